What follows belongs to an exercise in optimizing a design on an open flow for small area; a production flow would make more cautious choices.
RTL that was checked went through simulation tests only; none was proved equivalent to the original.
Runs are listed by start time; runs that overlapped did not see each other's results, and the first one shown may already differ from the original design.
Some runs may be left out. An edit can pass the tests and still lose a function that they never use.
Function not checked in run 11: the RTL went through the layout flow alone.
The flow treats the clock pin as an ideal source, which a real chip does not have.
Power is estimated from default activity; no workload was simulated.

**run.sh**
```bash
#!/bin/bash
# synth_recipe.tcl (not shown) runs the flow's synth.tcl, then flattens the netlist and writes it again
# the make line also repeats each setting of config.mk as NAME=value (left out here)
make -C /OpenROAD-flow-scripts/flow DESIGN_CONFIG=/design/flow/config.mk WORK_HOME=/design/flow/orfs CLKGATE_MAP_FILE= SYNTH_SCRIPT=/design/flow/synth_recipe.tcl finish
```
**config.mk**
```make
export PLATFORM = sky130hd
export DESIGN_NAME = pmem_line_responder
export DESIGN_NICKNAME = pmem_line_responder
export VERILOG_FILES = /design/flow/design.v
export SDC_FILE = /design/flow/constraint.sdc
export NUM_CORES = 4
export LEC_CHECK = 0
export CAP_MARGIN = 20
export CORE_MARGIN = 2
export CORE_UTILIZATION = 40
export SLEW_MARGIN = 20
```
**constraint.sdc**
```tcl
create_clock -name core_clock -period 10.0 [get_ports {clk}]
set_input_delay 2.0000 -clock core_clock [delete_from_list [all_inputs] [get_ports {clk}]]
set_output_delay 2.0000 -clock core_clock [all_outputs]
set_load 0.01 [all_outputs]
```
**design.v**
```verilog
package lc3b_types;
  typedef logic [15:0]  lc3b_word;
  typedef logic [255:0] lc3b_32bytes;
  typedef enum logic [1:0] {
    IDLE = 2'd0,
    BUSY = 2'd1,
    RESP = 2'd2
  } pmem_resp_state_t;
  function automatic int pmem_max(input int a, input int b);
    pmem_max = (a > b) ? a : b;
  endfunction
endpackage
module pmem_line_array
#(
  parameter int SLOTS = 8
) (
  input  logic                    clk,
  input  logic                    ins_a_i,
  input  logic                    ins_b_i,
  input  lc3b_types::lc3b_32bytes din_i,
  output lc3b_types::lc3b_32bytes tap_a_o,
  output lc3b_types::lc3b_32bytes tap_b_o
);
  localparam int W = 256;
  logic [SLOTS*W-1:0] ring_a_q;
  logic [SLOTS*W-1:0] ring_b_q;
  assign tap_a_o = ring_a_q[SLOTS*W-1 -: W];
  assign tap_b_o = ring_b_q[SLOTS*W-1 -: W];
  always_ff @(posedge clk) begin
    ring_a_q <= {ring_a_q[(SLOTS-1)*W-1:0], (ins_a_i ? din_i : tap_a_o)};
    ring_b_q <= {ring_b_q[(SLOTS-1)*W-1:0], (ins_b_i ? din_i : tap_b_o)};
  end
endmodule
module pmem_line_responder
#(
  parameter int LINES         = 16,
  parameter int READ_LATENCY  = 8,
  parameter int WRITE_LATENCY = 8
) (
  input  logic        clk,
  input  logic        reset,
  input  logic        pmem_read,
  input  logic        pmem_write,
  input  lc3b_types::lc3b_word    pmem_address,
  input  lc3b_types::lc3b_32bytes pmem_wdata,
  output logic        pmem_resp,
  output lc3b_types::lc3b_32bytes pmem_rdata,
  output logic        protocol_error
);
  logic          busy_q;    
  logic [2:0]    cnt_q;     
  logic          wr_q;
  logic [10:0]   tag_q;     
  logic          resp_q;
  logic          perr_q;
  logic [2:0]    ph_q;
  logic [15:0]   valid_q;
  lc3b_types::lc3b_32bytes buf_q;
  lc3b_types::lc3b_32bytes tap_a, tap_b;
  logic       accept;
  logic [3:0] line;
  logic       at_tap;
  logic       line_valid;
  logic       req_changed;
  logic       sel_w, sel_a, sel_b, sel_h, cap;
  logic       ins_a, ins_b;
  assign accept = !busy_q && (pmem_read || pmem_write);
  assign line   = busy_q ? tag_q[3:0] : pmem_address[8:5];
  assign at_tap = (line[2:0] == ~ph_q);
  assign line_valid = valid_q[line];
  assign cap   = (busy_q ? !wr_q : (pmem_read && !pmem_write)) && at_tap;
  assign sel_w = !busy_q && pmem_write;
  assign sel_a = cap && line_valid && !line[3];
  assign sel_b = cap && line_valid &&  line[3];
  assign sel_h = !sel_w && !cap;
  assign ins_a = busy_q && wr_q && at_tap && !line[3];
  assign ins_b = busy_q && wr_q && at_tap &&  line[3];
  assign req_changed = (wr_q ? !pmem_write : !pmem_read) || (pmem_address[15:5] != tag_q);
  pmem_line_array #(
    .SLOTS(8)
  ) u_array (
    .clk    (clk),
    .ins_a_i(ins_a),
    .ins_b_i(ins_b),
    .din_i  (buf_q),
    .tap_a_o(tap_a),
    .tap_b_o(tap_b)
  );
  always_ff @(posedge clk) begin
    buf_q <= ({256{sel_w}} & pmem_wdata) | ({256{sel_a}} & tap_a) |
             ({256{sel_b}} & tap_b)      | ({256{sel_h}} & buf_q);
  end
  always_ff @(posedge clk) begin
    if (reset) begin
      busy_q  <= 1'b0;
      resp_q  <= 1'b0;
      perr_q  <= 1'b0;
      ph_q    <= '0;
      valid_q <= '0;
    end else begin
      ph_q   <= ph_q + 3'd1;
      resp_q <= busy_q && (cnt_q == 3'd6);
      if (busy_q) begin
        cnt_q <= cnt_q + 3'd1;
        if (resp_q) begin
          busy_q <= 1'b0;
        end else if (req_changed) begin
          perr_q <= 1'b1;
        end
      end else if (accept) begin
        busy_q <= 1'b1;
        cnt_q  <= '0;
        wr_q   <= pmem_write;
        tag_q  <= pmem_address[15:5];
        if (pmem_write) begin
          valid_q[pmem_address[8:5]] <= 1'b1;
        end
        if (pmem_write && pmem_read) begin
          perr_q <= 1'b1;
        end
      end
    end
  end
  assign pmem_resp      = resp_q;
  assign pmem_rdata     = buf_q;
  assign protocol_error = perr_q;
endmodule
```
==> reports/qor.csv, run 1 <==
stage,metric,value,unit
place,Routability Congestion,0.7500,
routing,antenna-violating nets left,0,
critical_path,r2r startpoint,busy_q,
critical_path,Reg2Reg Setup Slack,5.32,ns
routing,via count,47371,
grt,Overall Global Routing Usage,14.17,%
floorplanning,Die H,512.1,um
clock_tree,setup repair bufs after CTS,0,
floorplanning,Starting Density,40.23,%
layout,Final Instance Area,0.1259,sq mm
routing,Total Wirelength,189.6,mm
clock_tree,CTS resizes,0,
power,power density over the cells,291.3,mW/mm^2
critical_path,critical path endpoint category,register,
sta,worst clock skew,0.06267,ns
hold_path,hold crit path type,reg2reg,
critical_path,Crit Path Max Fanout,76,
sta,relative slew slack,23.93,%
job,Max Cap Viol,0,
floorplanning,Row Count,186,
power,maximum vdd drop,0.1757,mV
sta,hold slack,0.2652,ns
sta,Final Hold Violating Endpoints,0,
clock_tree,clk sinks,4389,
synth,post-synth net total,6827,
grt,pin count of the biggest net entering global routing,161,
hold_path,HP Start,u_array.ring_b_q[253],
synth,synthesized area per cell,15.78,sq um
clock_tree,CTS Buffer Depth,4,
clock_tree,"Reg clk slew, reported paths",0.06,ns
critical_path,WS Path Type,in2reg,
sta,post-route minimum period,5.521,ns
critical_path,FF-to-FF path depth,7,
synth,register bit total from synthesis,4389,
sta,Setup TNS,0,ns
floorplanning,CORE AREA,0.2567,sq mm
floorplanning,die area,0.2623,sq mm
place,hpwl dp,104.8,mm
clock_tree,CTS H-tree depth,5,
synth,Yosys cell types,42,
clock_tree,CTS tree,built,
hold_path,WHS Endpoint,u_array.ring_b_q[509],
critical_path,Worst setup startpoint,pmem_address[5],
place,"Cell Area, Placed",0.1120,sq mm
sta,final setup vio count,0,
place,number of I/O port buffers,528,
clock_tree,"Clk Latency, worst-skew pair",0.89,ns
sta,fmax,0.1811,GHz
critical_path,critical path arrival,6.26,ns
power,leakage power,0.05005,uW
synth,Post-Syn Area,0.1033,sq mm
critical_path,reg-to-reg endpoint,buf_q[134],
synth,Post-Syn Instances,6544,
hold_path,hold depth,0,
critical_path,CP required,10.74,ns
synth,total of warnings raised by yosys,2,
routing,Detailed Route Iter0 Violations,2095,
sta,max-slew violation count,0,
grt,vias in the first global route,48487,
floorplanning,Die W,512.1,um
routing,DR pass1 iterations,5,
grt,GRT overflow,0,
routing,DRC viols,0,
clock_tree,hold buffer count at CTS,0,
clock_tree,clock root buffer,clkbuf_16,
layout,Area Overhead vs Synth,21.89,%
grt,initial antenna violation count,47,
synth,register area share after synthesis,85.23,%
routing,WL/cell,17.25,um
layout,layout cell share with drive strength beyond 1,15.68,%
layout,nets,7560,
layout,FILL cells,21516,
routing,Via density,4.309,
clock_tree,total CTS buffers,404,
outcome,status,timing/DRC/antenna clean,
sta,Worst Tran Pin Value,1.141,ns
sta,Final period util,55.21,%
critical_path,Critical Path Start Type,primary input,
floorplanning,number of I/O pins,534,
grt,first-pass GRT wire length,288.9,mm
sta,RSZ-0062 raised after global routing,false,
power by group:
part | switching (uW) | total [uW] | internal (uW)
logic | 795 | 1710 | 912
clock network | 6400 | 15600 | 9190
registers | 577 | 19400 | 18800
total | 7770 | 36700 | 28900
sequential cells by signal, indices dropped and copies added, names as in the netlist:
register and flops:
u_array.ring_b_q 2048, buf_q 256, ph_q 3, tag_q 11
resp_q 1, wr_q 1, perr_q 1, u_array.ring_a_q 2048
valid_q 16, cnt_q 3, busy_q 1
layout make-up:
cell class	count	area [sq um]	share of cell area [%]
multi-input combinational	1658	13080	10.39
clock buffer	569	11700	9.294
inverter	262	983.4	0.7813
timing repair buffer	562	5665	4.501
tap	3384	4234	3.364
clock inverter	160	2177	1.730
sequential	4389	88010	69.92
antenna	10	25.02	0.01988
worst max-delay path, stage by stage:
cell	delay, ns
clkdlybuf4s50_1	0.62
mux2i_1	0.67
xnor2_1	0.23
and4_4	0.73
buf_4	0.59
buf_4	0.87
a2bb2oi_1	0.28
o211ai_1	0.13
through the flow:
stage / total power, uW / worst slack (ns) / instances / util [%]
finish: 36670 / 4.479 / 10994 / 49.04
global route: 38010 / 4.345 / 10989 / 49.03
CTS: 37090 / 4.558 / 10984 / 49.03
detailed placement: 21460 / 3.608 / 10255 / 43.62
global placement: 21400 / 3.676 / 10255 / 43.62
floorplan: 20330 / 5.994 / 6544 / -
cell usage after synthesis (all sizes together):
library cell,count,area (sq um)
dfxtp,4374,87560
mux2,512,5766
inv,262,983.4
nand2,259,972.2
nand3,259,1296
a2bb2oi,256,2242
o211ai,256,1922
buf,120,814.5
clkbuf,115,431.7
nor2,27,101.4
a21oi,19,95.09
edfxtp,15,450.4
xor2,12,105.1
ha,7,87.58
mux2i,6,63.81
nor2b,5,31.28
nor4,5,31.28
xnor2,5,43.79
mux4,3,67.56
nand3b,3,22.52
nor3,3,15.01
o21ai,3,15.01
a22o,2,17.52
a31oi,2,12.51
or3,2,12.51
a32o,1,10.01
and2,1,6.260
and4,1,8.760
and4b,1,10.01
nand2b,1,6.260
nand4b,1,8.760
nand4bb,1,11.26
nor3b,1,7.510
o2111ai,1,15.01
o31a,1,8.760
or2,1,6.260
or3b,1,8.760
metal layers:
layer	routed length (um)	part of all wire, %	vias up	track usage [%]
li1	-	-	23050	-
met2	81120	43	959	21.39
met5	345	0.18	-	0
met4	6558	3.5	56	5.773
met3	13650	7.2	434	4.839
met1	87940	46	22872	18.55
cell usage in the layout (no fill, tap or decap), drive strengths merged, types with 6 or more instances in the layout:
master	synthesis	final
ha	7	7
edfxtp	15	15
dfxtp	4374	4374
clkinvlp	0	18
buf	120	34
xor2	12	12
clkbuf	115	569
diode	0	10
mux2	512	512
bufinv	0	38
clkdlybuf4s50	0	528
a21oi	19	19
clkinv	0	88
a2bb2oi	256	256
nor2	27	27
nand2	259	259
inv	262	278
mux2i	6	6
nand3	259	259
o211ai	256	256
worst max path at each step:
stage	endpoint	cells after the start	slack [ns]
2_1_floorplan	u_array.ring_a_q[215]	8	5.99
3_3_place_gp	buf_q[117]	8	3.68
3_5_place_dp	buf_q[129]	8	3.61
4_1_cts	buf_q[134]	8	4.56
5_1_grt	buf_q[134]	8	4.34
6_report	buf_q[134]	8	4.48
cells by family (layout without fill, tap and decap cells):
logic type      Yosys count  count (layout)  share of synthesized area [%]
simple gates            572             572                          2.475
xor+xnor                 17              17                         0.1442
compound gates          541             541                          4.200
mux                     521             521                          5.710
flops                  4389            4389                          85.23
fa+ha+maj                 7               7                        0.08481
buf+inv                 497            1553                          2.159
other cells               0              10                              0
==> run 2, diff against run 1 <==
--- a/config.mk
+++ b/config.mk
@@ -8,4 +8,6 @@
 export CAP_MARGIN = 20
 export CORE_MARGIN = 2
 export CORE_UTILIZATION = 40
+export CTS_CLUSTER_DIAMETER = 80
+export CTS_CLUSTER_SIZE = 24
 export SLEW_MARGIN = 20
==> reports/qor.csv, run 2 <==
stage,metric,value,unit,change
outcome,status,timing/DRC/antenna clean,,
layout,Finished Layout Cells,10519,,-4.3%
grt,first-pass GRT wire length,278.1,mm,-3.7%
clock_tree,"Reg clk slew, reported paths",0.09,ns,+0.03 ns
grt,Most Crowded Layer GR,met2,,
grt,met3 Use GR,4.676,%,-0.16 points
layout,"commonest non-fill, non-tap cell in the layout",dfxtp_1,,
critical_path,Crit Path Max Fanout,76,,unchanged
sta,RSZ-0062 raised after global routing,false,,
job,Max Cap Viol,0,,unchanged
synth,Synth top cells by count,"4374 x dfxtp_1, 492 x mux2_2, 262 x inv_1",,
place,hpwl dp,104.8,mm,unchanged
critical_path,critical path arrival,6.20,ns,-0.06 ns
floorplanning,Row Count,186,,unchanged
critical_path,Critical Path Start Type,primary input,,
layout,most frequent cells in the layout,"4374 x dfxtp_1, 528 x clkdlybuf4s50_1, 492 x mux2_2",,
clock_tree,CTS H-tree depth,4,,-1
critical_path,WS Path Type,in2reg,,
synth,"count leader, synth",dfxtp_1,,
routing,WL/cell,17.45,um,+1.2%
grt,initial antenna violation count,52,,+11%
sta,relative slew slack,27.03,%,+3.1 points
critical_path,CP required,10.71,ns,-0.03 ns
sta,Worst Tran Pin Value,1.095,ns,-0.04650 ns
grt,vias in the first global route,45889,,-5.4%
floorplanning,Starting Density,40.23,%,unchanged
place,post-placement cell count,10255,,unchanged
place,worst slack at placement,3.608,ns,unchanged
synth,register bit total from synthesis,4389,,unchanged
routing,antenna-violating nets left,0,,unchanged
synth,total of warnings raised by yosys,2,,unchanged
clock_tree,CTS tree,built,,
layout,Area Overhead vs Synth,14.26,%,
layout,FILL cells,22208,,+3.2%
clock_tree,clk sinks,4389,,unchanged
sta,Final period util,54.90,%,-0.31 points
power,maximum vdd drop,0.1553,mV,-12%
clock_tree,"Clk Latency, worst-skew pair",0.86,ns,-0.03 ns
grt,Overall Global Routing Usage,13.73,%,-0.43 points
synth,top cell type's share of synthesized area,84.79,%,unchanged
layout,top flop regs,"u_array.ring_a_q x2048, u_array.ring_b_q x2048, buf_q x256",,
routing,via count,45698,,-3.5%
grt,met2 usage,20.78,%,-0.61 points
floorplanning,die area,0.2623,sq mm,unchanged
routing,Detailed Route Iter0 Violations,2233,,+6.6%
clock_tree,CTS Buffer Depth,3,,-1
sta,fmax,0.1822,GHz,+0.57%
routing,DRC viols,0,,unchanged
power,leakage power,0.04617,uW,-7.8%
layout,nets,7367,,-2.6%
hold_path,hold crit path type,reg2reg,,
sta,worst clock skew,0.05618,ns,-0.006488 ns
place,Routability Congestion,0.7500,,unchanged
clock_tree,total CTS buffers,211,,-48%
synth,largest area contributor in the netlist,dfxtp_1,,
grt,GRT overflow,0,,unchanged
routing,Total Wirelength,183.6,mm,-3.2%
sta,max-slew violation count,0,,unchanged
synth,register area share after synthesis,85.23,%,unchanged
place,number of I/O port buffers,528,,unchanged
power,power density over the cells,256.4,mW/mm^2,-12%
floorplanning,number of I/O pins,534,,unchanged
synth,Post-synth EDFFs,15,,unchanged
synth,synthesized area per cell,15.78,sq um,unchanged
sta,PnR worst setup slack,4.510,ns,+0.03107 ns
critical_path,critical path endpoint category,register,,
grt,pin count of the biggest net entering global routing,161,,unchanged
sta,Final Hold Violating Endpoints,0,,unchanged
synth,ranking of synthesized cells by area,"dfxtp_1 85%, mux2_2 5.4%, a2bb2oi_1 2.2%",,
synth,Async SR Flop Fraction,0,%,unchanged
clock_tree,setup repair bufs after CTS,0,,unchanged
floorplanning,Die W,512.1,um,unchanged
clock_tree,hold buffer count at CTS,0,,unchanged
synth,post-synth net total,6827,,unchanged
floorplanning,Die H,512.1,um,unchanged
synth,Post-Syn Instances,6544,,unchanged
sta,post-route minimum period,5.490,ns,-0.03107 ns
sta,Setup TNS,0,ns,unchanged
floorplanning,CORE AREA,0.2567,sq mm,unchanged
clock_tree,clock root buffer,clkbuf_16,,
synth,ys flop type,dfxtp_1,,
layout,layout cell share with drive strength beyond 1,11.05,%,-4.6 points
clock_tree,CTS resizes,0,,unchanged
sta,final setup vio count,0,,unchanged
grt,met1 usage,18.41,%,-0.14 points
routing,Via density,4.344,,+0.82%
synth,Yosys cell types,42,,unchanged
synth,Post-Syn Area,0.1033,sq mm,unchanged
routing,DR pass1 iterations,6,,+1
## run 2: cell counts after synthesis
No cell type changed its count.
## run 2: critical path, stage by stage
cell and delay [ns]:
clkdlybuf4s50_1 0.63, mux2i_1 0.67, xnor2_1 0.23, and4_4 0.71, buf_4 0.60, buf_4 0.86
a2bb2oi_1 0.27, o211ai_1 0.10
## run 2: worst paths after layout
| kind | to | depth (start not counted) | slack, ns | start |
|---|---|---|---|---|
| min | u_array.ring_b_q[729] | 0 | 0.28 | u_array.ring_b_q[473] |
| max reg2reg | buf_q[129] | 7 | 5.39 | busy_q |
| min reg2reg | u_array.ring_b_q[729] | 0 | 0.28 | u_array.ring_b_q[473] |
| max | buf_q[129] | 8 | 4.51 | pmem_address[5] |
## run 2: cell families after synthesis
group	synth area share [%]
xor gates and xnor gates	0.1442
AOI/OAI and AO/OA	4.200
and+or+nand+nor	2.475
buffers and inverters	2.159
muxes	5.710
DFF	85.23
adders and majority gates	0.08481
## run 2: cell type report
class | count | area (sq um) | area share (%)
Multi-Input combinational cell | 1658 | 13080 | 11.08
Tap cell | 3384 | 4234 | 3.588
Timing Repair Buffer | 562 | 5665 | 4.801
Clock buffer | 218 | 5368 | 4.549
Inverter | 262 | 983.4 | 0.8335
Antenna cell | 14 | 35.03 | 0.02969
Clock inverter | 32 | 618.1 | 0.5238
Sequential cell | 4389 | 88010 | 74.59
## run 2: metrics by stage
step           area [sq um]  utilization, %  power, uW  hold slack, ns
6_report             118000           45.97      30250          0.2827
5_1_grt              118000           45.96      31470          0.2848
4_1_cts              118000           45.95      30630          0.2756
3_5_place_dp         112000           43.62      21460          0.3121
3_3_place_gp         112000           43.62      21400          0.3096
2_1_floorplan        103300               -      20330          0.3096
## run 2: routing by layer
metal	vias up	share of wire [%]
li1	22374	-
met1	22086	47
met2	836	43
met3	350	7.1
met4	52	2.9
met5	-	0.18
## run 2: report_power, final
group          switching, uW  leakage (uW)  internal (uW)  total (uW)
logic                    791       0.00767            912        1700
clock network           5280       0.00291           3940        9210
registers                571        0.0356          18800       19300
==> run 3, diff against run 2 <==
--- a/config.mk
+++ b/config.mk
@@ -8,6 +8,6 @@
 export CAP_MARGIN = 20
 export CORE_MARGIN = 2
 export CORE_UTILIZATION = 40
-export CTS_CLUSTER_DIAMETER = 80
-export CTS_CLUSTER_SIZE = 24
+export CTS_CLUSTER_DIAMETER = 100
+export CTS_CLUSTER_SIZE = 30
 export SLEW_MARGIN = 20
==> reports/qor.csv, run 3 <==
stage,metric,value,unit,change
power,power density over the cells,250.3,mW/mm^2,-2.4%
sta,post-route minimum period,5.471,ns,-0.01895 ns
grt,pin count of the biggest net entering global routing,161,,unchanged
synth,Synth top cells by count,"4374 x dfxtp_1, 492 x mux2_2, 262 x inv_1",,
synth,total of warnings raised by yosys,2,,unchanged
sta,PnR worst setup slack,4.529,ns,+0.01895 ns
floorplanning,Die W,512.1,um,unchanged
power,Overall Power,29210,uW,-3.4%
critical_path,WS Path Type,in2reg,,
routing,via count,45390,,-0.67%
grt,GRT overflow,0,,unchanged
layout,FILL cells,22349,,+0.63%
synth,Compound-Gate Fraction of Synth Area,4.200,%,unchanged
clock_tree,total CTS buffers,168,,-20%
grt,Overall Global Routing Usage,13.61,%,-0.12 points
layout,Area Overhead vs Synth,13.02,%,
clock_tree,CTS Buffer Depth,3,,unchanged
routing,Via density,4.338,,-0.14%
sta,Final period util,54.71,%,-0.19 points
sta,relative slew slack,25.36,%,-1.7 points
routing,Detailed Route Iter0 Violations,2159,,-3.3%
hold_path,hold crit path type,reg2reg,,
sta,Worst Tran Pin Value,1.120,ns,+0.02496 ns
floorplanning,Starting Density,40.23,%,unchanged
clock_tree,CTS H-tree depth,4,,unchanged
clock_tree,"Reg clk slew, reported paths",0.10,ns,about the same
layout,top flop regs,"u_array.ring_a_q x2048, u_array.ring_b_q x2048, buf_q x256",,
clock_tree,"Clk Latency, worst-skew pair",0.87,ns,about the same
floorplanning,Row Count,186,,unchanged
floorplanning,number of I/O pins,534,,unchanged
synth,synthesized area per cell,15.78,sq um,unchanged
critical_path,Reg2Reg Setup Slack,5.42,ns,+0.03 ns
synth,simple-gate area share of the yosys netlist,2.475,%,unchanged
layout,nets,7324,,-0.58%
grt,first-pass GRT wire length,275.6,mm,-0.91%
layout,most frequent cells in the layout,"4374 x dfxtp_1, 528 x clkdlybuf4s50_1, 492 x mux2_2",,
clock_tree,clock root buffer,clkbuf_16,,
synth,register bit total from synthesis,4389,,unchanged
sta,fmax,0.1828,GHz,+0.35%
synth,post-synthesis adder-cell area fraction,0.08481,%,unchanged
routing,WL/cell,17.40,um,-0.31%
synth,largest area contributor in the netlist,dfxtp_1,,
clock_tree,clk sinks,4389,,unchanged
sta,Setup TNS,0,ns,unchanged
critical_path,critical path endpoint category,register,,
synth,main combinational cell family by area after synthesis,multiplexers,,
power,leakage power,0.04555,uW,-1.3%
clock_tree,hold buffer count at CTS,0,,unchanged
synth,ranking of synthesized cells by area,"dfxtp_1 85%, mux2_2 5.4%, a2bb2oi_1 2.2%",,
synth,top cell type's share of synthesized area,84.79,%,unchanged
synth,Post-Syn Instances,6544,,unchanged
sta,max-slew violation count,0,,unchanged
place,Routability Congestion,0.7500,,unchanged
routing,DR pass1 iterations,6,,unchanged
synth,Post-Syn Area,0.1033,sq mm,unchanged
synth,register area share after synthesis,85.23,%,unchanged
sta,worst clock skew,0.05779,ns,+0.001608 ns
layout,"commonest non-fill, non-tap cell in the layout",dfxtp_1,,
place,post-placement cell count,10255,,unchanged
clock_tree,setup repair bufs after CTS,0,,unchanged
critical_path,critical path arrival,6.15,ns,-0.05 ns
synth,post-synthesis xor/xnor area fraction,0.1442,%,unchanged
clock_tree,CTS tree,built,,
synth,proportion of synthesized area in mux cells,5.710,%,unchanged
power,maximum vdd drop,0.1652,mV,+6.4%
routing,antenna-violating nets left,0,,unchanged
sta,RSZ-0062 raised after global routing,false,,
place,hpwl dp,104.8,mm,unchanged
synth,post-synth net total,6827,,unchanged
layout,layout cell share with drive strength beyond 1,10.39,%,-0.66 points
synth,Async SR Flop Fraction,0,%,unchanged
place,worst slack at placement,3.608,ns,unchanged
clock_tree,CTS resizes,0,,unchanged
floorplanning,die area,0.2623,sq mm,unchanged
critical_path,CP required,10.68,ns,-0.03 ns
synth,Post-synth EDFFs,15,,unchanged
critical_path,Critical Path Start Type,primary input,,
routing,DRC viols,0,,unchanged
floorplanning,CORE AREA,0.2567,sq mm,unchanged
layout,Finished Layout Cells,10463,,-0.53%
outcome,status,timing/DRC/antenna clean,,
sta,Final Hold Violating Endpoints,0,,unchanged
place,number of I/O port buffers,528,,unchanged
critical_path,Crit Path Max Fanout,76,,unchanged
floorplanning,Die H,512.1,um,unchanged
synth,ys flop type,dfxtp_1,,
synth,"count leader, synth",dfxtp_1,,
routing,Total Wirelength,182.0,mm,-0.84%
job,Max Cap Viol,0,,unchanged
grt,vias in the first global route,45336,,-1.2%
grt,initial antenna violation count,46,,-12%
synth,Yosys cell types,42,,unchanged
sta,final setup vio count,0,,unchanged
==> run 3: cell counts after synthesis <==
Identical to the previous run, type by type.
==> run 3: cells by family (layout without fill, tap and decap cells) <==
family / Yosys count / count (layout)
DFF: 4389 / 4389
and+or+nand+nor: 572 / 572
AOI/OAI and AO/OA: 541 / 541
muxes: 521 / 521
buffers and inverters: 497 / 1024
xor gates and xnor gates: 17 / 17
adders and majority gates: 7 / 7
other: 0 / 8
==> run 3: stage by stage <==
stage / util (%) / area, sq um / hold slack (ns)
detailed placement: 43.62 / 112000 / 0.3121
CTS: 45.46 / 116700 / 0.2909
finish: 45.47 / 116700 / 0.2914
floorplan: - / 103300 / 0.3096
global placement: 43.62 / 112000 / 0.3096
global route: 45.47 / 116700 / 0.2892
==> run 3: layout make-up <==
| type | instances | area (sq um) | area share, % |
|---|---|---|---|
| flip-flops and latches | 4389 | 88010 | 75.41 |
| diodes | 8 | 20.02 | 0.01715 |
| repair buffers | 562 | 5665 | 4.854 |
| clock inverters | 26 | 465.4 | 0.3988 |
| well taps | 3384 | 4234 | 3.628 |
| multi-input cells | 1658 | 13080 | 11.20 |
| clock buffers | 174 | 4258 | 3.648 |
| inverters | 262 | 983.4 | 0.8426 |
==> run 3: path summary, 6_finish.rpt <==
path,from,end,cells after the start
hold reg to reg,u_array.ring_a_q[1394],u_array.ring_a_q[1650],0
hold / removal,u_array.ring_a_q[1394],u_array.ring_a_q[1650],0
setup / recovery,pmem_address[5],buf_q[189],8
setup reg to reg,busy_q,buf_q[189],7
==> run 3: where the power goes <==
group | switching [uW] | internal [uW] | leakage, uW
clock | 5010 | 3160 | 0.00229
combinational | 792 | 912 | 0.00767
sequential | 570 | 18800 | 0.0356
total | 6370 | 22800 | 0.0456
==> run 3: worst max-delay path, stage by stage <==
cell             delay, ns
clkdlybuf4s50_1       0.63
mux2i_1               0.66
xnor2_1               0.23
and4_4                0.70
buf_4                 0.61
buf_4                 0.86
a2bb2oi_1             0.25
o211ai_1              0.12
==> run 3: metal layers <==
metal / up-vias / track usage [%] / share of wire (%)
met2: 719 / 20.68 / 43
met5: - / 0 / 0.20
met1: 22061 / 18.29 / 47
li1: 22259 / - / -
met3: 295 / 4.514 / 6.9
met4: 56 / 4.297 / 2.7
==> run 4, diff against run 3 <==
--- a/design.v
+++ b/design.v
@@ -86,9 +86,20 @@
     .tap_a_o(tap_a),
     .tap_b_o(tap_b)
   );
+  lc3b_types::lc3b_32bytes buf_d;
+  pmem_line_select u_sel (
+    .sel_w_i(sel_w),
+    .sel_a_i(sel_a),
+    .sel_b_i(sel_b),
+    .sel_h_i(sel_h),
+    .w_i    (pmem_wdata),
+    .a_i    (tap_a),
+    .b_i    (tap_b),
+    .h_i    (buf_q),
+    .d_o    (buf_d)
+  );
   always_ff @(posedge clk) begin
-    buf_q <= ({256{sel_w}} & pmem_wdata) | ({256{sel_a}} & tap_a) |
-             ({256{sel_b}} & tap_b)      | ({256{sel_h}} & buf_q);
+    buf_q <= buf_d;
   end
   always_ff @(posedge clk) begin
     if (reset) begin
@@ -125,3 +136,17 @@
   assign pmem_rdata     = buf_q;
   assign protocol_error = perr_q;
 endmodule
+module pmem_line_select (
+  input  logic                    sel_w_i,
+  input  logic                    sel_a_i,
+  input  logic                    sel_b_i,
+  input  logic                    sel_h_i,
+  input  lc3b_types::lc3b_32bytes w_i,
+  input  lc3b_types::lc3b_32bytes a_i,
+  input  lc3b_types::lc3b_32bytes b_i,
+  input  lc3b_types::lc3b_32bytes h_i,
+  output lc3b_types::lc3b_32bytes d_o
+);
+  assign d_o = ({256{sel_w_i}} & w_i) | ({256{sel_a_i}} & a_i) |
+               ({256{sel_b_i}} & b_i) | ({256{sel_h_i}} & h_i);
+endmodule
--- a/config.mk
+++ b/config.mk
@@ -11,3 +11,5 @@
 export CTS_CLUSTER_DIAMETER = 100
 export CTS_CLUSTER_SIZE = 30
 export SLEW_MARGIN = 20
+export SYNTH_HIERARCHICAL = 1
+export SYNTH_MINIMUM_KEEP_SIZE = 0
==> reports/qor.csv, run 4 <==
stage,metric,value,unit,change
clock_tree,CTS resizes,0,,unchanged
routing,DRC viols,0,,unchanged
critical_path,WS Path Type,in2reg,,
clock_tree,CTS Buffer Depth,3,,unchanged
critical_path,"slowest stage delay, CP",0.70,ns,-0.16 ns
critical_path,CP required,10.73,ns,+0.05 ns
sta,post-route minimum period,5.539,ns,+0.06826 ns
place,hpwl dp,97.07,mm,-7.4%
sta,relative slew slack,26.49,%,+1.1 points
floorplanning,Starting Density,40.30,%,+0.072 points
routing,WL/cell,16.90,um,-2.9%
synth,register bit total from synthesis,4389,,unchanged
job,Max Cap Viol,0,,unchanged
layout,"commonest non-fill, non-tap cell in the layout",dfxtp_1,,
synth,top cell type's share of synthesized area,83.58,%,-1.2 points
grt,initial antenna violation count,49,,+6.5%
sta,PnR worst setup slack,4.461,ns,-0.06826 ns
clock_tree,"Clk Latency, worst-skew pair",0.84,ns,-0.03 ns
critical_path,Critical Path Start Type,primary input,,
synth,Post-Syn Area,0.1048,sq mm,+1.4%
synth,Async SR Flop Fraction,0,%,unchanged
sta,final setup vio count,0,,unchanged
floorplanning,Die W,515.8,um,+0.72%
synth,ys flop type,dfxtp_1,,
sta,Final period util,55.39,%,+0.68 points
synth,Yosys cell types,43,,+2.4%
floorplanning,Row Count,187,,+0.54%
clock_tree,hold buffer count at CTS,0,,unchanged
synth,post-synth net total,6780,,-0.69%
critical_path,Buf/Inv on CP,3,,unchanged
routing,via count,42156,,-7.1%
grt,Overall Global Routing Usage,12.46,%,-1.2 points
clock_tree,total CTS buffers,168,,unchanged
place,number of I/O port buffers,528,,unchanged
clock_tree,CTS H-tree depth,4,,unchanged
grt,vias in the first global route,41764,,-7.9%
floorplanning,number of I/O pins,534,,unchanged
synth,Synth top cells by count,"4374 x dfxtp_1, 520 x buf_4, 513 x mux2_2",,
layout,top flop regs,"u_array.ring_a_q x2048, u_array.ring_b_q x2048, buf_q x256",,
sta,worst clock skew,0.05265,ns,-0.005135 ns
synth,synthesized area per cell,16.13,sq um,+2.2%
sta,RSZ-0062 raised after global routing,false,,
critical_path,CP max-delay cell,nor2_4,,
layout,FILL cells,22663,,+1.4%
floorplanning,Die H,515.8,um,+0.72%
synth,register area share after synthesis,84.01,%,-1.2 points
routing,Total Wirelength,170.3,mm,-6.5%
floorplanning,CORE AREA,0.2599,sq mm,+1.3%
critical_path,Reg2Reg Setup Slack,5.52,ns,+0.10 ns
sta,Setup TNS,0,ns,unchanged
clock_tree,"Reg clk slew, reported paths",0.10,ns,about the same
routing,Detailed Route Iter0 Violations,2107,,-2.4%
synth,Post-synth EDFFs,15,,unchanged
routing,Via density,4.183,,-3.6%
synth,total of warnings raised by yosys,8,,+6
critical_path,"CP delay by family, top",buffers and inverters,,
clock_tree,CTS tree,built,,
layout,register area,0.08801,sq mm,unchanged
clock_tree,clock root buffer,clkbuf_16,,
layout,nets,6818,,-6.9%
clock_tree,clk sinks,4389,,unchanged
outcome,status,timing/DRC/antenna clean,,
hold_path,hold crit path type,reg2reg,,
layout,layout cell share with drive strength beyond 1,11.37,%,+0.97 points
power,leakage power,0.04519,uW,-0.79%
synth,ranking of synthesized cells by area,"dfxtp_1 84%, mux2_2 5.5%, buf_4 3.7%",,
power,maximum vdd drop,0.1734,mV,+5.0%
synth,"count leader, synth",dfxtp_1,,
layout,post-layout util,43.99,%,-1.5 points
place,Routability Congestion,0.7323,,-2.4%
routing,DR pass1 iterations,7,,+1
layout,Area Overhead vs Synth,9.147,%,
critical_path,crit-path cells,clkdlybuf4s50_1 -> mux2i_1 -> xor2_1 -> nor2_1 -> nand4_1 -> nor2_4 -> buf_4 -> buf_12 -> mux2_2,,
critical_path,critical path endpoint category,register,,
critical_path,critical path arrival,6.27,ns,+0.12 ns
sta,Final Hold Violating Endpoints,0,,unchanged
place,worst slack at placement,3.606,ns,-0.001660 ns
grt,pin count of the biggest net entering global routing,116,,-28%
sta,max-slew violation count,0,,unchanged
routing,antenna-violating nets left,0,,unchanged
layout,area of the multi-input gates,0.01147,sq mm,-12%
power,power density over the cells,245.0,mW/mm^2,-2.1%
floorplanning,die area,0.2660,sq mm,+1.4%
clock_tree,setup repair bufs after CTS,0,,unchanged
synth,Post-Syn Instances,6497,,-0.72%
layout,most frequent cells in the layout,"4374 x dfxtp_1, 528 x clkdlybuf4s50_1, 513 x mux2_2",,
critical_path,Crit Path Max Fanout,65,,-14%
sta,Worst Tran Pin Value,1.099,ns,-0.02049 ns
sta,fmax,0.1805,GHz,-1.2%
grt,first-pass GRT wire length,253.6,mm,-8.0%
synth,largest area contributor in the netlist,dfxtp_1,,
grt,GRT overflow,0,,unchanged
[run 4: metal layers]
layer	GRT usage, %	vias to the layer above	wire length, um
li1	-	20728	-
met4	4.033	42	4355
met5	0	-	266
met3	4.427	287	12060
met1	17.07	20422	82730
met2	18.25	677	70870
[run 4: path summary, 6_finish.rpt]
kind,endpoint,start,depth (start not counted)
max,u_array.ring_b_q[109],pmem_address[7],9
min,u_array.ring_a_q[1657],u_array.ring_a_q[1401],0
max reg2reg,u_array.ring_b_q[109],busy_q,8
min reg2reg,u_array.ring_a_q[1657],u_array.ring_a_q[1401],0
[run 4: stage by stage]
stage | instance area (sq um) | cells | total power, uW | hold slack, ns
2_1_floorplan | 104800 | 6497 | 19630 | 0.3096
3_3_place_gp | 109600 | 9861 | 20240 | 0.3095
3_5_place_dp | 109600 | 9861 | 20280 | 0.3121
4_1_cts | 114300 | 10059 | 28370 | 0.2694
5_1_grt | 114300 | 10072 | 29120 | 0.2714
6_report | 114400 | 10078 | 28020 | 0.2791
[run 4: power by group]
group / leakage, uW / switching, uW / internal [uW]
registers: 0.0356 / 369 / 18400
clock network: 0.00227 / 4970 / 3170
logic: 0.00732 / 508 / 568
total: 0.0452 / 5850 / 22200
[run 4: kinds of logic (layout without fill, tap and decap cells)]
logic type | Yosys count | count (layout) | synth area share (%)
AND/OR/NAND/NOR | 306 | 306 | 1.157
adder cells (fa/ha/maj) | 7 | 7 | 0.08360
multiplexers | 519 | 519 | 5.599
buffers and inverters | 709 | 775 | 5.089
XOR/XNOR | 19 | 19 | 0.1588
flip-flops | 4389 | 4389 | 84.01
other | 0 | 19 | 0
AO/OA/AOI/OAI | 548 | 548 | 3.903
[run 4: cell type report]
| cell class | count | share of cell area [%] |
|---|---|---|
| flip-flops and latches | 4389 | 76.97 |
| multi-input cells | 1399 | 10.03 |
| repair buffers | 556 | 4.959 |
| well taps | 3496 | 3.825 |
| clock buffers | 177 | 3.771 |
| clock inverters | 21 | 0.3315 |
| inverters | 21 | 0.07112 |
| diodes | 19 | 0.04158 |
[run 4: worst reg2reg max path: stages, from the launching register on]
cell and delay [ns]:
dfxtp_1 0.76, mux2i_1 0.61, xor2_1 0.14, nor2_1 0.29, nand4_1 0.29, nor2_4 0.70
buf_4 0.55, buf_12 0.41, mux2_2 0.63
[run 4: modules after synthesis, one instance, submodules excluded, a selection]
| module | flip-flops and latches | cells |
|---|---|---|
| pmem_line_responder | 293 | 441 |
| pmem_line_select | 0 | 880 |
==> run 5, diff against run 4 <==
==> flow/run.sh (new file) <==
#!/bin/bash
# Standard ORFS layout (standard.sh, unchanged synthesis and steps), except that the
# port buffers are the smallest buffer cell instead of the one buffer_ports picks by itself.
set -euo pipefail
export BUFFER_PORTS_ARGS="-buffer_cell sky130_fd_sc_hd__buf_1"
bash standard.sh > standard.log 2>&1
==> standard.sh (new file) <==
#!/bin/bash
# synth_recipe.tcl (not shown) runs the flow's synth.tcl, then flattens the netlist and writes it again
# the make line also repeats each setting of config.mk as NAME=value (left out here)
make -C /OpenROAD-flow-scripts/flow DESIGN_CONFIG=/design/flow/config.mk WORK_HOME=/design/flow/orfs CLKGATE_MAP_FILE= SYNTH_SCRIPT=/design/flow/synth_recipe.tcl "${@:-finish}"
removed: run.sh
==> reports/qor.csv, run 5 <==
stage,metric,value,unit,change
critical_path,CP required,10.72,ns,about the same
sta,hold slack,0.2991,ns,+0.01999 ns
sta,max-slew violation count,0,,unchanged
synth,ranking of synthesized cells by area,"dfxtp_1 84%, mux2_2 5.5%, buf_4 3.7%",,
grt,GRT overflow,0,,unchanged
routing,WL/cell,16.73,um,-0.97%
clock_tree,CTS Buffer Depth,3,,unchanged
synth,top cell type's share of synthesized area,83.58,%,unchanged
sta,relative slew slack,24.72,%,-1.8 points
power,leakage power,0.04382,uW,-3.0%
synth,Synth top cells by count,"4374 x dfxtp_1, 520 x buf_4, 513 x mux2_2",,
synth,Yosys cell types,43,,unchanged
synth,largest area contributor in the netlist,dfxtp_1,,
critical_path,Critical Path Start Type,primary input,,
sta,worst clock skew,0.04907,ns,-0.003582 ns
routing,Via density,4.205,,+0.52%
routing,antenna-violating nets left,0,,unchanged
critical_path,FF-to-FF path depth,8,,unchanged
critical_path,critical path arrival,6.03,ns,-0.24 ns
critical_path,reg-to-reg endpoint,u_array.ring_a_q[123],,
sta,post-route minimum period,5.309,ns,-0.2300 ns
critical_path,"CP delay by family, top",simple AND/OR/NAND/NOR gates,,
hold_path,hold crit path type,reg2reg,,
routing,Total Wirelength,168.5,mm,-1.0%
power,sequential share of power,67.6,%,+0.5 points
critical_path,Crit path top cell by count,buf_12,,
sta,Final period util,53.09,%,-2.3 points
clock_tree,total CTS buffers,169,,+0.60%
clock_tree,CTS tree,built,,
layout,post-layout util,42.73,%,-1.3 points
layout,"commonest non-fill, non-tap cell in the layout",dfxtp_1,,
routing,via count,42341,,+0.44%
place,"Cell Area, Placed",0.1063,sq mm,-3.0%
sta,RSZ-0062 raised after global routing,false,,
power,power density over the cells,250.4,mW/mm^2,+2.2%
sta,Setup TNS,0,ns,unchanged
routing,DRC viols,0,,unchanged
critical_path,crit-path cells,buf_1 -> mux2i_1 -> xor2_1 -> nor2_1 -> nand4_1 -> nor2_4 -> buf_12 -> buf_12 -> mux2_2,,
layout,top flop regs,"u_array.ring_a_q x2048, u_array.ring_b_q x2048, buf_q x256",,
clock_tree,clk sinks,4389,,unchanged
synth,Async SR Flop Fraction,0,%,unchanged
critical_path,Buf/Inv on CP,3,,unchanged
grt,first-pass GRT wire length,252.5,mm,-0.46%
sta,Worst Tran Pin Value,1.127,ns,+0.02745 ns
critical_path,WS Path Type,in2reg,,
clock_tree,hold buffer count at CTS,0,,unchanged
synth,register area share after synthesis,84.01,%,unchanged
floorplanning,die area,0.2660,sq mm,unchanged
clock_tree,clock root buffer,clkbuf_16,,
synth,register bit total from synthesis,4389,,unchanged
critical_path,critical path endpoint category,register,,
hold_path,HP Start,u_array.ring_b_q[889],,
power,Power Internal,21920,uW,-1.1%
outcome,status,timing/DRC/antenna clean,,
floorplanning,number of I/O pins,534,,unchanged
synth,synthesized area per cell,16.13,sq um,unchanged
synth,ys flop type,dfxtp_1,,
synth,Post-synth EDFFs,15,,unchanged
layout,Final Instance Area,0.1111,sq mm,-2.9%
grt,initial antenna violation count,46,,-6.1%
floorplanning,Starting Density,40.30,%,unchanged
clock_tree,CTS H-tree depth,4,,unchanged
synth,"count leader, synth",dfxtp_1,,
place,Routability Congestion,0.7372,,+0.67%
sta,PnR worst setup slack,4.691,ns,+0.2300 ns
layout,nets,6817,,-0.015%
power,Comb power frac,2.9,%,-0.9 points
clock_tree,"Clk Latency, worst-skew pair",0.85,ns,about the same
clock_tree,CTS resizes,0,,unchanged
sta,Final Hold Violating Endpoints,0,,unchanged
routing,DR pass1 iterations,5,,-2
place,worst slack at placement,3.899,ns,+0.2922 ns
floorplanning,Die H,515.8,um,unchanged
synth,Post-Syn Instances,6497,,unchanged
critical_path,Reg2Reg Setup Slack,5.38,ns,-0.14 ns
floorplanning,Die W,515.8,um,unchanged
clock_tree,"Reg clk slew, reported paths",0.10,ns,about the same
layout,layout cell share with drive strength beyond 1,11.43,%,+0.059 points
power,switching part of the total,21.20,%,+0.33 points
job,Max Cap Viol,0,,unchanged
power,Net Sw Power,5899,uW,+0.84%
critical_path,Crit Path Max Fanout,61,,-6.2%
grt,Overall Global Routing Usage,12.30,%,-0.16 points
synth,post-synth net total,6780,,unchanged
synth,Post-Syn Area,0.1048,sq mm,unchanged
clock_tree,setup repair bufs after CTS,0,,unchanged
synth,total of warnings raised by yosys,8,,unchanged
critical_path,CP max-delay cell,nor2_4,,
sta,fmax,0.1884,GHz,+4.3%
grt,pin count of the biggest net entering global routing,108,,-6.9%
hold_path,hold depth,0,,unchanged
floorplanning,Row Count,187,,unchanged
layout,most frequent cells in the layout,"4374 x dfxtp_1, 527 x buf_1, 513 x mux2_2",,
power,clock share of power,29.5,%,+0.4 points
grt,vias in the first global route,42213,,+1.1%
critical_path,r2r startpoint,busy_q,,
floorplanning,CORE AREA,0.2599,sq mm,unchanged
hold_path,WHS Endpoint,u_array.ring_b_q[1145],,
critical_path,"slowest stage delay, CP",0.95,ns,+0.25 ns
routing,Detailed Route Iter0 Violations,2110,,+0.14%
place,hpwl dp,97.23,mm,+0.16%
sta,final setup vio count,0,,unchanged
place,number of I/O port buffers,528,,unchanged
power,maximum vdd drop,0.1990,mV,+15%
layout,Area Overhead vs Synth,6.024,%,
-- run 5: cell counts after synthesis --
Identical to the previous run, type by type.
-- run 5: power by group through the flow --
stage	Combinational (uW)	Clock (uW)	Sequential [uW]
6_report	815	8210	18800
3_3_place_gp	824	0	19100
5_1_grt	894	9090	18900
4_1_cts	834	8500	18800
2_1_floorplan	490	0	19100
3_5_place_dp	827	0	19200
-- run 5: worst reg2reg max path: cells and delay by family, from the launching register on --
kind | cells | cell delay [ns]
mux | 2 | 1.07
buf+inv | 2 | 0.97
simple gates | 3 | 1.54
xor+xnor | 1 | 0.13
flops | 1 | 0.79
-- run 5: kinds of logic after synthesis --
| group | synth area share (%) |
|---|---|
| XOR/XNOR | 0.1588 |
| AND/OR/NAND/NOR | 1.157 |
| multiplexers | 5.599 |
| adder cells (fa/ha/maj) | 0.08360 |
| AO/OA/AOI/OAI | 3.903 |
| buffers and inverters | 5.089 |
| flip-flops | 84.01 |
-- run 5: cell type report --
type | count | area, sq um
Timing Repair Buffer | 554 | 2341
Tap cell | 3496 | 4374
Antenna cell | 10 | 25.02
Clock buffer | 173 | 4254
Multi-Input combinational cell | 1399 | 11470
Sequential cell | 4389 | 88010
Fill cell | 23117 | 148900
Clock inverter | 28 | 516.7
Inverter | 21 | 81.33
-- run 5: how the worst max path moves through the flow --
stage                               start                    end  slack [ns]  depth (start not counted)
final                     pmem_address[7]  u_array.ring_a_q[123]        4.69                          9
after global routing      pmem_address[7]  u_array.ring_a_q[102]        4.64                          9
after CTS                 pmem_address[7]  u_array.ring_a_q[125]        4.84                          9
after detailed placement  pmem_address[7]   u_array.ring_a_q[94]        3.90                          9
after global placement    pmem_address[7]   u_array.ring_a_q[98]        3.93                          9
after floorplan           pmem_address[5]  u_array.ring_b_q[213]        6.11                          9
-- run 5: per-stage QoR --
stage | power [uW] | instances
3_3_place_gp | 19970 | 9859
4_1_cts | 28140 | 10060
3_5_place_dp | 20020 | 9859
5_1_grt | 28890 | 10066
6_report | 27820 | 10070
2_1_floorplan | 19630 | 6497
-- run 5: layer usage --
metal / vias up / global-route usage [%] / part of all wire [%]
met2: 730 / 18.21 / 41
li1: 20694 / - / -
met1: 20555 / 16.79 / 48
met3: 306 / 4.238 / 7.2
met4: 56 / 3.908 / 2.8
met5: - / 0 / 0.20
-- run 5: per-module statistics from Yosys (local to each module, per instance), a selection --
module               flip-flops and latches  area (sq um)
pmem_line_responder                     293          6988
pmem_line_select                          0          5560
==> run 6, diff against run 5 <==
--- a/config.mk
+++ b/config.mk
@@ -7,8 +7,8 @@
 export LEC_CHECK = 0
 export CAP_MARGIN = 20
 export CORE_MARGIN = 2
-export CORE_UTILIZATION = 40
-export CTS_CLUSTER_DIAMETER = 100
+export CORE_UTILIZATION = 60
+export CTS_CLUSTER_DIAMETER = 80
 export CTS_CLUSTER_SIZE = 30
 export SLEW_MARGIN = 20
 export SYNTH_HIERARCHICAL = 1
==> reports/qor.csv, run 6 <==
stage,metric,value,unit,change
outcome,status,timing/DRC/antenna clean,,
layout,nets,6809,,-0.12%
clock_tree,clock root buffer,clkbuf_16,,
critical_path,WS Path Type,in2reg,,
sta,relative slew slack,26.50,%,+1.8 points
critical_path,Critical Path Start Type,primary input,,
critical_path,CP required,10.71,ns,about the same
layout,Final Instance Area,0.1093,sq mm,-1.6%
critical_path,critical path arrival,5.76,ns,-0.27 ns
floorplanning,Row Count,153,,-18%
sta,RSZ-0062 raised after global routing,false,,
synth,Post-Syn Instances,6497,,unchanged
critical_path,"slowest stage delay, CP",0.92,ns,-0.03 ns
power,clock share of power,28.9,%,-0.6 points
sta,Setup TNS,0,ns,unchanged
synth,Async SR Flop Fraction,0,%,unchanged
routing,via count,41853,,-1.2%
critical_path,reg-to-reg endpoint,u_array.ring_a_q[185],,
synth,ys flop type,dfxtp_1,,
sta,Worst Tran Pin Value,1.100,ns,-0.02661 ns
routing,DRC viols,0,,unchanged
synth,register area share after synthesis,84.01,%,unchanged
critical_path,FF-to-FF path depth,7,,-1
sta,max-slew violation count,0,,unchanged
synth,Post-Syn Area,0.1048,sq mm,unchanged
sta,post-route minimum period,5.046,ns,-0.2627 ns
sta,Final period util,50.46,%,-2.6 points
synth,Post-synth EDFFs,15,,unchanged
floorplanning,die area,0.1780,sq mm,-33%
floorplanning,Starting Density,60.34,%,+20 points
grt,pin count of the biggest net entering global routing,130,,+20%
grt,GRT overflow,0,,unchanged
place,Routability Congestion,0.7643,,+3.7%
critical_path,CP Depth,8,,-1
routing,DR pass1 iterations,5,,unchanged
power,Power Internal,21930,uW,about the same
grt,Overall Global Routing Usage,18.05,%,+5.7 points
critical_path,CP max-delay cell,nor2_4,,
floorplanning,Die H,421.9,um,-18%
layout,layout cell share with drive strength beyond 1,11.18,%,-0.24 points
clock_tree,CTS H-tree depth,4,,unchanged
hold_path,hold depth,0,,unchanged
layout,register area,0.08801,sq mm,unchanged
place,hpwl dp,91.57,mm,-5.8%
sta,worst clock skew,0.01827,ns,-0.03080 ns
synth,Synth top cells by count,"4374 x dfxtp_1, 520 x buf_4, 513 x mux2_2",,
job,Max Cap Viol,0,,unchanged
routing,Via density,4.714,,+12%
synth,register bit total from synthesis,4389,,unchanged
clock_tree,CTS tree,built,,
synth,synthesized area per cell,16.13,sq um,unchanged
power,switching part of the total,20.50,%,-0.71 points
critical_path,Buf/Inv on CP,2,,-1
layout,area of the multi-input gates,0.01147,sq mm,unchanged
grt,vias in the first global route,41317,,-2.1%
power,power density over the cells,252.4,mW/mm^2,+0.79%
synth,"count leader, synth",dfxtp_1,,
critical_path,crit-path cells,buf_1 -> mux2i_1 -> xor2_1 -> nor2_1 -> nand4_1 -> nor2_4 -> buf_4 -> mux2_2,,
critical_path,Reg2Reg Setup Slack,5.62,ns,+0.24 ns
power,Net Sw Power,5653,uW,-4.2%
sta,fmax,0.1982,GHz,+5.2%
power,maximum vdd drop,0.2026,mV,+1.8%
layout,top flop regs,"u_array.ring_a_q x2048, u_array.ring_b_q x2048, buf_q x256",,
hold_path,WHS Endpoint,u_array.ring_a_q[1888],,
routing,WL/cell,18.36,um,+9.7%
place,number of I/O port buffers,528,,unchanged
floorplanning,Die W,421.9,um,-18%
place,"Cell Area, Placed",0.1047,sq mm,-1.5%
floorplanning,number of I/O pins,534,,unchanged
power,Comb power frac,3.0,%,about the same
critical_path,r2r startpoint,busy_q,,
clock_tree,CTS Buffer Depth,3,,unchanged
power,sequential share of power,68.1,%,+0.5 points
synth,largest area contributor in the netlist,dfxtp_1,,
clock_tree,hold buffer count at CTS,0,,unchanged
hold_path,HP Start,u_array.ring_a_q[1632],,
synth,top cell type's share of synthesized area,83.58,%,unchanged
hold_path,hold crit path type,reg2reg,,
routing,Total Wirelength,163.0,mm,-3.2%
layout,Area Overhead vs Synth,4.284,%,
critical_path,"CP delay by family, top",simple AND/OR/NAND/NOR gates,,
power,leakage power,0.04368,uW,-0.33%
critical_path,Crit Path Max Fanout,37,,-39%
routing,Detailed Route Iter0 Violations,2112,,+0.095%
layout,FILL cells,12955,,-44%
grt,first-pass GRT wire length,245.8,mm,-2.6%
grt,initial antenna violation count,35,,-24%
clock_tree,"Clk Latency, worst-skew pair",0.82,ns,-0.03 ns
synth,total of warnings raised by yosys,8,,unchanged
sta,hold slack,0.3186,ns,+0.01949 ns
critical_path,critical path endpoint category,register,,
sta,Final Hold Violating Endpoints,0,,unchanged
routing,antenna-violating nets left,0,,unchanged
clock_tree,clk sinks,4389,,unchanged
sta,final setup vio count,0,,unchanged
synth,Yosys cell types,43,,unchanged
clock_tree,total CTS buffers,165,,-2.4%
layout,most frequent cells in the layout,"4374 x dfxtp_1, 527 x buf_1, 513 x mux2_2",,
clock_tree,setup repair bufs after CTS,0,,unchanged
clock_tree,CTS resizes,0,,unchanged
clock_tree,"Reg clk slew, reported paths",0.11,ns,about the same
synth,ranking of synthesized cells by area,"dfxtp_1 84%, mux2_2 5.5%, buf_4 3.7%",,
floorplanning,CORE AREA,0.1736,sq mm,-33%
layout,"commonest non-fill, non-tap cell in the layout",dfxtp_1,,
synth,post-synth net total,6780,,unchanged
## run 6: cell counts after synthesis
Identical to the previous run, type by type.
## run 6: per-layer routing
metal / part of all wire (%) / wire length, um / global-route usage (%)
met1: 45 / 73990 / 23.30
met2: 46 / 74970 / 29.38
met4: 4.0 / 6522 / 7.676
met5: 0.12 / 195 / 0
met3: 4.5 / 7323 / 4.000
## run 6: layout make-up
| class | instances | area share [%] |
|---|---|---|
| Sequential cell | 4389 | 80.56 |
| Antenna cell | 8 | 0.01832 |
| Timing Repair Buffer | 550 | 2.069 |
| Inverter | 21 | 0.07444 |
| Tap cell | 2325 | 2.663 |
| Clock inverter | 8 | 0.08933 |
| Clock buffer | 178 | 4.028 |
| Multi-Input combinational cell | 1399 | 10.50 |
## run 6: power by group through the flow
stage	Sequential (uW)	Combinational [uW]	Clock, uW
after floorplan	19100	490	0
final	18800	814	7980
after global routing	18900	881	8850
after CTS	18800	836	8230
after detailed placement	19200	830	0
after global placement	19100	824	0
## run 6: modules after synthesis, one instance, submodules excluded, a selection
| module | cell area [sq um] | flops+latches | times used | cells inside |
|---|---|---|---|---|
| pmem_line_responder | 6988 | 293 | 1 | 441 |
| pmem_line_select | 5560 | 0 | 1 | 880 |
## run 6: how the worst max path moves through the flow
stage	start	end	slack, ns
after floorplan	pmem_address[5]	u_array.ring_b_q[213]	6.11
after global placement	pmem_address[7]	u_array.ring_a_q[192]	4.09
after detailed placement	pmem_address[7]	u_array.ring_a_q[190]	4.08
after CTS	pmem_address[7]	u_array.ring_a_q[185]	5.01
after global routing	pmem_address[7]	u_array.ring_a_q[192]	4.81
final	pmem_address[7]	u_array.ring_a_q[185]	4.95
## run 6: kinds of logic (layout without fill, tap and decap cells)
kind of cell,after synthesis,in the layout,synth area share [%]
flip-flops,4389,4389,84.01
buffers and inverters,709,757,5.089
AO/OA/AOI/OAI,548,548,3.903
multiplexers,519,519,5.599
AND/OR/NAND/NOR,306,306,1.157
XOR/XNOR,19,19,0.1588
adder cells (fa/ha/maj),7,7,0.08360
other,0,8,0
## run 6: worst register-to-register path, cell delays in order, from the launching register on
cell     delay [ns]
dfxtp_1        0.77
mux2i_1        0.64
xor2_1         0.13
nor2_1         0.29
nand4_1        0.27
nor2_4         0.92
buf_4          0.78
mux2_2         0.49
## run 6: metrics by stage
step,power [uW],util [%],std cells,setup WS [ns]
2_1_floorplan,19630,-,6497,6.111
3_3_place_gp,19970,60.32,8684,4.093
3_5_place_dp,20010,60.32,8684,4.081
4_1_cts,27870,62.91,8870,5.013
5_1_grt,28630,62.92,8876,4.808
6_report,27580,62.92,8878,4.954
==> run 7, diff against run 6 <==
--- a/config.mk
+++ b/config.mk
@@ -8,8 +8,8 @@
 export CAP_MARGIN = 20
 export CORE_MARGIN = 2
 export CORE_UTILIZATION = 60
-export CTS_CLUSTER_DIAMETER = 80
-export CTS_CLUSTER_SIZE = 30
+export CTS_CLUSTER_DIAMETER = 70
+export CTS_CLUSTER_SIZE = 36
 export SLEW_MARGIN = 20
 export SYNTH_HIERARCHICAL = 1
 export SYNTH_MINIMUM_KEEP_SIZE = 0
==> reports/qor.csv, run 7 <==
stage,metric,value,unit,change
outcome,status,timing/DRC/antenna clean,,
place,post-placement cell count,8684,,unchanged
routing,Total Wirelength,162.8,mm,-0.12%
synth,Post-synth EDFFs,15,,unchanged
place,number of I/O port buffers,528,,unchanged
synth,Async SR Flop Fraction,0,%,unchanged
clock_tree,hold buffer count at CTS,0,,unchanged
clock_tree,CTS tree,built,,
synth,ranking of synthesized cells by area,"dfxtp_1 84%, mux2_2 5.5%, buf_4 3.7%",,
synth,total of warnings raised by yosys,8,,unchanged
sta,relative slew slack,24.68,%,-1.8 points
critical_path,crit-path cells,buf_1 -> mux2i_1 -> xor2_1 -> nor2_1 -> nand4_1 -> nor2_4 -> buf_4 -> mux2_2,,
layout,Area Overhead vs Synth,4.789,%,
grt,pin count of the biggest net entering global routing,130,,unchanged
sta,final setup vio count,0,,unchanged
layout,layout cell share with drive strength beyond 1,11.90,%,+0.72 points
sta,Final period util,50.70,%,+0.24 points
layout,Finished Layout Cells,8939,,+0.69%
floorplanning,Die H,421.9,um,unchanged
hold_path,hold depth,0,,unchanged
hold_path,hold crit path type,reg2reg,,
critical_path,CP required,10.72,ns,about the same
clock_tree,"Reg clk slew, reported paths",0.12,ns,about the same
power,maximum vdd drop,0.1954,mV,-3.5%
layout,"commonest non-fill, non-tap cell in the layout",dfxtp_1,,
synth,"count leader, synth",dfxtp_1,,
floorplanning,number of I/O pins,534,,unchanged
sta,post-route minimum period,5.070,ns,+0.02416 ns
critical_path,Buf/Inv on CP,2,,unchanged
routing,DR pass1 iterations,5,,unchanged
floorplanning,Die W,421.9,um,unchanged
synth,largest area contributor in the netlist,dfxtp_1,,
synth,Post-Syn Area,0.1048,sq mm,unchanged
routing,via count,41984,,+0.31%
floorplanning,CORE AREA,0.1736,sq mm,unchanged
sta,max-slew violation count,0,,unchanged
routing,Via density,4.697,,-0.37%
critical_path,Critical Path Start Type,primary input,,
synth,Synth top cells by count,"4374 x dfxtp_1, 520 x buf_4, 513 x mux2_2",,
critical_path,"CP delay by family, top",simple AND/OR/NAND/NOR gates,,
routing,Detailed Route Iter0 Violations,2315,,+9.6%
critical_path,Crit Path Max Fanout,37,,unchanged
layout,register area,0.08801,sq mm,unchanged
layout,FILL cells,12916,,-0.30%
layout,Final Instance Area,0.1098,sq mm,+0.48%
clock_tree,setup repair bufs after CTS,0,,unchanged
routing,antenna-violating nets left,0,,unchanged
grt,initial antenna violation count,34,,-2.9%
place,"Cell Area, Placed",0.1047,sq mm,unchanged
critical_path,critical path arrival,5.79,ns,+0.03 ns
clock_tree,CTS H-tree depth,4,,unchanged
synth,synthesized area per cell,16.13,sq um,unchanged
layout,most frequent cells in the layout,"4374 x dfxtp_1, 527 x buf_1, 513 x mux2_2",,
critical_path,FF-to-FF path depth,7,,unchanged
power,power density over the cells,254.7,mW/mm^2,+0.89%
critical_path,critical path endpoint category,register,,
grt,GRT overflow,0,,unchanged
synth,post-synth net total,6780,,unchanged
synth,Yosys cell types,43,,unchanged
place,hpwl dp,91.57,mm,unchanged
critical_path,CP max-delay cell,nor2_4,,
clock_tree,"Clk Latency, worst-skew pair",0.84,ns,+0.02 ns
synth,register bit total from synthesis,4389,,unchanged
synth,top cell type's share of synthesized area,83.58,%,unchanged
grt,vias in the first global route,41197,,-0.29%
layout,area of the multi-input gates,0.01147,sq mm,unchanged
power,leakage power,0.04392,uW,+0.54%
sta,Setup TNS,0,ns,unchanged
grt,first-pass GRT wire length,245.0,mm,-0.35%
floorplanning,Starting Density,60.34,%,unchanged
layout,nets,6798,,-0.16%
clock_tree,total CTS buffers,154,,-6.7%
floorplanning,die area,0.1780,sq mm,unchanged
routing,WL/cell,18.21,um,-0.80%
routing,DRC viols,0,,unchanged
clock_tree,CTS resizes,0,,unchanged
critical_path,Reg2Reg Setup Slack,5.60,ns,-0.02 ns
synth,register area share after synthesis,84.01,%,unchanged
synth,Post-Syn Instances,6497,,unchanged
sta,worst clock skew,0.02550,ns,+0.007234 ns
clock_tree,clk sinks,4389,,unchanged
sta,RSZ-0062 raised after global routing,false,,
sta,Worst Tran Pin Value,1.127,ns,+0.02725 ns
grt,Overall Global Routing Usage,18.00,%,-0.046 points
layout,top flop regs,"u_array.ring_a_q x2048, u_array.ring_b_q x2048, buf_q x256",,
floorplanning,Row Count,153,,unchanged
sta,fmax,0.1972,GHz,-0.48%
synth,ys flop type,dfxtp_1,,
job,Max Cap Viol,0,,unchanged
place,Routability Congestion,0.7643,,unchanged
critical_path,CP Depth,8,,unchanged
critical_path,"slowest stage delay, CP",0.94,ns,+0.02 ns
sta,Final Hold Violating Endpoints,0,,unchanged
clock_tree,CTS Buffer Depth,3,,unchanged
clock_tree,clock root buffer,clkbuf_16,,
critical_path,WS Path Type,in2reg,,
## run 7: cell types whose count changed in the layout (fill, tap and decap cells not counted), moves of 7 or more
cell | previous run | this run
clkbuf_16 | 175 | 159
inv_8 | 1 | 8
clkinv_8 | 0 | 9
inv_6 | 1 | 19
clkinv_2 | 0 | 8
## run 7: report_power, final
| group | leakage [uW] | switching [uW] | internal (uW) |
|---|---|---|---|
| Clock | 0.00244 | 5050 | 3300 |
| Sequential | 0.0356 | 360 | 18400 |
| Combinational | 0.00587 | 511 | 303 |
## run 7: cell type report
cell class	instances	area share (%)
Sequential cell	4389	80.17
Timing Repair Buffer	550	2.059
Multi-Input combinational cell	1399	10.45
Antenna cell	9	0.02051
Clock inverter	72	0.8377
Tap cell	2325	2.650
Inverter	21	0.07408
Clock buffer	174	3.739
## run 7: cells by family after synthesis
kind of cell / synth area share (%)
simple gates: 1.157
mux: 5.599
xor+xnor: 0.1588
fa+ha+maj: 0.08360
flops: 84.01
buf+inv: 5.089
compound gates: 3.903
## run 7: per-module statistics from Yosys (local to each module, per instance), a selection
module	cell area [sq um]	cells
pmem_line_select	5560	880
pmem_line_responder	6988	441
## run 7: layer usage
| layer | routed length (um) | global-route usage (%) | vias to the layer above |
|---|---|---|---|
| li1 | - | - | 20760 |
| met1 | 73760 | 23.24 | 20261 |
| met2 | 75040 | 29.34 | 613 |
| met3 | 7267 | 4.126 | 320 |
| met4 | 6549 | 7.366 | 30 |
| met5 | 192 | 0 | - |
## run 7: final timing paths
path	start	end
hold / removal	u_array.ring_a_q[277]	u_array.ring_a_q[533]
setup / recovery	pmem_address[7]	u_array.ring_a_q[185]
setup reg to reg	busy_q	u_array.ring_a_q[185]
hold reg to reg	u_array.ring_a_q[277]	u_array.ring_a_q[533]
## run 7: worst reg2reg max path, delay by kind of cell (launching register included)
family / cells / cell delay [ns]
muxes: 2 / 1.12
xor gates and xnor gates: 1 / 0.13
and+or+nand+nor: 3 / 1.50
buffers and inverters: 1 / 0.78
DFF: 1 / 0.77
## run 7: stage by stage
stage | util, % | hold slack (ns) | power (uW) | setup WS, ns
after floorplan | - | 0.3096 | 19630 | 6.111
after global placement | 60.32 | 0.3095 | 19970 | 4.093
after detailed placement | 60.32 | 0.3121 | 20010 | 4.081
after CTS | 63.21 | 0.3193 | 28250 | 5.015
after global routing | 63.22 | 0.3205 | 29000 | 4.817
final | 63.23 | 0.3180 | 27960 | 4.930
==> run 8, diff against run 7 <==
--- a/config.mk
+++ b/config.mk
@@ -8,8 +8,9 @@
 export CAP_MARGIN = 20
 export CORE_MARGIN = 2
 export CORE_UTILIZATION = 60
-export CTS_CLUSTER_DIAMETER = 70
-export CTS_CLUSTER_SIZE = 36
+export CTS_BUF_LIST = sky130_fd_sc_hd__clkbuf_8
+export CTS_CLUSTER_DIAMETER = 50
+export CTS_CLUSTER_SIZE = 18
 export SLEW_MARGIN = 20
 export SYNTH_HIERARCHICAL = 1
 export SYNTH_MINIMUM_KEEP_SIZE = 0
==> reports/qor.csv, run 8 <==
stage,metric,value,unit,change
routing,Total Wirelength,165.4,mm,+1.6%
synth,Synth top cells by count,"4374 x dfxtp_1, 520 x buf_4, 513 x mux2_2",,
routing,met2 routed WL,75.90,mm,+1.2%
synth,register bit total from synthesis,4389,,unchanged
sta,Final period util,48.57,%,-2.1 points
critical_path,Crit Path Max Fanout,37,,unchanged
critical_path,critical path arrival,5.76,ns,-0.03 ns
routing,via count,42682,,+1.7%
synth,"count leader, synth",dfxtp_1,,
sta,RSZ-0062 raised after global routing,false,,
critical_path,crit-path cells,buf_1 -> mux2i_1 -> xor2_1 -> nor2_1 -> nand4_1 -> nor2_4 -> buf_4 -> mux2_2,,
routing,antenna-violating nets left,0,,unchanged
place,hpwl dp,91.57,mm,unchanged
layout,nets,6946,,+2.2%
clock_tree,setup repair bufs after CTS,0,,unchanged
sta,final setup vio count,0,,unchanged
sta,relative slew slack,26.58,%,+1.9 points
layout,most frequent cells in the layout,"4374 x dfxtp_1, 527 x buf_1, 513 x mux2_2",,
routing,Detailed Route Iter0 Violations,2039,,-12%
routing,Via density,4.720,,+0.49%
clock_tree,CTS H-tree depth,5,,+1
clock_tree,"Clk Latency, worst-skew pair",1.03,ns,+0.19 ns
place,Routability Congestion,0.7643,,unchanged
critical_path,Critical Path Start Type,primary input,,
grt,Overall Global Routing Usage,18.36,%,+0.36 points
layout,Finished Layout Cells,9043,,+1.2%
floorplanning,Row Count,153,,unchanged
grt,GRT overflow,0,,unchanged
synth,largest area contributor in the netlist,dfxtp_1,,
floorplanning,die area,0.1780,sq mm,unchanged
synth,register area share after synthesis,84.01,%,unchanged
floorplanning,CORE AREA,0.1736,sq mm,unchanged
clock_tree,total CTS buffers,302,,+96%
layout,top flop regs,"u_array.ring_a_q x2048, u_array.ring_b_q x2048, buf_q x256",,
sta,Worst Tran Pin Value,1.099,ns,-0.02849 ns
clock_tree,hold buffer count at CTS,0,,unchanged
grt,pin count of the biggest net entering global routing,130,,unchanged
synth,synthesized area per cell,16.13,sq um,unchanged
grt,first-pass GRT wire length,250.4,mm,+2.2%
grt,initial antenna violation count,36,,+5.9%
critical_path,CP max-delay cell,nor2_4,,
floorplanning,Starting Density,60.34,%,unchanged
synth,total of warnings raised by yosys,8,,unchanged
routing,DRC viols,0,,unchanged
sta,worst clock skew,0.04696,ns,+0.02145 ns
synth,Post-synth EDFFs,15,,unchanged
synth,Post-Syn Instances,6497,,unchanged
clock_tree,CTS tree,built,,
layout,"commonest non-fill, non-tap cell in the layout",dfxtp_1,,
clock_tree,CTS resizes,0,,unchanged
place,post-placement cell count,8684,,unchanged
grt,vias in the first global route,42797,,+3.9%
sta,Final Hold Violating Endpoints,0,,unchanged
place,number of I/O port buffers,528,,unchanged
synth,top cell type's share of synthesized area,83.58,%,unchanged
job,Max Cap Viol,0,,unchanged
routing,WL/cell,18.29,um,+0.43%
clock_tree,"Reg clk slew, reported paths",0.10,ns,-0.02 ns
floorplanning,Die W,421.9,um,unchanged
critical_path,WS Path Type,in2reg,,
floorplanning,Die H,421.9,um,unchanged
synth,Async SR Flop Fraction,0,%,unchanged
clock_tree,CTS Buffer Depth,4,,+1
sta,Setup TNS,0,ns,unchanged
layout,FILL cells,12957,,+0.32%
layout,layout cell share with drive strength beyond 1,13.16,%,+1.3 points
routing,met3 wire length,7.694,mm,+5.9%
critical_path,"slowest stage delay, CP",0.92,ns,-0.02 ns
critical_path,critical path endpoint category,register,,
synth,ranking of synthesized cells by area,"dfxtp_1 84%, mux2_2 5.5%, buf_4 3.7%",,
power,power density over the cells,252.1,mW/mm^2,-1.0%
hold_path,hold crit path type,reg2reg,,
outcome,status,timing/DRC/antenna clean,,
routing,DR pass1 iterations,7,,+2
routing,Post-Route M1 WL,73.73,mm,about the same
synth,Post-Syn Area,0.1048,sq mm,unchanged
floorplanning,number of I/O pins,534,,unchanged
synth,Yosys cell types,43,,unchanged
synth,post-synth net total,6780,,unchanged
sta,fmax,0.2059,GHz,+4.4%
routing,Max Used Layer,met5,,
clock_tree,clock root buffer,clkbuf_8,,
power,maximum vdd drop,0.1656,mV,-15%
sta,post-route minimum period,4.857,ns,-0.2137 ns
critical_path,CP required,10.90,ns,+0.18 ns
power,leakage power,0.04396,uW,+0.10%
synth,ys flop type,dfxtp_1,,
layout,Area Overhead vs Synth,4.498,%,
sta,max-slew violation count,0,,unchanged
clock_tree,clk sinks,4389,,unchanged
-- run 8: Yosys stat by module, one instance, submodules excluded, a selection --
module	flip-flops and latches	cells
pmem_line_responder	293	441
pmem_line_select	0	880
-- run 8: area by class of cell --
class / count / area, sq um / share of cell area, %
Inverter: 21 / 81.33 / 0.07429
Clock buffer: 313 / 4308 / 3.935
Antenna cell: 10 / 25.02 / 0.02286
Multi-Input combinational cell: 1399 / 11470 / 10.48
Timing Repair Buffer: 550 / 2261 / 2.065
Sequential cell: 4389 / 88010 / 80.39
Clock inverter: 36 / 409.1 / 0.3737
Tap cell: 2325 / 2909 / 2.657
-- run 8: metrics by stage --
stage / cell area, sq um / util (%) / hold WS (ns) / power (uW) / setup WS, ns
2_1_floorplan: 104800 / - / 0.3096 / 19630 / 6.111
3_3_place_gp: 104700 / 60.32 / 0.3095 / 19970 / 4.093
3_5_place_dp: 104700 / 60.32 / 0.3121 / 20010 / 4.081
4_1_cts: 109500 / 63.04 / 0.2743 / 27940 / 5.243
5_1_grt: 109500 / 63.05 / 0.2774 / 28730 / 5.046
6_report: 109500 / 63.05 / 0.2912 / 27600 / 5.143
-- run 8: where the power goes --
part | switching, uW | internal, uW | total [uW]
sequential | 359 | 18400 | 18800
combinational | 510 | 303 | 813
clock | 4960 | 3050 | 8010
-- run 8: cells by family (layout without fill, tap and decap cells) --
group                      Yosys count  count (layout)  synth area share [%]
and+or+nand+nor                    306             306                 1.157
buffers and inverters              709             920                 5.089
adders and majority gates            7               7               0.08360
DFF                               4389            4389                 84.01
AOI/OAI and AO/OA                  548             548                 3.903
muxes                              519             519                 5.599
other                                0              10                     0
xor gates and xnor gates            19              19                0.1588
-- run 8: layer usage --
layer / vias to the layer above / GRT usage (%)
li1: 20963 / -
met4: 30 / 9.283
met1: 20501 / 23.22
met5: - / 0
met3: 448 / 4.342
met2: 740 / 29.56
-- run 8: worst max-delay path, delay by kind of cell --
family | cells | cell delay (ns)
and+or+nand+nor | 3 | 1.48
buffers and inverters | 2 | 1.16
xor gates and xnor gates | 1 | 0.23
muxes | 2 | 0.79
-- run 8: worst paths after layout --
check,end,slack [ns],depth (start not counted),startpoint
worst max-delay path,u_array.ring_a_q[185],5.14,8,pmem_address[7]
worst min-delay path,u_array.ring_b_q[918],0.29,0,u_array.ring_b_q[662]
worst max register to register,u_array.ring_a_q[185],5.63,7,busy_q
worst min register to register,u_array.ring_b_q[918],0.29,0,u_array.ring_b_q[662]
==> run 9, diff against run 8 <==
==> flow/run.sh (replaced) <==
#!/bin/bash
# Standard ORFS layout (standard.sh, unchanged synthesis and steps), except that the
# port buffers are the smallest buffer cell instead of the one buffer_ports picks by itself,
# and clock tree synthesis uses larger sink clusters without dummy loads.
set -euo pipefail
export BUFFER_PORTS_ARGS="-buffer_cell sky130_fd_sc_hd__buf_1"
export CTS_ARGS="-sink_clustering_enable -repair_clock_nets -sink_clustering_size 36 -sink_clustering_max_diameter 60 -dont_use_dummy_load"
bash standard.sh > standard.log 2>&1
--- a/config.mk
+++ b/config.mk
@@ -8,9 +8,8 @@
 export CAP_MARGIN = 20
 export CORE_MARGIN = 2
 export CORE_UTILIZATION = 60
-export CTS_BUF_LIST = sky130_fd_sc_hd__clkbuf_8
-export CTS_CLUSTER_DIAMETER = 50
-export CTS_CLUSTER_SIZE = 18
+export CTS_CLUSTER_DIAMETER = 100
+export CTS_CLUSTER_SIZE = 30
 export SLEW_MARGIN = 20
 export SYNTH_HIERARCHICAL = 1
 export SYNTH_MINIMUM_KEEP_SIZE = 0
==> reports/qor.csv, run 9 <==
stage,metric,value,unit,change
floorplanning,number of I/O pins,534,,unchanged
place,number of I/O port buffers,528,,unchanged
power,maximum vdd drop,0.1749,mV,+5.6%
synth,register area share after synthesis,84.01,%,unchanged
floorplanning,Die W,421.9,um,unchanged
grt,vias in the first global route,41404,,-3.3%
synth,Yosys cell types,43,,unchanged
critical_path,r2r startpoint,busy_q,,
place,"Cell Area, Placed",0.1047,sq mm,unchanged
power,power density over the cells,252.3,mW/mm^2,about the same
sta,post-route minimum period,5.022,ns,+0.1650 ns
sta,RSZ-0062 raised after global routing,false,,
routing,DRC viols,0,,unchanged
floorplanning,Row Count,153,,unchanged
sta,relative slew slack,26.18,%,-0.40 points
clock_tree,clock root buffer,clkbuf_16,,
routing,antenna-violating nets left,0,,unchanged
synth,Post-synth EDFFs,15,,unchanged
synth,Post-Syn Instances,6497,,unchanged
grt,pin count of the biggest net entering global routing,130,,unchanged
clock_tree,CTS H-tree depth,4,,-1
clock_tree,CTS tree,built,,
clock_tree,total CTS buffers,179,,-41%
grt,initial antenna violation count,33,,-8.3%
clock_tree,clk sinks,4389,,unchanged
routing,WL/cell,18.35,um,+0.31%
synth,Post-Syn Area,0.1048,sq mm,unchanged
critical_path,critical path arrival,5.70,ns,-0.06 ns
sta,Final period util,50.22,%,+1.6 points
synth,largest area contributor in the netlist,dfxtp_1,,
layout,nets,6823,,-1.8%
synth,ranking of synthesized cells by area,"dfxtp_1 84%, mux2_2 5.5%, buf_4 3.7%",,
sta,Worst Tran Pin Value,1.105,ns,+0.006036 ns
synth,synthesized area per cell,16.13,sq um,unchanged
critical_path,WS Path Type,in2reg,,
synth,Synth top cells by count,"4374 x dfxtp_1, 520 x buf_4, 513 x mux2_2",,
routing,via count,41929,,-1.8%
sta,Final Hold Violating Endpoints,0,,unchanged
floorplanning,CORE AREA,0.1736,sq mm,unchanged
floorplanning,Starting Density,60.34,%,unchanged
layout,Final Instance Area,0.1092,sq mm,-0.22%
sta,worst clock skew,0.07121,ns,+0.02425 ns
routing,DR pass1 iterations,5,,-2
place,Routability Congestion,0.7643,,unchanged
synth,register bit total from synthesis,4389,,unchanged
clock_tree,CTS Buffer Depth,3,,-1
clock_tree,"Clk Latency, worst-skew pair",0.85,ns,-0.18 ns
routing,Detailed Route Iter0 Violations,2160,,+5.9%
floorplanning,die area,0.1780,sq mm,unchanged
sta,final setup vio count,0,,unchanged
clock_tree,"Reg clk slew, reported paths",0.11,ns,about the same
layout,Area Overhead vs Synth,4.264,%,
layout,layout cell share with drive strength beyond 1,11.12,%,-2.0 points
critical_path,FF-to-FF path depth,7,,unchanged
clock_tree,setup repair bufs after CTS,0,,unchanged
sta,fmax,0.1991,GHz,-3.3%
power,leakage power,0.04368,uW,-0.63%
critical_path,Crit Path Max Fanout,37,,unchanged
critical_path,CP endpoint,u_array.ring_a_q[146],,
grt,Overall Global Routing Usage,18.02,%,-0.34 points
synth,ys flop type,dfxtp_1,,
synth,Async SR Flop Fraction,0,%,unchanged
synth,post-synth net total,6780,,unchanged
critical_path,Reg2Reg Setup Slack,5.66,ns,+0.03 ns
synth,"count leader, synth",dfxtp_1,,
job,Max Cap Viol,0,,unchanged
power,Overall Power,27560,uW,-0.15%
critical_path,CP required,10.68,ns,-0.22 ns
sta,Setup TNS,0,ns,unchanged
place,hpwl dp,91.57,mm,unchanged
clock_tree,hold buffer count at CTS,0,,unchanged
layout,"commonest non-fill, non-tap cell in the layout",dfxtp_1,,
routing,Total Wirelength,162.7,mm,-1.6%
critical_path,critical path endpoint category,register,,
layout,top flop regs,"u_array.ring_a_q x2048, u_array.ring_b_q x2048, buf_q x256",,
floorplanning,Die H,421.9,um,unchanged
routing,Via density,4.727,,+0.15%
grt,GRT overflow,0,,unchanged
grt,first-pass GRT wire length,245.7,mm,-1.9%
synth,top cell type's share of synthesized area,83.58,%,unchanged
clock_tree,CTS resizes,0,,unchanged
hold_path,HP Start,u_array.ring_a_q[311],,
layout,FILL cells,12972,,+0.12%
outcome,status,timing/DRC/antenna clean,,
sta,max-slew violation count,0,,unchanged
hold_path,hold crit path type,reg2reg,,
critical_path,Worst setup startpoint,pmem_address[7],,
critical_path,reg-to-reg endpoint,u_array.ring_a_q[146],,
critical_path,Critical Path Start Type,primary input,,
layout,most frequent cells in the layout,"4374 x dfxtp_1, 527 x buf_1, 513 x mux2_2",,
synth,total of warnings raised by yosys,8,,unchanged
## run 9: cell types whose count changed in the layout (fill, tap and decap cells not counted), moves of 2 or more
cell and delta:
bufinv_16 -7, clkbuf_16 +179, clkbuf_8 -313, clkinv_2 -2
clkinv_8 -2, clkinvlp_4 -4, diode_2 -3, inv_1 -14
inv_6 -2, inv_8 -3
## run 9: per-stage QoR
step | utilization [%] | hold WS (ns) | cells | setup slack, ns
3_5_place_dp | 60.32 | 0.3121 | 8684 | 4.081
2_1_floorplan | - | 0.3096 | 6497 | 6.111
3_3_place_gp | 60.32 | 0.3095 | 8684 | 4.093
5_1_grt | 62.91 | 0.2562 | 8866 | 4.778
4_1_cts | 62.90 | 0.2600 | 8863 | 4.982
6_report | 62.91 | 0.2575 | 8870 | 4.978
## run 9: worst min-delay path by stage
stage | to | slack [ns] | cells after the start
after CTS | u_array.ring_b_q[315] | 0.26 | 0
after global placement | u_array.ring_a_q[2003] | 0.31 | 0
after floorplan | u_array.ring_a_q[1000] | 0.31 | 0
after detailed placement | u_array.ring_a_q[1004] | 0.31 | 0
final | u_array.ring_a_q[567] | 0.26 | 0
after global routing | u_array.ring_b_q[315] | 0.26 | 0
## run 9: modules after synthesis, one instance, submodules excluded, a selection
module / cells inside / flip-flops and latches
pmem_line_responder: 441 / 293
pmem_line_select: 880 / 0
## run 9: cells by family after synthesis
group                    after synthesis  share of synthesized area [%]
flip-flops                          4389                          84.01
buffers and inverters                709                          5.089
AO/OA/AOI/OAI                        548                          3.903
multiplexers                         519                          5.599
AND/OR/NAND/NOR                      306                          1.157
XOR/XNOR                              19                         0.1588
adder cells (fa/ha/maj)                7                        0.08360
## run 9: per-layer routing
layer | routed length, um | share of wire, % | GRT usage (%)
met1 | 73220 | 45 | 23.23
met2 | 75260 | 46 | 29.52
met3 | 7529 | 4.6 | 4.079
met4 | 6532 | 4.0 | 7.240
met5 | 200 | 0.12 | 0
## run 9: cell type report
class,count,area (sq um),area share (%)
flip-flops and latches,4389,88010,80.57
repair buffers,550,2261,2.070
multi-input cells,1399,11470,10.50
inverters,21,81.33,0.07445
well taps,2325,2909,2.663
clock buffers,179,4479,4.101
diodes,7,17.52,0.01604
## run 9: worst max-delay path: stages
cell,delay (ns)
buf_1,0.41
mux2i_1,0.35
xor2_1,0.22
nor2_1,0.29
nand4_1,0.28
nor2_4,0.93
buf_4,0.73
mux2_2,0.42
## run 9: report_power, final
group          internal [uW]  switching (uW)
clock                   3210            4750
sequential             18400             359
combinational            303             511
total                  21900            5620
==> run 10, diff against run 9 <==
==> flow/run.sh (replaced) <==
#!/bin/bash
# Standard ORFS layout (standard.sh, unchanged synthesis and steps), except that the
# port buffers are the smallest buffer cell instead of the one buffer_ports picks by itself,
# and clock tree synthesis uses larger sink clusters without dummy loads.
set -euo pipefail
export BUFFER_PORTS_ARGS="-buffer_cell sky130_fd_sc_hd__buf_1"
export CTS_ARGS="-sink_clustering_enable -repair_clock_nets -sink_clustering_size 32 -sink_clustering_max_diameter 70 -dont_use_dummy_load"
bash standard.sh > standard.log 2>&1
==> reports/qor.csv, run 10 <==
stage,metric,value,unit,change
power,Overall Power,27240,uW,-1.2%
grt,pin count of the biggest net entering global routing,130,,unchanged
hold_path,WHS Endpoint,u_array.ring_a_q[887],,
sta,final setup vio count,0,,unchanged
routing,DRC viols,0,,unchanged
synth,Post-synth EDFFs,15,,unchanged
clock_tree,CTS H-tree depth,4,,unchanged
synth,Synth top cells by count,"4374 x dfxtp_1, 520 x buf_4, 513 x mux2_2",,
layout,most frequent cells in the layout,"4374 x dfxtp_1, 527 x buf_1, 513 x mux2_2",,
layout,register area,0.08801,sq mm,unchanged
place,Routability Congestion,0.7643,,unchanged
synth,synthesized area per cell,16.13,sq um,unchanged
power,maximum vdd drop,0.1651,mV,-5.6%
synth,post-synth net total,6780,,unchanged
grt,initial antenna violation count,34,,+3.0%
critical_path,Crit Path Max Fanout,37,,unchanged
job,Max Cap Viol,0,,unchanged
hold_path,hold crit path type,reg2reg,,
floorplanning,Die H,421.9,um,unchanged
sta,fmax,0.1962,GHz,-1.5%
floorplanning,Row Count,153,,unchanged
place,number of I/O port buffers,528,,unchanged
sta,max-slew violation count,0,,unchanged
sta,RSZ-0062 raised after global routing,false,,
synth,register area share after synthesis,84.01,%,unchanged
critical_path,reg-to-reg endpoint,u_array.ring_a_q[185],,
grt,first-pass GRT wire length,244.9,mm,-0.33%
synth,largest area contributor in the netlist,dfxtp_1,,
power,leakage power,0.04347,uW,-0.48%
clock_tree,clk sinks,4389,,unchanged
clock_tree,"Clk Latency, worst-skew pair",0.82,ns,-0.03 ns
place,hpwl dp,91.57,mm,unchanged
grt,GRT overflow,0,,unchanged
synth,Async SR Flop Fraction,0,%,unchanged
routing,Detailed Route Iter0 Violations,2108,,-2.4%
synth,Post-Syn Instances,6497,,unchanged
clock_tree,clock root buffer,clkbuf_16,,
routing,via count,41817,,-0.27%
clock_tree,total CTS buffers,162,,-9.5%
sta,Final period util,50.98,%,+0.76 points
layout,"commonest non-fill, non-tap cell in the layout",dfxtp_1,,
sta,post-route minimum period,5.098,ns,+0.07640 ns
synth,top cell type's share of synthesized area,83.58,%,unchanged
power,power density over the cells,250.3,mW/mm^2,-0.79%
floorplanning,die area,0.1780,sq mm,unchanged
critical_path,r2r startpoint,busy_q,,
outcome,status,timing/DRC/antenna clean,,
synth,Post-Syn Area,0.1048,sq mm,unchanged
clock_tree,"Reg clk slew, reported paths",0.11,ns,about the same
routing,antenna-violating nets left,0,,unchanged
sta,Setup TNS,0,ns,unchanged
hold_path,hold depth,0,,unchanged
synth,ys flop type,dfxtp_1,,
critical_path,FF-to-FF path depth,7,,unchanged
synth,total of warnings raised by yosys,8,,unchanged
routing,Total Wirelength,162.7,mm,about the same
critical_path,critical path arrival,5.79,ns,+0.09 ns
sta,worst clock skew,0.05498,ns,-0.01623 ns
synth,register bit total from synthesis,4389,,unchanged
critical_path,Critical Path Start Type,primary input,,
sta,hold slack,0.2833,ns,+0.02585 ns
clock_tree,CTS resizes,0,,unchanged
sta,Final Hold Violating Endpoints,0,,unchanged
sta,relative slew slack,25.67,%,-0.51 points
critical_path,CP required,10.70,ns,+0.02 ns
grt,vias in the first global route,41227,,-0.43%
layout,area of the multi-input gates,0.01147,sq mm,unchanged
hold_path,HP Start,u_array.ring_a_q[631],,
layout,top flop regs,"u_array.ring_a_q x2048, u_array.ring_b_q x2048, buf_q x256",,
critical_path,WS Path Type,in2reg,,
grt,Overall Global Routing Usage,17.99,%,-0.035 points
layout,nets,6806,,-0.25%
routing,Via density,4.724,,about the same
clock_tree,hold buffer count at CTS,0,,unchanged
clock_tree,setup repair bufs after CTS,0,,unchanged
critical_path,Reg2Reg Setup Slack,5.62,ns,-0.04 ns
routing,DR pass1 iterations,5,,unchanged
layout,Area Overhead vs Synth,3.855,%,
floorplanning,number of I/O pins,534,,unchanged
critical_path,critical path endpoint category,register,,
routing,WL/cell,18.38,um,+0.17%
sta,Worst Tran Pin Value,1.112,ns,+0.007576 ns
synth,"count leader, synth",dfxtp_1,,
clock_tree,CTS Buffer Depth,3,,unchanged
synth,Yosys cell types,43,,unchanged
floorplanning,CORE AREA,0.1736,sq mm,unchanged
floorplanning,Die W,421.9,um,unchanged
floorplanning,Starting Density,60.34,%,unchanged
clock_tree,CTS tree,built,,
layout,layout cell share with drive strength beyond 1,10.89,%,-0.23 points
layout,FILL cells,13014,,+0.32%
synth,ranking of synthesized cells by area,"dfxtp_1 84%, mux2_2 5.5%, buf_4 3.7%",,
[run 10: cell types whose count changed in the layout (fill, tap and decap cells not counted)]
cell	delta
diode_2	-1
clkbuf_16	-17
[run 10: power breakdown]
part	total, uW	internal [uW]	switching, uW
sequential	18800	18400	359
combinational	814	303	511
clock	7640	2930	4710
[run 10: worst max-delay path: stages]
cell,delay [ns]
buf_1,0.42
mux2i_1,0.37
xor2_1,0.23
nor2_1,0.29
nand4_1,0.27
nor2_4,0.93
buf_4,0.74
mux2_2,0.44
[run 10: per-module statistics from Yosys (local to each module, per instance), excerpt]
module	area, sq um	cells inside	flops+latches	times used
pmem_line_responder	6988	441	293	1
pmem_line_select	5560	880	0	1
[run 10: kinds of logic (layout without fill, tap and decap cells)]
family,Yosys count,count (layout),share of synthesized area [%]
AOI/OAI and AO/OA,548,548,3.903
and+or+nand+nor,306,306,1.157
xor gates and xnor gates,19,19,0.1588
adders and majority gates,7,7,0.08360
muxes,519,519,5.599
buffers and inverters,709,733,5.089
other,0,6,0
DFF,4389,4389,84.01
[run 10: area by class of cell]
cell class | instances | share of cell area, %
flip-flops and latches | 4389 | 80.89
multi-input cells | 1399 | 10.54
well taps | 2325 | 2.674
diodes | 6 | 0.01380
repair buffers | 550 | 2.078
clock buffers | 162 | 3.726
inverters | 21 | 0.07475
[run 10: worst max path at each step]
| stage | start | endpoint | slack [ns] | depth (start not counted) |
|---|---|---|---|---|
| detailed placement | pmem_address[7] | u_array.ring_a_q[190] | 4.08 | 8 |
| CTS | pmem_address[7] | u_array.ring_a_q[185] | 4.98 | 8 |
| floorplan | pmem_address[5] | u_array.ring_b_q[213] | 6.11 | 9 |
| global placement | pmem_address[7] | u_array.ring_a_q[192] | 4.09 | 8 |
| global route | pmem_address[7] | u_array.ring_a_q[185] | 4.79 | 8 |
| finish | pmem_address[7] | u_array.ring_a_q[185] | 4.90 | 8 |
[run 10: metrics by stage]
stage / instances / instance area (sq um) / util [%] / setup slack [ns]
after global routing: 8850 / 108800 / 62.66 / 4.786
after CTS: 8846 / 108800 / 62.66 / 4.981
final: 8852 / 108800 / 62.67 / 4.902
after detailed placement: 8684 / 104700 / 60.32 / 4.081
after global placement: 8684 / 104700 / 60.32 / 4.093
after floorplan: 6497 / 104800 / - / 6.111
[run 10: per-layer routing]
| metal | up-vias | global-route usage [%] | wire, um |
|---|---|---|---|
| met5 | - | 0 | 195 |
| met4 | 30 | 7.676 | 6637 |
| met3 | 318 | 3.968 | 7202 |
| met2 | 633 | 29.27 | 74940 |
| met1 | 20177 | 23.23 | 73700 |
| li1 | 20659 | - | - |
==> run 11, diff against run 10 <==
--- a/design.v
+++ b/design.v
@@ -147,6 +147,39 @@
   input  lc3b_types::lc3b_32bytes h_i,
   output lc3b_types::lc3b_32bytes d_o
 );
-  assign d_o = ({256{sel_w_i}} & w_i) | ({256{sel_a_i}} & a_i) |
-               ({256{sel_b_i}} & b_i) | ({256{sel_h_i}} & h_i);
+  lc3b_types::lc3b_32bytes load_n;
+  pmem_line_load_nor u_load (
+    .sel_w_i (sel_w_i),
+    .sel_a_i (sel_a_i),
+    .sel_b_i (sel_b_i),
+    .w_i     (w_i),
+    .a_i     (a_i),
+    .b_i     (b_i),
+    .load_n_o(load_n)
+  );
+  lc3b_types::lc3b_32bytes hold_n;
+  pmem_line_hold_nand u_hold (
+    .sel_h_i (sel_h_i),
+    .h_i     (h_i),
+    .hold_n_o(hold_n)
+  );
+  assign d_o = ~(load_n & hold_n);
 endmodule
+module pmem_line_hold_nand (
+  input  logic                    sel_h_i,
+  input  lc3b_types::lc3b_32bytes h_i,
+  output lc3b_types::lc3b_32bytes hold_n_o
+);
+  assign hold_n_o = ~({256{sel_h_i}} & h_i);
+endmodule
+module pmem_line_load_nor (
+  input  logic                    sel_w_i,
+  input  logic                    sel_a_i,
+  input  logic                    sel_b_i,
+  input  lc3b_types::lc3b_32bytes w_i,
+  input  lc3b_types::lc3b_32bytes a_i,
+  input  lc3b_types::lc3b_32bytes b_i,
+  output lc3b_types::lc3b_32bytes load_n_o
+);
+  assign load_n_o = ~(({256{sel_w_i}} & w_i) | ({256{sel_a_i}} & a_i) | ({256{sel_b_i}} & b_i));
+endmodule
==> reports/qor.csv, run 11 <==
stage,metric,value,unit,change
outcome,status,timing/DRC/antenna clean,,
place,Routability Congestion,0.7520,,-1.6%
clock_tree,CTS tree,built,,
synth,Yosys cell types,43,,unchanged
floorplanning,Die H,421.4,um,-0.12%
synth,register bit total from synthesis,4389,,unchanged
synth,top cell type's share of synthesized area,83.79,%,+0.21 points
critical_path,Reg2Reg Setup Slack,5.44,ns,-0.18 ns
sta,RSZ-0062 raised after global routing,false,,
synth,ys flop type,dfxtp_1,,
synth,largest area contributor in the netlist,dfxtp_1,,
job,Max Cap Viol,0,,unchanged
layout,nets,6807,,+0.015%
sta,Final Hold Violating Endpoints,0,,unchanged
power,Overall Power,27160,uW,-0.27%
floorplanning,Starting Density,60.26,%,-0.081 points
clock_tree,CTS Buffer Depth,3,,unchanged
clock_tree,"Clk Latency, worst-skew pair",0.83,ns,about the same
layout,layout cell share with drive strength beyond 1,10.90,%,+0.014 points
grt,vias in the first global route,41408,,+0.44%
place,number of I/O port buffers,528,,unchanged
hold_path,hold crit path type,reg2reg,,
synth,register area share after synthesis,84.22,%,+0.21 points
layout,Final Instance Area,0.1086,sq mm,-0.21%
clock_tree,setup repair bufs after CTS,0,,unchanged
grt,pin count of the biggest net entering global routing,132,,+1.5%
sta,Final period util,53.00,%,+2.0 points
floorplanning,Row Count,153,,unchanged
synth,post-synth net total,6780,,unchanged
floorplanning,number of I/O pins,534,,unchanged
sta,final setup vio count,0,,unchanged
grt,first-pass GRT wire length,246.8,mm,+0.77%
hold_path,hold depth,0,,unchanged
critical_path,WS Path Type,in2reg,,
grt,initial antenna violation count,70,,+110%
synth,Post-synth EDFFs,15,,unchanged
clock_tree,"Reg clk slew, reported paths",0.11,ns,about the same
hold_path,WHS Endpoint,u_array.ring_b_q[1659],,
layout,top flop regs,"u_array.ring_a_q x2048, u_array.ring_b_q x2048, buf_q x256",,
clock_tree,hold buffer count at CTS,0,,unchanged
sta,max-slew violation count,0,,unchanged
clock_tree,total CTS buffers,163,,+0.62%
critical_path,critical path arrival,6.05,ns,+0.26 ns
power,power density over the cells,250.2,mW/mm^2,about the same
clock_tree,CTS resizes,0,,unchanged
power,leakage power,0.04348,uW,about the same
layout,Area Overhead vs Synth,3.896,%,about the same
synth,Async SR Flop Fraction,0,%,unchanged
synth,total of warnings raised by yosys,8,,unchanged
power,maximum vdd drop,0.1626,mV,-1.6%
floorplanning,Die W,421.4,um,-0.12%
routing,WL/cell,18.46,um,+0.43%
sta,post-route minimum period,5.300,ns,+0.2017 ns
routing,Via density,4.741,,+0.37%
critical_path,r2r startpoint,busy_q,,
grt,GRT overflow,0,,unchanged
layout,area of the multi-input gates,0.01116,sq mm,-2.7%
synth,"count leader, synth",dfxtp_1,,
hold_path,HP Start,u_array.ring_b_q[1403],,
synth,Synth top cells by count,"4374 x dfxtp_1, 540 x buf_4, 519 x nand2_1",,
layout,register area,0.08801,sq mm,unchanged
routing,Total Wirelength,164.0,mm,+0.80%
place,hpwl dp,92.12,mm,+0.60%
routing,DR pass1 iterations,6,,+1
synth,synthesized area per cell,16.09,sq um,-0.24%
critical_path,reg-to-reg endpoint,buf_q[147],,
grt,Overall Global Routing Usage,18.21,%,+0.22 points
critical_path,critical path endpoint category,register,,
layout,"commonest non-fill, non-tap cell in the layout",dfxtp_1,,
critical_path,FF-to-FF path depth,9,,+2
sta,relative slew slack,24.40,%,-1.3 points
layout,most frequent cells in the layout,"4374 x dfxtp_1, 528 x buf_1, 519 x nand2_1",,
routing,DRC viols,0,,unchanged
critical_path,Crit Path Max Fanout,131,,+250%
floorplanning,CORE AREA,0.1734,sq mm,-0.11%
sta,Worst Tran Pin Value,1.134,ns,+0.02177 ns
sta,worst clock skew,0.05979,ns,+0.004811 ns
clock_tree,CTS H-tree depth,4,,unchanged
layout,FILL cells,12905,,-0.84%
routing,antenna-violating nets left,0,,unchanged
place,"Cell Area, Placed",0.1044,sq mm,-0.31%
critical_path,Critical Path Start Type,primary input,,
critical_path,CP required,10.75,ns,+0.05 ns
synth,Post-Syn Instances,6497,,unchanged
sta,fmax,0.1887,GHz,-3.8%
synth,Post-Syn Area,0.1045,sq mm,-0.24%
clock_tree,clock root buffer,clkbuf_16,,
sta,Setup TNS,0,ns,unchanged
routing,via count,42127,,+0.74%
routing,Detailed Route Iter0 Violations,2948,,+40%
synth,ranking of synthesized cells by area,"dfxtp_1 84%, mux2_2 5.5%, buf_4 3.9%",,
floorplanning,die area,0.1775,sq mm,-0.24%
clock_tree,clk sinks,4389,,unchanged
==> run 11: cell types whose count changed after synthesis, sizes merged <==
cell / change
a22oi: -512
a222oi: +256
clkbuf: +4
nand2: +256
buf: -4
==> run 11: logic make-up after synthesis <==
logic type / after synthesis / synth area share (%)
muxes: 519 / 5.612
xor gates and xnor gates: 19 / 0.1592
adders and majority gates: 7 / 0.08380
and+or+nand+nor: 562 / 2.080
DFF: 4389 / 84.22
AOI/OAI and AO/OA: 292 / 2.687
buffers and inverters: 709 / 5.162
==> run 11: metal layers <==
| metal | vias to the layer above | GRT usage, % | part of all wire [%] |
|---|---|---|---|
| li1 | 20677 | - | - |
| met4 | 20 | 8.955 | 4.1 |
| met1 | 20303 | 23.57 | 45 |
| met5 | - | 0 | 0.079 |
| met3 | 325 | 4.120 | 5.0 |
| met2 | 802 | 29.00 | 46 |
==> run 11: how the worst max path moves through the flow <==
stage                    startpoint         end  slack [ns]  depth (start not counted)
global placement    pmem_address[7]  buf_q[247]        4.09                         10
floorplan           pmem_address[5]  buf_q[215]        6.06                          9
finish              pmem_address[7]  buf_q[147]        4.70                         10
CTS                 pmem_address[7]  buf_q[147]        4.93                         10
global route        pmem_address[7]  buf_q[239]        4.59                         10
detailed placement  pmem_address[7]  buf_q[147]        4.00                         10
==> run 11: cell type report <==
| cell class | instances | share of cell area (%) |
|---|---|---|
| multi-input combinational | 1399 | 10.27 |
| tap | 2325 | 2.679 |
| sequential | 4389 | 81.06 |
| timing repair buffer | 550 | 2.070 |
| inverter | 21 | 0.07490 |
| antenna | 38 | 0.08758 |
| clock buffer | 163 | 3.757 |
==> run 11: modules after synthesis (local to each module, per instance), a selection <==
module / flops+latches / cells / cell area, sq um
pmem_line_responder: 293 / 441 / 6988
pmem_line_select: 0 / 256 / 960.9
pmem_line_hold_nand: 0 / 284 / 1161
pmem_line_load_nor: 0 / 340 / 3182
==> run 11: per-stage QoR <==
stage	instances	hold WS [ns]	setup WS, ns	utilization (%)
after floorplan	6497	0.3096	6.060	-
after global placement	8684	0.3095	4.085	60.20
after detailed placement	8684	0.3121	3.997	60.20
after CTS	8847	0.2839	4.927	62.55
after global routing	8879	0.2780	4.586	62.60
final	8885	0.2809	4.700	62.61
==> run 11: report_power, final <==
part / switching [uW] / internal (uW)
clock network: 4660 / 2950
registers: 357 / 18400
logic: 491 / 288
==> run 11: worst max-delay path: stages <==
cell and delay (ns):
buf_1 0.44, mux2i_1 0.36, xor2_1 0.23, nor2_1 0.26
nand3_1 0.21, nor3_2 0.31, buf_12 0.62, buf_4 0.92
a222oi_1 0.24, nand2_1 0.12
==> run 12, diff against run 11 <==
--- a/design.v
+++ b/design.v
@@ -17,19 +17,43 @@
   input  logic                    clk,
   input  logic                    ins_a_i,
   input  logic                    ins_b_i,
-  input  lc3b_types::lc3b_32bytes din_i,
+  input  lc3b_types::lc3b_32bytes din_n_i,
   output lc3b_types::lc3b_32bytes tap_a_o,
   output lc3b_types::lc3b_32bytes tap_b_o
 );
   localparam int W = 256;
   logic [SLOTS*W-1:0] ring_a_q;
   logic [SLOTS*W-1:0] ring_b_q;
+  logic [W-1:0]       next_a, next_b;
   assign tap_a_o = ring_a_q[SLOTS*W-1 -: W];
   assign tap_b_o = ring_b_q[SLOTS*W-1 -: W];
+  pmem_ring_entry u_entry_a (
+    .ins_i  (ins_a_i),
+    .keep_n_i(ins_a_i),
+    .din_n_i(din_n_i),
+    .tap_i  (tap_a_o),
+    .next_o (next_a)
+  );
+  pmem_ring_entry u_entry_b (
+    .ins_i  (ins_b_i),
+    .keep_n_i(ins_b_i),
+    .din_n_i(din_n_i),
+    .tap_i  (tap_b_o),
+    .next_o (next_b)
+  );
   always_ff @(posedge clk) begin
-    ring_a_q <= {ring_a_q[(SLOTS-1)*W-1:0], (ins_a_i ? din_i : tap_a_o)};
-    ring_b_q <= {ring_b_q[(SLOTS-1)*W-1:0], (ins_b_i ? din_i : tap_b_o)};
+    ring_a_q <= {ring_a_q[(SLOTS-1)*W-1:0], next_a};
+    ring_b_q <= {ring_b_q[(SLOTS-1)*W-1:0], next_b};
   end
+endmodule
+module pmem_ring_entry (
+  input  logic                    ins_i,
+  input  logic                    keep_n_i,
+  input  lc3b_types::lc3b_32bytes din_n_i,
+  input  lc3b_types::lc3b_32bytes tap_i,
+  output lc3b_types::lc3b_32bytes next_o
+);
+  assign next_o = ~(({256{ins_i}} & din_n_i) | ({256{~keep_n_i}} & ~tap_i));
 endmodule
 module pmem_line_responder
 #(
@@ -76,27 +100,29 @@
   assign ins_a = busy_q && wr_q && at_tap && !line[3];
   assign ins_b = busy_q && wr_q && at_tap &&  line[3];
   assign req_changed = (wr_q ? !pmem_write : !pmem_read) || (pmem_address[15:5] != tag_q);
+  lc3b_types::lc3b_32bytes buf_d;
+  lc3b_types::lc3b_32bytes hold_n;
   pmem_line_array #(
     .SLOTS(8)
   ) u_array (
     .clk    (clk),
     .ins_a_i(ins_a),
     .ins_b_i(ins_b),
-    .din_i  (buf_q),
+    .din_n_i(hold_n),
     .tap_a_o(tap_a),
     .tap_b_o(tap_b)
   );
-  lc3b_types::lc3b_32bytes buf_d;
   pmem_line_select u_sel (
-    .sel_w_i(sel_w),
-    .sel_a_i(sel_a),
-    .sel_b_i(sel_b),
-    .sel_h_i(sel_h),
-    .w_i    (pmem_wdata),
-    .a_i    (tap_a),
-    .b_i    (tap_b),
-    .h_i    (buf_q),
-    .d_o    (buf_d)
+    .sel_w_i (sel_w),
+    .sel_a_i (sel_a),
+    .sel_b_i (sel_b),
+    .sel_h_i (sel_h),
+    .w_i     (pmem_wdata),
+    .a_i     (tap_a),
+    .b_i     (tap_b),
+    .h_i     (buf_q),
+    .hold_n_o(hold_n),
+    .d_o     (buf_d)
   );
   always_ff @(posedge clk) begin
     buf_q <= buf_d;
@@ -145,6 +171,7 @@
   input  lc3b_types::lc3b_32bytes a_i,
   input  lc3b_types::lc3b_32bytes b_i,
   input  lc3b_types::lc3b_32bytes h_i,
+  output lc3b_types::lc3b_32bytes hold_n_o,
   output lc3b_types::lc3b_32bytes d_o
 );
   lc3b_types::lc3b_32bytes load_n;
@@ -157,13 +184,12 @@
     .b_i     (b_i),
     .load_n_o(load_n)
   );
-  lc3b_types::lc3b_32bytes hold_n;
   pmem_line_hold_nand u_hold (
     .sel_h_i (sel_h_i),
     .h_i     (h_i),
-    .hold_n_o(hold_n)
-  );
-  assign d_o = ~(load_n & hold_n);
+    .hold_n_o(hold_n_o)
+  );
+  assign d_o = ~(load_n & hold_n_o);
 endmodule
 module pmem_line_hold_nand (
   input  logic                    sel_h_i,
==> reports/qor.csv, run 12 <==
stage,metric,value,unit,change
outcome,status,timing/DRC/antenna clean,,
synth,Async SR Flop Fraction,0,%,unchanged
place,Routability Congestion,0.7824,,+4.0%
sta,PnR worst setup slack,4.950,ns,+0.2493 ns
hold_path,WHS Endpoint,u_array.ring_b_q[1140],,
hold_path,hold crit path type,reg2reg,,
clock_tree,CTS H-tree depth,4,,unchanged
sta,worst clock skew,0.05932,ns,-0.0004717 ns
critical_path,critical path arrival,5.80,ns,-0.25 ns
place,worst slack at placement,4.133,ns,+0.1368 ns
synth,Post-Syn Area,0.1032,sq mm,-1.2%
layout,top flop regs,"u_array.ring_a_q x2048, u_array.ring_b_q x2048, buf_q x256",,
floorplanning,Row Count,152,,-0.65%
power,maximum vdd drop,0.2112,mV,+30%
power,switching part of the total,20.48,%,+0.22 points
clock_tree,setup repair bufs after CTS,0,,unchanged
layout,post-layout util,62.60,%,about the same
critical_path,Buf/Inv on CP,2,,-1
layout,layout cell share with drive strength beyond 1,3.094,%,-7.8 points
routing,antenna-violating nets left,0,,unchanged
clock_tree,hold buffer count at CTS,0,,unchanged
critical_path,crit-path cells,buf_1 -> mux2i_4 -> xor2_1 -> nor4_1 -> and3_4 -> buf_4 -> a222oi_1 -> nand2_1,,
critical_path,CP max-delay cell,and3_4,,
sta,Setup TNS,0,ns,unchanged
clock_tree,"Clk Latency, worst-skew pair",0.82,ns,about the same
layout,Area Overhead vs Synth,3.926,%,about the same
grt,first-pass GRT wire length,243.0,mm,-1.5%
clock_tree,"Reg clk slew, reported paths",0.11,ns,about the same
grt,Most Crowded Layer GR,met2,,
power,sequential share of power,69.8,%,+0.7 points
critical_path,r2r startpoint,busy_q,,
sta,fmax,0.1980,GHz,+4.9%
grt,met3 Use GR,3.980,%,-0.14 points
critical_path,"CP delay by family, top",simple AND/OR/NAND/NOR gates,,
clock_tree,CTS Buffer Depth,3,,unchanged
sta,Worst Tran Pin Value,0.9998,ns,-0.1342 ns
sta,relative slew slack,33.34,%,+8.9 points
floorplanning,number of I/O pins,534,,unchanged
clock_tree,CTS resizes,0,,unchanged
synth,ranking of synthesized cells by area,"dfxtp_1 85%, a2bb2oi_1 4.3%, buf_4 4.0%",,
grt,met2 usage,29.13,%,+0.13 points
hold_path,HP Start,u_array.ring_b_q[884],,
layout,FILL cells,12757,,-1.1%
grt,met1 usage,23.54,%,-0.028 points
sta,final setup vio count,0,,unchanged
layout,"commonest non-fill, non-tap cell in the layout",dfxtp_1,,
synth,"count leader, synth",dfxtp_1,,
critical_path,FF-to-FF path depth,7,,-2
hold_path,hold depth,0,,unchanged
critical_path,reg-to-reg endpoint,buf_q[152],,
sta,Final period util,50.50,%,-2.5 points
clock_tree,clk sinks,4389,,unchanged
routing,Detailed Route Iter0 Violations,3187,,+8.1%
grt,Overall Global Routing Usage,18.23,%,about the same
power,leakage power,0.04278,uW,-1.6%
critical_path,"slowest stage delay, CP",0.85,ns,-0.07 ns
synth,register bit total from synthesis,4389,,unchanged
synth,register area share after synthesis,85.27,%,+1.1 points
sta,max-slew violation count,0,,unchanged
grt,initial antenna violation count,63,,-10%
critical_path,Crit Path Max Fanout,55,,-58%
floorplanning,die area,0.1754,sq mm,-1.2%
routing,WL/cell,18.33,um,-0.71%
critical_path,Reg2Reg Setup Slack,5.57,ns,+0.13 ns
power,power density over the cells,265.9,mW/mm^2,+6.3%
floorplanning,CORE AREA,0.1714,sq mm,-1.2%
synth,Synth top cells by count,"4374 x dfxtp_1, 546 x buf_4, 518 x nand2_1",,
synth,top cell type's share of synthesized area,84.83,%,+1.0 points
synth,Yosys cell types,43,,unchanged
grt,vias in the first global route,41577,,+0.41%
sta,RSZ-0062 raised after global routing,false,,
critical_path,WS Path Type,in2reg,,
synth,synthesized area per cell,15.75,sq um,-2.1%
critical_path,CP required,10.75,ns,about the same
layout,nets,6814,,+0.10%
power,clock share of power,26.7,%,-1.3 points
synth,largest area contributor in the netlist,dfxtp_1,,
floorplanning,Starting Density,60.24,%,about the same
routing,via count,42873,,+1.8%
power,Net Sw Power,5843,uW,+6.2%
routing,DRC viols,0,,unchanged
place,hpwl dp,96.03,mm,+4.2%
job,Max Cap Viol,0,,unchanged
grt,pin count of the biggest net entering global routing,185,,+40%
routing,Via density,4.837,,+2.0%
grt,GRT overflow,0,,unchanged
synth,post-synth net total,6836,,+0.83%
critical_path,Critical Path Start Type,primary input,,
floorplanning,Die W,418.8,um,-0.61%
sta,post-route minimum period,5.050,ns,-0.2493 ns
power,Comb power frac,3.5,%,+0.6 points
routing,Total Wirelength,162.4,mm,-0.95%
synth,Post-synth EDFFs,15,,unchanged
clock_tree,total CTS buffers,163,,unchanged
power,Power Internal,22680,uW,+4.7%
place,number of I/O port buffers,528,,unchanged
critical_path,critical path endpoint category,register,,
floorplanning,Die H,418.8,um,-0.61%
clock_tree,CTS tree,built,,
synth,ys flop type,dfxtp_1,,
routing,DR pass1 iterations,7,,+1
sta,Final Hold Violating Endpoints,0,,unchanged
clock_tree,clock root buffer,clkbuf_16,,
synth,total of warnings raised by yosys,8,,unchanged
synth,Post-Syn Instances,6553,,+0.86%
layout,most frequent cells in the layout,"4374 x dfxtp_1, 528 x buf_1, 518 x nand2_1",,
-- run 12: worst max path at each step --
| stage | startpoint | end | cells after the start |
|---|---|---|---|
| 3_5_place_dp | pmem_address[5] | buf_q[152] | 8 |
| 2_1_floorplan | pmem_address[5] | u_array.ring_b_q[100] | 8 |
| 3_3_place_gp | pmem_address[5] | buf_q[183] | 8 |
| 6_report | pmem_address[5] | buf_q[152] | 8 |
| 5_1_grt | pmem_address[5] | buf_q[5] | 8 |
| 4_1_cts | pmem_address[5] | buf_q[152] | 8 |
-- run 12: per-layer routing --
metal  share of wire, %  up-vias
met3                4.9      359
li1                   -    21219
met5               0.13        -
met2                 45      811
met1                 45    20450
met4                4.8       34
-- run 12: final cells by class --
class / instances / area [sq um] / area share [%]
Inverter: 21 / 86.33 / 0.08048
Tap cell: 2310 / 2890 / 2.694
Timing Repair Buffer: 559 / 2277 / 2.123
Clock buffer: 163 / 4079 / 3.802
Multi-Input combinational cell: 1397 / 9866 / 9.197
Sequential cell: 4389 / 88010 / 82.05
Antenna cell: 24 / 60.06 / 0.05599
-- run 12: stage by stage --
stage          instance area (sq um)  hold slack [ns]  instances  total power, uW
2_1_floorplan                 103200           0.3096       6553            20970
3_3_place_gp                  103100           0.3096       8676            21240
3_5_place_dp                  103100           0.3121       8676            21320
4_1_cts                       107200           0.2730       8839            28830
5_1_grt                       107300           0.2697       8861            29690
6_report                      107300           0.2678       8863            28530
-- run 12: worst register-to-register path, delay by kind of cell, from the launching register on --
| kind | cells | cell delay [ns] |
|---|---|---|
| compound gates | 1 | 0.24 |
| xor+xnor | 1 | 0.15 |
| mux | 1 | 0.60 |
| buf+inv | 1 | 0.83 |
| simple gates | 3 | 1.72 |
| flops | 1 | 0.87 |
-- run 12: power by group through the flow --
| stage | sequential, uW | combinational (uW) | clock, uW |
|---|---|---|---|
| final | 19900 | 992 | 7620 |
| after CTS | 19900 | 1010 | 7880 |
| after floorplan | 20200 | 764 | 0 |
| after detailed placement | 20300 | 1000 | 0 |
| after global routing | 20100 | 1080 | 8490 |
| after global placement | 20200 | 992 | 0 |
-- run 12: modules after synthesis (local to each module, per instance), excerpt --
module | times used | flip-flops and latches | area, sq um | cells inside
pmem_ring_entry | 2 | 0 | 2531 | 312
pmem_line_responder | 1 | 293 | 7012 | 441
pmem_line_hold_nand | 1 | 0 | 1161 | 284
pmem_line_select | 1 | 0 | 960.9 | 256
pmem_line_load_nor | 1 | 0 | 3182 | 340
-- run 12: logic make-up after synthesis --
group	synth area share, %
xor gates and xnor gates	0.1442
muxes	0.1297
DFF	85.27
adders and majority gates	0.08485
buffers and inverters	5.203
AOI/OAI and AO/OA	7.057
and+or+nand+nor	2.113
==> run 13, diff against run 12 <==
==> flow/run.sh (replaced) <==
#!/bin/bash
# Standard ORFS layout (standard.sh, unchanged synthesis and steps), except that the
# port buffers are the smallest buffer cell instead of the one buffer_ports picks by itself,
# and clock tree synthesis uses larger sink clusters without dummy loads.
set -euo pipefail
export BUFFER_PORTS_ARGS="-buffer_cell sky130_fd_sc_hd__buf_1"
export CTS_ARGS="-sink_clustering_enable -repair_clock_nets -buf_list sky130_fd_sc_hd__clkbuf_8 -sink_clustering_size 20 -sink_clustering_max_diameter 50 -dont_use_dummy_load"
bash standard.sh > standard.log 2>&1
==> reports/qor.csv, run 13 <==
stage,metric,value,unit,change
layout,"commonest non-fill, non-tap cell in the layout",dfxtp_1,,
clock_tree,CTS tree,built,,
synth,top cell type's share of synthesized area,84.83,%,unchanged
critical_path,Critical Path Start Type,primary input,,
power,Overall Power,28210,uW,-1.1%
clock_tree,clk sinks,4389,,unchanged
critical_path,CP max-delay cell,and3_4,,
floorplanning,die area,0.1754,sq mm,unchanged
floorplanning,number of I/O pins,534,,unchanged
critical_path,FF-to-FF path depth,7,,unchanged
clock_tree,clock root buffer,clkbuf_8,,
clock_tree,CTS Buffer Depth,4,,+1
synth,register area share after synthesis,85.27,%,unchanged
sta,RSZ-0062 raised after global routing,false,,
clock_tree,"Clk Latency, worst-skew pair",1.03,ns,+0.21 ns
synth,Synth top cells by count,"4374 x dfxtp_1, 546 x buf_4, 518 x nand2_1",,
sta,hold slack,0.2476,ns,-0.02020 ns
critical_path,Worst setup startpoint,pmem_address[5],,
critical_path,"CP delay by family, top",simple AND/OR/NAND/NOR gates,,
hold_path,hold crit path type,reg2reg,,
sta,Worst Tran Pin Value,1.001,ns,+0.001511 ns
critical_path,Buf/Inv on CP,2,,unchanged
sta,Final period util,48.82,%,-1.7 points
sta,Final Hold Violating Endpoints,0,,unchanged
floorplanning,CORE AREA,0.1714,sq mm,unchanged
grt,pin count of the biggest net entering global routing,185,,unchanged
synth,Post-Syn Instances,6553,,unchanged
place,"Cell Area, Placed",0.1031,sq mm,unchanged
floorplanning,Die H,418.8,um,unchanged
critical_path,Reg2Reg Setup Slack,5.50,ns,-0.07 ns
critical_path,CP required,10.94,ns,+0.19 ns
job,Max Cap Viol,0,,unchanged
sta,relative slew slack,33.24,%,-0.10 points
floorplanning,Starting Density,60.24,%,unchanged
clock_tree,hold buffer count at CTS,0,,unchanged
sta,max-slew violation count,0,,unchanged
grt,vias in the first global route,42517,,+2.3%
critical_path,critical path arrival,5.82,ns,+0.02 ns
routing,Via density,4.833,,about the same
synth,total of warnings raised by yosys,8,,unchanged
place,hpwl dp,96.03,mm,unchanged
synth,Post-synth EDFFs,15,,unchanged
synth,synthesized area per cell,15.75,sq um,unchanged
synth,Yosys cell types,43,,unchanged
routing,Total Wirelength,164.3,mm,+1.1%
synth,ranking of synthesized cells by area,"dfxtp_1 85%, a2bb2oi_1 4.3%, buf_4 4.0%",,
sta,post-route minimum period,4.882,ns,-0.1687 ns
synth,Post-Syn Area,0.1032,sq mm,unchanged
clock_tree,CTS H-tree depth,5,,+1
place,Routability Congestion,0.7824,,unchanged
power,power density over the cells,263.4,mW/mm^2,-0.94%
critical_path,reg-to-reg endpoint,buf_q[147],,
sta,Setup TNS,0,ns,unchanged
layout,Area Overhead vs Synth,3.752,%,
routing,via count,43441,,+1.3%
routing,Detailed Route Iter0 Violations,2979,,-6.5%
synth,largest area contributor in the netlist,dfxtp_1,,
critical_path,WS Path Type,in2reg,,
sta,final setup vio count,0,,unchanged
layout,nets,6933,,+1.7%
layout,Final Instance Area,0.1071,sq mm,-0.17%
critical_path,CP Depth,8,,unchanged
layout,top flop regs,"u_array.ring_a_q x2048, u_array.ring_b_q x2048, buf_q x256",,
synth,post-synth net total,6836,,unchanged
critical_path,CP endpoint,buf_q[147],,
floorplanning,Row Count,152,,unchanged
outcome,status,timing/DRC/antenna clean,,
clock_tree,total CTS buffers,282,,+73%
critical_path,Crit Path Max Fanout,55,,unchanged
layout,layout cell share with drive strength beyond 1,4.829,%,+1.7 points
routing,DR pass1 iterations,9,,+2
power,maximum vdd drop,0.1683,mV,-20%
sta,worst clock skew,0.07015,ns,+0.01083 ns
routing,DRC viols,0,,unchanged
synth,Async SR Flop Fraction,0,%,unchanged
grt,first-pass GRT wire length,246.0,mm,+1.2%
grt,GRT overflow,0,,unchanged
grt,initial antenna violation count,64,,+1.6%
critical_path,r2r startpoint,busy_q,,
place,number of I/O port buffers,528,,unchanged
critical_path,critical path endpoint category,register,,
synth,"count leader, synth",dfxtp_1,,
clock_tree,setup repair bufs after CTS,0,,unchanged
sta,fmax,0.2048,GHz,+3.5%
layout,most frequent cells in the layout,"4374 x dfxtp_1, 528 x buf_1, 518 x nand2_1",,
floorplanning,Die W,418.8,um,unchanged
routing,WL/cell,18.28,um,-0.27%
critical_path,"slowest stage delay, CP",0.87,ns,+0.02 ns
synth,register bit total from synthesis,4389,,unchanged
critical_path,crit-path cells,buf_1 -> mux2i_4 -> xor2_1 -> nor4_1 -> and3_4 -> buf_4 -> a222oi_1 -> nand2_1,,
clock_tree,CTS resizes,0,,unchanged
clock_tree,"Reg clk slew, reported paths",0.11,ns,about the same
power,leakage power,0.04280,uW,about the same
routing,antenna-violating nets left,0,,unchanged
synth,ys flop type,dfxtp_1,,
grt,Overall Global Routing Usage,18.47,%,+0.24 points
## run 13: cells by family (layout without fill, tap and decap cells)
family	after synthesis	count (layout)	share of synthesized area, %
other cells	0	31	0
compound gates	802	802	7.057
mux	12	12	0.1297
xor+xnor	17	17	0.1442
simple gates	559	559	2.113
buf+inv	767	862	5.203
fa+ha+maj	7	7	0.08485
flops	4389	4389	85.27
## run 13: worst min-delay path by stage
stage	to	start	cells after the start	slack [ns]
after floorplan	u_array.ring_a_q[1000]	u_array.ring_a_q[744]	0	0.31
after global placement	u_array.ring_a_q[1583]	u_array.ring_a_q[1327]	0	0.31
after detailed placement	u_array.ring_a_q[1653]	u_array.ring_a_q[1397]	0	0.31
after CTS	u_array.ring_a_q[766]	u_array.ring_a_q[510]	0	0.25
after global routing	u_array.ring_a_q[766]	u_array.ring_a_q[510]	0	0.24
final	u_array.ring_a_q[766]	u_array.ring_a_q[510]	0	0.25
## run 13: Yosys stat by module (local to each module, per instance), a selection
module / area (sq um) / cells inside / copies in the design
pmem_line_hold_nand: 1161 / 284 / 1
pmem_ring_entry: 2531 / 312 / 2
pmem_line_load_nor: 3182 / 340 / 1
pmem_line_responder: 7012 / 441 / 1
pmem_line_select: 960.9 / 256 / 1
## run 13: report_power, final
group	internal [uW]	switching [uW]	leakage, uW
sequential	19400	537	0.0359
clock	2560	4740	0.00203
combinational	356	637	0.00483
total	22300	5920	0.0428
## run 13: worst reg2reg max path, stage by stage, from the launching register on
cell and delay (ns):
dfxtp_1 0.88, mux2i_4 0.60, xor2_1 0.15, nor4_1 0.76, and3_4 0.87, buf_4 0.83
a222oi_1 0.21, nand2_1 0.12
## run 13: layer usage
| layer | global-route usage [%] | wire (um) |
|---|---|---|
| met2 | 29.28 | 74410 |
| met3 | 4.371 | 8761 |
| met5 | 0 | 156 |
| met4 | 10.18 | 8273 |
| met1 | 23.44 | 72690 |
## run 13: area by class of cell
| type | count | area [sq um] |
|---|---|---|
| diodes | 31 | 77.57 |
| clock buffers | 282 | 3881 |
| fillers | 12825 | 64260 |
| inverters | 21 | 86.33 |
| multi-input cells | 1397 | 9866 |
| flip-flops and latches | 4389 | 88010 |
| well taps | 2310 | 2890 |
| repair buffers | 559 | 2277 |
## run 13: stage by stage
stage	cells	setup slack (ns)	util (%)
2_1_floorplan	6553	6.081	-
3_3_place_gp	8676	4.199	60.19
3_5_place_dp	8676	4.133	60.19
4_1_cts	8958	5.269	62.45
5_1_grt	8986	4.934	62.49
6_report	8989	5.118	62.50
==> run 14, diff against run 13 <==
==> flow/run.sh (replaced) <==
#!/bin/bash
# Standard ORFS layout (standard.sh, unchanged synthesis and steps), except that the
# port buffers are the smallest buffer cell instead of the one buffer_ports picks by itself,
# and clock tree synthesis uses larger sink clusters without dummy loads.
set -euo pipefail
export BUFFER_PORTS_ARGS="-buffer_cell sky130_fd_sc_hd__buf_1"
export CTS_ARGS="-sink_clustering_enable -repair_clock_nets -buf_list \"sky130_fd_sc_hd__clkbuf_8 sky130_fd_sc_hd__clkbuf_16\" -root_buf sky130_fd_sc_hd__clkbuf_16 -tree_buf sky130_fd_sc_hd__clkbuf_16 -sink_clustering_buffer sky130_fd_sc_hd__clkbuf_8 -sink_clustering_size 21 -sink_clustering_max_diameter 50 -dont_use_dummy_load"
bash standard.sh > standard.log 2>&1
==> reports/qor.csv, run 14 <==
stage,metric,value,unit,change
floorplanning,Die W,418.8,um,unchanged
floorplanning,Die H,418.8,um,unchanged
synth,ranking of synthesized cells by area,"dfxtp_1 85%, a2bb2oi_1 4.3%, buf_4 4.0%",,
layout,top flop regs,"u_array.ring_a_q x2048, u_array.ring_b_q x2048, buf_q x256",,
synth,Synth top cells by count,"4374 x dfxtp_1, 546 x buf_4, 518 x nand2_1",,
synth,Post-synth EDFFs,15,,unchanged
synth,Post-Syn Area,0.1032,sq mm,unchanged
place,Routability Congestion,0.7824,,unchanged
hold_path,hold crit path type,reg2reg,,
sta,max-slew violation count,0,,unchanged
place,post-placement cell count,8676,,unchanged
grt,initial antenna violation count,61,,-4.7%
routing,via count,43560,,+0.27%
routing,DRC viols,0,,unchanged
routing,Via density,4.854,,+0.44%
grt,first-pass GRT wire length,246.8,mm,+0.30%
sta,Setup TNS,0,ns,unchanged
sta,worst clock skew,0.06080,ns,-0.009345 ns
synth,Yosys cell types,43,,unchanged
clock_tree,total CTS buffers,274,,-2.8%
power,clock share of power,27.0,%,+1.1 points
synth,register bit total from synthesis,4389,,unchanged
outcome,status,timing/DRC/antenna clean,,
power,Net Sw Power,5970,uW,+0.91%
grt,pin count of the biggest net entering global routing,185,,unchanged
clock_tree,"Clk Latency, worst-skew pair",0.88,ns,-0.15 ns
synth,post-synth net total,6836,,unchanged
clock_tree,clock root buffer,clkbuf_16,,
sta,fmax,0.1999,GHz,-2.4%
synth,register area share after synthesis,85.27,%,unchanged
layout,nets,6925,,-0.12%
clock_tree,hold buffer count at CTS,0,,unchanged
floorplanning,CORE AREA,0.1714,sq mm,unchanged
critical_path,Critical Path Start Type,primary input,,
grt,GRT overflow,0,,unchanged
critical_path,Crit Path Max Fanout,55,,unchanged
clock_tree,clk sinks,4389,,unchanged
job,Max Cap Viol,0,,unchanged
sta,final setup vio count,0,,unchanged
place,hpwl dp,96.03,mm,unchanged
clock_tree,"Reg clk slew, reported paths",0.11,ns,about the same
power,Power Internal,22660,uW,+1.6%
critical_path,WS Path Type,in2reg,,
routing,DR pass1 iterations,10,,+1
grt,vias in the first global route,42513,,-0.0094%
layout,"commonest non-fill, non-tap cell in the layout",dfxtp_1,,
clock_tree,CTS H-tree depth,5,,unchanged
synth,Post-Syn Instances,6553,,unchanged
floorplanning,die area,0.1754,sq mm,unchanged
sta,PnR worst setup slack,4.997,ns,-0.1215 ns
layout,Finished Layout Cells,8974,,-0.17%
clock_tree,CTS Buffer Depth,4,,unchanged
power,sequential share of power,69.6,%,-1.0 points
layout,layout cell share with drive strength beyond 1,4.714,%,-0.11 points
synth,largest area contributor in the netlist,dfxtp_1,,
clock_tree,CTS tree,built,,
power,power density over the cells,266.3,mW/mm^2,+1.1%
routing,antenna-violating nets left,0,,unchanged
sta,Final period util,50.03,%,+1.2 points
floorplanning,Row Count,152,,unchanged
critical_path,critical path arrival,5.85,ns,+0.03 ns
routing,Total Wirelength,164.6,mm,+0.17%
critical_path,critical path endpoint category,register,,
synth,synthesized area per cell,15.75,sq um,unchanged
layout,most frequent cells in the layout,"4374 x dfxtp_1, 528 x buf_1, 518 x nand2_1",,
routing,WL/cell,18.34,um,+0.34%
sta,relative slew slack,30.77,%,-2.5 points
clock_tree,CTS resizes,0,,unchanged
sta,Worst Tran Pin Value,1.038,ns,+0.03713 ns
floorplanning,number of I/O pins,534,,unchanged
critical_path,CP required,10.84,ns,-0.10 ns
clock_tree,setup repair bufs after CTS,0,,unchanged
power,Comb power frac,3.5,%,about the same
sta,Final Hold Violating Endpoints,0,,unchanged
grt,Overall Global Routing Usage,18.52,%,+0.047 points
synth,"count leader, synth",dfxtp_1,,
synth,Async SR Flop Fraction,0,%,unchanged
place,worst slack at placement,4.133,ns,unchanged
power,maximum vdd drop,0.1696,mV,+0.77%
routing,Detailed Route Iter0 Violations,3132,,+5.1%
sta,RSZ-0062 raised after global routing,false,,
place,number of I/O port buffers,528,,unchanged
synth,ys flop type,dfxtp_1,,
synth,total of warnings raised by yosys,8,,unchanged
power,switching part of the total,20.85,%,-0.12 points
floorplanning,Starting Density,60.24,%,unchanged
layout,Area Overhead vs Synth,4.163,%,
sta,post-route minimum period,5.003,ns,+0.1215 ns
synth,top cell type's share of synthesized area,84.83,%,unchanged
power,leakage power,0.04299,uW,+0.45%
run 14: per-stage QoR:
| stage | utilization [%] | total power (uW) | hold slack [ns] | instance area [sq um] |
|---|---|---|---|---|
| CTS | 62.71 | 28980 | 0.2638 | 107500 |
| detailed placement | 60.19 | 21320 | 0.3121 | 103100 |
| global placement | 60.19 | 21240 | 0.3096 | 103100 |
| global route | 62.74 | 29850 | 0.2682 | 107500 |
| floorplan | - | 20970 | 0.3096 | 103200 |
| finish | 62.75 | 28630 | 0.2606 | 107500 |
run 14: final cells by class:
cell class                      instances  area (sq um)
Timing Repair Buffer                  559          2277
Fill cell                           12777         63840
Inverter                               21         86.33
Tap cell                             2310          2890
Multi-Input combinational cell       1397          9866
Antenna cell                           24         60.06
Clock buffer                          274          4323
Sequential cell                      4389         88010
run 14: modules after synthesis (local to each module, per instance), excerpt:
| module | flip-flops and latches | area (sq um) | cells inside | copies in the design |
|---|---|---|---|---|
| pmem_line_load_nor | 0 | 3182 | 340 | 1 |
| pmem_line_select | 0 | 960.9 | 256 | 1 |
| pmem_line_hold_nand | 0 | 1161 | 284 | 1 |
| pmem_ring_entry | 0 | 2531 | 312 | 2 |
| pmem_line_responder | 293 | 7012 | 441 | 1 |
run 14: metal layers:
layer	up-vias	share of wire [%]	track usage [%]
li1	21395	-	-
met1	20739	44	23.51
met2	949	45	29.37
met3	445	5.3	4.363
met4	32	5.1	10.18
met5	-	0.12	0
run 14: cell families after synthesis:
kind of cell	share of synthesized area (%)
adders and majority gates	0.08485
AOI/OAI and AO/OA	7.057
buffers and inverters	5.203
DFF	85.27
muxes	0.1297
and+or+nand+nor	2.113
xor gates and xnor gates	0.1442
run 14: path summary, 6_finish.rpt:
| path | slack, ns | cells after the start | end | start |
|---|---|---|---|---|
| worst min-delay path | 0.26 | 0 | u_array.ring_a_q[1790] | u_array.ring_a_q[1534] |
| worst min register to register | 0.26 | 0 | u_array.ring_a_q[1790] | u_array.ring_a_q[1534] |
| worst max register to register | 5.51 | 7 | buf_q[129] | busy_q |
| worst max-delay path | 5.00 | 8 | buf_q[129] | pmem_address[5] |
run 14: power by group through the flow:
stage | Clock (uW) | Sequential, uW | Combinational [uW]
final | 7720 | 19900 | 995
after global routing | 8660 | 20100 | 1090
after CTS | 8030 | 19900 | 1010
after global placement | 0 | 20200 | 992
after detailed placement | 0 | 20300 | 1000
after floorplan | 0 | 20200 | 764
run 14: critical path: stages:
cell and delay (ns):
buf_1 0.51, mux2i_4 0.29, xor2_1 0.22, nor4_1 0.74, and3_4 0.85, buf_4 0.82
a222oi_1 0.20, nand2_1 0.13
==> run 15, diff against run 14 <==
==> flow/run.sh (replaced) <==
#!/bin/bash
# Standard ORFS layout (standard.sh, unchanged synthesis and steps), except:
# - the port buffers are the smallest buffer cell instead of the one buffer_ports picks;
# - clock tree synthesis uses clkbuf_16 for the root and trunk, clkbuf_8 for the leaf
#   clusters, no dummy loads, and a post-CTS step that upsizes any leaf buffer whose
#   flip-flop clock-pin slew estimate is too high (flow/upsize_clk.tcl).
set -euo pipefail
here=$(pwd)
export BUFFER_PORTS_ARGS="-buffer_cell sky130_fd_sc_hd__buf_1"
export CTS_ARGS="-sink_clustering_enable -repair_clock_nets -buf_list \"sky130_fd_sc_hd__clkbuf_8 sky130_fd_sc_hd__clkbuf_16\" -root_buf sky130_fd_sc_hd__clkbuf_16 -tree_buf sky130_fd_sc_hd__clkbuf_16 -sink_clustering_buffer sky130_fd_sc_hd__clkbuf_8 -sink_clustering_size 23 -sink_clustering_max_diameter 60 -dont_use_dummy_load"
export POST_CTS_TCL="$here/flow/upsize_clk.tcl"
export CLK_LEAF_SLEW=0.115
bash standard.sh > standard.log 2>&1
==> flow/upsize_clk.tcl (new file) <==
# After clock tree synthesis: upsize each leaf clock buffer whose estimated slew at its
# flip-flop clock pins is above CLK_LEAF_SLEW (ns) to the next larger clock buffer, then
# legalize the placement again.
estimate_parasitics -placement
set upsized 0
foreach inst [get_cells clkbuf_leaf_*] {
  if {[get_property $inst ref_name] != "sky130_fd_sc_hd__clkbuf_8"} {
    continue
  }
  set worst 0
  foreach p [get_pins -of_objects [get_nets -of_objects [get_pins [get_full_name $inst]/X]]] {
    if {[get_property $p direction] == "input"} {
      set s [get_property $p slew_max]
      if {$s > $worst} {
        set worst $s
      }
    }
  }
  if {$worst > $::env(CLK_LEAF_SLEW)} {
    replace_cell $inst sky130_fd_sc_hd__clkbuf_16
    incr upsized
  }
}
puts "upsized $upsized leaf clock buffers"
detailed_placement
check_placement -verbose
estimate_parasitics -placement
==> reports/qor.csv, run 15 <==
stage,metric,value,unit,change
routing,Total Wirelength,163.7,mm,-0.54%
synth,Post-synth EDFFs,15,,unchanged
sta,fmax,0.1980,GHz,-0.91%
synth,ranking of synthesized cells by area,"dfxtp_1 85%, a2bb2oi_1 4.3%, buf_4 4.0%",,
sta,Worst Tran Pin Value,1.004,ns,-0.03476 ns
synth,Async SR Flop Fraction,0,%,unchanged
grt,initial antenna violation count,64,,+4.9%
critical_path,critical path endpoint category,register,,
routing,WL/cell,18.36,um,+0.14%
hold_path,HP Start,u_array.ring_a_q[1534],,
sta,relative slew slack,33.09,%,+2.3 points
synth,register bit total from synthesis,4389,,unchanged
hold_path,hold crit path type,reg2reg,,
power,power density over the cells,271.0,mW/mm^2,+1.8%
critical_path,critical path arrival,5.82,ns,-0.03 ns
critical_path,Reg2Reg Setup Slack,5.50,ns,about the same
critical_path,reg-to-reg endpoint,buf_q[135],,
synth,Synth top cells by count,"4374 x dfxtp_1, 546 x buf_4, 518 x nand2_1",,
layout,register area,0.08801,sq mm,unchanged
routing,DRC viols,0,,unchanged
floorplanning,die area,0.1754,sq mm,unchanged
synth,Post-Syn Area,0.1032,sq mm,unchanged
sta,max-slew violation count,0,,unchanged
critical_path,Critical Path Start Type,primary input,,
outcome,status,timing/DRC/antenna clean,,
synth,Yosys cell types,43,,unchanged
hold_path,hold depth,0,,unchanged
place,hpwl dp,96.03,mm,unchanged
clock_tree,"Reg clk slew, reported paths",0.08,ns,-0.03 ns
synth,"count leader, synth",dfxtp_1,,
synth,post-synth net total,6836,,unchanged
place,number of I/O port buffers,528,,unchanged
floorplanning,Starting Density,60.24,%,unchanged
floorplanning,CORE AREA,0.1714,sq mm,unchanged
synth,total of warnings raised by yosys,8,,unchanged
synth,largest area contributor in the netlist,dfxtp_1,,
layout,"commonest non-fill, non-tap cell in the layout",dfxtp_1,,
place,Routability Congestion,0.7824,,unchanged
grt,Overall Global Routing Usage,18.43,%,-0.087 points
routing,Detailed Route Iter0 Violations,3069,,-2.0%
sta,final setup vio count,0,,unchanged
sta,Final period util,50.49,%,+0.46 points
floorplanning,Row Count,152,,unchanged
layout,FILL cells,12626,,-1.2%
layout,most frequent cells in the layout,"4374 x dfxtp_1, 528 x buf_1, 518 x nand2_1",,
floorplanning,number of I/O pins,534,,unchanged
sta,Final Hold Violating Endpoints,0,,unchanged
hold_path,WHS Endpoint,u_array.ring_a_q[1790],,
sta,RSZ-0062 raised after global routing,false,,
synth,Post-Syn Instances,6553,,unchanged
critical_path,Crit Path Max Fanout,55,,unchanged
clock_tree,clk sinks,4389,,unchanged
routing,via count,43207,,-0.81%
clock_tree,CTS tree,built,,
routing,antenna-violating nets left,0,,unchanged
grt,GRT overflow,0,,unchanged
clock_tree,"Clk Latency, worst-skew pair",0.86,ns,-0.02 ns
layout,Final Instance Area,0.1083,sq mm,+0.74%
power,leakage power,0.04330,uW,+0.72%
job,Max Cap Viol,0,,unchanged
floorplanning,Die W,418.8,um,unchanged
sta,Setup TNS,0,ns,unchanged
critical_path,CP required,10.77,ns,-0.07 ns
grt,pin count of the biggest net entering global routing,185,,unchanged
grt,vias in the first global route,42129,,-0.90%
layout,area of the multi-input gates,0.009866,sq mm,unchanged
routing,DR pass1 iterations,9,,-1
routing,Via density,4.848,,-0.13%
synth,synthesized area per cell,15.75,sq um,unchanged
sta,post-route minimum period,5.049,ns,+0.04614 ns
critical_path,FF-to-FF path depth,7,,unchanged
layout,Area Overhead vs Synth,4.931,%,
place,"Cell Area, Placed",0.1031,sq mm,unchanged
critical_path,r2r startpoint,busy_q,,
synth,ys flop type,dfxtp_1,,
layout,nets,6866,,-0.85%
sta,worst clock skew,0.04687,ns,-0.01393 ns
layout,layout cell share with drive strength beyond 1,3.860,%,-0.85 points
power,maximum vdd drop,0.1971,mV,+16%
layout,top flop regs,"u_array.ring_a_q x2048, u_array.ring_b_q x2048, buf_q x256",,
critical_path,WS Path Type,in2reg,,
grt,first-pass GRT wire length,245.5,mm,-0.53%
synth,register area share after synthesis,85.27,%,unchanged
synth,top cell type's share of synthesized area,84.83,%,unchanged
floorplanning,Die H,418.8,um,unchanged
==> run 15: cell count changes in the layout (fill, tap and decap cells not counted) <==
| cell | change |
|---|---|
| diode_2 | -2 |
| clkbuf_16 | +143 |
| clkbuf_8 | -202 |
==> run 15: routing by layer <==
layer / GRT usage [%] / routed length, um / share of wire, %
met1: 23.45 / 72330 / 44
met2: 29.66 / 75050 / 46
met3: 4.341 / 8365 / 5.1
met4: 9.068 / 7724 / 4.7
met5: 0 / 214 / 0.13
==> run 15: kinds of logic after synthesis <==
| logic type | Yosys count | share of synthesized area [%] |
|---|---|---|
| DFF | 4389 | 85.27 |
| AOI/OAI and AO/OA | 802 | 7.057 |
| buffers and inverters | 767 | 5.203 |
| and+or+nand+nor | 559 | 2.113 |
| xor gates and xnor gates | 17 | 0.1442 |
| muxes | 12 | 0.1297 |
| adders and majority gates | 7 | 0.08485 |
==> run 15: area by class of cell <==
type / instances / area share [%]
flip-flops and latches: 4389 / 81.26
diodes: 22 / 0.05083
multi-input cells: 1397 / 9.109
inverters: 21 / 0.07971
repair buffers: 559 / 2.102
clock buffers: 215 / 4.728
well taps: 2310 / 2.669
==> run 15: worst max-delay path, stage by stage <==
cell and delay, ns:
buf_1 0.50, mux2i_4 0.29, xor2_1 0.22, nor4_1 0.76, and3_4 0.87, buf_4 0.80, a222oi_1 0.17, nand2_1 0.14
==> run 15: power breakdown <==
group          leakage, uW  internal [uW]  switching [uW]
sequential          0.0359          19400             538
combinational      0.00483            356             637
clock              0.00253           3620            4830
==> run 15: stage by stage <==
step	cells	power, uW	hold WS (ns)	setup slack, ns	utilization [%]
finish	8913	29350	0.2900	4.951	63.21
global route	8911	30570	0.2946	4.735	63.21
detailed placement	8676	21320	0.3121	4.133	60.19
global placement	8676	21240	0.3096	4.199	60.19
floorplan	6553	20970	0.3096	6.081	-
==> run 15: worst max-delay path by stage <==
stage | startpoint | to | cells after the start
global placement | pmem_address[5] | buf_q[183] | 8
detailed placement | pmem_address[5] | buf_q[152] | 8
global route | pmem_address[5] | buf_q[148] | 8
finish | pmem_address[5] | buf_q[135] | 8
floorplan | pmem_address[5] | u_array.ring_b_q[100] | 8
==> run 15: modules after synthesis, one instance, submodules excluded, excerpt <==
module | flip-flops and latches | cell area [sq um]
pmem_line_hold_nand | 0 | 1161
pmem_line_load_nor | 0 | 3182
pmem_line_responder | 293 | 7012
pmem_line_select | 0 | 960.9
pmem_ring_entry | 0 | 2531
==> run 16, diff against run 15 <==
==> flow/run.sh (replaced) <==
#!/bin/bash
# Standard ORFS layout (standard.sh, unchanged synthesis and steps), except that the
# port buffers are the smallest buffer cell instead of the one buffer_ports picks by itself,
# and clock tree synthesis uses larger sink clusters without dummy loads.
set -euo pipefail
export BUFFER_PORTS_ARGS="-buffer_cell sky130_fd_sc_hd__buf_1"
export CTS_ARGS="-sink_clustering_enable -repair_clock_nets -sink_clustering_size 34 -sink_clustering_max_diameter 80 -dont_use_dummy_load"
bash standard.sh > standard.log 2>&1
removed: flow/upsize_clk.tcl
==> reports/qor.csv, run 16 <==
stage,metric,value,unit,change
outcome,status,timing/DRC/antenna clean,,
synth,Yosys cell types,43,,unchanged
sta,worst clock skew,0.06135,ns,+0.01448 ns
power,leakage power,0.04263,uW,-1.5%
synth,ys flop type,dfxtp_1,,
grt,pin count of the biggest net entering global routing,185,,unchanged
critical_path,"CP delay by family, top",simple AND/OR/NAND/NOR gates,,
routing,via count,42710,,-1.2%
clock_tree,CTS resizes,0,,
layout,layout cell share with drive strength beyond 1,2.915,%,-0.94 points
hold_path,hold depth,0,,unchanged
routing,Via density,4.825,,-0.46%
synth,total of warnings raised by yosys,8,,unchanged
sta,Setup TNS,0,ns,unchanged
sta,Final Hold Violating Endpoints,0,,unchanged
place,"Cell Area, Placed",0.1031,sq mm,unchanged
grt,initial antenna violation count,61,,-4.7%
grt,Overall Global Routing Usage,18.19,%,-0.25 points
floorplanning,Starting Density,60.24,%,unchanged
floorplanning,die area,0.1754,sq mm,unchanged
sta,post-route minimum period,5.034,ns,-0.01555 ns
critical_path,CP required,10.77,ns,about the same
clock_tree,"Clk Latency, worst-skew pair",0.81,ns,-0.05 ns
place,number of I/O port buffers,528,,unchanged
layout,most frequent cells in the layout,"4374 x dfxtp_1, 528 x buf_1, 518 x nand2_1",,
sta,relative slew slack,32.95,%,-0.14 points
synth,"count leader, synth",dfxtp_1,,
clock_tree,CTS H-tree depth,4,,
floorplanning,CORE AREA,0.1714,sq mm,unchanged
synth,post-synth net total,6836,,unchanged
layout,Final Instance Area,0.1070,sq mm,-1.2%
floorplanning,Die W,418.8,um,unchanged
synth,Async SR Flop Fraction,0,%,unchanged
floorplanning,Row Count,152,,unchanged
synth,Post-synth EDFFs,15,,unchanged
synth,top cell type's share of synthesized area,84.83,%,unchanged
place,post-placement cell count,8676,,unchanged
synth,Post-Syn Area,0.1032,sq mm,unchanged
clock_tree,total CTS buffers,151,,
layout,Finished Layout Cells,8851,,-0.70%
critical_path,Worst setup startpoint,pmem_address[5],,
sta,final setup vio count,0,,unchanged
clock_tree,clk sinks,4389,,unchanged
critical_path,"slowest stage delay, CP",0.86,ns,about the same
place,Routability Congestion,0.7824,,unchanged
routing,DRC viols,0,,unchanged
grt,vias in the first global route,41230,,-2.1%
routing,antenna-violating nets left,0,,unchanged
sta,hold slack,0.2565,ns,-0.03350 ns
floorplanning,number of I/O pins,534,,unchanged
sta,fmax,0.1987,GHz,+0.31%
synth,largest area contributor in the netlist,dfxtp_1,,
synth,Synth top cells by count,"4374 x dfxtp_1, 546 x buf_4, 518 x nand2_1",,
grt,GRT overflow,0,,unchanged
critical_path,critical path arrival,5.80,ns,-0.02 ns
routing,Detailed Route Iter0 Violations,3188,,+3.9%
critical_path,Crit Path Max Fanout,55,,unchanged
clock_tree,"Reg clk slew, reported paths",0.11,ns,+0.03 ns
synth,register area share after synthesis,85.27,%,unchanged
critical_path,WS Path Type,in2reg,,
critical_path,Buf/Inv on CP,2,,unchanged
critical_path,critical path endpoint category,register,,
power,maximum vdd drop,0.1800,mV,-8.7%
critical_path,CP max-delay cell,and3_4,,
sta,Worst Tran Pin Value,1.006,ns,+0.002107 ns
routing,WL/cell,18.33,um,-0.18%
layout,"commonest non-fill, non-tap cell in the layout",dfxtp_1,,
clock_tree,clock root buffer,clkbuf_16,,
synth,ranking of synthesized cells by area,"dfxtp_1 85%, a2bb2oi_1 4.3%, buf_4 4.0%",,
layout,nets,6802,,-0.93%
critical_path,crit-path cells,buf_1 -> mux2i_4 -> xor2_1 -> nor4_1 -> and3_4 -> buf_4 -> a222oi_1 -> nand2_1,,
grt,first-pass GRT wire length,242.1,mm,-1.4%
routing,Total Wirelength,162.3,mm,-0.87%
sta,Final period util,50.34,%,-0.16 points
layout,top flop regs,"u_array.ring_a_q x2048, u_array.ring_b_q x2048, buf_q x256",,
floorplanning,Die H,418.8,um,unchanged
critical_path,FF-to-FF path depth,7,,unchanged
hold_path,hold crit path type,reg2reg,,
synth,register bit total from synthesis,4389,,unchanged
critical_path,CP Depth,8,,unchanged
synth,Post-Syn Instances,6553,,unchanged
hold_path,HP Start,u_array.ring_b_q[559],,
sta,RSZ-0062 raised after global routing,false,,
place,hpwl dp,96.03,mm,unchanged
power,power density over the cells,264.5,mW/mm^2,-2.4%
clock_tree,CTS Buffer Depth,3,,
clock_tree,CTS tree,built,,
critical_path,Critical Path Start Type,primary input,,
clock_tree,setup repair bufs after CTS,0,,
critical_path,r2r startpoint,busy_q,,
layout,Area Overhead vs Synth,3.636,%,
routing,DR pass1 iterations,9,,unchanged
synth,synthesized area per cell,15.75,sq um,unchanged
job,Max Cap Viol,0,,unchanged
sta,max-slew violation count,0,,unchanged
clock_tree,hold buffer count at CTS,0,,
==> run 16: changes by cell type in the layout (fill, tap and decap cells not counted) <==
cell | previous run | this run
clkbuf_8 | 23 | 0
clkbuf_16 | 192 | 151
diode_2 | 22 | 24
==> run 16: final timing paths <==
check / to / slack, ns
max: buf_q[178] / 4.97
min: u_array.ring_b_q[815] / 0.26
max reg2reg: buf_q[178] / 5.57
min reg2reg: u_array.ring_b_q[815] / 0.26
==> run 16: stage by stage <==
step                setup slack, ns  power (uW)  util, %
global placement              4.199       21240    60.19
detailed placement            4.133       21320    60.19
floorplan                     6.081       20970        -
CTS                           5.048       28580    62.39
finish                        4.966       28290    62.43
global route                  4.711       29420    62.43
==> run 16: area by class of cell <==
class	count	area (sq um)
Antenna cell	24	60.06
Fill cell	12789	64380
Inverter	21	86.33
Tap cell	2310	2890
Timing Repair Buffer	559	2277
Clock buffer	151	3779
Multi-Input combinational cell	1397	9866
Sequential cell	4389	88010
==> run 16: logic make-up after synthesis <==
kind of cell / after synthesis / synth area share, %
XOR/XNOR: 17 / 0.1442
buffers and inverters: 767 / 5.203
AO/OA/AOI/OAI: 802 / 7.057
adder cells (fa/ha/maj): 7 / 0.08485
flip-flops: 4389 / 85.27
multiplexers: 12 / 0.1297
AND/OR/NAND/NOR: 559 / 2.113
==> run 16: Yosys stat by module (local to each module, per instance), excerpt <==
| module | cells | copies in the design | flip-flops and latches |
|---|---|---|---|
| pmem_ring_entry | 312 | 2 | 0 |
| pmem_line_responder | 441 | 1 | 293 |
| pmem_line_load_nor | 340 | 1 | 0 |
| pmem_line_select | 256 | 1 | 0 |
| pmem_line_hold_nand | 284 | 1 | 0 |
==> run 16: layer usage <==
| metal | vias up | track usage (%) | part of all wire, % |
|---|---|---|---|
| met2 | 787 | 28.91 | 46 |
| met1 | 20381 | 23.54 | 45 |
| met4 | 30 | 9.368 | 4.6 |
| met3 | 336 | 3.921 | 4.8 |
| li1 | 21176 | - | - |
| met5 | - | 0 | 0.11 |
==> run 16: power breakdown <==
group | internal [uW] | total (uW) | switching, uW
Clock | 2750 | 7380 | 4630
Combinational | 356 | 994 | 637
Sequential | 19400 | 19900 | 538
Total | 22500 | 28300 | 5810
==> run 17, diff against run 16 <==
==> flow/run.sh (replaced) <==
#!/bin/bash
# Standard ORFS layout (standard.sh, unchanged synthesis and steps), except:
# - the port buffers are the smallest buffer cell instead of the one buffer_ports picks;
# - clock tree synthesis uses clkbuf_16 for the root and trunk, clkbuf_8 for the leaf
#   clusters, no dummy loads, and a post-CTS step that upsizes any leaf buffer whose
#   flip-flop clock-pin slew estimate is too high (flow/upsize_clk.tcl).
set -euo pipefail
here=$(pwd)
export BUFFER_PORTS_ARGS="-buffer_cell sky130_fd_sc_hd__buf_1"
export CTS_ARGS="-sink_clustering_enable -repair_clock_nets -buf_list \"sky130_fd_sc_hd__clkbuf_8 sky130_fd_sc_hd__clkbuf_16\" -root_buf sky130_fd_sc_hd__clkbuf_16 -tree_buf sky130_fd_sc_hd__clkbuf_16 -sink_clustering_buffer sky130_fd_sc_hd__clkbuf_8 -sink_clustering_size 23 -sink_clustering_max_diameter 60 -dont_use_dummy_load"
export POST_CTS_TCL="$here/flow/upsize_clk.tcl"
export CLK_LEAF_SLEW=0.124
bash standard.sh > standard.log 2>&1
==> flow/upsize_clk.tcl (new file) <==
# After clock tree synthesis: upsize each leaf clock buffer whose estimated slew at its
# flip-flop clock pins is above CLK_LEAF_SLEW (ns) to the next larger clock buffer, then
# legalize the placement again.
estimate_parasitics -placement
set upsized 0
foreach inst [get_cells clkbuf_leaf_*] {
  if {[get_property $inst ref_name] != "sky130_fd_sc_hd__clkbuf_8"} {
    continue
  }
  set worst 0
  foreach p [get_pins -of_objects [get_nets -of_objects [get_pins [get_full_name $inst]/X]]] {
    if {[get_property $p direction] == "input"} {
      set s [get_property $p slew_max]
      if {$s > $worst} {
        set worst $s
      }
    }
  }
  if {$worst > $::env(CLK_LEAF_SLEW)} {
    replace_cell $inst sky130_fd_sc_hd__clkbuf_16
    incr upsized
  }
}
puts "upsized $upsized leaf clock buffers"
detailed_placement
check_placement -verbose
estimate_parasitics -placement
==> reports/qor.csv, run 17 <==
stage,metric,value,unit,change
synth,Synth top cells by count,"4374 x dfxtp_1, 546 x buf_4, 518 x nand2_1",,
outcome,status,timing/DRC/antenna clean,,
synth,total of warnings raised by yosys,8,,unchanged
synth,Post-synth EDFFs,15,,unchanged
grt,GRT overflow,0,,unchanged
grt,met2 usage,29.51,%,+0.60 points
synth,ys flop type,dfxtp_1,,
grt,Overall Global Routing Usage,18.40,%,+0.22 points
synth,Async SR Flop Fraction,0,%,unchanged
layout,most frequent cells in the layout,"4374 x dfxtp_1, 528 x buf_1, 518 x nand2_1",,
critical_path,Critical Path Start Type,primary input,,
place,hpwl dp,96.03,mm,unchanged
synth,ranking of synthesized cells by area,"dfxtp_1 85%, a2bb2oi_1 4.3%, buf_4 4.0%",,
sta,final setup vio count,0,,unchanged
power,power density over the cells,265.3,mW/mm^2,+0.31%
power,leakage power,0.04284,uW,+0.49%
synth,top cell type's share of synthesized area,84.83,%,unchanged
sta,RSZ-0062 raised after global routing,false,,
power,Overall Power,28460,uW,+0.61%
hold_path,hold depth,0,,unchanged
layout,layout cell share with drive strength beyond 1,3.860,%,+0.94 points
synth,largest area contributor in the netlist,dfxtp_1,,
place,number of I/O port buffers,528,,unchanged
synth,Post-Syn Area,0.1032,sq mm,unchanged
routing,antenna-violating nets left,0,,unchanged
clock_tree,CTS tree,built,,
clock_tree,"Clk Latency, worst-skew pair",0.83,ns,+0.02 ns
clock_tree,clk sinks,4389,,unchanged
place,Routability Congestion,0.7824,,unchanged
layout,"commonest non-fill, non-tap cell in the layout",dfxtp_1,,
sta,PnR worst setup slack,4.963,ns,-0.003460 ns
synth,Yosys cell types,43,,unchanged
layout,top flop regs,"u_array.ring_a_q x2048, u_array.ring_b_q x2048, buf_q x256",,
floorplanning,Starting Density,60.24,%,unchanged
critical_path,critical path arrival,5.78,ns,-0.02 ns
grt,met1 usage,23.44,%,-0.092 points
sta,relative slew slack,32.81,%,-0.13 points
sta,Setup TNS,0,ns,unchanged
layout,nets,6866,,+0.94%
critical_path,WS Path Type,in2reg,,
floorplanning,die area,0.1754,sq mm,unchanged
critical_path,CP required,10.75,ns,-0.02 ns
routing,WL/cell,18.34,um,about the same
place,worst slack at placement,4.133,ns,unchanged
hold_path,hold crit path type,reg2reg,,
power,maximum vdd drop,0.1982,mV,+10%
clock_tree,"Reg clk slew, reported paths",0.11,ns,about the same
critical_path,Crit Path Max Fanout,55,,unchanged
routing,DRC viols,0,,unchanged
sta,max-slew violation count,0,,unchanged
synth,register area share after synthesis,85.27,%,unchanged
sta,fmax,0.1985,GHz,about the same
synth,synthesized area per cell,15.75,sq um,unchanged
synth,post-synth net total,6836,,unchanged
floorplanning,CORE AREA,0.1714,sq mm,unchanged
sta,worst clock skew,0.06719,ns,+0.005836 ns
layout,Area Overhead vs Synth,3.954,%,
floorplanning,Die H,418.8,um,unchanged
routing,Total Wirelength,163.5,mm,+0.77%
grt,Most Crowded Layer GR,met2,,
grt,met3 Use GR,4.286,%,+0.36 points
grt,first-pass GRT wire length,245.0,mm,+1.2%
floorplanning,number of I/O pins,534,,unchanged
critical_path,FF-to-FF path depth,7,,unchanged
sta,hold slack,0.2853,ns,+0.02883 ns
critical_path,critical path endpoint category,register,,
synth,Post-Syn Instances,6553,,unchanged
floorplanning,Die W,418.8,um,unchanged
routing,Via density,4.836,,+0.22%
routing,via count,43115,,+0.95%
routing,Detailed Route Iter0 Violations,2991,,-6.2%
job,Max Cap Viol,0,,unchanged
floorplanning,Row Count,152,,unchanged
routing,DR pass1 iterations,8,,-1
sta,Final period util,50.37,%,about the same
sta,Final Hold Violating Endpoints,0,,unchanged
synth,register bit total from synthesis,4389,,unchanged
grt,initial antenna violation count,64,,+4.9%
synth,"count leader, synth",dfxtp_1,,
sta,Worst Tran Pin Value,1.008,ns,+0.001973 ns
grt,vias in the first global route,42095,,+2.1%
grt,pin count of the biggest net entering global routing,185,,unchanged
sta,post-route minimum period,5.037,ns,+0.003460 ns
-- run 17: cell counts after synthesis --
No cell type changed its count.
-- run 17: where the power goes --
part / internal (uW) / switching (uW) / leakage (uW)
combinational: 356 / 636 / 0.00483
sequential: 19400 / 538 / 0.0359
clock: 2850 / 4710 / 0.00207
-- run 17: final timing paths --
kind                        startpoint                     to  slack (ns)
setup / recovery       pmem_address[5]             buf_q[152]        4.96
hold / removal    u_array.ring_a_q[18]  u_array.ring_a_q[274]        0.29
setup reg to reg                busy_q             buf_q[152]        5.53
hold reg to reg   u_array.ring_a_q[18]  u_array.ring_a_q[274]        0.29
-- run 17: worst max-delay path: stages --
cell	delay, ns
buf_1	0.50
mux2i_4	0.29
xor2_1	0.22
nor4_1	0.74
and3_4	0.85
buf_4	0.81
a222oi_1	0.16
nand2_1	0.13
-- run 17: area by class of cell --
class / instances / area, sq um
clock buffer: 215 / 4108
multi-input combinational: 1397 / 9866
sequential: 4389 / 88010
inverter: 21 / 86.33
antenna: 24 / 60.06
timing repair buffer: 559 / 2277
tap: 2310 / 2890
fill: 12729 / 64050
-- run 17: per-stage QoR --
| step | instance area (sq um) | cells | utilization, % |
|---|---|---|---|
| after global routing | 107300 | 8913 | 62.62 |
| final | 107300 | 8915 | 62.62 |
| after floorplan | 103200 | 6553 | - |
| after global placement | 103100 | 8676 | 60.19 |
| after detailed placement | 103100 | 8676 | 60.19 |
-- run 17: per-layer routing --
metal	vias to the layer above	wire length [um]	share of wire (%)
li1	21300	-	-
met1	20545	72500	44
met2	854	74620	46
met3	382	8133	5.0
met4	34	8030	4.9
met5	-	212	0.13
-- run 17: kinds of logic after synthesis --
kind of cell / share of synthesized area [%]
DFF: 85.27
AOI/OAI and AO/OA: 7.057
buffers and inverters: 5.203
and+or+nand+nor: 2.113
xor gates and xnor gates: 0.1442
muxes: 0.1297
adders and majority gates: 0.08485
-- run 17: per-module statistics from Yosys, one instance, submodules excluded, a selection --
module	cell area, sq um	cells inside
pmem_line_responder	7012	441
pmem_line_load_nor	3182	340
pmem_ring_entry	2531	312
pmem_line_hold_nand	1161	284
pmem_line_select	960.9	256
==> run 18, diff against run 17 <==
==> flow/run.sh (replaced) <==
#!/bin/bash
# Standard ORFS layout (standard.sh, unchanged synthesis and steps), except that the
# port buffers are the smallest buffer cell instead of the one buffer_ports picks by itself,
# and clock tree synthesis uses larger sink clusters without dummy loads.
set -euo pipefail
export BUFFER_PORTS_ARGS="-buffer_cell sky130_fd_sc_hd__buf_1"
export CTS_ARGS="-sink_clustering_enable -repair_clock_nets -sink_clustering_size 34 -sink_clustering_max_diameter 80 -dont_use_dummy_load"
bash standard.sh > standard.log 2>&1
--- a/config.mk
+++ b/config.mk
@@ -7,7 +7,7 @@
 export LEC_CHECK = 0
 export CAP_MARGIN = 20
 export CORE_MARGIN = 2
-export CORE_UTILIZATION = 60
+export CORE_UTILIZATION = 75
 export CTS_CLUSTER_DIAMETER = 100
 export CTS_CLUSTER_SIZE = 30
 export SLEW_MARGIN = 20
removed: flow/upsize_clk.tcl
==> reports/qor.csv, run 18 <==
stage,metric,value,unit,change
sta,Final Hold Violating Endpoints,0,,unchanged
clock_tree,"Clk Latency, worst-skew pair",0.82,ns,about the same
synth,register area share after synthesis,85.27,%,unchanged
sta,relative slew slack,27.21,%,-5.6 points
clock_tree,CTS H-tree depth,4,,
critical_path,critical path endpoint category,register,,
synth,register bit total from synthesis,4389,,unchanged
power,power density over the cells,265.4,mW/mm^2,about the same
power,clock share of power,25.7,%,-0.8 points
sta,Setup TNS,0,ns,unchanged
power,Net Sw Power,5765,uW,-2.0%
clock_tree,clock root buffer,clkbuf_16,,
routing,Detailed Route Iter0 Violations,3254,,+8.8%
clock_tree,clk sinks,4389,,unchanged
place,Routability Congestion,0.7865,,+0.52%
layout,Area Overhead vs Synth,2.881,%,
synth,Synth top cells by count,"4374 x dfxtp_1, 546 x buf_4, 518 x nand2_1",,
synth,total of warnings raised by yosys,8,,unchanged
layout,layout cell share with drive strength beyond 1,2.767,%,-1.1 points
layout,nets,6791,,-1.1%
grt,first-pass GRT wire length,240.7,mm,-1.8%
synth,Post-Syn Area,0.1032,sq mm,unchanged
synth,"count leader, synth",dfxtp_1,,
place,hpwl dp,96.02,mm,about the same
power,switching part of the total,20.46,%,-0.21 points
routing,WL/cell,19.41,um,+5.8%
floorplanning,CORE AREA,0.1370,sq mm,-20%
floorplanning,Die H,375.0,um,-10%
sta,worst clock skew,0.03287,ns,-0.03432 ns
power,Power Internal,22410,uW,-0.73%
power,leakage power,0.04254,uW,-0.69%
routing,antenna-violating nets left,0,,unchanged
routing,via count,43005,,-0.26%
synth,ranking of synthesized cells by area,"dfxtp_1 85%, a2bb2oi_1 4.3%, buf_4 4.0%",,
critical_path,critical path arrival,5.66,ns,-0.12 ns
synth,post-synth net total,6836,,unchanged
clock_tree,hold buffer count at CTS,0,,
sta,RSZ-0062 raised after global routing,false,,
synth,Post-Syn Instances,6553,,unchanged
outcome,status,timing/DRC/antenna clean,,
synth,Post-synth EDFFs,15,,unchanged
hold_path,hold crit path type,reg2reg,,
layout,most frequent cells in the layout,"4374 x dfxtp_1, 528 x buf_1, 518 x nand2_1",,
sta,max-slew violation count,0,,unchanged
sta,Final period util,49.19,%,-1.2 points
synth,Yosys cell types,43,,unchanged
synth,ys flop type,dfxtp_1,,
floorplanning,die area,0.1406,sq mm,-20%
grt,pin count of the biggest net entering global routing,207,,+12%
floorplanning,Starting Density,75.35,%,+15 points
power,maximum vdd drop,0.2003,mV,+1.1%
grt,vias in the first global route,41986,,-0.26%
floorplanning,Die W,375.0,um,-10%
routing,Total Wirelength,161.6,mm,-1.2%
critical_path,WS Path Type,in2reg,,
critical_path,Critical Path Start Type,primary input,,
sta,fmax,0.2033,GHz,+2.4%
grt,GRT overflow,0,,unchanged
floorplanning,Row Count,136,,-11%
routing,Via density,5.166,,+6.8%
sta,Worst Tran Pin Value,1.092,ns,+0.08408 ns
clock_tree,"Reg clk slew, reported paths",0.12,ns,about the same
sta,post-route minimum period,4.919,ns,-0.1183 ns
synth,Async SR Flop Fraction,0,%,unchanged
power,Comb power frac,3.5,%,about the same
layout,Finished Layout Cells,8325,,-6.6%
routing,DR pass1 iterations,8,,unchanged
clock_tree,CTS Buffer Depth,3,,
routing,DRC viols,0,,unchanged
synth,synthesized area per cell,15.75,sq um,unchanged
power,sequential share of power,70.8,%,+0.8 points
sta,final setup vio count,0,,unchanged
clock_tree,total CTS buffers,147,,
synth,top cell type's share of synthesized area,84.83,%,unchanged
grt,initial antenna violation count,59,,-7.8%
floorplanning,number of I/O pins,534,,unchanged
place,number of I/O port buffers,528,,unchanged
synth,largest area contributor in the netlist,dfxtp_1,,
grt,Overall Global Routing Usage,22.57,%,+4.2 points
clock_tree,setup repair bufs after CTS,0,,
critical_path,Crit Path Max Fanout,55,,unchanged
layout,"commonest non-fill, non-tap cell in the layout",dfxtp_1,,
clock_tree,CTS tree,built,,
critical_path,CP required,10.74,ns,about the same
layout,top flop regs,"u_array.ring_a_q x2048, u_array.ring_b_q x2048, buf_q x256",,
clock_tree,CTS resizes,0,,
place,post-placement cell count,8153,,-6.0%
job,Max Cap Viol,0,,unchanged
run 18: path summary, 6_finish.rpt:
| kind | start | endpoint | slack [ns] | cells after the start |
|---|---|---|---|---|
| worst min-delay path | u_array.ring_a_q[42] | u_array.ring_a_q[298] | 0.30 | 0 |
| worst min register to register | u_array.ring_a_q[42] | u_array.ring_a_q[298] | 0.30 | 0 |
| worst max register to register | busy_q | buf_q[68] | 5.60 | 7 |
| worst max-delay path | pmem_address[5] | buf_q[68] | 5.08 | 8 |
run 18: kinds of logic (layout without fill, tap and decap cells):
logic type	Yosys count	after routing	synth area share [%]
compound gates	802	802	7.057
mux	12	12	0.1297
xor+xnor	17	17	0.1442
buf+inv	767	720	5.203
other cells	0	25	0
simple gates	559	559	2.113
flops	4389	4389	85.27
fa+ha+maj	7	7	0.08485
run 18: stage by stage:
| stage | power [uW] | area (sq um) | hold slack [ns] | utilization, % | setup WS (ns) |
|---|---|---|---|---|---|
| global route | 29200 | 106200 | 0.3158 | 77.52 | 4.958 |
| detailed placement | 21330 | 102500 | 0.3121 | 74.79 | 4.278 |
| finish | 28180 | 106200 | 0.3035 | 77.52 | 5.081 |
| CTS | 28370 | 106100 | 0.3127 | 77.48 | 5.158 |
| global placement | 21210 | 102500 | 0.3095 | 74.79 | 4.326 |
| floorplan | 20970 | 103200 | 0.3096 | - | 6.081 |
run 18: per-module statistics from Yosys, one instance, submodules excluded, a selection:
module               cells  area (sq um)  times used
pmem_line_responder    441          7012           1
pmem_line_load_nor     340          3182           1
pmem_ring_entry        312          2531           2
pmem_line_hold_nand    284          1161           1
pmem_line_select       256         960.9           1
run 18: critical path: stages:
cell      delay, ns
buf_1          0.44
mux2i_4        0.28
xor2_1         0.22
nor4_1         0.67
and4_4         0.85
buf_4          0.78
a222oi_1       0.21
nand2_1        0.13
run 18: power groups by stage:
stage | clock [uW] | sequential (uW) | combinational [uW]
floorplan | 0 | 20200 | 764
global route | 7980 | 20100 | 1080
detailed placement | 0 | 20300 | 992
CTS | 7400 | 20000 | 1000
finish | 7240 | 19900 | 999
global placement | 0 | 20200 | 974
run 18: cell type report:
type,instances,area [sq um]
Fill cell,8095,30790
Tap cell,1794,2245
Clock buffer,147,3679
Antenna cell,25,62.56
Inverter,21,86.33
Multi-Input combinational cell,1397,9871
Timing Repair Buffer,552,2237
Sequential cell,4389,88010
run 18: layer usage:
layer / share of wire [%] / GRT usage (%) / routed length (um) / vias up
li1: - / - / - / 21173
met1: 46 / 31.22 / 73990 / 20454
met2: 43 / 34.10 / 70060 / 1015
met3: 7.2 / 6.356 / 11560 / 321
met4: 3.5 / 8.764 / 5695 / 42
met5: 0.17 / 0 / 276 / -
==> run 19, diff against run 18 <==
--- a/config.mk
+++ b/config.mk
@@ -7,7 +7,7 @@
 export LEC_CHECK = 0
 export CAP_MARGIN = 20
 export CORE_MARGIN = 2
-export CORE_UTILIZATION = 75
+export CORE_UTILIZATION = 50
 export CTS_CLUSTER_DIAMETER = 100
 export CTS_CLUSTER_SIZE = 30
 export SLEW_MARGIN = 20
==> reports/qor.csv, run 19 <==
stage,metric,value,unit,change
outcome,status,timing/DRC/antenna clean,,
grt,initial antenna violation count,51,,-14%
layout,most frequent cells in the layout,"4374 x dfxtp_1, 528 x buf_1, 518 x nand2_1",,
grt,vias in the first global route,41573,,-0.98%
synth,Post-Syn Area,0.1032,sq mm,unchanged
grt,Overall Global Routing Usage,15.17,%,-7.4 points
power,power density over the cells,263.8,mW/mm^2,-0.60%
critical_path,CP Depth,8,,unchanged
synth,total of warnings raised by yosys,8,,unchanged
floorplanning,die area,0.2101,sq mm,+49%
critical_path,"CP delay by family, top",simple AND/OR/NAND/NOR gates,,
synth,Post-Syn Instances,6553,,unchanged
routing,Detailed Route Iter0 Violations,3149,,-3.2%
critical_path,CP required,10.71,ns,-0.03 ns
routing,antenna-violating nets left,0,,unchanged
power,leakage power,0.04266,uW,+0.28%
synth,Async SR Flop Fraction,0,%,unchanged
sta,fmax,0.1950,GHz,-4.1%
critical_path,"slowest stage delay, CP",0.82,ns,-0.03 ns
layout,Area Overhead vs Synth,4.198,%,
floorplanning,CORE AREA,0.2050,sq mm,+50%
floorplanning,Starting Density,50.35,%,-25 points
place,hpwl dp,94.87,mm,-1.2%
job,Max Cap Viol,0,,unchanged
synth,Post-synth EDFFs,15,,unchanged
power,Overall Power,28370,uW,+0.67%
critical_path,Buf/Inv on CP,2,,unchanged
sta,worst clock skew,0.1045,ns,+0.07165 ns
sta,Final period util,51.28,%,+2.1 points
layout,nets,6799,,+0.12%
synth,register bit total from synthesis,4389,,unchanged
critical_path,Reg2Reg Setup Slack,5.87,ns,+0.27 ns
hold_path,hold depth,0,,unchanged
place,Routability Congestion,0.7520,,-4.4%
clock_tree,clock root buffer,clkbuf_16,,
critical_path,critical path endpoint category,register,,
routing,WL/cell,17.69,um,-8.8%
synth,Synth top cells by count,"4374 x dfxtp_1, 546 x buf_4, 518 x nand2_1",,
clock_tree,"Reg clk slew, reported paths",0.12,ns,about the same
synth,"count leader, synth",dfxtp_1,,
floorplanning,Row Count,166,,+22%
hold_path,HP Start,u_array.ring_a_q[460],,
routing,DRC viols,0,,unchanged
synth,top cell type's share of synthesized area,84.83,%,unchanged
synth,ys flop type,dfxtp_1,,
clock_tree,CTS Buffer Depth,3,,unchanged
sta,relative slew slack,20.76,%,-6.4 points
clock_tree,CTS tree,built,,
routing,DR pass1 iterations,9,,+1
clock_tree,hold buffer count at CTS,0,,unchanged
routing,via count,42776,,-0.53%
synth,synthesized area per cell,15.75,sq um,unchanged
synth,Yosys cell types,43,,unchanged
clock_tree,setup repair bufs after CTS,0,,unchanged
critical_path,WS Path Type,in2reg,,
sta,max-slew violation count,0,,unchanged
layout,top flop regs,"u_array.ring_a_q x2048, u_array.ring_b_q x2048, buf_q x256",,
layout,"commonest non-fill, non-tap cell in the layout",dfxtp_1,,
floorplanning,Die W,458.4,um,+22%
sta,Worst Tran Pin Value,1.189,ns,+0.09668 ns
grt,GRT overflow,0,,unchanged
power,maximum vdd drop,0.1945,mV,-2.9%
synth,largest area contributor in the netlist,dfxtp_1,,
floorplanning,number of I/O pins,534,,unchanged
clock_tree,"Clk Latency, worst-skew pair",0.82,ns,about the same
synth,post-synth net total,6836,,unchanged
clock_tree,total CTS buffers,155,,+5.4%
clock_tree,CTS resizes,0,,unchanged
critical_path,crit-path cells,buf_1 -> mux2i_4 -> xor2_1 -> nor4_1 -> and4_4 -> buf_4 -> a222oi_1 -> nand2_1,,
critical_path,CP max-delay cell,and4_4,,
floorplanning,Die H,458.4,um,+22%
sta,final setup vio count,0,,unchanged
clock_tree,CTS H-tree depth,4,,unchanged
routing,Total Wirelength,163.2,mm,+0.99%
layout,layout cell share with drive strength beyond 1,2.886,%,+0.12 points
sta,post-route minimum period,5.128,ns,+0.2090 ns
synth,ranking of synthesized cells by area,"dfxtp_1 85%, a2bb2oi_1 4.3%, buf_4 4.0%",,
hold_path,hold crit path type,reg2reg,,
critical_path,reg-to-reg endpoint,buf_q[114],,
critical_path,FF-to-FF path depth,8,,+1
synth,register area share after synthesis,85.27,%,unchanged
critical_path,Critical Path Start Type,primary input,,
clock_tree,clk sinks,4389,,unchanged
sta,Setup TNS,0,ns,unchanged
sta,RSZ-0062 raised after global routing,false,,
sta,Final Hold Violating Endpoints,0,,unchanged
routing,Via density,4.638,,-10%
hold_path,WHS Endpoint,u_array.ring_a_q[716],,
grt,pin count of the biggest net entering global routing,165,,-20%
critical_path,critical path arrival,5.83,ns,+0.17 ns
grt,first-pass GRT wire length,245.8,mm,+2.1%
critical_path,Crit Path Max Fanout,57,,+3.6%
place,number of I/O port buffers,528,,unchanged
critical_path,r2r startpoint,busy_q,,
-- run 19: final cells by class --
| class | count | area, sq um |
|---|---|---|
| Timing Repair Buffer | 552 | 2287 |
| Tap cell | 2688 | 3363 |
| Clock buffer | 155 | 3879 |
| Fill cell | 16844 | 97450 |
| Inverter | 21 | 86.33 |
| Multi-Input combinational cell | 1397 | 9871 |
| Antenna cell | 21 | 52.55 |
| Sequential cell | 4389 | 88010 |
-- run 19: per-stage QoR --
stage	setup slack, ns	cell area (sq um)	utilization [%]	hold slack [ns]	cells
2_1_floorplan	6.081	103200	-	0.3096	6553
3_3_place_gp	4.160	103600	50.55	0.3095	9047
3_5_place_dp	4.094	103600	50.55	0.3121	9047
4_1_cts	4.946	107500	52.44	0.2431	9202
5_1_grt	4.684	107500	52.46	0.2474	9220
6_report	4.872	107600	52.47	0.2471	9223
-- run 19: cells by family (layout without fill, tap and decap cells) --
logic type	after synthesis	count (layout)	synth area share, %
simple gates	559	559	2.113
compound gates	802	802	7.057
mux	12	12	0.1297
flops	4389	4389	85.27
other cells	0	21	0
buf+inv	767	728	5.203
xor+xnor	17	17	0.1442
fa+ha+maj	7	7	0.08485
-- run 19: power breakdown --
part / internal (uW) / switching [uW] / total [uW]
clock: 2810 / 4650 / 7460
sequential: 19400 / 541 / 19900
combinational: 357 / 628 / 985
-- run 19: metal layers --
layer  track usage [%]  part of all wire [%]
met4             6.682                   3.8
met1             20.48                    47
met5                 0                  0.11
met2             23.44                    44
met3             3.456                   5.2
-- run 19: modules after synthesis, one instance, submodules excluded, excerpt --
module | cell area [sq um] | cells inside
pmem_ring_entry | 2531 | 312
pmem_line_select | 960.9 | 256
pmem_line_hold_nand | 1161 | 284
pmem_line_responder | 7012 | 441
pmem_line_load_nor | 3182 | 340
-- run 19: worst max-delay path by stage --
stage	start	end	slack, ns
after floorplan	pmem_address[5]	u_array.ring_b_q[100]	6.08
after global placement	pmem_address[5]	buf_q[189]	4.16
after detailed placement	pmem_address[5]	buf_q[114]	4.09
after CTS	pmem_address[5]	buf_q[114]	4.95
after global routing	pmem_address[5]	buf_q[59]	4.68
final	pmem_address[5]	buf_q[114]	4.87
==> run 20, diff against run 19 <==
==> flow/run.sh (replaced) <==
#!/bin/bash
# Standard ORFS layout (standard.sh, unchanged synthesis and steps), except that the
# port buffers are the smallest buffer cell instead of the one buffer_ports picks by itself,
# and clock tree synthesis uses larger sink clusters without dummy loads.
set -euo pipefail
export BUFFER_PORTS_ARGS="-buffer_cell sky130_fd_sc_hd__buf_1"
export CTS_ARGS="-sink_clustering_enable -repair_clock_nets -sink_clustering_size 36 -sink_clustering_max_diameter 70 -dont_use_dummy_load"
bash standard.sh > standard.log 2>&1
--- a/config.mk
+++ b/config.mk
@@ -7,7 +7,7 @@
 export LEC_CHECK = 0
 export CAP_MARGIN = 20
 export CORE_MARGIN = 2
-export CORE_UTILIZATION = 50
+export CORE_UTILIZATION = 80
 export CTS_CLUSTER_DIAMETER = 100
 export CTS_CLUSTER_SIZE = 30
 export SLEW_MARGIN = 20
==> reports/qor.csv, run 20 <==
stage,metric,value,unit,change
critical_path,WS Path Type,in2reg,,
hold_path,hold crit path type,reg2reg,,
place,hpwl dp,98.49,mm,+3.8%
floorplanning,number of I/O pins,534,,unchanged
synth,Post-synth EDFFs,15,,unchanged
synth,Synth top cells by count,"4374 x dfxtp_1, 546 x buf_4, 518 x nand2_1",,
clock_tree,CTS H-tree depth,4,,unchanged
routing,WL/cell,20.66,um,+17%
synth,ranking of synthesized cells by area,"dfxtp_1 85%, a2bb2oi_1 4.3%, buf_4 4.0%",,
clock_tree,CTS resizes,0,,unchanged
layout,Finished Layout Cells,8191,,-11%
clock_tree,clk sinks,4389,,unchanged
floorplanning,CORE AREA,0.1278,sq mm,-38%
synth,post-synth net total,6836,,unchanged
sta,final setup vio count,0,,unchanged
sta,RSZ-0062 raised after global routing,false,,
clock_tree,clock root buffer,clkbuf_16,,
critical_path,crit-path cells,buf_1 -> mux2i_4 -> xor2_1 -> nor4_1 -> and4_4 -> buf_4 -> a222oi_1 -> nand2_1,,
floorplanning,Row Count,131,,-21%
clock_tree,total CTS buffers,143,,-7.7%
floorplanning,Die W,363.2,um,-21%
layout,most frequent cells in the layout,"4374 x dfxtp_1, 527 x buf_1, 518 x nand2_1",,
sta,Final Hold Violating Endpoints,0,,unchanged
layout,nets,6785,,-0.21%
layout,FILL cells,6308,,-63%
clock_tree,"Reg clk slew, reported paths",0.12,ns,about the same
critical_path,critical path arrival,5.96,ns,+0.13 ns
synth,"count leader, synth",dfxtp_1,,
layout,"commonest non-fill, non-tap cell in the layout",dfxtp_1,,
sta,fmax,0.1910,GHz,-2.1%
critical_path,critical path endpoint category,register,,
grt,vias in the first global route,43610,,+4.9%
layout,layout cell share with drive strength beyond 1,2.677,%,-0.21 points
layout,post-layout util,82.85,%,+30 points
grt,initial antenna violation count,55,,+7.8%
synth,Post-Syn Instances,6553,,unchanged
critical_path,CP max-delay cell,and4_4,,
routing,via count,43467,,+1.6%
clock_tree,setup repair bufs after CTS,0,,unchanged
power,leakage power,0.04249,uW,-0.40%
sta,post-route minimum period,5.236,ns,+0.1084 ns
routing,Detailed Route Iter0 Violations,3501,,+11%
critical_path,Crit Path Max Fanout,60,,+5.3%
layout,Area Overhead vs Synth,2.616,%,
grt,met1 usage,33.63,%,+13 points
synth,largest area contributor in the netlist,dfxtp_1,,
sta,Setup TNS,0,ns,unchanged
sta,max-slew violation count,0,,unchanged
synth,Yosys cell types,43,,unchanged
synth,synthesized area per cell,15.75,sq um,unchanged
routing,Total Wirelength,169.3,mm,+3.7%
clock_tree,"Clk Latency, worst-skew pair",0.80,ns,-0.02 ns
sta,relative slew slack,30.15,%,+9.4 points
synth,ys flop type,dfxtp_1,,
sta,Worst Tran Pin Value,1.048,ns,-0.1407 ns
routing,DRC viols,0,,unchanged
clock_tree,hold buffer count at CTS,0,,unchanged
power,maximum vdd drop,0.2548,mV,+31%
routing,DR pass1 iterations,10,,+1
grt,first-pass GRT wire length,252.2,mm,+2.6%
critical_path,Critical Path Start Type,primary input,,
clock_tree,CTS Buffer Depth,3,,unchanged
job,Max Cap Viol,0,,unchanged
sta,hold slack,0.2822,ns,+0.03510 ns
synth,total of warnings raised by yosys,8,,unchanged
floorplanning,Die H,363.2,um,-21%
layout,top flop regs,"u_array.ring_a_q x2048, u_array.ring_b_q x2048, buf_q x256",,
grt,GRT overflow,0,,unchanged
outcome,status,timing/DRC/antenna clean,,
routing,antenna-violating nets left,0,,unchanged
place,post-placement cell count,8019,,-11%
place,Routability Congestion,0.7903,,+5.1%
sta,Final period util,52.36,%,+1.1 points
synth,register area share after synthesis,85.27,%,unchanged
place,number of I/O port buffers,528,,unchanged
sta,worst clock skew,0.06459,ns,-0.03993 ns
floorplanning,die area,0.1319,sq mm,-37%
critical_path,CP required,10.72,ns,about the same
grt,pin count of the biggest net entering global routing,187,,+13%
grt,met2 usage,39.83,%,+16 points
synth,register bit total from synthesis,4389,,unchanged
synth,top cell type's share of synthesized area,84.83,%,unchanged
synth,Post-Syn Area,0.1032,sq mm,unchanged
critical_path,"CP delay by family, top",simple AND/OR/NAND/NOR gates,,
floorplanning,Starting Density,80.74,%,+30 points
synth,Async SR Flop Fraction,0,%,unchanged
grt,Most Crowded Layer GR,met2,,
clock_tree,CTS tree,built,,
power,power density over the cells,266.3,mW/mm^2,+0.98%
grt,Overall Global Routing Usage,25.30,%,+10 points
critical_path,Buf/Inv on CP,2,,unchanged
critical_path,"slowest stage delay, CP",1.01,ns,+0.19 ns
routing,Via density,5.307,,+14%
grt,met3 Use GR,6.404,%,+2.9 points
## run 20: cell count changes in the layout (fill, tap and decap cells not counted), sizes merged
cell,before,now
diode,21,29
clkbuf,155,144
buf,552,549
## run 20: metal layers
| layer | up-vias | routed length (um) |
|---|---|---|
| met3 | 330 | 11830 |
| met1 | 20858 | 72950 |
| met5 | - | 315 |
| li1 | 21174 | - |
| met2 | 1053 | 77440 |
| met4 | 52 | 6727 |
## run 20: cell families (layout without fill, tap and decap cells)
family | count (synthesis) | in the layout | synth area share, %
flops | 4389 | 4389 | 85.27
mux | 12 | 12 | 0.1297
fa+ha+maj | 7 | 7 | 0.08485
other cells | 0 | 29 | 0
compound gates | 802 | 802 | 7.057
buf+inv | 767 | 714 | 5.203
simple gates | 559 | 559 | 2.113
xor+xnor | 17 | 17 | 0.1442
## run 20: final timing paths
path / from / endpoint / slack (ns) / cells after the start
worst min-delay path: u_array.ring_a_q[1400] / u_array.ring_a_q[1656] / 0.28 / 0
worst max-delay path: pmem_address[5] / buf_q[119] / 4.76 / 8
worst max register to register: busy_q / buf_q[119] / 5.27 / 7
worst min register to register: u_array.ring_a_q[1400] / u_array.ring_a_q[1656] / 0.28 / 0
## run 20: worst register-to-register path, delay by kind of cell (launching register included)
family	cells	cell delay, ns
and+or+nand+nor	3	1.83
buffers and inverters	1	0.92
DFF	1	0.87
muxes	1	0.62
AOI/OAI and AO/OA	1	0.29
xor gates and xnor gates	1	0.15
## run 20: stage by stage
step | instance area (sq um) | total power, uW | setup WS [ns]
after floorplan | 103200 | 20970 | 6.081
after global placement | 102300 | 21200 | 4.068
after detailed placement | 102300 | 21360 | 4.012
after CTS | 105800 | 28330 | 4.838
after global routing | 105900 | 29140 | 4.613
final | 105900 | 28210 | 4.764
## run 20: final cells by class
class / instances / area [sq um] / area share, %
inverters: 21 / 86.33 / 0.08151
repair buffers: 550 / 2223 / 2.099
well taps: 1662 / 2079 / 1.963
flip-flops and latches: 4389 / 88010 / 83.10
clock buffers: 143 / 3578 / 3.378
diodes: 29 / 72.57 / 0.06851
multi-input cells: 1397 / 9866 / 9.314
## run 20: modules after synthesis (local to each module, per instance), excerpt
module | times used | flops+latches
pmem_line_responder | 1 | 293
pmem_line_load_nor | 1 | 0
pmem_ring_entry | 2 | 0
pmem_line_hold_nand | 1 | 0
pmem_line_select | 1 | 0
## run 20: power by group
part           internal [uW]  switching, uW  total [uW]
clock network           2610           4590        7200
registers              19400            605       20000
logic                    356            661        1020
==> run 21, diff against run 20 <==
==> flow/run.sh (replaced) <==
#!/bin/bash
# Standard ORFS layout (standard.sh, unchanged synthesis and steps), except that the
# port buffers are the smallest buffer cell instead of the one buffer_ports picks by itself,
# and clock tree synthesis uses larger sink clusters without dummy loads.
set -euo pipefail
export BUFFER_PORTS_ARGS="-buffer_cell sky130_fd_sc_hd__buf_1"
export CTS_ARGS="-sink_clustering_enable -repair_clock_nets -sink_clustering_size 38 -sink_clustering_max_diameter 70 -dont_use_dummy_load"
bash standard.sh > standard.log 2>&1
==> reports/qor.csv, run 21 <==
stage,metric,value,unit,change
outcome,status,timing/DRC/antenna clean,,
routing,antenna-violating nets left,0,,unchanged
clock_tree,clock root buffer,clkbuf_16,,
synth,"count leader, synth",dfxtp_1,,
critical_path,Buf/Inv on CP,2,,unchanged
layout,FILL cells,6315,,+0.11%
layout,layout cell share with drive strength beyond 1,2.677,%,unchanged
sta,relative slew slack,29.25,%,-0.90 points
clock_tree,CTS Buffer Depth,3,,unchanged
layout,Area Overhead vs Synth,2.618,%,about the same
power,power density over the cells,266.4,mW/mm^2,about the same
floorplanning,Starting Density,80.74,%,unchanged
clock_tree,CTS resizes,0,,unchanged
critical_path,critical path arrival,6.03,ns,+0.07 ns
sta,Final period util,53.09,%,+0.72 points
layout,most frequent cells in the layout,"4374 x dfxtp_1, 527 x buf_1, 518 x nand2_1",,
synth,register bit total from synthesis,4389,,unchanged
clock_tree,"Reg clk slew, reported paths",0.12,ns,about the same
power,leakage power,0.04249,uW,unchanged
sta,worst clock skew,0.05603,ns,-0.008560 ns
synth,Yosys cell types,43,,unchanged
synth,Post-Syn Area,0.1032,sq mm,unchanged
synth,ys flop type,dfxtp_1,,
critical_path,CP required,10.72,ns,about the same
sta,Setup TNS,0,ns,unchanged
layout,top flop regs,"u_array.ring_a_q x2048, u_array.ring_b_q x2048, buf_q x256",,
critical_path,r2r startpoint,busy_q,,
synth,Synth top cells by count,"4374 x dfxtp_1, 546 x buf_4, 518 x nand2_1",,
routing,Detailed Route Iter0 Violations,3624,,+3.5%
grt,GRT overflow,0,,unchanged
grt,initial antenna violation count,50,,-9.1%
synth,post-synth net total,6836,,unchanged
clock_tree,CTS H-tree depth,4,,unchanged
critical_path,Critical Path Start Type,primary input,,
synth,top cell type's share of synthesized area,84.83,%,unchanged
synth,synthesized area per cell,15.75,sq um,unchanged
critical_path,CP max-delay cell,and4_4,,
synth,largest area contributor in the netlist,dfxtp_1,,
floorplanning,die area,0.1319,sq mm,unchanged
floorplanning,number of I/O pins,534,,unchanged
critical_path,"CP delay by family, top",simple AND/OR/NAND/NOR gates,,
clock_tree,hold buffer count at CTS,0,,unchanged
routing,DRC viols,0,,unchanged
sta,fmax,0.1884,GHz,-1.4%
grt,first-pass GRT wire length,252.3,mm,about the same
clock_tree,setup repair bufs after CTS,0,,unchanged
critical_path,critical path endpoint category,register,,
critical_path,CP Depth,8,,unchanged
critical_path,FF-to-FF path depth,7,,unchanged
synth,register area share after synthesis,85.27,%,unchanged
critical_path,WS Path Type,in2reg,,
sta,post-route minimum period,5.309,ns,+0.07223 ns
place,hpwl dp,98.49,mm,unchanged
sta,max-slew violation count,0,,unchanged
critical_path,Reg2Reg Setup Slack,5.18,ns,-0.09 ns
grt,vias in the first global route,43486,,-0.28%
floorplanning,Die H,363.2,um,unchanged
sta,RSZ-0062 raised after global routing,false,,
hold_path,hold crit path type,reg2reg,,
synth,Async SR Flop Fraction,0,%,unchanged
routing,Total Wirelength,169.2,mm,about the same
floorplanning,Die W,363.2,um,unchanged
layout,"commonest non-fill, non-tap cell in the layout",dfxtp_1,,
place,number of I/O port buffers,528,,unchanged
critical_path,Crit Path Max Fanout,142,,+140%
routing,WL/cell,20.66,um,about the same
floorplanning,CORE AREA,0.1278,sq mm,unchanged
critical_path,CP endpoint,buf_q[255],,
synth,Post-synth EDFFs,15,,unchanged
floorplanning,Row Count,131,,unchanged
synth,Post-Syn Instances,6553,,unchanged
sta,Final Hold Violating Endpoints,0,,unchanged
clock_tree,"Clk Latency, worst-skew pair",0.81,ns,about the same
clock_tree,total CTS buffers,143,,unchanged
layout,nets,6785,,unchanged
synth,total of warnings raised by yosys,8,,unchanged
power,maximum vdd drop,0.2267,mV,-11%
job,Max Cap Viol,0,,unchanged
sta,final setup vio count,0,,unchanged
routing,Via density,5.321,,+0.26%
critical_path,"slowest stage delay, CP",1.00,ns,about the same
routing,DR pass1 iterations,7,,-3
grt,pin count of the biggest net entering global routing,187,,unchanged
clock_tree,clk sinks,4389,,unchanged
routing,via count,43586,,+0.27%
critical_path,crit-path cells,buf_1 -> mux2i_4 -> xor2_1 -> nor4_1 -> and4_4 -> buf_12 -> a222oi_1 -> nand2_1,,
critical_path,Worst setup startpoint,pmem_address[5],,
critical_path,reg-to-reg endpoint,buf_q[255],,
power,Overall Power,28210,uW,about the same
synth,ranking of synthesized cells by area,"dfxtp_1 85%, a2bb2oi_1 4.3%, buf_4 4.0%",,
sta,Worst Tran Pin Value,1.061,ns,+0.01348 ns
grt,Overall Global Routing Usage,25.28,%,about the same
clock_tree,CTS tree,built,,
place,Routability Congestion,0.7903,,unchanged
## run 21: cell counts after synthesis
No cell type changed its count.
## run 21: worst min path at each step
stage	from	cells after the start	slack [ns]	end
after global placement	u_array.ring_b_q[40]	0	0.31	u_array.ring_b_q[296]
after global routing	u_array.ring_b_q[817]	0	0.26	u_array.ring_b_q[1073]
after CTS	u_array.ring_b_q[817]	0	0.27	u_array.ring_b_q[1073]
after detailed placement	u_array.ring_a_q[1599]	0	0.31	u_array.ring_a_q[1855]
final	u_array.ring_b_q[817]	0	0.27	u_array.ring_b_q[1073]
after floorplan	u_array.ring_a_q[744]	0	0.31	u_array.ring_a_q[1000]
## run 21: layer usage
| metal | global-route usage [%] | wire length (um) | vias up |
|---|---|---|---|
| li1 | - | - | 21174 |
| met1 | 33.85 | 73910 | 20991 |
| met2 | 39.89 | 77400 | 1034 |
| met3 | 6.198 | 10770 | 345 |
| met5 | 0 | 284 | - |
| met4 | 10.63 | 6860 | 42 |
## run 21: power by group
| group | leakage (uW) | internal (uW) | switching [uW] | total, uW |
|---|---|---|---|---|
| clock | 0.00176 | 2610 | 4600 | 7210 |
| sequential | 0.0359 | 19400 | 605 | 20000 |
| combinational | 0.00479 | 356 | 660 | 1020 |
## run 21: Yosys stat by module, one instance, submodules excluded, a selection
module,cell area [sq um],cells
pmem_line_responder,7012,441
pmem_line_load_nor,3182,340
pmem_ring_entry,2531,312
pmem_line_hold_nand,1161,284
pmem_line_select,960.9,256
## run 21: worst reg2reg max path: stages (launching register included)
cell and delay [ns]:
dfxtp_1 0.87, mux2i_4 0.62, xor2_1 0.16, nor4_1 0.68, and4_4 1.00, buf_12 0.69
a222oi_1 0.58, nand2_1 0.17
## run 21: layout make-up
class	count	area [sq um]	share of cell area [%]
Sequential cell	4389	88010	83.09
Inverter	21	86.33	0.08151
Tap cell	1662	2079	1.963
Timing Repair Buffer	550	2223	2.099
Multi-Input combinational cell	1397	9866	9.314
Antenna cell	30	75.07	0.07087
Clock buffer	143	3578	3.378
## run 21: cells by family (layout without fill, tap and decap cells)
logic type,count (synthesis),count (layout),synth area share (%)
flops,4389,4389,85.27
fa+ha+maj,7,7,0.08485
buf+inv,767,714,5.203
simple gates,559,559,2.113
xor+xnor,17,17,0.1442
compound gates,802,802,7.057
mux,12,12,0.1297
other cells,0,30,0
## run 21: through the flow
| stage | instance area, sq um | instances | setup WS [ns] | util [%] | hold WS, ns |
|---|---|---|---|---|---|
| 2_1_floorplan | 103200 | 6553 | 6.081 | - | 0.3096 |
| 3_3_place_gp | 102300 | 8019 | 4.068 | 79.99 | 0.3095 |
| 3_5_place_dp | 102300 | 8019 | 4.012 | 79.99 | 0.3121 |
| 4_1_cts | 105800 | 8162 | 4.858 | 82.79 | 0.2699 |
| 5_1_grt | 105900 | 8181 | 4.596 | 82.83 | 0.2643 |
| 6_report | 105900 | 8192 | 4.691 | 82.85 | 0.2711 |

## static timing again, ports no longer ideal
No port has a modelled driver above. Below, the same layouts with a new extraction and two added sets of constraints. Step 1 assumes that a clkbuf_16 drives the clock port and a buf_2 every other input. Step 2 times the ports against the registers' clock, not the clock port: input delays grow and output delays shrink by t, the midpoint of the rising clock arrivals with the driver on. a / b / c = ideal / step 1 / step 2; a / b = the first two.
run | t (ns) | slack for setup (ns) | worst register clock-pin slew, ns | worst slew at a driven data input, ns | pins driven straight from the clock port
run 1 | 0.948 | 4.479 / 4.527 / 3.579 | 0.07 / 0.07 | 0.28 | 1
run 2 | 0.924 | 4.510 / 4.557 / 3.633 | 0.10 / 0.10 | 0.22 | 1
run 3 | 0.915 | 4.529 / 4.575 / 3.660 | 0.12 / 0.12 | 0.26 | 1
run 4 | 0.916 | 4.461 / 4.495 / 3.579 | 0.12 / 0.12 | 0.15 | 1
run 5 | 0.920 | 4.691 / 4.744 / 3.824 | 0.12 / 0.12 | 0.15 | 1
run 6 | 0.897 | 4.954 / 4.993 / 4.095 | 0.11 / 0.11 | 0.16 | 1
run 7 | 0.901 | 4.930 / 4.970 / 4.068 | 0.12 / 0.12 | 0.15 | 1
run 8 | 1.081 | 5.143 / 5.179 / 4.099 | 0.11 / 0.11 | 0.17 | 1
run 9 | 0.881 | 4.978 / 5.017 / 4.136 | 0.12 / 0.12 | 0.15 | 1
run 10 | 0.873 | 4.902 / 4.938 / 4.065 | 0.11 / 0.11 | 0.16 | 1
run 11 | 0.875 | 4.700 / 4.650 / 3.775 | 0.11 / 0.11 | 0.19 | 1
run 12 | 0.867 | 4.950 / 4.994 / 4.127 | 0.12 / 0.12 | 0.17 | 1
run 13 | 1.079 | 5.118 / 5.161 / 4.082 | 0.12 / 0.12 | 0.17 | 1
run 14 | 0.944 | 4.997 / 5.040 / 4.096 | 0.12 / 0.12 | 0.18 | 1
run 15 | 0.904 | 4.951 / 4.995 / 4.091 | 0.11 / 0.11 | 0.17 | 1
run 16 | 0.863 | 4.966 / 5.006 / 4.143 | 0.12 / 0.12 | 0.17 | 1
run 17 | 0.889 | 4.963 / 5.007 / 4.118 | 0.13 / 0.13 | 0.17 | 1
run 18 | 0.875 | 5.081 / 5.008 / 4.132 | 0.12 / 0.12 | 0.17 | 1
run 19 | 0.851 | 4.872 / 4.829 / 3.978 | 0.12 / 0.12 | 0.20 | 1
run 20 | 0.855 | 4.764 / 4.817 / 3.963 | 0.12 / 0.12 | 0.17 | 1
run 21 | 0.855 | 4.691 / 4.738 / 3.883 | 0.13 / 0.13 | 0.17 | 1
After both steps every run listed still meets setup and hold. For run 8, which loses most, drivers alone change the setup slack by +0.036 ns; drivers and shift together by -1.044 ns.
